What follows belongs to an exercise in optimizing a design on an open flow for small area, a short achievable clock period and few clock cycles per item; a production flow would make more cautious choices. Only simulation tests tie the RTL to the original design; equivalence was not proved. Runs are listed by start time; runs that overlapped did not see each other's results, and the first one shown may already differ from the original design. Not every run is shown, and edits may drop behaviour that the tests do not exercise.

<file path="flow/run.sh">
#!/bin/bash
# synth_recipe.tcl (not shown) runs the flow's synth.tcl, then flattens the netlist and writes it again
# the make line also repeats each setting of config.mk as NAME=value (left out here)
make -C /OpenROAD-flow-scripts/flow DESIGN_CONFIG=/design/flow/config.mk WORK_HOME=/design/flow/orfs CLKGATE_MAP_FILE= SYNTH_SCRIPT=/design/flow/synth_recipe.tcl finish
</file>
<file path="flow/config.mk">
export PLATFORM = sky130hd
export DESIGN_NAME = angle_slew_limiter_unit
export DESIGN_NICKNAME = angle_slew_limiter_unit
export VERILOG_FILES = /design/flow/design.v
export SDC_FILE = /design/flow/constraint.sdc
export NUM_CORES = 4
export LEC_CHECK = 0
export CAP_MARGIN = 20
export CORE_MARGIN = 2
export CORE_UTILIZATION = 40
export SLEW_MARGIN = 20
</file>
<file path="flow/constraint.sdc">
create_clock -name core_clock -period 7.5 [get_ports {clk}]
set_input_delay 1.5000 -clock core_clock [delete_from_list [all_inputs] [get_ports {clk}]]
set_output_delay 1.5000 -clock core_clock [all_outputs]
set_load 0.01 [all_outputs]
</file>
<file path="flow/design.v">
`timescale 1ns / 1ps
package asl_pkg;
    localparam int VEC_WIDTH    = 16;
    localparam int ANGLE_WIDTH  = 16;
    localparam int CORDIC_ITERS = 16;
    localparam int STAMP_W      = 32;
    localparam int RATE_W       = 32;
    localparam int OUT_ANGLE_W  = 16;
    localparam int CW      = VEC_WIDTH + 3;
    localparam int ZW      = 32;
    localparam int ITER_W  = $clog2(CORDIC_ITERS);
    localparam logic [ZW-1:0] Z_HALF  = {1'b1, {(ZW-1){1'b0}}};
    localparam logic [ZW-1:0] Z_ROUND = ZW'(1) << (ZW - 1 - ANGLE_WIDTH);
    localparam int LIM_SHIFT = 16;
    localparam int CNT_W     = $clog2(STAMP_W);
    localparam int ACC_W     = (ANGLE_WIDTH + LIM_SHIFT + 1 > RATE_W) ?
                               ANGLE_WIDTH + LIM_SHIFT + 2 : RATE_W + 2;
    localparam logic [ANGLE_WIDTH-1:0] HALF_TURN = {1'b1, {(ANGLE_WIDTH-1){1'b0}}};
    localparam logic [ACC_W-1:0] SAT_LIM =
        (ACC_W'(HALF_TURN) + ACC_W'(1)) << LIM_SHIFT;
    typedef enum logic [2:0] {
        ST_IDLE,
        ST_TGT_GO,
        ST_TGT_RUN,
        ST_SRC_RUN,
        ST_APPLY
    } asl_state_t;
    typedef struct packed {
        logic                        start;
        logic signed [VEC_WIDTH-1:0] x;
        logic signed [VEC_WIDTH-1:0] y;
    } cordic_cmd_t;
    typedef struct packed {
        logic                   done;
        logic [ANGLE_WIDTH-1:0] angle;
    } cordic_stat_t;
    typedef struct packed {
        logic              start;
        logic [RATE_W-1:0] rate;
        logic [STAMP_W-1:0] dt;
    } mul_cmd_t;
    typedef struct packed {
        logic                   busy;
        logic [ANGLE_WIDTH-1:0] lim;
    } mul_stat_t;
    function automatic logic [ZW-1:0] atan_entry(input logic [4:0] idx);
        case (idx)
            5'd0:    atan_entry = 32'd536870912;
            5'd1:    atan_entry = 32'd316933406;
            5'd2:    atan_entry = 32'd167458907;
            5'd3:    atan_entry = 32'd85004756;
            5'd4:    atan_entry = 32'd42667331;
            5'd5:    atan_entry = 32'd21354465;
            5'd6:    atan_entry = 32'd10679838;
            5'd7:    atan_entry = 32'd5340245;
            5'd8:    atan_entry = 32'd2670163;
            5'd9:    atan_entry = 32'd1335087;
            5'd10:   atan_entry = 32'd667544;
            5'd11:   atan_entry = 32'd333772;
            5'd12:   atan_entry = 32'd166886;
            5'd13:   atan_entry = 32'd83443;
            5'd14:   atan_entry = 32'd41722;
            5'd15:   atan_entry = 32'd20861;
            5'd16:   atan_entry = 32'd10430;
            5'd17:   atan_entry = 32'd5215;
            5'd18:   atan_entry = 32'd2608;
            5'd19:   atan_entry = 32'd1304;
            5'd20:   atan_entry = 32'd652;
            5'd21:   atan_entry = 32'd326;
            5'd22:   atan_entry = 32'd163;
            5'd23:   atan_entry = 32'd81;
            default: atan_entry = '0;
        endcase
    endfunction
endpackage
`timescale 1ns / 1ps
module asl_cordic
(
    input  logic                  clk,
    input  logic                  rst_n,
    input  asl_pkg::cordic_cmd_t  cmd,
    output asl_pkg::cordic_stat_t stat
);
    logic signed [asl_pkg::CW-1:0] x_reg, x_next;
    logic signed [asl_pkg::CW-1:0] y_reg, y_next;
    logic [asl_pkg::ZW-1:0]        z_reg, z_next;
    logic [asl_pkg::ITER_W-1:0]    iter_reg, iter_next;
    logic                          busy_reg, busy_next;
    logic                          done_reg, done_next;
    logic signed [asl_pkg::CW-1:0] xe, ye, xs, ys;
    logic                          y_pos;
    logic [asl_pkg::ZW-1:0]        tab, z_rnd;
    always_comb
    begin
        xe    = asl_pkg::CW'(cmd.x);
        ye    = asl_pkg::CW'(cmd.y);
        xs    = x_reg >>> iter_reg;
        ys    = y_reg >>> iter_reg;
        y_pos = !y_reg[asl_pkg::CW-1] && (y_reg != '0);
        tab   = asl_pkg::atan_entry(5'(iter_reg));
        x_next    = x_reg;
        y_next    = y_reg;
        z_next    = z_reg;
        iter_next = iter_reg;
        busy_next = busy_reg;
        done_next = 1'b0;
        if (cmd.start)
        begin
            if (xe[asl_pkg::CW-1])
            begin
                x_next = -xe;
                y_next = -ye;
                z_next = asl_pkg::Z_HALF;
            end
            else
            begin
                x_next = xe;
                y_next = ye;
                z_next = '0;
            end
            iter_next = '0;
            busy_next = 1'b1;
        end
        else if (busy_reg)
        begin
            if (y_pos)
            begin
                x_next = x_reg + ys;
                y_next = y_reg - xs;
                z_next = z_reg + tab;
            end
            else
            begin
                x_next = x_reg - ys;
                y_next = y_reg + xs;
                z_next = z_reg - tab;
            end
            iter_next = iter_reg + 1'b1;
            if (iter_reg == asl_pkg::ITER_W'(asl_pkg::CORDIC_ITERS - 1))
            begin
                busy_next = 1'b0;
                done_next = 1'b1;
            end
        end
    end
    always_ff @(posedge clk or negedge rst_n)
    begin
        if (!rst_n)
        begin
            busy_reg <= 1'b0;
            done_reg <= 1'b0;
            iter_reg <= '0;
        end
        else
        begin
            busy_reg <= busy_next;
            done_reg <= done_next;
            iter_reg <= iter_next;
        end
    end
    always_ff @(posedge clk)
    begin
        x_reg <= x_next;
        y_reg <= y_next;
        z_reg <= z_next;
    end
    assign z_rnd      = z_reg + asl_pkg::Z_ROUND;
    assign stat.angle = z_rnd[asl_pkg::ZW-1 -: asl_pkg::ANGLE_WIDTH];
    assign stat.done  = done_reg;
endmodule
`timescale 1ns / 1ps
module asl_slew_mul
(
    input  logic               clk,
    input  logic               rst_n,
    input  asl_pkg::mul_cmd_t  cmd,
    output asl_pkg::mul_stat_t stat
);
    logic [asl_pkg::RATE_W-1:0]  rate_reg, rate_next;
    logic [asl_pkg::STAMP_W-1:0] dt_reg, dt_next;
    logic [asl_pkg::ACC_W-1:0]   acc_reg, acc_next;
    logic [asl_pkg::CNT_W-1:0]   cnt_reg, cnt_next;
    logic                        sat_reg, sat_next;
    logic                        busy_reg, busy_next;
    logic [asl_pkg::ACC_W-1:0]   acc_sum;
    always_comb
    begin
        acc_sum = {acc_reg[asl_pkg::ACC_W-2:0], 1'b0} +
                  (dt_reg[asl_pkg::STAMP_W-1] ? asl_pkg::ACC_W'(rate_reg) : '0);
        rate_next = rate_reg;
        dt_next   = dt_reg;
        acc_next  = acc_reg;
        cnt_next  = cnt_reg;
        sat_next  = sat_reg;
        busy_next = busy_reg;
        if (cmd.start)
        begin
            rate_next = cmd.rate;
            dt_next   = cmd.dt;
            acc_next  = '0;
            cnt_next  = '0;
            sat_next  = 1'b0;
            busy_next = 1'b1;
        end
        else if (busy_reg)
        begin
            dt_next  = {dt_reg[asl_pkg::STAMP_W-2:0], 1'b0};
            cnt_next = cnt_reg + 1'b1;
            if (!sat_reg)
            begin
                if (acc_sum >= asl_pkg::SAT_LIM)
                    sat_next = 1'b1;
                else
                    acc_next = acc_sum;
            end
            if (cnt_reg == asl_pkg::CNT_W'(asl_pkg::STAMP_W - 1))
                busy_next = 1'b0;
        end
    end
    always_ff @(posedge clk or negedge rst_n)
    begin
        if (!rst_n)
        begin
            busy_reg <= 1'b0;
            sat_reg  <= 1'b0;
            cnt_reg  <= '0;
        end
        else
        begin
            busy_reg <= busy_next;
            sat_reg  <= sat_next;
            cnt_reg  <= cnt_next;
        end
    end
    always_ff @(posedge clk)
    begin
        rate_reg <= rate_next;
        dt_reg   <= dt_next;
        acc_reg  <= acc_next;
    end
    assign stat.busy = busy_reg;
    assign stat.lim  = sat_reg ? asl_pkg::HALF_TURN :
                       acc_reg[asl_pkg::LIM_SHIFT +: asl_pkg::ANGLE_WIDTH];
endmodule
`timescale 1ns / 1ps
module angle_slew_limiter_unit
(
    input  logic                                   clk,
    input  logic                                   rst_n,
    input  logic                                   cfg_valid,
    output logic                                   cfg_ready,
    input  logic [asl_pkg::RATE_W-1:0]             cfg_max_rate,
    input  logic                                   frame_valid,
    output logic                                   frame_ready,
    input  logic signed [asl_pkg::VEC_WIDTH-1:0]   frame_tgt_x,
    input  logic signed [asl_pkg::VEC_WIDTH-1:0]   frame_tgt_y,
    input  logic signed [asl_pkg::VEC_WIDTH-1:0]   frame_src_x,
    input  logic signed [asl_pkg::VEC_WIDTH-1:0]   frame_src_y,
    input  logic [asl_pkg::STAMP_W-1:0]            frame_stamp_us,
    output logic                                   result_valid,
    input  logic                                   result_ready,
    output logic signed [asl_pkg::OUT_ANGLE_W-1:0] result_angle,
    output logic                                   result_was_limited,
    output logic                                   result_was_held
);
    asl_pkg::asl_state_t state_reg, state_next;
    logic signed [asl_pkg::VEC_WIDTH-1:0] tx_reg, tx_next;
    logic signed [asl_pkg::VEC_WIDTH-1:0] ty_reg, ty_next;
    logic signed [asl_pkg::VEC_WIDTH-1:0] sx_reg, sx_next;
    logic signed [asl_pkg::VEC_WIDTH-1:0] sy_reg, sy_next;
    logic [asl_pkg::STAMP_W-1:0]          stamp_reg, stamp_next;
    logic                                 held_reg, held_next;
    logic [asl_pkg::ANGLE_WIDTH-1:0] ang_t_reg, ang_t_next;
    logic [asl_pkg::ANGLE_WIDTH-1:0] desired_reg, desired_next;
    logic [asl_pkg::ANGLE_WIDTH-1:0] cur_angle_reg, cur_angle_next;
    logic [asl_pkg::STAMP_W-1:0]     last_stamp_reg, last_stamp_next;
    logic [asl_pkg::RATE_W-1:0]      max_rate_reg;
    logic                                  out_valid_reg, out_valid_next;
    logic signed [asl_pkg::OUT_ANGLE_W-1:0] out_angle_reg, out_angle_next;
    logic                                  out_lim_reg, out_lim_next;
    logic                                  out_held_reg, out_held_next;
    asl_pkg::cordic_cmd_t  cor_cmd;
    asl_pkg::cordic_stat_t cor_stat;
    asl_pkg::mul_cmd_t     mul_cmd;
    asl_pkg::mul_stat_t    mul_stat;
    logic                                  frame_acc;
    logic [asl_pkg::ANGLE_WIDTH-1:0]       delta, step, new_angle;
    logic signed [asl_pkg::ANGLE_WIDTH:0]  delta_x, lim_x, lim_sum;
    logic                                  over_pos, over_neg, limiting;
    logic                                  apply_go;
    asl_cordic u_cordic
    (
        .clk   (clk),
        .rst_n (rst_n),
        .cmd   (cor_cmd),
        .stat  (cor_stat)
    );
    asl_slew_mul u_mul
    (
        .clk   (clk),
        .rst_n (rst_n),
        .cmd   (mul_cmd),
        .stat  (mul_stat)
    );
    assign cfg_ready = 1'b1;
    always_ff @(posedge clk or negedge rst_n)
    begin
        if (!rst_n)
            max_rate_reg <= '0;
        else if (cfg_valid)
            max_rate_reg <= cfg_max_rate;
    end
    assign frame_ready = (state_reg == asl_pkg::ST_IDLE);
    assign frame_acc   = frame_valid && frame_ready;
    assign mul_cmd.start = frame_acc;
    assign mul_cmd.rate  = max_rate_reg;
    assign mul_cmd.dt    = frame_stamp_us - last_stamp_reg;
    always_comb
    begin
        delta     = desired_reg - cur_angle_reg;
        delta_x   = {delta[asl_pkg::ANGLE_WIDTH-1], delta};
        lim_x     = {1'b0, mul_stat.lim};
        lim_sum   = delta_x + lim_x;
        over_pos  = delta_x > lim_x;
        over_neg  = lim_sum[asl_pkg::ANGLE_WIDTH];
        limiting  = (max_rate_reg != '0);
        if (over_pos)
            step = mul_stat.lim;
        else if (over_neg)
            step = '0 - mul_stat.lim;
        else
            step = delta;
        new_angle = limiting ? (cur_angle_reg + step) : desired_reg;
    end
    assign apply_go = !mul_stat.busy && (!out_valid_reg || result_ready);
    always_comb
    begin
        state_next      = state_reg;
        tx_next         = tx_reg;
        ty_next         = ty_reg;
        sx_next         = sx_reg;
        sy_next         = sy_reg;
        stamp_next      = stamp_reg;
        held_next       = held_reg;
        ang_t_next      = ang_t_reg;
        desired_next    = desired_reg;
        cur_angle_next  = cur_angle_reg;
        last_stamp_next = last_stamp_reg;
        out_valid_next  = out_valid_reg && !result_ready;
        out_angle_next  = out_angle_reg;
        out_lim_next    = out_lim_reg;
        out_held_next   = out_held_reg;
        cor_cmd.start = 1'b0;
        cor_cmd.x     = tx_reg;
        cor_cmd.y     = ty_reg;
        case (state_reg)
            asl_pkg::ST_IDLE:
            begin
                if (frame_acc)
                begin
                    tx_next    = frame_tgt_x;
                    ty_next    = frame_tgt_y;
                    sx_next    = frame_src_x;
                    sy_next    = frame_src_y;
                    stamp_next = frame_stamp_us;
                    held_next  = ((frame_tgt_x == '0) && (frame_tgt_y == '0)) ||
                                 ((frame_src_x == '0) && (frame_src_y == '0));
                    state_next = asl_pkg::ST_TGT_GO;
                end
            end
            asl_pkg::ST_TGT_GO:
            begin
                cor_cmd.start = 1'b1;
                state_next    = asl_pkg::ST_TGT_RUN;
            end
            asl_pkg::ST_TGT_RUN:
            begin
                if (cor_stat.done)
                begin
                    ang_t_next    = cor_stat.angle;
                    cor_cmd.start = 1'b1;
                    cor_cmd.x     = sx_reg;
                    cor_cmd.y     = sy_reg;
                    state_next    = asl_pkg::ST_SRC_RUN;
                end
            end
            asl_pkg::ST_SRC_RUN:
            begin
                if (cor_stat.done)
                begin
                    desired_next = held_reg ? cur_angle_reg : (ang_t_reg - cor_stat.angle);
                    state_next   = asl_pkg::ST_APPLY;
                end
            end
            asl_pkg::ST_APPLY:
            begin
                if (apply_go)
                begin
                    cur_angle_next  = new_angle;
                    last_stamp_next = stamp_reg;
                    out_valid_next  = 1'b1;
                    out_angle_next  = asl_pkg::OUT_ANGLE_W'(signed'(new_angle));
                    out_lim_next    = limiting && (over_pos || over_neg);
                    out_held_next   = held_reg;
                    state_next      = asl_pkg::ST_IDLE;
                end
            end
            default:
            begin
                state_next = asl_pkg::ST_IDLE;
            end
        endcase
    end
    always_ff @(posedge clk or negedge rst_n)
    begin
        if (!rst_n)
        begin
            state_reg      <= asl_pkg::ST_IDLE;
            cur_angle_reg  <= '0;
            last_stamp_reg <= '0;
            out_valid_reg  <= 1'b0;
        end
        else
        begin
            state_reg      <= state_next;
            cur_angle_reg  <= cur_angle_next;
            last_stamp_reg <= last_stamp_next;
            out_valid_reg  <= out_valid_next;
        end
    end
    always_ff @(posedge clk)
    begin
        tx_reg        <= tx_next;
        ty_reg        <= ty_next;
        sx_reg        <= sx_next;
        sy_reg        <= sy_next;
        stamp_reg     <= stamp_next;
        held_reg      <= held_next;
        ang_t_reg     <= ang_t_next;
        desired_reg   <= desired_next;
        out_angle_reg <= out_angle_next;
        out_lim_reg   <= out_lim_next;
        out_held_reg  <= out_held_next;
    end
    assign result_valid       = out_valid_reg;
    assign result_angle       = out_angle_reg;
    assign result_was_limited = out_lim_reg;
    assign result_was_held    = out_held_reg;
endmodule
</file>
==> results.toml, run 1 <==
[run_status]
outcome = "complete, no violations"

[timing]
tightest_slew_ps = 949
skew_ps = 33.5
relSlewSlack_pct = 36.3
fmax_mhz = 141
holdWs_ps = 454
final_hold_viol_count = 0
period_share_pct = 94.3
min_period_ps = 7070
finalSetupViolations = 0
drv_slew = 0

[clocking]
path_clk_slew_ps = 60
clock_latency_ps = 620
clk_path_buf_depth = 3
ctsHoldBuffers = 0
cts_num_sinks = 411
cts_tree = "built"
root_buffer = "clkbuf_16"
cts_buffers = 50
htreeDepth = 2

[grt]
track_usage_pct = 19.9
antenna_found_initial = 4
grt_max_degree = 99
grt_pass1_vias = 22300
grt_pass1_wl_microns = 122000
overflow = 0

[final_layout]
largest_reg_flops = 33
nNetsFinal = 3612
syn2layout_area_growth_pct = 15.5
diodes = 0
instances_no_fill = 4245
final_layout_size_suffix_gt1_share_pct = 9.28
fill_cells = 6923
stdcell_area_sq_mm = 0.0341
utilization_pct = 46.7

[yosys]
synthTopCellsByArea = "edfxtp_1, ha_1, dfrtp_1"
ys_seq_elements = 411
syn_avg_cell_area_sq_um = 9.50
synth_top_cell_by_area = "edfxtp_1"
synthArstFlopShare_pct = 23.6
ys_warn_count = 3
syn_area_sq_mm = 0.0295
ys_seq_area_share_pct = 39.0
synth_edf_count = 281
synth_top_area_share_pct = 28.6
synth.distinct_cells = 97
synthCells = 3106
synth_flop_cell = "edfxtp_1"

[die]
num_io_pins = 154
fp.dieH_microns = 276
core_sq_mm = 0.0730
die_x_microns = 276
dieArea_sq_mm = 0.0760
start_util_pct = 40.5
rows = 99

[route]
wl_per_cell_microns = 17.8
drc = 0
vias_per_cell = 5.46
routed-via-count = 23200
detail-route-antenna-nets = 0
first_iter_violations = 1607
drtPass1Iterations = 5
drt-total-wl_microns = 75600

[placement]
routabilityCongestion = 0.933
io_buffers = 152
place_inst = 4147
dp_hpwl_microns = 56300
placed_area_sq_mm = 0.0322

[worst_setup_path]
crit_fanout = 4
slowest_stage = "fa_1"
r2r_cells = 38
path_class = "reg2reg"
ff2ff_setup_slack_ps = 430
crit_path_max_incr_delay_ps = 390
crit_path_start_kind = "flop"
critical_path_required_ps = 8000
worstPathArrival_ps = 7570
crit_path_end_kind = "flop"

[hold_path]
hold_depth = 2
hold_class = "reg2reg"

[flow_run]
cap_viol_max_count = 0
==> logic make-up (layout without fill, tap and decap cells) <==
kind of cell / Yosys count / count (layout) / synth area share (%)
and+or+nand+nor: 990 / 990 / 16.0
buffers and inverters: 279 / 459 / 3.71
AOI/OAI and AO/OA: 777 / 777 / 16.2
muxes: 163 / 163 / 7.38
xor gates and xnor gates: 250 / 250 / 7.46
other: 1 / 1 / 0.0127
DFF: 411 / 411 / 39.0
adders and majority gates: 235 / 235 / 10.2
==> layer usage <==
layer	share of wire [%]	up-vias	wire [microns]	GRT usage, %
met5	0.053	-	40	0
met4	1.7	6	1310	4.17
met3	4.1	90	3110	2.66
met2	47	417	35500	33.0
met1	47	11100	35600	27.7
li1	-	11600	-	-
==> area by class of cell <==
class | count | area, sq um | share of cell area [%]
well taps | 959 | 1200 | 3.52
flip-flops and latches | 411 | 11500 | 33.8
inverters | 150 | 568 | 1.67
multi-input cells | 2416 | 17000 | 50.0
repair buffers | 215 | 2030 | 5.95
clock inverters | 32 | 358 | 1.05
clock buffers | 62 | 1380 | 4.04
==> timing repair <==
| action | in CTS | in global routing |
|---|---|---|
| setup buffers | 0 | 3 |
| setup endpoints to repair | 5 | 16 |
| gates resized for setup | 3 | 24 |
| pin swaps | 0 | 13 |
==> path summary, 6_finish.rpt <==
check / startpoint / endpoint
min: stamp_reg[30] / last_stamp_reg[30]
max in group asynchronous: rst_n / u_cordic.iter_reg[2]
min reg2reg: stamp_reg[30] / last_stamp_reg[30]
max: desired_reg[0] / cur_angle_reg[14]
max reg2reg: desired_reg[0] / cur_angle_reg[14]
min in group asynchronous: rst_n / last_stamp_reg[20]
==> cell usage after synthesis, drive strengths merged (67+ instances only) <==
| library cell | number |
|---|---|
| a21oi | 216 |
| clkbuf | 86 |
| dfrtp | 97 |
| edfxtp | 281 |
| ha | 227 |
| inv | 147 |
| mux2i | 67 |
| nand2 | 328 |
| nor2 | 236 |
| o21ai | 258 |
| xnor2 | 153 |
| xor2 | 96 |
==> metrics by stage <==
step / TNS [ps] / setup slack [ps]
2_1_floorplan: 0 / 437
3_3_place_gp: 0 / 14.6
3_5_place_dp: -377 / -177
4_1_cts: 0 / 4.08
5_1_grt: -153 / -69.9
6_report: 0 / 427
==> cells in the final DEF, fill, tap and decap left out, drive strengths merged, types with 9 or more instances in the layout <==
cell type	instances
a211oi	21
a21o	64
a21oi	216
a22oi	12
a31oi	17
and2	48
and3	27
buf	64
clkbuf	62
clkdlybuf4s50	151
clkinv	21
dfrtp	97
dfxtp	33
edfxtp	281
ha	227
inv	151
mux2	58
mux2i	67
mux4	38
nand2	328
nand2b	61
nand3	59
nand4	29
nor2	236
nor2b	27
nor3	62
nor4	36
o211ai	25
o21a	26
o21ai	258
o21bai	28
o22ai	10
o31ai	22
or3	36
or4	9
xnor2	153
xor2	96
==> critical path: cells and delay by family, from the launching register on <==
kind	cells	cell delay, ps
fa+ha+maj	5	1480
xor+xnor	2	170
mux	2	530
compound gates	21	3520
simple gates	6	790
flops	1	380
buf+inv	2	120
Testbench counts, summed over its fixed seeds: cycles 75,840, items 2,048.
Power of run 1 is not shown: the default activity estimate is doubtful for this run.
## Run 2: large edit since run 1, in outline
flow/design.v: 449 -> 3565 lines; modules unchanged: 0
  asl_cordic: edited, 94 -> 279 lines
  asl_slew_mul: edited, 73 -> 1828 lines, shown in part
  angle_slew_limiter_unit: edited, 204 -> 1447 lines, not shown
  code outside the modules changed too, not shown
==> module asl_cordic as of run 2 <==
module asl_cordic (
    input  logic        clk,
    input  logic [16:0] x_in,    
    input  logic [16:0] y_in,    
    input  logic        f_in,    
    output logic        flip_out,
    output logic [15:0] d_out
);
    logic f1;
    assign f1 = f_in;
    logic [16:0] x_0;
    logic [16:0] y_0;
    assign x_0 = x_in;
    assign y_0 = y_in;
    logic d_0;
    assign d_0 = !y_0[16] && (y_0 != '0);
    logic [16:0] x_1;
    logic [16:0] y_1;
    logic [16:0] ys_0;
    assign ys_0 = y_0[16:0];
    logic [16:0] xs_0;
    assign xs_0 = x_0[16:0];
    assign x_1 = x_0 + (ys_0 ^ {17{!d_0}}) + 17'(!d_0);
    assign y_1 = y_0[16:0] + (xs_0 ^ {17{d_0}}) + 17'(d_0);
    logic [16:0] rx_1;
    logic [16:0] ry_1;
    logic [0:0] rd_1;
    logic rf_1;
    always_ff @(posedge clk) begin
        rx_1 <= x_1;
        ry_1 <= y_1;
        rd_1 <= {d_0};
        rf_1 <= f1;
    end
    logic d_1;
    assign d_1 = !ry_1[16] && (ry_1 != '0);
    logic [16:0] x_2;
    logic [16:0] y_2;
    logic [16:0] ys_1;
    assign ys_1 = {{1{ry_1[16]}}, ry_1[16:1]};
    logic [16:0] xs_1;
    assign xs_1 = {1'd0, rx_1[16:1]};
    assign x_2 = rx_1 + (ys_1 ^ {17{!d_1}}) + 17'(!d_1);
    assign y_2 = ry_1[16:0] + (xs_1 ^ {17{d_1}}) + 17'(d_1);
    logic [16:0] rx_2;
    logic [16:0] ry_2;
    logic [1:0] rd_2;
    logic rf_2;
    always_ff @(posedge clk) begin
        rx_2 <= x_2;
        ry_2 <= y_2;
        rd_2 <= {d_1, rd_1};
        rf_2 <= rf_1;
    end
    logic d_2;
    assign d_2 = !ry_2[16] && (ry_2 != '0);
    logic [16:0] x_3;
    logic [15:0] y_3;
    logic [16:0] ys_2;
    assign ys_2 = {{2{ry_2[16]}}, ry_2[16:2]};
    logic [15:0] xs_2;
    assign xs_2 = {1'd0, rx_2[16:2]};
    assign x_3 = rx_2 + (ys_2 ^ {17{!d_2}}) + 17'(!d_2);
    assign y_3 = ry_2[15:0] + (xs_2 ^ {16{d_2}}) + 16'(d_2);
    logic [16:0] rx_3;
    logic [15:0] ry_3;
    logic [2:0] rd_3;
    logic rf_3;
    always_ff @(posedge clk) begin
        rx_3 <= x_3;
        ry_3 <= y_3;
        rd_3 <= {d_2, rd_2};
        rf_3 <= rf_2;
    end
    logic d_3;
    assign d_3 = !ry_3[15] && (ry_3 != '0);
    logic [16:0] x_4;
    logic [13:0] y_4;
    logic [16:0] ys_3;
    assign ys_3 = {{4{ry_3[15]}}, ry_3[15:3]};
    logic [13:0] xs_3;
    assign xs_3 = rx_3[16:3];
    assign x_4 = rx_3 + (ys_3 ^ {17{!d_3}}) + 17'(!d_3);
    assign y_4 = ry_3[13:0] + (xs_3 ^ {14{d_3}}) + 14'(d_3);
    logic [16:0] rx_4;
    logic [13:0] ry_4;
    logic [3:0] rd_4;
    logic rf_4;
    always_ff @(posedge clk) begin
        rx_4 <= x_4;
        ry_4 <= y_4;
        rd_4 <= {d_3, rd_3};
        rf_4 <= rf_3;
    end
    logic d_4;
    assign d_4 = !ry_4[13] && (ry_4 != '0);
    logic [16:0] x_5;
    logic [13:0] y_5;
    logic [16:0] ys_4;
    assign ys_4 = {{7{ry_4[13]}}, ry_4[13:4]};
    logic [13:0] xs_4;
    assign xs_4 = {1'd0, rx_4[16:4]};
    assign x_5 = rx_4 + (ys_4 ^ {17{!d_4}}) + 17'(!d_4);
    assign y_5 = ry_4[13:0] + (xs_4 ^ {14{d_4}}) + 14'(d_4);
    logic [16:0] rx_5;
    logic [13:0] ry_5;
    logic [4:0] rd_5;
    logic rf_5;
    always_ff @(posedge clk) begin
        rx_5 <= x_5;
        ry_5 <= y_5;
        rd_5 <= {d_4, rd_4};
        rf_5 <= rf_4;
    end
    logic d_5;
    assign d_5 = !ry_5[13] && (ry_5 != '0);
    logic [16:0] x_6;
    logic [12:0] y_6;
    logic [16:0] ys_5;
    assign ys_5 = {{8{ry_5[13]}}, ry_5[13:5]};
    logic [12:0] xs_5;
    assign xs_5 = {1'd0, rx_5[16:5]};
    assign x_6 = rx_5 + (ys_5 ^ {17{!d_5}}) + 17'(!d_5);
    assign y_6 = ry_5[12:0] + (xs_5 ^ {13{d_5}}) + 13'(d_5);
    logic [16:0] rx_6;
    logic [12:0] ry_6;
    logic [5:0] rd_6;
    logic rf_6;
    always_ff @(posedge clk) begin
        rx_6 <= x_6;
        ry_6 <= y_6;
        rd_6 <= {d_5, rd_5};
        rf_6 <= rf_5;
    end
    logic d_6;
    assign d_6 = !ry_6[12] && (ry_6 != '0);
    logic [16:0] x_7;
    logic [11:0] y_7;
    logic [16:0] ys_6;
    assign ys_6 = {{10{ry_6[12]}}, ry_6[12:6]};
    logic [11:0] xs_6;
    assign xs_6 = {1'd0, rx_6[16:6]};
    assign x_7 = rx_6 + (ys_6 ^ {17{!d_6}}) + 17'(!d_6);
    assign y_7 = ry_6[11:0] + (xs_6 ^ {12{d_6}}) + 12'(d_6);
    logic [16:0] rx_7;
    logic [11:0] ry_7;
    logic [6:0] rd_7;
    logic rf_7;
    always_ff @(posedge clk) begin
        rx_7 <= x_7;
        ry_7 <= y_7;
        rd_7 <= {d_6, rd_6};
        rf_7 <= rf_6;
    end
    logic d_7;
    assign d_7 = !ry_7[11] && (ry_7 != '0);
    logic [16:0] x_8;
    logic [10:0] y_8;
    logic [16:0] ys_7;
    assign ys_7 = {{12{ry_7[11]}}, ry_7[11:7]};
    logic [10:0] xs_7;
    assign xs_7 = {1'd0, rx_7[16:7]};
    assign x_8 = rx_7 + (ys_7 ^ {17{!d_7}}) + 17'(!d_7);
    assign y_8 = ry_7[10:0] + (xs_7 ^ {11{d_7}}) + 11'(d_7);
    logic [16:0] rx_8;
    logic [10:0] ry_8;
    logic [7:0] rd_8;
    logic rf_8;
    always_ff @(posedge clk) begin
        rx_8 <= x_8;
        ry_8 <= y_8;
        rd_8 <= {d_7, rd_7};
        rf_8 <= rf_7;
    end
    logic d_8;
    assign d_8 = !ry_8[10] && (ry_8 != '0);
    logic [16:0] x_9;
    logic [9:0] y_9;
    logic [16:0] ys_8;
    assign ys_8 = {{14{ry_8[10]}}, ry_8[10:8]};
    logic [9:0] xs_8;
    assign xs_8 = {1'd0, rx_8[16:8]};
    assign x_9 = rx_8 + (ys_8 ^ {17{!d_8}}) + 17'(!d_8);
    assign y_9 = ry_8[9:0] + (xs_8 ^ {10{d_8}}) + 10'(d_8);
    logic d_9;
    assign d_9 = !y_9[9] && (y_9 != '0);
    logic [16:0] x_10;
    logic [8:0] y_10;
    logic [16:0] ys_9;
    assign ys_9 = {{16{y_9[9]}}, y_9[9:9]};
    logic [8:0] xs_9;
    assign xs_9 = {1'd0, x_9[16:9]};
    assign x_10 = x_9 + (ys_9 ^ {17{!d_9}}) + 17'(!d_9);
    assign y_10 = y_9[8:0] + (xs_9 ^ {9{d_9}}) + 9'(d_9);
    logic [16:0] rx_9;
    logic [8:0] ry_9;
    logic [9:0] rd_9;
    logic rf_9;
    always_ff @(posedge clk) begin
        rx_9 <= x_10;
        ry_9 <= y_10;
        rd_9 <= {d_9, d_8, rd_8};
        rf_9 <= rf_8;
    end
    logic d_10;
    assign d_10 = !ry_9[8] && (ry_9 != '0);
    logic [16:0] x_11;
    logic [7:0] y_11;
    logic [16:0] ys_10;
    assign ys_10 = {17{ry_9[8]}};
    logic [7:0] xs_10;
    assign xs_10 = {1'd0, rx_9[16:10]};
    assign x_11 = rx_9 + (ys_10 ^ {17{!d_10}}) + 17'(!d_10);
    assign y_11 = ry_9[7:0] + (xs_10 ^ {8{d_10}}) + 8'(d_10);
    logic d_11;
    assign d_11 = !y_11[7] && (y_11 != '0);
    logic [16:0] x_12;
    logic [6:0] y_12;
    logic [16:0] ys_11;
    assign ys_11 = {17{y_11[7]}};
    logic [6:0] xs_11;
    assign xs_11 = {1'd0, x_11[16:11]};
    assign x_12 = x_11 + (ys_11 ^ {17{!d_11}}) + 17'(!d_11);
    assign y_12 = y_11[6:0] + (xs_11 ^ {7{d_11}}) + 7'(d_11);
    logic [16:0] rx_10;
    logic [6:0] ry_10;
    logic [11:0] rd_10;
    logic rf_10;
    always_ff @(posedge clk) begin
        rx_10 <= x_12;
        ry_10 <= y_12;
        rd_10 <= {d_11, d_10, rd_9};
        rf_10 <= rf_9;
    end
    logic d_12;
    assign d_12 = !ry_10[6] && (ry_10 != '0);
    logic [16:0] x_13;
    logic [5:0] y_13;
    logic [16:0] ys_12;
    assign ys_12 = {17{ry_10[6]}};
    logic [5:0] xs_12;
    assign xs_12 = {1'd0, rx_10[16:12]};
    assign x_13 = rx_10 + (ys_12 ^ {17{!d_12}}) + 17'(!d_12);
    assign y_13 = ry_10[5:0] + (xs_12 ^ {6{d_12}}) + 6'(d_12);
    logic d_13;
    assign d_13 = !y_13[5] && (y_13 != '0);
    logic [16:0] x_14;
    logic [4:0] y_14;
    logic [16:0] ys_13;
    assign ys_13 = {17{y_13[5]}};
    logic [4:0] xs_13;
    assign xs_13 = {1'd0, x_13[16:13]};
    assign x_14 = x_13 + (ys_13 ^ {17{!d_13}}) + 17'(!d_13);
    assign y_14 = y_13[4:0] + (xs_13 ^ {5{d_13}}) + 5'(d_13);
    logic [16:0] rx_11;
    logic [4:0] ry_11;
    logic [13:0] rd_11;
    logic rf_11;
    always_ff @(posedge clk) begin
        rx_11 <= x_14;
        ry_11 <= y_14;
        rd_11 <= {d_13, d_12, rd_10};
        rf_11 <= rf_10;
    end
    logic d_14;
    assign d_14 = !ry_11[4] && (ry_11 != '0);
    logic [16:0] x_15;
    logic [4:0] y_15;
    logic [16:0] ys_14;
    assign ys_14 = {17{ry_11[4]}};
    logic [4:0] xs_14;
    assign xs_14 = {2'd0, rx_11[16:14]};
    assign x_15 = rx_11 + (ys_14 ^ {17{!d_14}}) + 17'(!d_14);
    assign y_15 = ry_11[4:0] + (xs_14 ^ {5{d_14}}) + 5'(d_14);
    logic d_15;
    assign d_15 = !y_15[4] && (y_15 != '0);
    assign d_out = {d_15, d_14, rd_11};
    assign flip_out = rf_11;
endmodule
==> module asl_slew_mul, changes in run 2, first 53 of 1890 lines <==
@@ -1,73 +1,1828 @@
 module asl_slew_mul
 (
-    input  logic               clk,
-    input  logic               rst_n,
-    input  asl_pkg::mul_cmd_t  cmd,
-    output asl_pkg::mul_stat_t stat
+    input  logic        clk,
+    input  logic [31:0] rate,
+    input  logic [31:0] dt,
+    output logic [14:0] lim,
+    output logic        nolim
 );
-    logic [asl_pkg::RATE_W-1:0]  rate_reg, rate_next;
-    logic [asl_pkg::STAMP_W-1:0] dt_reg, dt_next;
-    logic [asl_pkg::ACC_W-1:0]   acc_reg, acc_next;
-    logic [asl_pkg::CNT_W-1:0]   cnt_reg, cnt_next;
-    logic                        sat_reg, sat_next;
-    logic                        busy_reg, busy_next;
-    logic [asl_pkg::ACC_W-1:0]   acc_sum;
+    logic [31:0] rate_or;    
+    logic [31:0] big_v;
+    logic        big_c, rz_c;
     always_comb
     begin
-        acc_sum = {acc_reg[asl_pkg::ACC_W-2:0], 1'b0} +
-                  (dt_reg[asl_pkg::STAMP_W-1] ? asl_pkg::ACC_W'(rate_reg) : '0);
-        rate_next = rate_reg;
-        dt_next   = dt_reg;
-        acc_next  = acc_reg;
-        cnt_next  = cnt_reg;
-        sat_next  = sat_reg;
-        busy_next = busy_reg;
-        if (cmd.start)
-        begin
-            rate_next = cmd.rate;
-            dt_next   = cmd.dt;
-            acc_next  = '0;
-            cnt_next  = '0;
-            sat_next  = 1'b0;
-            busy_next = 1'b1;
-        end
-        else if (busy_reg)
-        begin
-            dt_next  = {dt_reg[asl_pkg::STAMP_W-2:0], 1'b0};
-            cnt_next = cnt_reg + 1'b1;
-            if (!sat_reg)
-            begin
-                if (acc_sum >= asl_pkg::SAT_LIM)
-                    sat_next = 1'b1;
-                else
-                    acc_next = acc_sum;
-            end
--- a/flow/config.mk
+++ b/flow/config.mk
@@ -6,6 +6,8 @@
 export NUM_CORES = 4
 export LEC_CHECK = 0
+export ABC_CLOCK_PERIOD_IN_PS = 4500
 export CAP_MARGIN = 20
 export CORE_MARGIN = 2
-export CORE_UTILIZATION = 40
+export CORE_UTILIZATION = 50
+export SETUP_SLACK_MARGIN = 3.0
 export SLEW_MARGIN = 20
==> results.toml, run 2 <==
[timing]
period_share_pct = 82.8
final_hold_viol_count = 0
min_period_ps = 6210
drv_slew = 0
relSlewSlack_pct = 26.4
tightest_slew_ps = 1100
finalSetupViolations = 0
skew_ps = 79.8
rsz0062_at_grt = "yes"
setup_tns_ps = 0
fmax_mhz = 161

[yosys]
ys_seq_elements = 1729
synthArstFlopShare_pct = 6.65
synth_top_cell_by_area = "dfxtp_1"
ys_seq_area_share_pct = 35.1
syn_avg_cell_area_sq_um = 9.63
yosys.area_share.simple_pct = 10.7
synth_common_cells = "dfxtp_1, ha_1, nor2_1, inv_1, xnor2_1"
synth_compound_area_share_pct = 16.4
synth_comb_area_leader = "adder cells"
synth_edf_count = 306
yosysMostFrequentCell = "dfxtp_1"
synth_mux_area_share_pct = 2.09
synth_top_area_share_pct = 24.0
synth_flop_cell = "dfxtp_1"
synthCells = 11300
synth.distinct_cells = 104
synthAdderAreaFrac_pct = 21.0
syn_area_sq_mm = 0.109
synthTopCellsByArea = "dfxtp_1, ha_1, fa_1"
synth-xor-area-share_pct = 10.2
ys_warn_count = 6

[placement]
dp_hpwl_microns = 202000
io_buffers = 152
routabilityCongestion = 0.900

[clocking]
ctsHoldBuffers = 0
htreeDepth = 4
root_buffer = "clkbuf_16"
cts_tree = "built"
path_clk_slew_ps = 60
clk_path_buf_depth = 3
cts_buffers = 187
cts_num_sinks = 1729
clock_latency_ps = 870

[grt]
track_usage_pct = 24.9
antenna_found_initial = 13
grt_pass1_wl_microns = 447000
grt_max_degree = 104
overflow = 0
grt_pass1_vias = 83200

[worst_setup_path]
critPathTopFamily = "compound AO/OA/AOI/OAI gates"
critical_path_required_ps = 8100
worstPathArrival_ps = 6810
slowest_stage = "or4_4"
crit_fanout = 8
crit_top_cell = "a21oi_2"
path_class = "reg2reg"
crit_buf_inv = 4
crit_path_end_kind = "flop"
crit_path_max_incr_delay_ps = 550
crit_path_start_kind = "flop"

[run_status]
outcome = "complete, no violations"

[die]
rows = 171
start_util_pct = 50.2
num_io_pins = 154
core_sq_mm = 0.217
dieArea_sq_mm = 0.222
die_x_microns = 471
fp.dieH_microns = 471

[final_layout]
nNetsFinal = 13500
largest_reg_flops = 288
final_layout_size_suffix_gt1_share_pct = 15.8
reg_top3 = "mem: 288 flops, lim_p: 195 flops"
syn2layout_area_growth_pct = 19.2
fill_cells = 17900
multi_input_area_sq_mm = 0.0707
ff_latch_area_sq_mm = 0.0384
final_common_cell = "dfxtp_1"
layout_common_cells = "dfxtp_1, ha_1, nor2_1"

[route]
routed-via-count = 83600
first_iter_violations = 5411
drtPass1Iterations = 7
drc = 0
wl_per_cell_microns = 19.2
drt-total-wl_microns = 286000
detail-route-antenna-nets = 0
vias_per_cell = 5.61

[flow_run]
cap_viol_max_count = 0

[hold_path]
hold_class = "reg2reg"
-- run 2: area by class of cell --
| cell class | count | area share [%] |
|---|---|---|
| flip-flops and latches | 1729 | 29.6 |
| clock buffers | 253 | 4.00 |
| clock inverters | 97 | 1.10 |
| inverters | 876 | 2.60 |
| well taps | 2854 | 2.75 |
| multi-input cells | 8287 | 54.5 |
| repair buffers | 782 | 5.49 |
| diodes | 6 | 0.0116 |
-- run 2: logic make-up after synthesis --
logic type / after synthesis
flip-flops: 1729
adder cells (fa/ha/maj): 1548
AND/OR/NAND/NOR: 2496
other: 2
multiplexers: 153
AO/OA/AOI/OAI: 2809
XOR/XNOR: 1265
buffers and inverters: 1311
-- run 2: path summary, 6_finish.rpt --
path                         startpoint             to  slack, ps  depth (start not counted)
max                            cur_q[2]      mem[5][3]       1290                         30
min                        u_cor_t.rf_9  u_cor_t.rf_10        260                          0
max reg2reg                    cur_q[2]      mem[5][3]       1290                         30
min reg2reg                u_cor_t.rf_9  u_cor_t.rf_10        260                          0
max in group asynchronous         rst_n      rate_q[1]       5290                          2
min in group asynchronous         rst_n      fcnt_q[0]        680                          1
-- run 2: metal layers --
layer / routed length, microns / up-vias / part of all wire, % / GRT usage (%)
met5: 60 / - / 0.021 / 0
met4: 9560 / 8 / 3.3 / 7.99
met2: 139000 / 2214 / 48 / 42.9
met3: 14500 / 549 / 5.1 / 3.46
li1: - / 40700 / - / -
met1: 123000 / 40100 / 43 / 32.0
-- run 2: timing repair --
| item | 4_1_cts | 5_1_grt |
|---|---|---|
| cloned | 10 | 6 |
| setup buffers | 372 | 152 |
| pin swaps | 313 | 267 |
| gates resized for setup | 510 | 460 |
| setup endpoints to repair | 495 | 490 |
-- run 2: metrics by stage --
| stage | setup slack, ps | utilization [%] | instance area, sq um | hold WS, ps | std cells |
|---|---|---|---|---|---|
| floorplan | 1550 | - | 110000 | 309 | 11300 |
| global placement | 615 | 52.8 | 114000 | 310 | 14000 |
| CTS | 1330 | 58.4 | 126000 | 247 | 14700 |
| global route | 1140 | 59.9 | 130000 | 257 | 14900 |
| detailed placement | 540 | 52.8 | 114000 | 312 | 14000 |
| finish | 1290 | 59.9 | 130000 | 259 | 14900 |
Testbench counts for the RTL of run 2, summed over its fixed seeds: cycles 2,592, items 2,048.
Power of run 2 is not shown: default switching activity piles up to over one toggle a cycle in this logic, so the estimate is an artifact.
==> run 3, diff against run 2 <==
--- a/flow/design.v
+++ b/flow/design.v
@@ -192,98 +192,138 @@
     assign x_9 = rx_8 + (ys_8 ^ {17{!d_8}}) + 17'(!d_8);
     assign y_9 = ry_8[9:0] + (xs_8 ^ {10{d_8}}) + 10'(d_8);
+    logic [16:0] rx_9;
+    logic [9:0] ry_9;
+    logic [8:0] rd_9;
+    logic rf_9;
+    always_ff @(posedge clk) begin
+        rx_9 <= x_9;
+        ry_9 <= y_9;
+        rd_9 <= {d_8, rd_8};
+        rf_9 <= rf_8;
+    end
     logic d_9;
-    assign d_9 = !y_9[9] && (y_9 != '0);
+    assign d_9 = !ry_9[9] && (ry_9 != '0);
     logic [16:0] x_10;
     logic [8:0] y_10;
     logic [16:0] ys_9;
-    assign ys_9 = {{16{y_9[9]}}, y_9[9:9]};
+    assign ys_9 = {{16{ry_9[9]}}, ry_9[9:9]};
     logic [8:0] xs_9;
-    assign xs_9 = {1'd0, x_9[16:9]};
-    assign x_10 = x_9 + (ys_9 ^ {17{!d_9}}) + 17'(!d_9);
-    assign y_10 = y_9[8:0] + (xs_9 ^ {9{d_9}}) + 9'(d_9);
-    logic [16:0] rx_9;
-    logic [8:0] ry_9;
-    logic [9:0] rd_9;
-    logic rf_9;
+    assign xs_9 = {1'd0, rx_9[16:9]};
+    assign x_10 = rx_9 + (ys_9 ^ {17{!d_9}}) + 17'(!d_9);
+    assign y_10 = ry_9[8:0] + (xs_9 ^ {9{d_9}}) + 9'(d_9);
+    logic [16:0] rx_10;
+    logic [8:0] ry_10;
+    logic [9:0] rd_10;
+    logic rf_10;
     always_ff @(posedge clk) begin
-        rx_9 <= x_10;
-        ry_9 <= y_10;
-        rd_9 <= {d_9, d_8, rd_8};
-        rf_9 <= rf_8;
+        rx_10 <= x_10;
+        ry_10 <= y_10;
+        rd_10 <= {d_9, rd_9};
+        rf_10 <= rf_9;
     end
     logic d_10;
-    assign d_10 = !ry_9[8] && (ry_9 != '0);
+    assign d_10 = !ry_10[8] && (ry_10 != '0);
     logic [16:0] x_11;
     logic [7:0] y_11;
     logic [16:0] ys_10;
-    assign ys_10 = {17{ry_9[8]}};
+    assign ys_10 = {17{ry_10[8]}};
     logic [7:0] xs_10;
-    assign xs_10 = {1'd0, rx_9[16:10]};
-    assign x_11 = rx_9 + (ys_10 ^ {17{!d_10}}) + 17'(!d_10);
-    assign y_11 = ry_9[7:0] + (xs_10 ^ {8{d_10}}) + 8'(d_10);
+    assign xs_10 = {1'd0, rx_10[16:10]};
+    assign x_11 = rx_10 + (ys_10 ^ {17{!d_10}}) + 17'(!d_10);
+    assign y_11 = ry_10[7:0] + (xs_10 ^ {8{d_10}}) + 8'(d_10);
+    logic [16:0] rx_11;
+    logic [7:0] ry_11;
+    logic [10:0] rd_11;
+    logic rf_11;
+    always_ff @(posedge clk) begin
+        rx_11 <= x_11;
+        ry_11 <= y_11;
+        rd_11 <= {d_10, rd_10};
+        rf_11 <= rf_10;
+    end
     logic d_11;
-    assign d_11 = !y_11[7] && (y_11 != '0);
+    assign d_11 = !ry_11[7] && (ry_11 != '0);
     logic [16:0] x_12;
     logic [6:0] y_12;
     logic [16:0] ys_11;
-    assign ys_11 = {17{y_11[7]}};
+    assign ys_11 = {17{ry_11[7]}};
     logic [6:0] xs_11;
-    assign xs_11 = {1'd0, x_11[16:11]};
-    assign x_12 = x_11 + (ys_11 ^ {17{!d_11}}) + 17'(!d_11);
-    assign y_12 = y_11[6:0] + (xs_11 ^ {7{d_11}}) + 7'(d_11);
-    logic [16:0] rx_10;
-    logic [6:0] ry_10;
-    logic [11:0] rd_10;
-    logic rf_10;
+    assign xs_11 = {1'd0, rx_11[16:11]};
+    assign x_12 = rx_11 + (ys_11 ^ {17{!d_11}}) + 17'(!d_11);
+    assign y_12 = ry_11[6:0] + (xs_11 ^ {7{d_11}}) + 7'(d_11);
+    logic [16:0] rx_12;
+    logic [6:0] ry_12;
+    logic [11:0] rd_12;
+    logic rf_12;
     always_ff @(posedge clk) begin
-        rx_10 <= x_12;
-        ry_10 <= y_12;
-        rd_10 <= {d_11, d_10, rd_9};
-        rf_10 <= rf_9;
+        rx_12 <= x_12;
+        ry_12 <= y_12;
+        rd_12 <= {d_11, rd_11};
+        rf_12 <= rf_11;
     end
     logic d_12;
-    assign d_12 = !ry_10[6] && (ry_10 != '0);
+    assign d_12 = !ry_12[6] && (ry_12 != '0);
     logic [16:0] x_13;
     logic [5:0] y_13;
     logic [16:0] ys_12;
-    assign ys_12 = {17{ry_10[6]}};
+    assign ys_12 = {17{ry_12[6]}};
     logic [5:0] xs_12;
-    assign xs_12 = {1'd0, rx_10[16:12]};
-    assign x_13 = rx_10 + (ys_12 ^ {17{!d_12}}) + 17'(!d_12);
-    assign y_13 = ry_10[5:0] + (xs_12 ^ {6{d_12}}) + 6'(d_12);
+    assign xs_12 = {1'd0, rx_12[16:12]};
+    assign x_13 = rx_12 + (ys_12 ^ {17{!d_12}}) + 17'(!d_12);
+    assign y_13 = ry_12[5:0] + (xs_12 ^ {6{d_12}}) + 6'(d_12);
+    logic [16:0] rx_13;
+    logic [5:0] ry_13;
+    logic [12:0] rd_13;
+    logic rf_13;
+    always_ff @(posedge clk) begin
+        rx_13 <= x_13;
+        ry_13 <= y_13;
+        rd_13 <= {d_12, rd_12};
+        rf_13 <= rf_12;
+    end
     logic d_13;
-    assign d_13 = !y_13[5] && (y_13 != '0);
+    assign d_13 = !ry_13[5] && (ry_13 != '0);
     logic [16:0] x_14;
     logic [4:0] y_14;
     logic [16:0] ys_13;
-    assign ys_13 = {17{y_13[5]}};
+    assign ys_13 = {17{ry_13[5]}};
     logic [4:0] xs_13;
-    assign xs_13 = {1'd0, x_13[16:13]};
-    assign x_14 = x_13 + (ys_13 ^ {17{!d_13}}) + 17'(!d_13);
-    assign y_14 = y_13[4:0] + (xs_13 ^ {5{d_13}}) + 5'(d_13);
-    logic [16:0] rx_11;
-    logic [4:0] ry_11;
-    logic [13:0] rd_11;
-    logic rf_11;
+    assign xs_13 = {1'd0, rx_13[16:13]};
+    assign x_14 = rx_13 + (ys_13 ^ {17{!d_13}}) + 17'(!d_13);
+    assign y_14 = ry_13[4:0] + (xs_13 ^ {5{d_13}}) + 5'(d_13);
+    logic [16:0] rx_14;
+    logic [4:0] ry_14;
+    logic [13:0] rd_14;
+    logic rf_14;
     always_ff @(posedge clk) begin
-        rx_11 <= x_14;
-        ry_11 <= y_14;
-        rd_11 <= {d_13, d_12, rd_10};
-        rf_11 <= rf_10;
+        rx_14 <= x_14;
+        ry_14 <= y_14;
+        rd_14 <= {d_13, rd_13};
+        rf_14 <= rf_13;
     end
     logic d_14;
-    assign d_14 = !ry_11[4] && (ry_11 != '0);
+    assign d_14 = !ry_14[4] && (ry_14 != '0);
     logic [16:0] x_15;
     logic [4:0] y_15;
     logic [16:0] ys_14;
-    assign ys_14 = {17{ry_11[4]}};
+    assign ys_14 = {17{ry_14[4]}};
     logic [4:0] xs_14;
-    assign xs_14 = {2'd0, rx_11[16:14]};
-    assign x_15 = rx_11 + (ys_14 ^ {17{!d_14}}) + 17'(!d_14);
-    assign y_15 = ry_11[4:0] + (xs_14 ^ {5{d_14}}) + 5'(d_14);
+    assign xs_14 = {2'd0, rx_14[16:14]};
+    assign x_15 = rx_14 + (ys_14 ^ {17{!d_14}}) + 17'(!d_14);
+    assign y_15 = ry_14[4:0] + (xs_14 ^ {5{d_14}}) + 5'(d_14);
+    logic [16:0] rx_15;
+    logic [4:0] ry_15;
+    logic [14:0] rd_15;
+    logic rf_15;
+    always_ff @(posedge clk) begin
+        rx_15 <= x_15;
+        ry_15 <= y_15;
+        rd_15 <= {d_14, rd_14};
+        rf_15 <= rf_14;
+    end
     logic d_15;
-    assign d_15 = !y_15[4] && (y_15 != '0);
-    assign d_out = {d_15, d_14, rd_11};
-    assign flip_out = rf_11;
+    assign d_15 = !ry_15[4] && (ry_15 != '0);
+    assign d_out = {d_15, rd_15};
+    assign flip_out = rf_15;
 endmodule
 `timescale 1ns / 1ps
@@ -2137,8 +2177,8 @@
     output logic                                   result_was_held
 );
-    localparam int G     = 12;           
+    localparam int G     = 16;           
     localparam int MST   = 2;         
-    localparam int SST   = 15;         
-    localparam int DEPTH = 17;       
+    localparam int SST   = 19;         
+    localparam int DEPTH = 21;       
     localparam int CNT_W = $clog2(DEPTH + 1);
     localparam int PTR_W = $clog2(DEPTH);
--- a/flow/config.mk
+++ b/flow/config.mk
@@ -6,8 +6,8 @@
 export NUM_CORES = 4
 export LEC_CHECK = 0
-export ABC_CLOCK_PERIOD_IN_PS = 4500
+export ABC_CLOCK_PERIOD_IN_PS = 4000
 export CAP_MARGIN = 20
 export CORE_MARGIN = 2
 export CORE_UTILIZATION = 50
-export SETUP_SLACK_MARGIN = 3.0
+export SETUP_SLACK_MARGIN = 3.5
 export SLEW_MARGIN = 20
==> results.toml, run 3 <==
[timing]
skew_ps = 35.8
period_share_pct = 76.3
min_period_ps = 5720
drv_slew = 0
fmax_mhz = 175
relSlewSlack_pct = 26.1
finalSetupViolations = 0
tightest_slew_ps = 1100
final_hold_viol_count = 0
rsz0062_at_grt = "yes"
setup_tns_ps = 0

[yosys]
synth_edf_count = 378
ys_seq_elements = 2139
synth_common_cells = "dfxtp_1, ha_1, xnor2_1, nor2_1"
synthTopCellsByArea = "dfxtp_1, ha_1, edfxtp_1"
synthCells = 11400
synth_flop_cell = "dfxtp_1"
ys_seq_area_share_pct = 40.2
yosysMostFrequentCell = "dfxtp_1"
syn_avg_cell_area_sq_um = 10.3
synth_top_cell_by_area = "dfxtp_1"
synth_top_area_share_pct = 28.0
ys_warn_count = 6
synth.distinct_cells = 100
syn_area_sq_mm = 0.117
synthArstFlopShare_pct = 5.66

[clocking]
path_clk_slew_ps = 60
root_buffer = "clkbuf_16"
cts_buffers = 223
cts_tree = "built"
clock_latency_ps = 880
htreeDepth = 4
clk_path_buf_depth = 3
cts_num_sinks = 2139

[die]
num_io_pins = 154
die_x_microns = 488
rows = 177
start_util_pct = 50.4
core_sq_mm = 0.233
dieArea_sq_mm = 0.239
fp.dieH_microns = 488

[final_layout]
syn2layout_area_growth_pct = 17.0
instances_no_fill = 15200
final_common_cell = "dfxtp_1"
nNetsFinal = 13500
final_layout_size_suffix_gt1_share_pct = 13.3
largest_reg_flops = 360
reg_top3 = "mem: 360 flops, lim_p: 255 flops"
layout_common_cells = "dfxtp_1, ha_1, xnor2_1"

[grt]
grt_util_met1_pct = 30.5
grt_max_degree = 107
track_usage_pct = 24.5
antenna_found_initial = 6
grt_pass1_vias = 84900
grt_pass1_wl_microns = 465000
grt_most_used_layer = "met2"
grt.met2_usage_pct = 42.6
met3_usage_pct = 3.24
overflow = 0

[route]
detail-route-antenna-nets = 0
drtPass1Iterations = 6
wl_per_cell_microns = 19.6
routed-via-count = 83600
drt-total-wl_microns = 297000
vias_per_cell = 5.50
first_iter_violations = 5538
drc = 0

[placement]
place_inst = 14400
routabilityCongestion = 0.906
dp_hpwl_microns = 211000
io_buffers = 152

[run_status]
outcome = "complete, no violations"

[worst_setup_path]
crit_path_max_incr_delay_ps = 510
crit_path_start_kind = "flop"
critical_path_required_ps = 8090
crit_path_end_kind = "flop"
crit_fanout = 6
crit_top_cell = "o21ai_1"
path_class = "reg2reg"
slowest_stage = "a221o_4"
worstPathArrival_ps = 6310
critPathTopFamily = "compound AO/OA/AOI/OAI gates"
crit_buf_inv = 4

[hold_path]
hold_class = "reg2reg"

[flow_run]
cap_viol_max_count = 0
## run 3: path summary, 6_finish.rpt
check                      slack, ps               end  depth (start not counted)              from
min in group asynchronous        720          cur_q[3]                          1             rst_n
min                              310  u_cor_t.rd_11[4]                          0  u_cor_t.rd_10[4]
max reg2reg                     1780        mem[9][10]                         29          cur_q[0]
max in group asynchronous       5320        rate_q[21]                          2             rst_n
max                             1780        mem[9][10]                         29          cur_q[0]
min reg2reg                      310  u_cor_t.rd_11[4]                          0  u_cor_t.rd_10[4]
## run 3: worst reg2reg max path, delay by kind of cell (launching register included)
kind | cells | cell delay (ps)
xor gates and xnor gates | 2 | 380
buffers and inverters | 4 | 590
and+or+nand+nor | 9 | 1090
DFF | 1 | 410
adders and majority gates | 4 | 1220
AOI/OAI and AO/OA | 10 | 1730
## run 3: metrics by stage
step	area (sq um)	setup slack [ps]	hold slack (ps)	utilization, %
floorplan	118000	2250	309	-
global placement	123000	1310	310	52.6
detailed placement	123000	1290	312	52.6
CTS	135000	1750	305	57.9
global route	137000	1490	315	58.9
finish	137000	1780	306	58.9
## run 3: area by class of cell
| cell class | count | area [sq um] |
|---|---|---|
| antenna | 3 | 7.51 |
| clock buffer | 297 | 6290 |
| clock inverter | 126 | 1510 |
| fill | 19700 | 95800 |
| inverter | 810 | 3090 |
| multi-input combinational | 8111 | 69500 |
| sequential | 2139 | 47400 |
| tap | 3132 | 3920 |
| timing repair buffer | 569 | 5560 |
## run 3: layer usage
metal | share of wire, % | vias up
li1 | - | 40900
met1 | 42 | 39900
met2 | 49 | 2144
met3 | 4.8 | 605
met4 | 4.2 | 2
met5 | 0.0054 | -
## run 3: logic make-up after synthesis
family	synth area share, %
multiplexers	2.60
adder cells (fa/ha/maj)	19.5
flip-flops	40.2
AND/OR/NAND/NOR	9.10
XOR/XNOR	10.0
AO/OA/AOI/OAI	14.5
buffers and inverters	4.00
other	0.00640
## run 3: what timing repair did
action	4_1_cts	5_1_grt
gates cloned	54	8
setup endpoints to repair	679	542
pin swaps	184	190
resized for setup	481	304
hold buffers	0	0
setup buffers	190	117
Testbench counts for the RTL of run 3, summed over its fixed seeds: cycles 2,720, items 2,048.
Power of run 3 is left out for the same reason.
==> run 4, diff against run 3 <==
--- a/flow/design.v
+++ b/flow/design.v
@@ -50,5 +50,10 @@
     logic [16:0] xs_1;
     assign xs_1 = {1'd0, rx_1[16:1]};
-    assign x_2 = rx_1 + (ys_1 ^ {17{!d_1}}) + 17'(!d_1);
+    logic [16:0] xt_1;
+    logic [1:0] xh_1;
+    assign xt_1 = d_1 ? ({2'b00, rx_1[14:0]} + ys_1[16:0]) : ({2'b00, rx_1[14:0]} - ys_1[16:0]);
+    assign xh_1 = (xt_1[16:15] == 2'b01) ? (rx_1[16:15] + 1'b1) :
+                   (xt_1[16:15] == 2'b11) ? (rx_1[16:15] - 1'b1) : rx_1[16:15];
+    assign x_2 = {xh_1, xt_1[14:0]};
     assign y_2 = ry_1[16:0] + (xs_1 ^ {17{d_1}}) + 17'(d_1);
     logic [16:0] rx_2;
@@ -70,5 +75,10 @@
     logic [15:0] xs_2;
     assign xs_2 = {1'd0, rx_2[16:2]};
-    assign x_3 = rx_2 + (ys_2 ^ {17{!d_2}}) + 17'(!d_2);
+    logic [15:0] xt_2;
+    logic [2:0] xh_2;
+    assign xt_2 = d_2 ? ({2'b00, rx_2[13:0]} + ys_2[15:0]) : ({2'b00, rx_2[13:0]} - ys_2[15:0]);
+    assign xh_2 = (xt_2[15:14] == 2'b01) ? (rx_2[16:14] + 1'b1) :
+                   (xt_2[15:14] == 2'b11) ? (rx_2[16:14] - 1'b1) : rx_2[16:14];
+    assign x_3 = {xh_2, xt_2[13:0]};
     assign y_3 = ry_2[15:0] + (xs_2 ^ {16{d_2}}) + 16'(d_2);
     logic [16:0] rx_3;
@@ -90,5 +100,10 @@
     logic [13:0] xs_3;
     assign xs_3 = rx_3[16:3];
-    assign x_4 = rx_3 + (ys_3 ^ {17{!d_3}}) + 17'(!d_3);
+    logic [13:0] xt_3;
+    logic [4:0] xh_3;
+    assign xt_3 = d_3 ? ({2'b00, rx_3[11:0]} + ys_3[13:0]) : ({2'b00, rx_3[11:0]} - ys_3[13:0]);
+    assign xh_3 = (xt_3[13:12] == 2'b01) ? (rx_3[16:12] + 1'b1) :
+                   (xt_3[13:12] == 2'b11) ? (rx_3[16:12] - 1'b1) : rx_3[16:12];
+    assign x_4 = {xh_3, xt_3[11:0]};
     assign y_4 = ry_3[13:0] + (xs_3 ^ {14{d_3}}) + 14'(d_3);
     logic [16:0] rx_4;
@@ -110,5 +125,10 @@
     logic [13:0] xs_4;
     assign xs_4 = {1'd0, rx_4[16:4]};
-    assign x_5 = rx_4 + (ys_4 ^ {17{!d_4}}) + 17'(!d_4);
+    logic [10:0] xt_4;
+    logic [7:0] xh_4;
+    assign xt_4 = d_4 ? ({2'b00, rx_4[8:0]} + ys_4[10:0]) : ({2'b00, rx_4[8:0]} - ys_4[10:0]);
+    assign xh_4 = (xt_4[10:9] == 2'b01) ? (rx_4[16:9] + 1'b1) :
+                   (xt_4[10:9] == 2'b11) ? (rx_4[16:9] - 1'b1) : rx_4[16:9];
+    assign x_5 = {xh_4, xt_4[8:0]};
     assign y_5 = ry_4[13:0] + (xs_4 ^ {14{d_4}}) + 14'(d_4);
     logic [16:0] rx_5;
@@ -130,5 +150,10 @@
     logic [12:0] xs_5;
     assign xs_5 = {1'd0, rx_5[16:5]};
-    assign x_6 = rx_5 + (ys_5 ^ {17{!d_5}}) + 17'(!d_5);
+    logic [9:0] xt_5;
+    logic [8:0] xh_5;
+    assign xt_5 = d_5 ? ({2'b00, rx_5[7:0]} + ys_5[9:0]) : ({2'b00, rx_5[7:0]} - ys_5[9:0]);
+    assign xh_5 = (xt_5[9:8] == 2'b01) ? (rx_5[16:8] + 1'b1) :
+                   (xt_5[9:8] == 2'b11) ? (rx_5[16:8] - 1'b1) : rx_5[16:8];
+    assign x_6 = {xh_5, xt_5[7:0]};
     assign y_6 = ry_5[12:0] + (xs_5 ^ {13{d_5}}) + 13'(d_5);
     logic [16:0] rx_6;
@@ -150,5 +175,10 @@
     logic [11:0] xs_6;
     assign xs_6 = {1'd0, rx_6[16:6]};
-    assign x_7 = rx_6 + (ys_6 ^ {17{!d_6}}) + 17'(!d_6);
+    logic [7:0] xt_6;
+    logic [10:0] xh_6;
+    assign xt_6 = d_6 ? ({2'b00, rx_6[5:0]} + ys_6[7:0]) : ({2'b00, rx_6[5:0]} - ys_6[7:0]);
+    assign xh_6 = (xt_6[7:6] == 2'b01) ? (rx_6[16:6] + 1'b1) :
+                   (xt_6[7:6] == 2'b11) ? (rx_6[16:6] - 1'b1) : rx_6[16:6];
+    assign x_7 = {xh_6, xt_6[5:0]};
     assign y_7 = ry_6[11:0] + (xs_6 ^ {12{d_6}}) + 12'(d_6);
     logic [16:0] rx_7;
@@ -170,5 +200,10 @@
     logic [10:0] xs_7;
     assign xs_7 = {1'd0, rx_7[16:7]};
-    assign x_8 = rx_7 + (ys_7 ^ {17{!d_7}}) + 17'(!d_7);
+    logic [5:0] xt_7;
+    logic [12:0] xh_7;
+    assign xt_7 = d_7 ? ({2'b00, rx_7[3:0]} + ys_7[5:0]) : ({2'b00, rx_7[3:0]} - ys_7[5:0]);
+    assign xh_7 = (xt_7[5:4] == 2'b01) ? (rx_7[16:4] + 1'b1) :
+                   (xt_7[5:4] == 2'b11) ? (rx_7[16:4] - 1'b1) : rx_7[16:4];
+    assign x_8 = {xh_7, xt_7[3:0]};
     assign y_8 = ry_7[10:0] + (xs_7 ^ {11{d_7}}) + 11'(d_7);
     logic [16:0] rx_8;
@@ -190,5 +225,10 @@
     logic [9:0] xs_8;
     assign xs_8 = {1'd0, rx_8[16:8]};
-    assign x_9 = rx_8 + (ys_8 ^ {17{!d_8}}) + 17'(!d_8);
+    logic [3:0] xt_8;
+    logic [14:0] xh_8;
+    assign xt_8 = d_8 ? ({2'b00, rx_8[1:0]} + ys_8[3:0]) : ({2'b00, rx_8[1:0]} - ys_8[3:0]);
+    assign xh_8 = (xt_8[3:2] == 2'b01) ? (rx_8[16:2] + 1'b1) :
+                   (xt_8[3:2] == 2'b11) ? (rx_8[16:2] - 1'b1) : rx_8[16:2];
+    assign x_9 = {xh_8, xt_8[1:0]};
     assign y_9 = ry_8[9:0] + (xs_8 ^ {10{d_8}}) + 10'(d_8);
     logic [16:0] rx_9;
@@ -210,120 +250,110 @@
     logic [8:0] xs_9;
     assign xs_9 = {1'd0, rx_9[16:9]};
-    assign x_10 = rx_9 + (ys_9 ^ {17{!d_9}}) + 17'(!d_9);
+    logic [2:0] xt_9;
+    logic [15:0] xh_9;
+    assign xt_9 = d_9 ? ({2'b00, rx_9[0:0]} + ys_9[2:0]) : ({2'b00, rx_9[0:0]} - ys_9[2:0]);
+    assign xh_9 = (xt_9[2:1] == 2'b01) ? (rx_9[16:1] + 1'b1) :
+                   (xt_9[2:1] == 2'b11) ? (rx_9[16:1] - 1'b1) : rx_9[16:1];
+    assign x_10 = {xh_9, xt_9[0:0]};
     assign y_10 = ry_9[8:0] + (xs_9 ^ {9{d_9}}) + 9'(d_9);
-    logic [16:0] rx_10;
-    logic [8:0] ry_10;
-    logic [9:0] rd_10;
-    logic rf_10;
-    always_ff @(posedge clk) begin
-        rx_10 <= x_10;
-        ry_10 <= y_10;
-        rd_10 <= {d_9, rd_9};
-        rf_10 <= rf_9;
-    end
     logic d_10;
-    assign d_10 = !ry_10[8] && (ry_10 != '0);
+    assign d_10 = !y_10[8] && (y_10 != '0);
     logic [16:0] x_11;
     logic [7:0] y_11;
     logic [16:0] ys_10;
-    assign ys_10 = {17{ry_10[8]}};
+    assign ys_10 = {17{y_10[8]}};
     logic [7:0] xs_10;
-    assign xs_10 = {1'd0, rx_10[16:10]};
-    assign x_11 = rx_10 + (ys_10 ^ {17{!d_10}}) + 17'(!d_10);
-    assign y_11 = ry_10[7:0] + (xs_10 ^ {8{d_10}}) + 8'(d_10);
-    logic [16:0] rx_11;
-    logic [7:0] ry_11;
-    logic [10:0] rd_11;
-    logic rf_11;
+    assign xs_10 = {1'd0, x_10[16:10]};
+    logic [2:0] xt_10;
+    logic [15:0] xh_10;
+    assign xt_10 = d_10 ? ({2'b00, x_10[0:0]} + ys_10[2:0]) : ({2'b00, x_10[0:0]} - ys_10[2:0]);
+    assign xh_10 = (xt_10[2:1] == 2'b01) ? (x_10[16:1] + 1'b1) :
+                   (xt_10[2:1] == 2'b11) ? (x_10[16:1] - 1'b1) : x_10[16:1];
+    assign x_11 = {xh_10, xt_10[0:0]};
+    assign y_11 = y_10[7:0] + (xs_10 ^ {8{d_10}}) + 8'(d_10);
+    logic [16:0] rx_10;
+    logic [7:0] ry_10;
+    logic [10:0] rd_10;
+    logic rf_10;
     always_ff @(posedge clk) begin
-        rx_11 <= x_11;
-        ry_11 <= y_11;
-        rd_11 <= {d_10, rd_10};
-        rf_11 <= rf_10;
+        rx_10 <= x_11;
+        ry_10 <= y_11;
+        rd_10 <= {d_10, d_9, rd_9};
+        rf_10 <= rf_9;
     end
     logic d_11;
-    assign d_11 = !ry_11[7] && (ry_11 != '0);
+    assign d_11 = !ry_10[7] && (ry_10 != '0);
     logic [16:0] x_12;
     logic [6:0] y_12;
     logic [16:0] ys_11;
-    assign ys_11 = {17{ry_11[7]}};
+    assign ys_11 = {17{ry_10[7]}};
     logic [6:0] xs_11;
-    assign xs_11 = {1'd0, rx_11[16:11]};
-    assign x_12 = rx_11 + (ys_11 ^ {17{!d_11}}) + 17'(!d_11);
-    assign y_12 = ry_11[6:0] + (xs_11 ^ {7{d_11}}) + 7'(d_11);
-    logic [16:0] rx_12;
-    logic [6:0] ry_12;
-    logic [11:0] rd_12;
-    logic rf_12;
-    always_ff @(posedge clk) begin
-        rx_12 <= x_12;
-        ry_12 <= y_12;
-        rd_12 <= {d_11, rd_11};
-        rf_12 <= rf_11;
-    end
+    assign xs_11 = {1'd0, rx_10[16:11]};
+    logic [2:0] xt_11;
+    logic [15:0] xh_11;
+    assign xt_11 = d_11 ? ({2'b00, rx_10[0:0]} + ys_11[2:0]) : ({2'b00, rx_10[0:0]} - ys_11[2:0]);
+    assign xh_11 = (xt_11[2:1] == 2'b01) ? (rx_10[16:1] + 1'b1) :
+                   (xt_11[2:1] == 2'b11) ? (rx_10[16:1] - 1'b1) : rx_10[16:1];
+    assign x_12 = {xh_11, xt_11[0:0]};
+    assign y_12 = ry_10[6:0] + (xs_11 ^ {7{d_11}}) + 7'(d_11);
     logic d_12;
-    assign d_12 = !ry_12[6] && (ry_12 != '0);
+    assign d_12 = !y_12[6] && (y_12 != '0);
     logic [16:0] x_13;
     logic [5:0] y_13;
     logic [16:0] ys_12;
-    assign ys_12 = {17{ry_12[6]}};
+    assign ys_12 = {17{y_12[6]}};
     logic [5:0] xs_12;
-    assign xs_12 = {1'd0, rx_12[16:12]};
-    assign x_13 = rx_12 + (ys_12 ^ {17{!d_12}}) + 17'(!d_12);
-    assign y_13 = ry_12[5:0] + (xs_12 ^ {6{d_12}}) + 6'(d_12);
-    logic [16:0] rx_13;
-    logic [5:0] ry_13;
-    logic [12:0] rd_13;
-    logic rf_13;
+    assign xs_12 = {1'd0, x_12[16:12]};
+    logic [2:0] xt_12;
+    logic [15:0] xh_12;
+    assign xt_12 = d_12 ? ({2'b00, x_12[0:0]} + ys_12[2:0]) : ({2'b00, x_12[0:0]} - ys_12[2:0]);
+    assign xh_12 = (xt_12[2:1] == 2'b01) ? (x_12[16:1] + 1'b1) :
+                   (xt_12[2:1] == 2'b11) ? (x_12[16:1] - 1'b1) : x_12[16:1];
+    assign x_13 = {xh_12, xt_12[0:0]};
+    assign y_13 = y_12[5:0] + (xs_12 ^ {6{d_12}}) + 6'(d_12);
+    logic [16:0] rx_11;
+    logic [5:0] ry_11;
+    logic [12:0] rd_11;
+    logic rf_11;
     always_ff @(posedge clk) begin
-        rx_13 <= x_13;
-        ry_13 <= y_13;
-        rd_13 <= {d_12, rd_12};
-        rf_13 <= rf_12;
+        rx_11 <= x_13;
+        ry_11 <= y_13;
+        rd_11 <= {d_12, d_11, rd_10};
+        rf_11 <= rf_10;
     end
     logic d_13;
-    assign d_13 = !ry_13[5] && (ry_13 != '0);
+    assign d_13 = !ry_11[5] && (ry_11 != '0);
     logic [16:0] x_14;
     logic [4:0] y_14;
     logic [16:0] ys_13;
-    assign ys_13 = {17{ry_13[5]}};
+    assign ys_13 = {17{ry_11[5]}};
     logic [4:0] xs_13;
-    assign xs_13 = {1'd0, rx_13[16:13]};
-    assign x_14 = rx_13 + (ys_13 ^ {17{!d_13}}) + 17'(!d_13);
-    assign y_14 = ry_13[4:0] + (xs_13 ^ {5{d_13}}) + 5'(d_13);
-    logic [16:0] rx_14;
-    logic [4:0] ry_14;
-    logic [13:0] rd_14;
-    logic rf_14;
-    always_ff @(posedge clk) begin
-        rx_14 <= x_14;
-        ry_14 <= y_14;
-        rd_14 <= {d_13, rd_13};
-        rf_14 <= rf_13;
-    end
+    assign xs_13 = {1'd0, rx_11[16:13]};
+    logic [2:0] xt_13;
+    logic [15:0] xh_13;
+    assign xt_13 = d_13 ? ({2'b00, rx_11[0:0]} + ys_13[2:0]) : ({2'b00, rx_11[0:0]} - ys_13[2:0]);
+    assign xh_13 = (xt_13[2:1] == 2'b01) ? (rx_11[16:1] + 1'b1) :
+                   (xt_13[2:1] == 2'b11) ? (rx_11[16:1] - 1'b1) : rx_11[16:1];
+    assign x_14 = {xh_13, xt_13[0:0]};
+    assign y_14 = ry_11[4:0] + (xs_13 ^ {5{d_13}}) + 5'(d_13);
     logic d_14;
-    assign d_14 = !ry_14[4] && (ry_14 != '0);
+    assign d_14 = !y_14[4] && (y_14 != '0);
     logic [16:0] x_15;
     logic [4:0] y_15;
     logic [16:0] ys_14;
-    assign ys_14 = {17{ry_14[4]}};
+    assign ys_14 = {17{y_14[4]}};
     logic [4:0] xs_14;
-    assign xs_14 = {2'd0, rx_14[16:14]};
-    assign x_15 = rx_14 + (ys_14 ^ {17{!d_14}}) + 17'(!d_14);
-    assign y_15 = ry_14[4:0] + (xs_14 ^ {5{d_14}}) + 5'(d_14);
-    logic [16:0] rx_15;
-    logic [4:0] ry_15;
-    logic [14:0] rd_15;
-    logic rf_15;
-    always_ff @(posedge clk) begin
-        rx_15 <= x_15;
-        ry_15 <= y_15;
-        rd_15 <= {d_14, rd_14};
-        rf_15 <= rf_14;
-    end
+    assign xs_14 = {2'd0, x_14[16:14]};
+    logic [2:0] xt_14;
+    logic [15:0] xh_14;
+    assign xt_14 = d_14 ? ({2'b00, x_14[0:0]} + ys_14[2:0]) : ({2'b00, x_14[0:0]} - ys_14[2:0]);
+    assign xh_14 = (xt_14[2:1] == 2'b01) ? (x_14[16:1] + 1'b1) :
+                   (xt_14[2:1] == 2'b11) ? (x_14[16:1] - 1'b1) : x_14[16:1];
+    assign x_15 = {xh_14, xt_14[0:0]};
+    assign y_15 = y_14[4:0] + (xs_14 ^ {5{d_14}}) + 5'(d_14);
     logic d_15;
-    assign d_15 = !ry_15[4] && (ry_15 != '0);
-    assign d_out = {d_15, rd_15};
-    assign flip_out = rf_15;
+    assign d_15 = !y_15[4] && (y_15 != '0);
+    assign d_out = {d_15, d_14, d_13, rd_11};
+    assign flip_out = rf_11;
 endmodule
 `timescale 1ns / 1ps
@@ -2177,8 +2207,8 @@
     output logic                                   result_was_held
 );
-    localparam int G     = 16;           
+    localparam int G     = 12;           
     localparam int MST   = 2;         
-    localparam int SST   = 19;         
-    localparam int DEPTH = 21;       
+    localparam int SST   = 15;         
+    localparam int DEPTH = 17;       
     localparam int CNT_W = $clog2(DEPTH + 1);
     localparam int PTR_W = $clog2(DEPTH);
@@ -2888,8 +2918,10 @@
     assign zt_w306 = 1'b1 ^ dt_w[1];
     assign zt_w307 = 1'b1 & dt_w[1];
-    logic [31:0] zt_a, zt_b, zt_z;
+    logic [31:0] zt_a, zt_b;
+    logic [15:0] zt_lo;
+    logic zt_c;
     assign zt_a = {1'b1, dt_w[0], zt_w306, zt_w304, zt_w302, zt_w300, zt_w298, zt_w296, zt_w294, zt_w292, zt_w290, zt_w288, zt_w286, zt_w284, zt_w282, zt_w280, zt_w278, zt_w276, zt_w274, zt_w272, zt_w270, zt_w268, zt_w266, zt_w264, zt_w262, zt_w260, zt_w258, zt_w256, zt_w254, zt_w252, zt_w250, 1'b0};
     assign zt_b = {ft_w, zt_w307, zt_w305, zt_w303, zt_w301, zt_w299, zt_w297, zt_w295, zt_w293, zt_w291, zt_w289, zt_w287, zt_w285, zt_w283, zt_w281, zt_w279, zt_w277, zt_w275, zt_w273, zt_w271, zt_w269, zt_w267, zt_w265, zt_w263, zt_w261, zt_w259, zt_w257, zt_w255, zt_w253, zt_w251, dt_w[15], 1'b0};
-    assign zt_z = zt_a + zt_b;
+    assign {zt_c, zt_lo} = {1'b0, zt_a[15:0]} + {1'b0, zt_b[15:0]};
     logic zs_w0;
     logic zs_w1;
@@ -3508,33 +3540,41 @@
     assign zs_w306 = 1'b1 ^ ds_w[1];
     assign zs_w307 = 1'b1 & ds_w[1];
-    logic [31:0] zs_a, zs_b, zs_z;
+    logic [31:0] zs_a, zs_b;
+    logic [15:0] zs_lo;
+    logic zs_c;
     assign zs_a = {1'b1, ds_w[0], zs_w306, zs_w304, zs_w302, zs_w300, zs_w298, zs_w296, zs_w294, zs_w292, zs_w290, zs_w288, zs_w286, zs_w284, zs_w282, zs_w280, zs_w278, zs_w276, zs_w274, zs_w272, zs_w270, zs_w268, zs_w266, zs_w264, zs_w262, zs_w260, zs_w258, zs_w256, zs_w254, zs_w252, zs_w250, 1'b0};
     assign zs_b = {fs_w, zs_w307, zs_w305, zs_w303, zs_w301, zs_w299, zs_w297, zs_w295, zs_w293, zs_w291, zs_w289, zs_w287, zs_w285, zs_w283, zs_w281, zs_w279, zs_w277, zs_w275, zs_w273, zs_w271, zs_w269, zs_w267, zs_w265, zs_w263, zs_w261, zs_w259, zs_w257, zs_w255, zs_w253, zs_w251, ds_w[15], 1'b0};
-    assign zs_z = zs_a + zs_b;
+    assign {zs_c, zs_lo} = {1'b0, zs_a[15:0]} + {1'b0, zs_b[15:0]};
     logic [15:0] bt, bs;
     logic [15:0] des;
+    logic [15:0] zt_ah, zt_bh, zs_ah, zs_bh;
+    logic        zt_cq, zs_cq;
     always_ff @(posedge clk)
     begin
-        bt <= zt_z[31:16];
-        bs <= zs_z[31:16];
-        des <= bt - bs;
+        zt_ah <= zt_a[31:16];
+        zt_bh <= zt_b[31:16];
+        zt_cq <= zt_c;
+        zs_ah <= zs_a[31:16];
+        zs_bh <= zs_b[31:16];
+        zs_cq <= zs_c;
+        des   <= (zt_ah + zt_bh + 16'(zt_cq)) - (zs_ah + zs_bh + 16'(zs_cq));
     end
+    assign bt = '0;
+    assign bs = '0;
     logic [15:0] cur_q;
-    logic [15:0] q, lim16, new_angle, cur_p, cur_m;
-    logic signed [18:0] wn, wp;
-    logic qlt, over_pos, over_neg, held_s, nolim_s, limd;
+    logic [15:0] lim16, new_angle, cur_p, cur_m;
+    logic [17:0] ss, xs;
+    logic [18:0] ys;
+    logic [1:0]  kk;
+    logic over_pos, over_neg, held_s, nolim_s, limd;
     assign held_s  = held_p[SST];
     assign nolim_s = nolim_p[SST];
     assign lim16   = {1'b0, lim_p[SST]};
-    assign q       = des ^ 16'h8000;
-    assign qlt     = q < cur_q;
-    logic signed [18:0] qx, cx, lx;
-    assign qx = {3'b000, q};
-    assign cx = {3'b000, cur_q};
-    assign lx = {3'b000, lim16};
-    assign wn = qx - cx + lx - 19'sd32768;
-    assign wp = qx - cx - lx - 19'sd32769;
-    assign over_neg = qlt ? (wn < -19'sd65536) : (wn < 19'sd0);
-    assign over_pos = !(qlt ? (wp < -19'sd65536) : (wp < 19'sd0));
+    assign ss = {2'b00, des} + {2'b00, ~cur_q} + 18'd32769;
+    assign xs = {3'b000, lim_p[SST]} + {2'b00, des} + {2'b00, ~cur_q} + 18'd32769;
+    assign ys = {4'b0000, ~lim_p[SST]} + 19'd32768 + {3'b000, des} + {3'b000, ~cur_q} + 19'd32769;
+    assign kk = ss[17:16];
+    assign over_neg = xs[17:15] < {kk, 1'b1};
+    assign over_pos = ys[18:15] >= ({1'b0, kk, 1'b0} + 4'd3);
     assign cur_p = cur_q + lim16;
     assign cur_m = cur_q - lim16;
--- a/flow/config.mk
+++ b/flow/config.mk
@@ -6,8 +6,9 @@
 export NUM_CORES = 4
 export LEC_CHECK = 0
+export ABC_AREA = 1
 export ABC_CLOCK_PERIOD_IN_PS = 4000
 export CAP_MARGIN = 20
 export CORE_MARGIN = 2
-export CORE_UTILIZATION = 50
-export SETUP_SLACK_MARGIN = 3.5
+export CORE_UTILIZATION = 45
+export SETUP_SLACK_MARGIN = 3.3
 export SLEW_MARGIN = 20
==> results.toml, run 4 <==
[die]
rows = 177
die_x_microns = 488
fp.dieH_microns = 488
start_util_pct = 45.2
dieArea_sq_mm = 0.238
num_io_pins = 154
core_sq_mm = 0.233

[grt]
grt_pass1_wl_microns = 415000
overflow = 0
grt_max_degree = 79
antenna_found_initial = 6
grt_pass1_vias = 78600
track_usage_pct = 21.5

[yosys]
synth_common_cells = "nand2_1, inv_1, dfxtp_1, xor2_1, ha_1"
synthTopCellsByArea = "dfxtp_1, fa_1, xor2_1"
synth_top_area_share_pct = 26.0
syn_area_sq_mm = 0.105
synth_top_cell_by_area = "dfxtp_1"
ys_seq_elements = 1789
synth_flop_cell = "dfxtp_1"
synth.distinct_cells = 74
synthArstFlopShare_pct = 6.43
syn_avg_cell_area_sq_um = 9.05
synthCells = 11600
yosysMostFrequentCell = "nand2_1"
synth_edf_count = 306
ys_warn_count = 6
ys_seq_area_share_pct = 37.5

[timing]
setup_tns_ps = 0
drv_slew = 0
min_period_ps = 4190
period_share_pct = 55.8
finalSetupViolations = 0
fmax_mhz = 239
final_hold_viol_count = 0
relSlewSlack_pct = 28.6
tightest_slew_ps = 1070
rsz0062_at_grt = "yes"
skew_ps = 57.2

[worst_setup_path]
crit_path_max_incr_delay_ps = 440
crit_fanout = 17
path_class = "reg2reg"
crit_top_cell = "nand2_1"
slowest_stage = "or4_4"
crit_path_start_kind = "flop"
crit_path_end_kind = "flop"
worstPathArrival_ps = 4830
critical_path_required_ps = 8140
path_cells = "inv_2 > fa_1 > ha_1 > nand2_1 > nor2_1 > nand2_1 > o211ai_1 > buf_4 > a21oi_2 > or4_4 > a21oi_4 > nor2_1 > ha_1 > nand2_1 > nand3b_1 > nand2_4 > buf_12 > o21ai_0 > nand2_1 > nand3_1 > nand2_4 > nand2_4 > nand2_1 > nand2_1"

[clocking]
path_clk_slew_ps = 70
clock_latency_ps = 860
clk_path_buf_depth = 3
cts_num_sinks = 1789
root_buffer = "clkbuf_16"
htreeDepth = 4
cts_tree = "built"
cts_buffers = 191

[final_layout]
reg_top3 = "mem: 288 flops, lim_p: 195 flops"
ff_latch_area_sq_mm = 0.0396
fill_cells = 21200
final_layout_size_suffix_gt1_share_pct = 7.93
nNetsFinal = 13400
final_common_cell = "nand2_1"
multi_input_area_sq_mm = 0.0603
layout_common_cells = "nand2_1, inv_1, dfxtp_1"
largest_reg_flops = 288
syn2layout_area_growth_pct = 13.9

[route]
drt-total-wl_microns = 260000
drc = 0
wl_per_cell_microns = 17.2
drtPass1Iterations = 6
first_iter_violations = 5149
detail-route-antenna-nets = 0
vias_per_cell = 5.15
routed-via-count = 77900

[placement]
routabilityCongestion = 0.897
dp_hpwl_microns = 196000
io_buffers = 152

[run_status]
outcome = "complete, no violations"

[hold_path]
hold_class = "reg2reg"

[flow_run]
cap_viol_max_count = 0
[run 4: changes by cell type in the layout (fill, tap and decap cells not counted), moves of 108 or more]
| cell | delta |
|---|---|
| o21a_1 | -131 |
| ha_1 | -191 |
| a21o_1 | -127 |
| dfxtp_1 | -240 |
| xnor2_1 | -536 |
| xor2_1 | +686 |
| mux4_2 | -108 |
| o22ai_1 | +206 |
| nand3_1 | +250 |
| buf_4 | -118 |
| inv_1 | +698 |
| a21oi_1 | -124 |
| nor2b_1 | -129 |
| nand2_1 | +1072 |
[run 4: layout make-up]
cell class              instances  area share, %
inverters                    1546           4.91
repair inverters                1        0.00626
flip-flops and latches       1789           33.0
multi-input cells            8043           50.3
clock inverters               118           1.35
diodes                          2        0.00418
well taps                    3043           3.18
repair buffers                372           2.94
clock buffers                 234           4.30
[run 4: worst paths after layout]
kind	start	to	slack (ps)	cells after the start
worst max register to register	cur_q[6]	out_q[16]	3310	24
max in group asynchronous	rst_n	cur_q[1]	5800	2
min in group asynchronous	rst_n	last_q[22]	520	1
worst max-delay path	cur_q[6]	out_q[16]	3310	24
worst min-delay path	lim_p[3][10]	lim_p[4][10]	270	0
worst min register to register	lim_p[3][10]	lim_p[4][10]	270	0
[run 4: metal layers]
layer / up-vias / track usage [%] / part of all wire (%)
met1: 37000 / 28.7 / 45
li1: 38600 / - / -
met5: - / 0 / 0
met3: 410 / 2.94 / 5.1
met2: 1895 / 36.4 / 47
met4: 0 / 6.22 / 2.6
[run 4: repair_timing]
item | 4_1_cts | 5_1_grt
setup buffers | 69 | 82
gates cloned | 2 | 8
pin swaps | 27 | 109
endpoints found under the setup margin | 428 | 427
gates resized for setup | 157 | 263
hold buffers | 0 | 0
[run 4: stage by stage]
stage	util [%]	hold slack [ps]	std cells	setup WS, ps	area, sq um
final	51.5	270	15100	3310	120000
after global routing	51.5	280	15100	3080	120000
after CTS	50.8	259	15100	3300	118000
after detailed placement	47.4	312	14600	1710	110000
after global placement	47.3	310	14600	1500	110000
after floorplan	-	310	11600	3350	105000
[run 4: logic make-up after synthesis]
group / share of synthesized area (%)
muxes: 0.00951
and+or+nand+nor: 13.3
adders and majority gates: 20.1
buffers and inverters: 6.47
other: 0.00714
DFF: 37.5
AOI/OAI and AO/OA: 10.1
xor gates and xnor gates: 12.5
[run 4: worst max-delay path, delay by kind of cell, from the launching register on]
| kind | cells | cell delay [ps] |
|---|---|---|
| AO/OA/AOI/OAI | 4 | 390 |
| adder cells (fa/ha/maj) | 3 | 1000 |
| buffers and inverters | 3 | 420 |
| flip-flops | 1 | 410 |
| AND/OR/NAND/NOR | 14 | 1750 |
Testbench counts for the RTL of run 4, summed over its fixed seeds: cycles 2,592, items 2,048.
Power of run 4 is left out for the same reason.
--- run 5: outline of the changes from run 4 ---
flow/design.v: 3645 -> 4061 lines; modules unchanged: 1
  asl_cordic: edited, 349 -> 379 lines
  angle_slew_limiter_unit: edited, 1457 -> 1843 lines, shown in part
==> module asl_cordic, changes in run 5 <==
@@ -248,102 +248,132 @@
     assign x_10 = {xh_9, xt_9[0:0]};
     assign y_10 = ry_9[8:0] + (xs_9 ^ {9{d_9}}) + 9'(d_9);
+    logic [16:0] rx_10;
+    logic [8:0] ry_10;
+    logic [9:0] rd_10;
+    logic rf_10;
+    always_ff @(posedge clk) begin
+        rx_10 <= x_10;
+        ry_10 <= y_10;
+        rd_10 <= {d_9, rd_9};
+        rf_10 <= rf_9;
+    end
     logic d_10;
-    assign d_10 = !y_10[8] && (y_10 != '0);
+    assign d_10 = !ry_10[8] && (ry_10 != '0);
     logic [16:0] x_11;
     logic [7:0] y_11;
     logic [16:0] ys_10;
-    assign ys_10 = {17{y_10[8]}};
+    assign ys_10 = {17{ry_10[8]}};
     logic [7:0] xs_10;
-    assign xs_10 = {1'd0, x_10[16:10]};
+    assign xs_10 = {1'd0, rx_10[16:10]};
     logic [2:0] xt_10;
     logic [15:0] xh_10;
-    assign xt_10 = d_10 ? ({2'b00, x_10[0:0]} + ys_10[2:0]) : ({2'b00, x_10[0:0]} - ys_10[2:0]);
-    assign xh_10 = (xt_10[2:1] == 2'b01) ? (x_10[16:1] + 1'b1) :
-                   (xt_10[2:1] == 2'b11) ? (x_10[16:1] - 1'b1) : x_10[16:1];
+    assign xt_10 = d_10 ? ({2'b00, rx_10[0:0]} + ys_10[2:0]) : ({2'b00, rx_10[0:0]} - ys_10[2:0]);
+    assign xh_10 = (xt_10[2:1] == 2'b01) ? (rx_10[16:1] + 1'b1) :
+                   (xt_10[2:1] == 2'b11) ? (rx_10[16:1] - 1'b1) : rx_10[16:1];
     assign x_11 = {xh_10, xt_10[0:0]};
-    assign y_11 = y_10[7:0] + (xs_10 ^ {8{d_10}}) + 8'(d_10);
-    logic [16:0] rx_10;
-    logic [7:0] ry_10;
-    logic [10:0] rd_10;
-    logic rf_10;
+    assign y_11 = ry_10[7:0] + (xs_10 ^ {8{d_10}}) + 8'(d_10);
+    logic [16:0] rx_11;
+    logic [7:0] ry_11;
+    logic [10:0] rd_11;
+    logic rf_11;
     always_ff @(posedge clk) begin
-        rx_10 <= x_11;
-        ry_10 <= y_11;
-        rd_10 <= {d_10, d_9, rd_9};
-        rf_10 <= rf_9;
+        rx_11 <= x_11;
+        ry_11 <= y_11;
+        rd_11 <= {d_10, rd_10};
+        rf_11 <= rf_10;
     end
     logic d_11;
-    assign d_11 = !ry_10[7] && (ry_10 != '0);
+    assign d_11 = !ry_11[7] && (ry_11 != '0);
     logic [16:0] x_12;
     logic [6:0] y_12;
     logic [16:0] ys_11;
-    assign ys_11 = {17{ry_10[7]}};
+    assign ys_11 = {17{ry_11[7]}};
     logic [6:0] xs_11;
-    assign xs_11 = {1'd0, rx_10[16:11]};
+    assign xs_11 = {1'd0, rx_11[16:11]};
     logic [2:0] xt_11;
     logic [15:0] xh_11;
-    assign xt_11 = d_11 ? ({2'b00, rx_10[0:0]} + ys_11[2:0]) : ({2'b00, rx_10[0:0]} - ys_11[2:0]);
-    assign xh_11 = (xt_11[2:1] == 2'b01) ? (rx_10[16:1] + 1'b1) :
-                   (xt_11[2:1] == 2'b11) ? (rx_10[16:1] - 1'b1) : rx_10[16:1];
+    assign xt_11 = d_11 ? ({2'b00, rx_11[0:0]} + ys_11[2:0]) : ({2'b00, rx_11[0:0]} - ys_11[2:0]);
+    assign xh_11 = (xt_11[2:1] == 2'b01) ? (rx_11[16:1] + 1'b1) :
+                   (xt_11[2:1] == 2'b11) ? (rx_11[16:1] - 1'b1) : rx_11[16:1];
     assign x_12 = {xh_11, xt_11[0:0]};
-    assign y_12 = ry_10[6:0] + (xs_11 ^ {7{d_11}}) + 7'(d_11);
+    assign y_12 = ry_11[6:0] + (xs_11 ^ {7{d_11}}) + 7'(d_11);
+    logic [16:0] rx_12;
+    logic [6:0] ry_12;
+    logic [11:0] rd_12;
+    logic rf_12;
+    always_ff @(posedge clk) begin
+        rx_12 <= x_12;
+        ry_12 <= y_12;
+        rd_12 <= {d_11, rd_11};
+        rf_12 <= rf_11;
+    end
     logic d_12;
-    assign d_12 = !y_12[6] && (y_12 != '0);
+    assign d_12 = !ry_12[6] && (ry_12 != '0);
     logic [16:0] x_13;
     logic [5:0] y_13;
     logic [16:0] ys_12;
-    assign ys_12 = {17{y_12[6]}};
+    assign ys_12 = {17{ry_12[6]}};
     logic [5:0] xs_12;
-    assign xs_12 = {1'd0, x_12[16:12]};
+    assign xs_12 = {1'd0, rx_12[16:12]};
     logic [2:0] xt_12;
     logic [15:0] xh_12;
-    assign xt_12 = d_12 ? ({2'b00, x_12[0:0]} + ys_12[2:0]) : ({2'b00, x_12[0:0]} - ys_12[2:0]);
-    assign xh_12 = (xt_12[2:1] == 2'b01) ? (x_12[16:1] + 1'b1) :
-                   (xt_12[2:1] == 2'b11) ? (x_12[16:1] - 1'b1) : x_12[16:1];
+    assign xt_12 = d_12 ? ({2'b00, rx_12[0:0]} + ys_12[2:0]) : ({2'b00, rx_12[0:0]} - ys_12[2:0]);
+    assign xh_12 = (xt_12[2:1] == 2'b01) ? (rx_12[16:1] + 1'b1) :
+                   (xt_12[2:1] == 2'b11) ? (rx_12[16:1] - 1'b1) : rx_12[16:1];
     assign x_13 = {xh_12, xt_12[0:0]};
-    assign y_13 = y_12[5:0] + (xs_12 ^ {6{d_12}}) + 6'(d_12);
-    logic [16:0] rx_11;
-    logic [5:0] ry_11;
-    logic [12:0] rd_11;
-    logic rf_11;
+    assign y_13 = ry_12[5:0] + (xs_12 ^ {6{d_12}}) + 6'(d_12);
+    logic [16:0] rx_13;
+    logic [5:0] ry_13;
+    logic [12:0] rd_13;
+    logic rf_13;
     always_ff @(posedge clk) begin
-        rx_11 <= x_13;
-        ry_11 <= y_13;
-        rd_11 <= {d_12, d_11, rd_10};
-        rf_11 <= rf_10;
+        rx_13 <= x_13;
+        ry_13 <= y_13;
+        rd_13 <= {d_12, rd_12};
+        rf_13 <= rf_12;
     end
     logic d_13;
-    assign d_13 = !ry_11[5] && (ry_11 != '0);
+    assign d_13 = !ry_13[5] && (ry_13 != '0);
     logic [16:0] x_14;
     logic [4:0] y_14;
     logic [16:0] ys_13;
-    assign ys_13 = {17{ry_11[5]}};
+    assign ys_13 = {17{ry_13[5]}};
     logic [4:0] xs_13;
-    assign xs_13 = {1'd0, rx_11[16:13]};
+    assign xs_13 = {1'd0, rx_13[16:13]};
     logic [2:0] xt_13;
     logic [15:0] xh_13;
-    assign xt_13 = d_13 ? ({2'b00, rx_11[0:0]} + ys_13[2:0]) : ({2'b00, rx_11[0:0]} - ys_13[2:0]);
-    assign xh_13 = (xt_13[2:1] == 2'b01) ? (rx_11[16:1] + 1'b1) :
-                   (xt_13[2:1] == 2'b11) ? (rx_11[16:1] - 1'b1) : rx_11[16:1];
+    assign xt_13 = d_13 ? ({2'b00, rx_13[0:0]} + ys_13[2:0]) : ({2'b00, rx_13[0:0]} - ys_13[2:0]);
+    assign xh_13 = (xt_13[2:1] == 2'b01) ? (rx_13[16:1] + 1'b1) :
+                   (xt_13[2:1] == 2'b11) ? (rx_13[16:1] - 1'b1) : rx_13[16:1];
     assign x_14 = {xh_13, xt_13[0:0]};
-    assign y_14 = ry_11[4:0] + (xs_13 ^ {5{d_13}}) + 5'(d_13);
+    assign y_14 = ry_13[4:0] + (xs_13 ^ {5{d_13}}) + 5'(d_13);
+    logic [16:0] rx_14;
+    logic [4:0] ry_14;
+    logic [13:0] rd_14;
+    logic rf_14;
+    always_ff @(posedge clk) begin
+        rx_14 <= x_14;
+        ry_14 <= y_14;
+        rd_14 <= {d_13, rd_13};
+        rf_14 <= rf_13;
+    end
     logic d_14;
-    assign d_14 = !y_14[4] && (y_14 != '0);
+    assign d_14 = !ry_14[4] && (ry_14 != '0);
     logic [16:0] x_15;
     logic [4:0] y_15;
     logic [16:0] ys_14;
-    assign ys_14 = {17{y_14[4]}};
+    assign ys_14 = {17{ry_14[4]}};
     logic [4:0] xs_14;
-    assign xs_14 = {2'd0, x_14[16:14]};
+    assign xs_14 = {2'd0, rx_14[16:14]};
     logic [2:0] xt_14;
     logic [15:0] xh_14;
-    assign xt_14 = d_14 ? ({2'b00, x_14[0:0]} + ys_14[2:0]) : ({2'b00, x_14[0:0]} - ys_14[2:0]);
-    assign xh_14 = (xt_14[2:1] == 2'b01) ? (x_14[16:1] + 1'b1) :
-                   (xt_14[2:1] == 2'b11) ? (x_14[16:1] - 1'b1) : x_14[16:1];
+    assign xt_14 = d_14 ? ({2'b00, rx_14[0:0]} + ys_14[2:0]) : ({2'b00, rx_14[0:0]} - ys_14[2:0]);
+    assign xh_14 = (xt_14[2:1] == 2'b01) ? (rx_14[16:1] + 1'b1) :
+                   (xt_14[2:1] == 2'b11) ? (rx_14[16:1] - 1'b1) : rx_14[16:1];
     assign x_15 = {xh_14, xt_14[0:0]};
-    assign y_15 = y_14[4:0] + (xs_14 ^ {5{d_14}}) + 5'(d_14);
+    assign y_15 = ry_14[4:0] + (xs_14 ^ {5{d_14}}) + 5'(d_14);
     logic d_15;
     assign d_15 = !y_15[4] && (y_15 != '0);
-    assign d_out = {d_15, d_14, d_13, rd_11};
-    assign flip_out = rf_11;
+    assign d_out = {d_15, d_14, rd_14};
+    assign flip_out = rf_14;
 endmodule
==> module angle_slew_limiter_unit as of run 5, first 40 of 1843 lines <==
module angle_slew_limiter_unit
(
    input  logic                                   clk,
    input  logic                                   rst_n,
    input  logic                                   cfg_valid,
    output logic                                   cfg_ready,
    input  logic [asl_pkg::RATE_W-1:0]             cfg_max_rate,
    input  logic                                   frame_valid,
    output logic                                   frame_ready,
    input  logic signed [asl_pkg::VEC_WIDTH-1:0]   frame_tgt_x,
    input  logic signed [asl_pkg::VEC_WIDTH-1:0]   frame_tgt_y,
    input  logic signed [asl_pkg::VEC_WIDTH-1:0]   frame_src_x,
    input  logic signed [asl_pkg::VEC_WIDTH-1:0]   frame_src_y,
    input  logic [asl_pkg::STAMP_W-1:0]            frame_stamp_us,
    output logic                                   result_valid,
    input  logic                                   result_ready,
    output logic signed [asl_pkg::OUT_ANGLE_W-1:0] result_angle,
    output logic                                   result_was_limited,
    output logic                                   result_was_held
);
    localparam int G     = 15;           
    localparam int MST   = 2;         
    localparam int SST   = 18;         
    localparam int DEPTH = 20;       
    localparam int CNT_W = $clog2(DEPTH + 1);
    localparam int PTR_W = $clog2(DEPTH);
    logic [31:0] rate_q;
    logic [31:0] last_q;
    logic [CNT_W-1:0] cnt_q, cnt_n;
    logic ready_q;
    logic acc, take;
    logic rv_q;
    assign cfg_ready   = 1'b1;
    assign frame_ready = ready_q;
    assign acc  = frame_valid && ready_q;
    assign take = rv_q && result_ready;
    assign cnt_n = cnt_q + CNT_W'(acc) - CNT_W'(take);
    always_ff @(posedge clk or negedge rst_n)
    begin
        if (!rst_n)
--- a/flow/config.mk
+++ b/flow/config.mk
@@ -7,8 +7,8 @@
 export LEC_CHECK = 0
 export ABC_AREA = 1
-export ABC_CLOCK_PERIOD_IN_PS = 4000
+export ABC_CLOCK_PERIOD_IN_PS = 3500
 export CAP_MARGIN = 20
 export CORE_MARGIN = 2
 export CORE_UTILIZATION = 45
-export SETUP_SLACK_MARGIN = 3.3
+export SETUP_SLACK_MARGIN = 3.8
 export SLEW_MARGIN = 20
==> results.toml, run 5 <==
[die]
dieArea_sq_mm = 0.263
start_util_pct = 45.3
fp.dieH_microns = 513
num_io_pins = 154
die_x_microns = 513
rows = 186
core_sq_mm = 0.257

[worst_setup_path]
critical_path_required_ps = 8150
worstPathArrival_ps = 4750
crit_fanout = 6
crit_path_start_kind = "flop"
path_class = "reg2reg"
crit_path_end_kind = "flop"

[yosys]
ys_seq_area_share_pct = 41.2
ys_warn_count = 6
synthArstFlopShare_pct = 5.49
syn_area_sq_mm = 0.116
yosysMostFrequentCell = "nand2_1"
syn_avg_cell_area_sq_um = 9.34
synthCells = 12500
synth_top_cell_by_area = "dfxtp_1"
synthTopCellsByArea = "dfxtp_1, fa_1, edfxtp_1"
synth_top_area_share_pct = 29.3
synth_edf_count = 360
ys_seq_elements = 2187
synth_common_cells = "nand2_1, dfxtp_1, inv_1, xor2_1, ha_1"
synth_flop_cell = "dfxtp_1"
synth.distinct_cells = 81

[timing]
rsz0062_at_grt = "yes"
relSlewSlack_pct = 19.1
min_period_ps = 4090
drv_slew = 0
setup_tns_ps = 0
fin_ws_ps = 3410
skew_ps = 83.2
finalSetupViolations = 0
fmax_mhz = 244
final_hold_viol_count = 0
period_share_pct = 54.6
tightest_slew_ps = 1200

[grt]
grt_pass1_wl_microns = 458000
grt_max_degree = 92
track_usage_pct = 21.5
grt_pass1_vias = 85800
antenna_found_initial = 16
overflow = 0

[placement]
routabilityCongestion = 0.925
place_ws_ps = 2330
io_buffers = 152
place_inst = 15800
dp_hpwl_microns = 213000

[clocking]
cts_buffers = 234
clock_latency_ps = 910
cts_tree = "built"
htreeDepth = 4
clk_path_buf_depth = 4
cts_num_sinks = 2187
path_clk_slew_ps = 60
root_buffer = "clkbuf_16"

[route]
drt-total-wl_microns = 294000
first_iter_violations = 4940
drtPass1Iterations = 7
vias_per_cell = 5.15
detail-route-antenna-nets = 0
routed-via-count = 84800
drc = 0
wl_per_cell_microns = 17.8

[final_layout]
instances_no_fill = 16500
final_layout_size_suffix_gt1_share_pct = 11.0
largest_reg_flops = 342
syn2layout_area_growth_pct = 16.8
final_common_cell = "nand2_1"
nNetsFinal = 14400
reg_top3 = "mem: 342 flops, lim_p: 240 flops"
fill_cells = 23000
layout_common_cells = "nand2_1, dfxtp_1, inv_1"

[hold_path]
hold_class = "reg2reg"

[flow_run]
cap_viol_max_count = 0

[run_status]
outcome = "complete, no violations"
==> run 5: cell count changes in the layout (fill, tap and decap cells not counted), sizes merged, moves of 45 or more <==
cell	before	now
dfxtp	1368	1707
nand2	1759	1947
clkbuf	236	311
nor2	763	829
buf	220	275
edfxtp	306	360
o22ai	283	328
==> run 5: worst paths after layout <==
path                                     from            end  slack (ps)  cells after the start
worst max-delay path                 cur_q[1]      mem[8][1]        3410                     25
worst min-delay path            u_cor_s.rf_12  u_cor_s.rf_13         280                      0
worst max register to register       cur_q[1]      mem[8][1]        3410                     25
worst min register to register  u_cor_s.rf_12  u_cor_s.rf_13         280                      0
max in group asynchronous               rst_n     rate_q[21]        5960                      2
min in group asynchronous               rst_n        rp_q[3]         510                      1
==> run 5: layout make-up <==
type                    count  area (sq um)  area share [%]
repair inverters           21           209           0.154
flip-flops and latches   2187         48100            35.4
diodes                      3          7.51         0.00552
clock buffers             305          6520            4.79
well taps                3384          4230            3.11
inverters                1536          6010            4.42
multi-input cells        8492         65000            47.8
repair buffers            432          4220            3.10
clock inverters           124          1730            1.27
==> run 5: per-stage QoR <==
step | utilization [%] | hold slack, ps | instance area, sq um
6_report | 52.9 | 285 | 136000
3_5_place_dp | 47.2 | 312 | 121000
4_1_cts | 51.5 | 286 | 133000
2_1_floorplan | - | 310 | 116000
5_1_grt | 52.9 | 305 | 136000
3_3_place_gp | 47.2 | 310 | 121000
==> run 5: repair_timing <==
action                                  4_1_cts  5_1_grt
hold buffers                                  0        0
endpoints found under the setup margin      755      553
setup buffers                                94      142
resized for setup                           423      501
pin swaps                                    96      196
gates cloned                                 36       15
==> run 5: kinds of logic after synthesis <==
family | count (synthesis) | synth area share [%]
AO/OA/AOI/OAI | 1896 | 9.31
flip-flops | 2187 | 41.2
AND/OR/NAND/NOR | 3630 | 13.3
multiplexers | 3 | 0.0269
buffers and inverters | 1810 | 5.96
XOR/XNOR | 1533 | 11.6
other | 2 | 0.00645
adder cells (fa/ha/maj) | 1404 | 18.6
==> run 5: layer usage <==
| metal | GRT usage [%] | vias to the layer above | wire [microns] |
|---|---|---|---|
| li1 | - | 41700 | - |
| met1 | 26.5 | 40500 | 123000 |
| met2 | 38.4 | 2123 | 146000 |
| met3 | 2.74 | 583 | 13900 |
| met4 | 7.42 | 2 | 11200 |
| met5 | 0 | - | 11 |
==> run 5: critical path: stages (launching register included) <==
cell	delay, ps
dfrtp_2	470
inv_4	110
fa_1	440
ha_1	330
nand2_2	70
inv_2	50
nand2_1	40
nand2_1	70
nand2_1	60
nand2_2	100
a21oi_2	70
or2_4	250
a21oi_4	200
nor2_4	50
ha_4	260
nand2_2	50
inv_2	70
nand3_4	120
nand2_8	120
nand3_4	140
buf_4	190
buf_6	110
nand3_4	100
clkinvlp_4	180
buf_6	150
buf_12	120
Testbench counts for the RTL of run 5, summed over its fixed seeds: cycles 2,688, items 2,048.
Power of run 5 is left out for the same reason.
--- run 6: outline of the changes from run 5 ---
flow/design.v: 4061 -> 3647 lines; modules unchanged: 1
  asl_cordic: edited, 379 -> 349 lines
  angle_slew_limiter_unit: edited, 1843 -> 1459 lines, shown in part
==> module asl_cordic, changes in run 6 <==
@@ -248,132 +248,102 @@
     assign x_10 = {xh_9, xt_9[0:0]};
     assign y_10 = ry_9[8:0] + (xs_9 ^ {9{d_9}}) + 9'(d_9);
-    logic [16:0] rx_10;
-    logic [8:0] ry_10;
-    logic [9:0] rd_10;
-    logic rf_10;
-    always_ff @(posedge clk) begin
-        rx_10 <= x_10;
-        ry_10 <= y_10;
-        rd_10 <= {d_9, rd_9};
-        rf_10 <= rf_9;
-    end
     logic d_10;
-    assign d_10 = !ry_10[8] && (ry_10 != '0);
+    assign d_10 = !y_10[8] && (y_10 != '0);
     logic [16:0] x_11;
     logic [7:0] y_11;
     logic [16:0] ys_10;
-    assign ys_10 = {17{ry_10[8]}};
+    assign ys_10 = {17{y_10[8]}};
     logic [7:0] xs_10;
-    assign xs_10 = {1'd0, rx_10[16:10]};
+    assign xs_10 = {1'd0, x_10[16:10]};
     logic [2:0] xt_10;
     logic [15:0] xh_10;
-    assign xt_10 = d_10 ? ({2'b00, rx_10[0:0]} + ys_10[2:0]) : ({2'b00, rx_10[0:0]} - ys_10[2:0]);
-    assign xh_10 = (xt_10[2:1] == 2'b01) ? (rx_10[16:1] + 1'b1) :
-                   (xt_10[2:1] == 2'b11) ? (rx_10[16:1] - 1'b1) : rx_10[16:1];
+    assign xt_10 = d_10 ? ({2'b00, x_10[0:0]} + ys_10[2:0]) : ({2'b00, x_10[0:0]} - ys_10[2:0]);
+    assign xh_10 = (xt_10[2:1] == 2'b01) ? (x_10[16:1] + 1'b1) :
+                   (xt_10[2:1] == 2'b11) ? (x_10[16:1] - 1'b1) : x_10[16:1];
     assign x_11 = {xh_10, xt_10[0:0]};
-    assign y_11 = ry_10[7:0] + (xs_10 ^ {8{d_10}}) + 8'(d_10);
-    logic [16:0] rx_11;
-    logic [7:0] ry_11;
-    logic [10:0] rd_11;
-    logic rf_11;
+    assign y_11 = y_10[7:0] + (xs_10 ^ {8{d_10}}) + 8'(d_10);
+    logic [16:0] rx_10;
+    logic [7:0] ry_10;
+    logic [10:0] rd_10;
+    logic rf_10;
     always_ff @(posedge clk) begin
-        rx_11 <= x_11;
-        ry_11 <= y_11;
-        rd_11 <= {d_10, rd_10};
-        rf_11 <= rf_10;
+        rx_10 <= x_11;
+        ry_10 <= y_11;
+        rd_10 <= {d_10, d_9, rd_9};
+        rf_10 <= rf_9;
     end
     logic d_11;
-    assign d_11 = !ry_11[7] && (ry_11 != '0);
+    assign d_11 = !ry_10[7] && (ry_10 != '0);
     logic [16:0] x_12;
     logic [6:0] y_12;
     logic [16:0] ys_11;
-    assign ys_11 = {17{ry_11[7]}};
+    assign ys_11 = {17{ry_10[7]}};
     logic [6:0] xs_11;
-    assign xs_11 = {1'd0, rx_11[16:11]};
+    assign xs_11 = {1'd0, rx_10[16:11]};
     logic [2:0] xt_11;
     logic [15:0] xh_11;
-    assign xt_11 = d_11 ? ({2'b00, rx_11[0:0]} + ys_11[2:0]) : ({2'b00, rx_11[0:0]} - ys_11[2:0]);
-    assign xh_11 = (xt_11[2:1] == 2'b01) ? (rx_11[16:1] + 1'b1) :
-                   (xt_11[2:1] == 2'b11) ? (rx_11[16:1] - 1'b1) : rx_11[16:1];
+    assign xt_11 = d_11 ? ({2'b00, rx_10[0:0]} + ys_11[2:0]) : ({2'b00, rx_10[0:0]} - ys_11[2:0]);
+    assign xh_11 = (xt_11[2:1] == 2'b01) ? (rx_10[16:1] + 1'b1) :
+                   (xt_11[2:1] == 2'b11) ? (rx_10[16:1] - 1'b1) : rx_10[16:1];
     assign x_12 = {xh_11, xt_11[0:0]};
-    assign y_12 = ry_11[6:0] + (xs_11 ^ {7{d_11}}) + 7'(d_11);
-    logic [16:0] rx_12;
-    logic [6:0] ry_12;
-    logic [11:0] rd_12;
-    logic rf_12;
-    always_ff @(posedge clk) begin
-        rx_12 <= x_12;
-        ry_12 <= y_12;
-        rd_12 <= {d_11, rd_11};
-        rf_12 <= rf_11;
-    end
+    assign y_12 = ry_10[6:0] + (xs_11 ^ {7{d_11}}) + 7'(d_11);
     logic d_12;
-    assign d_12 = !ry_12[6] && (ry_12 != '0);
+    assign d_12 = !y_12[6] && (y_12 != '0);
     logic [16:0] x_13;
     logic [5:0] y_13;
     logic [16:0] ys_12;
-    assign ys_12 = {17{ry_12[6]}};
+    assign ys_12 = {17{y_12[6]}};
     logic [5:0] xs_12;
-    assign xs_12 = {1'd0, rx_12[16:12]};
+    assign xs_12 = {1'd0, x_12[16:12]};
     logic [2:0] xt_12;
     logic [15:0] xh_12;
-    assign xt_12 = d_12 ? ({2'b00, rx_12[0:0]} + ys_12[2:0]) : ({2'b00, rx_12[0:0]} - ys_12[2:0]);
-    assign xh_12 = (xt_12[2:1] == 2'b01) ? (rx_12[16:1] + 1'b1) :
-                   (xt_12[2:1] == 2'b11) ? (rx_12[16:1] - 1'b1) : rx_12[16:1];
+    assign xt_12 = d_12 ? ({2'b00, x_12[0:0]} + ys_12[2:0]) : ({2'b00, x_12[0:0]} - ys_12[2:0]);
+    assign xh_12 = (xt_12[2:1] == 2'b01) ? (x_12[16:1] + 1'b1) :
+                   (xt_12[2:1] == 2'b11) ? (x_12[16:1] - 1'b1) : x_12[16:1];
     assign x_13 = {xh_12, xt_12[0:0]};
-    assign y_13 = ry_12[5:0] + (xs_12 ^ {6{d_12}}) + 6'(d_12);
-    logic [16:0] rx_13;
-    logic [5:0] ry_13;
-    logic [12:0] rd_13;
-    logic rf_13;
+    assign y_13 = y_12[5:0] + (xs_12 ^ {6{d_12}}) + 6'(d_12);
+    logic [16:0] rx_11;
+    logic [5:0] ry_11;
+    logic [12:0] rd_11;
+    logic rf_11;
     always_ff @(posedge clk) begin
-        rx_13 <= x_13;
-        ry_13 <= y_13;
-        rd_13 <= {d_12, rd_12};
-        rf_13 <= rf_12;
+        rx_11 <= x_13;
+        ry_11 <= y_13;
+        rd_11 <= {d_12, d_11, rd_10};
+        rf_11 <= rf_10;
     end
     logic d_13;
-    assign d_13 = !ry_13[5] && (ry_13 != '0);
+    assign d_13 = !ry_11[5] && (ry_11 != '0);
     logic [16:0] x_14;
     logic [4:0] y_14;
     logic [16:0] ys_13;
-    assign ys_13 = {17{ry_13[5]}};
+    assign ys_13 = {17{ry_11[5]}};
     logic [4:0] xs_13;
-    assign xs_13 = {1'd0, rx_13[16:13]};
+    assign xs_13 = {1'd0, rx_11[16:13]};
     logic [2:0] xt_13;
     logic [15:0] xh_13;
-    assign xt_13 = d_13 ? ({2'b00, rx_13[0:0]} + ys_13[2:0]) : ({2'b00, rx_13[0:0]} - ys_13[2:0]);
-    assign xh_13 = (xt_13[2:1] == 2'b01) ? (rx_13[16:1] + 1'b1) :
-                   (xt_13[2:1] == 2'b11) ? (rx_13[16:1] - 1'b1) : rx_13[16:1];
+    assign xt_13 = d_13 ? ({2'b00, rx_11[0:0]} + ys_13[2:0]) : ({2'b00, rx_11[0:0]} - ys_13[2:0]);
+    assign xh_13 = (xt_13[2:1] == 2'b01) ? (rx_11[16:1] + 1'b1) :
+                   (xt_13[2:1] == 2'b11) ? (rx_11[16:1] - 1'b1) : rx_11[16:1];
     assign x_14 = {xh_13, xt_13[0:0]};
-    assign y_14 = ry_13[4:0] + (xs_13 ^ {5{d_13}}) + 5'(d_13);
-    logic [16:0] rx_14;
-    logic [4:0] ry_14;
-    logic [13:0] rd_14;
-    logic rf_14;
-    always_ff @(posedge clk) begin
-        rx_14 <= x_14;
-        ry_14 <= y_14;
-        rd_14 <= {d_13, rd_13};
-        rf_14 <= rf_13;
-    end
+    assign y_14 = ry_11[4:0] + (xs_13 ^ {5{d_13}}) + 5'(d_13);
     logic d_14;
-    assign d_14 = !ry_14[4] && (ry_14 != '0);
+    assign d_14 = !y_14[4] && (y_14 != '0);
     logic [16:0] x_15;
     logic [4:0] y_15;
     logic [16:0] ys_14;
-    assign ys_14 = {17{ry_14[4]}};
+    assign ys_14 = {17{y_14[4]}};
     logic [4:0] xs_14;
-    assign xs_14 = {2'd0, rx_14[16:14]};
+    assign xs_14 = {2'd0, x_14[16:14]};
     logic [2:0] xt_14;
     logic [15:0] xh_14;
-    assign xt_14 = d_14 ? ({2'b00, rx_14[0:0]} + ys_14[2:0]) : ({2'b00, rx_14[0:0]} - ys_14[2:0]);
-    assign xh_14 = (xt_14[2:1] == 2'b01) ? (rx_14[16:1] + 1'b1) :
-                   (xt_14[2:1] == 2'b11) ? (rx_14[16:1] - 1'b1) : rx_14[16:1];
+    assign xt_14 = d_14 ? ({2'b00, x_14[0:0]} + ys_14[2:0]) : ({2'b00, x_14[0:0]} - ys_14[2:0]);
+    assign xh_14 = (xt_14[2:1] == 2'b01) ? (x_14[16:1] + 1'b1) :
+                   (xt_14[2:1] == 2'b11) ? (x_14[16:1] - 1'b1) : x_14[16:1];
     assign x_15 = {xh_14, xt_14[0:0]};
-    assign y_15 = ry_14[4:0] + (xs_14 ^ {5{d_14}}) + 5'(d_14);
+    assign y_15 = y_14[4:0] + (xs_14 ^ {5{d_14}}) + 5'(d_14);
     logic d_15;
     assign d_15 = !y_15[4] && (y_15 != '0);
-    assign d_out = {d_15, d_14, rd_14};
-    assign flip_out = rf_14;
+    assign d_out = {d_15, d_14, d_13, rd_11};
+    assign flip_out = rf_11;
 endmodule
==> module angle_slew_limiter_unit as of run 6, first 40 of 1459 lines <==
module angle_slew_limiter_unit
(
    input  logic                                   clk,
    input  logic                                   rst_n,
    input  logic                                   cfg_valid,
    output logic                                   cfg_ready,
    input  logic [asl_pkg::RATE_W-1:0]             cfg_max_rate,
    input  logic                                   frame_valid,
    output logic                                   frame_ready,
    input  logic signed [asl_pkg::VEC_WIDTH-1:0]   frame_tgt_x,
    input  logic signed [asl_pkg::VEC_WIDTH-1:0]   frame_tgt_y,
    input  logic signed [asl_pkg::VEC_WIDTH-1:0]   frame_src_x,
    input  logic signed [asl_pkg::VEC_WIDTH-1:0]   frame_src_y,
    input  logic [asl_pkg::STAMP_W-1:0]            frame_stamp_us,
    output logic                                   result_valid,
    input  logic                                   result_ready,
    output logic signed [asl_pkg::OUT_ANGLE_W-1:0] result_angle,
    output logic                                   result_was_limited,
    output logic                                   result_was_held
);
    localparam int G     = 12;           
    localparam int MST   = 2;         
    localparam int SST   = 15;         
    localparam int DEPTH = 17;       
    localparam int CNT_W = $clog2(DEPTH + 1);
    localparam int PTR_W = $clog2(DEPTH);
    logic [31:0] rate_q;
    logic [31:0] last_q;
    logic [CNT_W-1:0] cnt_q, cnt_n;
    logic ready_q;
    logic acc, take;
    logic rv_q;
    assign cfg_ready   = 1'b1;
    assign frame_ready = ready_q;
    assign acc  = frame_valid && ready_q;
    assign take = rv_q && result_ready;
    assign cnt_n = cnt_q + CNT_W'(acc) - CNT_W'(take);
    always_ff @(posedge clk or negedge rst_n)
    begin
        if (!rst_n)
--- a/flow/config.mk
+++ b/flow/config.mk
@@ -7,8 +7,8 @@
 export LEC_CHECK = 0
 export ABC_AREA = 1
-export ABC_CLOCK_PERIOD_IN_PS = 3500
+export ABC_CLOCK_PERIOD_IN_PS = 4000
 export CAP_MARGIN = 20
 export CORE_MARGIN = 2
 export CORE_UTILIZATION = 45
-export SETUP_SLACK_MARGIN = 3.8
+export SETUP_SLACK_MARGIN = 3.6
 export SLEW_MARGIN = 20
==> results.toml, run 6 <==
[worst_setup_path]
critical_path_required_ps = 8250
crit_path_max_incr_delay_ps = 400
r2r_cells = 23
path_class = "reg2reg"
crit_path_start_kind = "flop"
crit_path_end_kind = "flop"
startpoint = "cur_q[10]"
slowest_stage = "dfrtp_2"
cp-endpoint = "mem[14][9]"
path_cells = "inv_2 > buf_4 > fa_1 > ha_1 > a21oi_2 > o21ai_0 > a21oi_1 > nand2_1 > nand2_2 > nand2_1 > nor2_1 > nor2_2 > ha_1 > nand2_2 > nand3b_4 > buf_4 > buf_6 > nand2_4 > o21ai_1 > nand2_1 > nand3_2 > a21boi_4 > clkbuf_16"
crit_top_cell = "nand2_1"
crit_fanout = 8
reg2reg_to = "mem[14][9]"
r2r_start = "cur_q[10]"
ff2ff_setup_slack_ps = 3310
worstPathArrival_ps = 4940

[grt]
antenna_found_initial = 7
grt_pass1_vias = 79500
grt_max_degree = 96
track_usage_pct = 21.6
grt_pass1_wl_microns = 416000
overflow = 0

[yosys]
syn_avg_cell_area_sq_um = 9.07
synthCells = 11600
synthTopCellsByArea = "dfxtp_1, fa_1, xor2_1"
yosysMostFrequentCell = "nand2_1"
ys_seq_elements = 1789
synth_common_cells = "nand2_1, inv_1, dfxtp_1, xor2_1, ha_1"
ys_warn_count = 6
synth_edf_count = 306
synth_top_area_share_pct = 26.0
syn_area_sq_mm = 0.105
synth.distinct_cells = 81
synth_flop_cell = "dfxtp_1"
synthArstFlopShare_pct = 6.43
ys_seq_area_share_pct = 37.4
synth_top_cell_by_area = "dfxtp_1"

[final_layout]
largest_reg_flops = 288
layout_common_cells = "nand2_1, inv_1, dfxtp_1"
final_common_cell = "nand2_1"
final_layout_size_suffix_gt1_share_pct = 11.4
syn2layout_area_growth_pct = 17.1
utilization_pct = 53.0
reg_top3 = "mem: 288 flops, lim_p: 195 flops"
nNetsFinal = 13600
fill_cells = 20800

[route]
drt-total-wl_microns = 262000
drtPass1Iterations = 6
vias_per_cell = 5.11
drc = 0
routed-via-count = 78500
first_iter_violations = 4609
detail-route-antenna-nets = 0
wl_per_cell_microns = 17.0

[clocking]
cts_num_sinks = 1789
root_buffer = "clkbuf_16"
htreeDepth = 4
clk_path_buf_depth = 3
path_clk_slew_ps = 60
clock_latency_ps = 870
cts_buffers = 192
cts_tree = "built"

[timing]
finalSetupViolations = 0
drv_slew = 0
fin_ws_ps = 3310
final_hold_viol_count = 0
skew_ps = 40.5
relSlewSlack_pct = 24.3
fmax_mhz = 238
rsz0062_at_grt = "yes"
period_share_pct = 55.9
setup_tns_ps = 0
min_period_ps = 4190
tightest_slew_ps = 1130

[die]
core_sq_mm = 0.233
fp.dieH_microns = 488
rows = 177
die_x_microns = 488
dieArea_sq_mm = 0.238
start_util_pct = 45.3
num_io_pins = 154

[placement]
routabilityCongestion = 0.919
dp_hpwl_microns = 191000
io_buffers = 152
place_ws_ps = 1790

[flow_run]
cap_viol_max_count = 0

[hold_path]
hold_class = "reg2reg"
min_from = "lim_p[11][7]"

[run_status]
outcome = "complete, no violations"
[run 6: cell types whose count changed in the layout (fill, tap and decap cells not counted), moves of 20 or more]
| cell | delta |
|---|---|
| clkbuf_16 | -41 |
| xor2_1 | -23 |
| o22ai_1 | -35 |
| xnor2_1 | -28 |
| o21ai_0 | -94 |
| nand3_4 | -20 |
| dfxtp_1 | -357 |
| nand2_1 | -64 |
| nor2_1 | -109 |
| edfxtp_1 | -54 |
| buf_4 | +39 |
| ha_1 | -41 |
[run 6: per-layer routing]
layer  vias up  routed length (microns)  track usage, %
met5         -                        0               0
met1     37100                   114000            27.5
met3       564                    13200            3.29
met2      1995                   124000            36.7
met4         0                     9920            8.05
li1      38800                        -               -
[run 6: critical path, delay by kind of cell (launching register included)]
kind	cells	cell delay, ps
compound gates	5	850
fa+ha+maj	3	1040
flops	1	400
simple gates	10	1110
buf+inv	5	660
[run 6: layout make-up]
class | count | area, sq um | share of cell area (%)
sequential | 1789 | 39600 | 32.1
inverter | 1532 | 5850 | 4.74
tap | 3132 | 3920 | 3.18
antenna | 2 | 5.00 | 0.00406
multi-input combinational | 8051 | 62300 | 50.5
timing repair buffer | 492 | 4850 | 3.94
clock inverter | 103 | 1510 | 1.23
clock buffer | 250 | 5270 | 4.27
timing repair inverter | 1 | 7.51 | 0.00609
[run 6: worst min-delay path by stage]
| stage | to | slack, ps | cells after the start |
|---|---|---|---|
| 2_1_floorplan | ds_w[2] | 310 | 0 |
| 3_3_place_gp | lim_p[4][14] | 310 | 0 |
| 3_5_place_dp | ds_w[6] | 310 | 0 |
| 4_1_cts | lim_p[12][7] | 290 | 0 |
| 5_1_grt | u_cor_s.rd_10[1] | 300 | 0 |
| 6_report | lim_p[12][7] | 290 | 0 |
[run 6: cell families (layout without fill, tap and decap cells)]
family	count (synthesis)	after routing	share of synthesized area, %
other cells	2	5	0.00713
buf+inv	1788	2378	6.43
flops	1789	1789	37.4
fa+ha+maj	1361	1361	20.1
simple gates	3376	3390	13.7
xor+xnor	1511	1511	12.7
mux	1	1	0.00950
compound gates	1785	1785	9.69
[run 6: through the flow]
stage	instance area (sq um)	hold WS, ps	instances
floorplan	105000	310	11600
global placement	110000	310	14700
CTS	121000	289	15200
finish	123000	285	15400
detailed placement	110000	312	14700
global route	123000	304	15400
[run 6: what timing repair did]
action	4_1_cts	5_1_grt
hold buffers	0	0
pin swaps	166	219
setup endpoints to repair	508	476
setup buffers	163	112
cloned	18	9
gates resized for setup	475	385
Testbench counts for the RTL of run 6, summed over its fixed seeds: cycles 2,592, items 2,048.
Power of run 6 is left out for the same reason.
## Run 7: large edit since run 6, in outline
flow/design.v: 3647 -> 4081 lines; modules unchanged: 2
  angle_slew_limiter_unit: edited, 1459 -> 1893 lines, shown in part
==> module angle_slew_limiter_unit as of run 7, first 40 of 1893 lines <==
module angle_slew_limiter_unit
(
    input  logic                                   clk,
    input  logic                                   rst_n,
    input  logic                                   cfg_valid,
    output logic                                   cfg_ready,
    input  logic [asl_pkg::RATE_W-1:0]             cfg_max_rate,
    input  logic                                   frame_valid,
    output logic                                   frame_ready,
    input  logic signed [asl_pkg::VEC_WIDTH-1:0]   frame_tgt_x,
    input  logic signed [asl_pkg::VEC_WIDTH-1:0]   frame_tgt_y,
    input  logic signed [asl_pkg::VEC_WIDTH-1:0]   frame_src_x,
    input  logic signed [asl_pkg::VEC_WIDTH-1:0]   frame_src_y,
    input  logic [asl_pkg::STAMP_W-1:0]            frame_stamp_us,
    output logic                                   result_valid,
    input  logic                                   result_ready,
    output logic signed [asl_pkg::OUT_ANGLE_W-1:0] result_angle,
    output logic                                   result_was_limited,
    output logic                                   result_was_held
);
    localparam int G     = 12;           
    localparam int MST   = 2;         
    localparam int SST   = 15;         
    localparam int DEPTH = 17;       
    localparam int CNT_W = $clog2(DEPTH + 1);
    localparam int PTR_W = $clog2(DEPTH);
    logic [31:0] rate_q;
    logic [31:0] last_q;
    logic [CNT_W-1:0] cnt_q, cnt_n;
    logic ready_q;
    logic acc, take;
    logic rv_q;
    assign cfg_ready   = 1'b1;
    assign frame_ready = ready_q;
    assign acc  = frame_valid && ready_q;
    assign take = rv_q && result_ready;
    assign cnt_n = cnt_q + CNT_W'(acc) - CNT_W'(take);
    always_ff @(posedge clk or negedge rst_n)
    begin
        if (!rst_n)
--- a/flow/config.mk
+++ b/flow/config.mk
@@ -11,4 +11,6 @@
 export CORE_MARGIN = 2
 export CORE_UTILIZATION = 45
+export CTS_BUF_LIST = sky130_fd_sc_hd__clkbuf_8
+export CTS_CLUSTER_SIZE = 20
 export SETUP_SLACK_MARGIN = 3.6
 export SLEW_MARGIN = 20
==> results.toml, run 7 <==
[clocking]
htreeDepth = 5
ctsHoldBuffers = 0
cts_buffers = 340
root_buffer = "clkbuf_8"
clock_latency_ps = 1130
cts_num_sinks = 1888
clk_path_buf_depth = 4
cts_tree = "built"
path_clk_slew_ps = 60

[yosys]
synthArstFlopShare_pct = 6.14
syn_area_sq_mm = 0.109
ys_warn_count = 6
synth.distinct_cells = 77
synth_common_cells = "nand2_1, inv_1, dfxtp_1, xor2_1, ha_1"
synthCells = 11900
synth_flop_cell = "dfxtp_1"
yosysMostFrequentCell = "nand2_1"
ys_seq_elements = 1888
synth_top_cell_by_area = "dfxtp_1"
synth_top_area_share_pct = 27.0
synthTopCellsByArea = "dfxtp_1, fa_1, ha_1"
ys_seq_area_share_pct = 38.2
synth_edf_count = 308
syn_avg_cell_area_sq_um = 9.16

[timing]
drv_slew = 0
tightest_slew_ps = 1130
rsz0062_at_grt = "yes"
final_hold_viol_count = 0
relSlewSlack_pct = 24.0
skew_ps = 117
period_share_pct = 55.2
fmax_mhz = 241
min_period_ps = 4140
finalSetupViolations = 0
setup_tns_ps = 0

[route]
drc = 0
vias_per_cell = 5.13
met1Wirelength_microns = 121000
wl_per_cell_microns = 17.4
drt-total-wl_microns = 275000
detail-route-antenna-nets = 0
routed-via-count = 81100
highest_layer = "met4"
routed-wl-met2_microns = 131000
first_iter_violations = 5322
wl_met3_microns = 15000
drtPass1Iterations = 6

[die]
start_util_pct = 45.2
num_io_pins = 154
die_x_microns = 495
dieArea_sq_mm = 0.245
core_sq_mm = 0.240
rows = 180
fp.dieH_microns = 495

[placement]
place_inst = 15000
io_buffers = 152
routabilityCongestion = 0.920
dp_hpwl_microns = 203000

[run_status]
outcome = "complete, no violations"

[final_layout]
layout_common_cells = "inv_1, nand2_1, dfxtp_1"
final_layout_size_suffix_gt1_share_pct = 11.8
instances_no_fill = 15800
utilization_pct = 52.4
syn2layout_area_growth_pct = 15.8
reg_top3 = "mem: 288 flops, lim_p: 195 flops"
final_common_cell = "inv_1"
largest_reg_flops = 288
nNetsFinal = 13900

[flow_run]
cap_viol_max_count = 0

[worst_setup_path]
path_cells = "inv_4 > fa_1 > ha_1 > nand2_1 > nor2_1 > nand2_2 > nand2_4 > a21oi_2 > or4_4 > a21oi_4 > nor2_1 > ha_1 > nand2_1 > nand3b_4 > buf_12 > nand2_8 > buf_6 > nand3_4 > nand2_2 > nand2_2 > nand3_2 > nand3_2 > nand2_1 > nand2_1"
crit_path_max_incr_delay_ps = 520
critical_path_required_ps = 8390
crit_fanout = 8
startpoint = "cur_q[3]"
slowest_stage = "dfrtp_4"
crit_path_start_kind = "flop"
worstPathArrival_ps = 5030
path_class = "reg2reg"
r2r_start = "cur_q[3]"
crit_top_cell = "nand2_1"
crit_path_end_kind = "flop"

[hold_path]
hold_class = "reg2reg"
min_from = "lim_p[4][8]"

[grt]
antenna_found_initial = 9
grt_max_degree = 116
grt_pass1_vias = 81900
grt_pass1_wl_microns = 433000
overflow = 0
track_usage_pct = 21.8
-- run 7: changes by cell type in the layout (fill, tap and decap cells not counted), sizes merged, moves of 16 or more --
cell,before,now
nor3,163,180
nor2,720,776
inv,1502,1639
ha,813,867
nand2,1840,1701
dfxtp,1368,1464
o21ai,544,604
xor2,1189,1163
o211ai,19,53
buf,334,290
a221oi,29,7
xnor2,321,337
clkbuf,258,420
o221ai,30,67
-- run 7: path summary, 6_finish.rpt --
path | end | slack (ps) | cells after the start
max in group asynchronous | rate_q[13] | 5700 | 2
min in group asynchronous | pend_q | 410 | 1
hold / removal | lim_p[5][8] | 290 | 0
setup reg to reg | out_q[2] | 3360 | 24
hold reg to reg | lim_p[5][8] | 290 | 0
setup / recovery | out_q[2] | 3360 | 24
-- run 7: timing repair --
item	in CTS	in global routing
gates resized for setup	261	491
pin swaps	72	215
cloned	7	17
endpoints found under the setup margin	226	200
setup buffers	87	155
hold endpoints to repair	0	0
-- run 7: final cells by class --
class,instances,area [sq um]
clock buffers,413,5680
well taps,3185,3990
multi-input cells,8129,63100
repair buffers,447,4160
repair inverters,1,5.00
inverters,1583,6040
flip-flops and latches,1888,41600
diodes,3,7.51
fillers,21900,114000
clock inverters,173,1230
-- run 7: routing by layer --
metal,track usage (%),up-vias
met3,3.44,527
met2,36.9,2078
li1,-,39900
met5,0,-
met1,28.5,38600
met4,6.93,0
-- run 7: metrics by stage --
stage	area, sq um	setup WS, ps	hold WS [ps]
floorplan	109000	3610	310
global placement	113000	2210	310
detailed placement	114000	2150	312
CTS	122000	3410	280
global route	126000	3150	288
finish	126000	3360	291
-- run 7: worst max-delay path, delay by kind of cell, from the launching register on --
| kind | cells | cell delay (ps) |
|---|---|---|
| buffers and inverters | 3 | 380 |
| adders and majority gates | 3 | 970 |
| AOI/OAI and AO/OA | 2 | 230 |
| DFF | 1 | 520 |
| and+or+nand+nor | 16 | 1780 |
-- run 7: cell families after synthesis --
kind of cell               count (synthesis)  share of synthesized area [%]
other                                      2                        0.00691
xor gates and xnor gates                1500                           12.2
adders and majority gates               1411                           20.0
DFF                                     1888                           38.2
muxes                                      4                         0.0369
and+or+nand+nor                         3303                           13.1
buffers and inverters                   1854                           6.47
AOI/OAI and AO/OA                       1892                           10.0
Testbench counts for the RTL of run 7, summed over its fixed seeds: cycles 2,592, items 2,048.
Power of run 7 is left out for the same reason.
==> run 8, diff against run 7 <==
--- a/flow/config.mk
+++ b/flow/config.mk
@@ -10,7 +10,5 @@
 export CAP_MARGIN = 20
 export CORE_MARGIN = 2
-export CORE_UTILIZATION = 45
-export CTS_BUF_LIST = sky130_fd_sc_hd__clkbuf_8
-export CTS_CLUSTER_SIZE = 20
-export SETUP_SLACK_MARGIN = 3.6
+export CORE_UTILIZATION = 50
+export SETUP_SLACK_MARGIN = 3.8
 export SLEW_MARGIN = 20
==> results.toml, run 8 <==
[run_status]
outcome = "complete, no violations"

[worst_setup_path]
critical_path_required_ps = 8110
startpoint = "cur_q[6]"
crit_fanout = 5
worstPathArrival_ps = 4730
r2r_start = "cur_q[6]"
crit_path_end_kind = "flop"
path_class = "reg2reg"
crit_path_start_kind = "flop"

[timing]
tightest_slew_ps = 1090
min_period_ps = 4120
rsz0062_at_grt = "yes"
period_share_pct = 54.9
finalSetupViolations = 0
drv_slew = 0
holdWs_ps = 289
fmax_mhz = 243
final_hold_viol_count = 0
skew_ps = 49.3
setup_tns_ps = 0
relSlewSlack_pct = 27.5

[grt]
grt_max_degree = 107
track_usage_pct = 23.7
antenna_found_initial = 4
grt_pass1_wl_microns = 424000
grt_pass1_vias = 80400
overflow = 0

[die]
rows = 171
core_sq_mm = 0.217
dieArea_sq_mm = 0.221
die_x_microns = 470
fp.dieH_microns = 470
start_util_pct = 50.2
num_io_pins = 154

[clocking]
cts_num_sinks = 1888
htreeDepth = 4
clock_latency_ps = 860
ctsHoldBuffers = 0
path_clk_slew_ps = 60
cts_tree = "built"
clk_path_buf_depth = 3
cts_buffers = 200
root_buffer = "clkbuf_16"

[final_layout]
nNetsFinal = 13900
utilization_pct = 58.8
syn2layout_area_growth_pct = 17.2
final_layout_size_suffix_gt1_share_pct = 12.7
reg_top3 = "mem: 288 flops, lim_p: 195 flops"
layout_common_cells = "nand2_1, inv_1, dfxtp_1"
largest_reg_flops = 288
final_common_cell = "nand2_1"

[flow_run]
cap_viol_max_count = 0

[placement]
io_buffers = 152
routabilityCongestion = 0.948
dp_hpwl_microns = 198000

[yosys]
synth_top_area_share_pct = 27.0
synth.distinct_cells = 77
ys_seq_area_share_pct = 38.2
syn_avg_cell_area_sq_um = 9.16
ys_seq_elements = 1888
synthCells = 11900
synth_common_cells = "nand2_1, inv_1, dfxtp_1, xor2_1, ha_1"
synth_edf_count = 308
synthTopCellsByArea = "dfxtp_1, fa_1, ha_1"
synthArstFlopShare_pct = 6.14
syn_area_sq_mm = 0.109
synth_top_cell_by_area = "dfxtp_1"
yosysMostFrequentCell = "nand2_1"
synth_flop_cell = "dfxtp_1"
ys_warn_count = 6

[hold_path]
min_from = "u_cor_t.rd_7[1]"
hold_class = "reg2reg"

[route]
vias_per_cell = 5.26
drc = 0
first_iter_violations = 5622
drt-total-wl_microns = 271000
routed-via-count = 81000
wl_per_cell_microns = 17.6
drtPass1Iterations = 7
detail-route-antenna-nets = 0
run 8: timing repair:
action                                  4_1_cts  5_1_grt
setup buffers                               150      218
gates resized for setup                     400      566
cloned                                       19       11
pin swaps                                   162      313
endpoints found under the setup margin      342      221
run 8: stage by stage:
stage | cells | setup WS [ps] | area [sq um]
floorplan | 11900 | 3770 | 109000
global placement | 14600 | 2460 | 113000
detailed placement | 14600 | 2470 | 113000
CTS | 15200 | 3510 | 123000
global route | 15400 | 3190 | 127000
finish | 15400 | 3380 | 127000
run 8: area by class of cell:
cell class | count | area [sq um]
Clock inverter | 93 | 1400
Timing Repair inverter | 2 | 10.0
Fill cell | 18800 | 89200
Multi-Input combinational cell | 8128 | 63600
Timing Repair Buffer | 581 | 5420
Antenna cell | 1 | 2.50
Inverter | 1583 | 6040
Tap cell | 2854 | 3570
Sequential cell | 1888 | 41600
Clock buffer | 275 | 5720
run 8: cells by family (layout without fill, tap and decap cells):
logic type,Yosys count,after routing,synth area share (%)
AND/OR/NAND/NOR,3303,3318,13.1
AO/OA/AOI/OAI,1892,1892,10.0
flip-flops,1888,1888,38.2
buffers and inverters,1854,2534,6.47
XOR/XNOR,1500,1500,12.2
adder cells (fa/ha/maj),1411,1411,20.0
multiplexers,4,4,0.0369
other,2,4,0.00691
run 8: metal layers:
layer | vias up | wire length (microns) | track usage, %
met5 | - | 0 | 0
met4 | 0 | 10100 | 8.38
met3 | 569 | 12700 | 3.16
met2 | 2011 | 129000 | 40.4
met1 | 38500 | 119000 | 30.8
li1 | 39900 | - | -
run 8: critical path: stages, from the launching register on:
cell	delay (ps)
dfrtp_4	480
inv_2	90
fa_1	450
ha_4	300
nand2_1	80
o21a_1	200
nand2_2	90
a21oi_2	60
or4_4	430
a21oi_2	170
nor2_1	60
ha_1	280
nand2_1	70
nand3b_4	240
buf_8	160
buf_12	110
nand3_2	60
nand2_1	60
nand2_1	50
nand3_1	60
nand2_1	80
nand2_2	90
nand2_1	50
nand2_1	80
nand2_1	60
run 8: path summary, 6_finish.rpt:
check	cells after the start	to	slack, ps
min	0	u_cor_t.rd_8[1]	290
max reg2reg	24	out_q[4]	3380
max	24	out_q[4]	3380
max in group asynchronous	2	cur_q[11]	5440
min in group asynchronous	1	last_q[25]	660
min reg2reg	0	u_cor_t.rd_8[1]	290
Power of run 8 is left out for the same reason.
==> run 9, diff against run 8 <==
--- a/flow/config.mk
+++ b/flow/config.mk
@@ -10,5 +10,5 @@
 export CAP_MARGIN = 20
 export CORE_MARGIN = 2
-export CORE_UTILIZATION = 50
-export SETUP_SLACK_MARGIN = 3.8
+export CORE_UTILIZATION = 45
+export SETUP_SLACK_MARGIN = 3.3
 export SLEW_MARGIN = 20
==> results.toml, run 9 <==
[timing]
fmax_mhz = 241
skew_ps = 49.4
period_share_pct = 55.3
tightest_slew_ps = 1160
relSlewSlack_pct = 22.8
finalSetupViolations = 0
final_hold_viol_count = 0
setup_tns_ps = 0
drv_slew = 0
rsz0062_at_grt = "yes"
min_period_ps = 4150

[final_layout]
largest_reg_flops = 288
syn2layout_area_growth_pct = 13.9
final_layout_size_suffix_gt1_share_pct = 7.96
fill_cells = 21900
layout_common_cells = "nand2_1, inv_1, dfxtp_1"
reg_top3 = "mem: 288 flops, lim_p: 195 flops"
nNetsFinal = 13700
ff_latch_area_sq_mm = 0.0415
multi_input_area_sq_mm = 0.0617
final_common_cell = "nand2_1"

[die]
start_util_pct = 45.2
fp.dieH_microns = 495
core_sq_mm = 0.240
die_x_microns = 495
dieArea_sq_mm = 0.245
num_io_pins = 154
rows = 180

[flow_run]
cap_viol_max_count = 0

[yosys]
synth_flop_cell = "dfxtp_1"
ys_seq_area_share_pct = 38.2
ys_warn_count = 6
ys_seq_elements = 1888
yosysMostFrequentCell = "nand2_1"
syn_area_sq_mm = 0.109
syn_avg_cell_area_sq_um = 9.16
synthTopCellsByArea = "dfxtp_1, fa_1, ha_1"
synth_edf_count = 308
synthCells = 11900
synth_top_area_share_pct = 27.0
synthArstFlopShare_pct = 6.14
synth.distinct_cells = 77
synth_common_cells = "nand2_1, inv_1, dfxtp_1, xor2_1, ha_1"
synth_top_cell_by_area = "dfxtp_1"

[route]
drt-total-wl_microns = 269000
drc = 0
detail-route-antenna-nets = 0
drtPass1Iterations = 7
wl_per_cell_microns = 17.4
vias_per_cell = 5.14
first_iter_violations = 4728
routed-via-count = 79500

[worst_setup_path]
crit_fanout = 7
worstPathArrival_ps = 4750
critical_path_required_ps = 8110
crit_path_start_kind = "flop"
crit_path_end_kind = "flop"
ff2ff_setup_slack_ps = 3350
path_class = "reg2reg"

[grt]
overflow = 0
antenna_found_initial = 6
grt_max_degree = 108
grt_pass1_wl_microns = 429000
grt_pass1_vias = 80200
track_usage_pct = 21.6

[placement]
io_buffers = 152
dp_hpwl_microns = 202000
routabilityCongestion = 0.904

[clocking]
htreeDepth = 4
cts_tree = "built"
cts_buffers = 207
path_clk_slew_ps = 60
ctsHoldBuffers = 0
root_buffer = "clkbuf_16"
clock_latency_ps = 870
clk_path_buf_depth = 3
cts_num_sinks = 1888

[run_status]
outcome = "complete, no violations"

[hold_path]
hold_class = "reg2reg"
==> run 9: cell counts after synthesis <==
No cell type changed its count.
==> run 9: worst max-delay path, stage by stage, from the launching register on <==
cell and delay, ps:
dfrtp_4 500, clkinvlp_4 100, fa_1 420, ha_1 280, nand4_1 90, nand2_1 100
nand2_1 70, nand2_2 130, a21oi_2 70, or4_4 450, a21oi_4 190, nor2_4 70
ha_4 250, nand2_1 40, nand3b_4 250, nand2_8 140, buf_12 140, nand2_2 50
nand2_2 90, nand2_4 40, nand3_2 60, nand2_1 70, nand2_2 80, nand2_1 50
nand2_1 90, nand2_1 50
==> run 9: worst paths after layout <==
check | from | end | depth (start not counted)
worst max-delay path | cur_q[1] | out_q[11] | 25
worst min-delay path | u_cor_t.rd_9[7] | u_cor_t.rd_10[7] | 0
worst max register to register | cur_q[1] | out_q[11] | 25
worst min register to register | u_cor_t.rd_9[7] | u_cor_t.rd_10[7] | 0
max in group asynchronous | rst_n | rate_q[13] | 2
min in group asynchronous | rst_n | fcnt_q[3] | 1
==> run 9: timing repair <==
item / CTS / global route
gates resized for setup: 151 / 281
setup endpoints to repair: 144 / 153
setup buffers: 54 / 65
pin swaps: 40 / 122
gates cloned: 3 / 4
==> run 9: layout make-up <==
cell class	instances	share of cell area, %
Clock inverter	125	1.47
Tap cell	3185	3.22
Timing Repair inverter	1	0.00404
Multi-Input combinational cell	8116	49.8
Clock buffer	267	4.64
Antenna cell	4	0.00809
Sequential cell	1888	33.6
Inverter	1583	4.84
Timing Repair Buffer	317	2.43
==> run 9: routing by layer <==
| metal | global-route usage [%] | share of wire, % | vias to the layer above |
|---|---|---|---|
| met1 | 28.7 | 45 | 37900 |
| met2 | 37.0 | 48 | 1817 |
| met4 | 5.64 | 2.5 | 0 |
| met5 | 0 | 0 | - |
| met3 | 2.93 | 4.7 | 440 |
| li1 | - | - | 39400 |
==> run 9: cell families (layout without fill, tap and decap cells) <==
logic type               count (synthesis)  count (layout)  share of synthesized area (%)
AO/OA/AOI/OAI                         1892            1892                           10.0
XOR/XNOR                              1500            1500                           12.2
adder cells (fa/ha/maj)               1411            1411                           20.0
buffers and inverters                 1854            2293                           6.47
flip-flops                            1888            1888                           38.2
multiplexers                             4               4                         0.0369
other                                    2               7                        0.00691
AND/OR/NAND/NOR                       3303            3306                           13.1
==> run 9: through the flow <==
step                area, sq um  hold slack, ps  utilization (%)  std cells  setup slack [ps]
detailed placement       113000             312             47.2      15000              1790
floorplan                109000             310                -      11900              3320
global route             124000             297             51.5      15500              3150
global placement         113000             310             47.2      15000              1860
finish                   124000             297             51.5      15500              3350
CTS                      122000             290             50.8      15400              3230
Power of run 9 is left out for the same reason.
==> run 10, diff against run 9 <==
==> flow/design.v: back to that of run 6 <==
--- a/flow/config.mk
+++ b/flow/config.mk
@@ -7,5 +7,5 @@
 export LEC_CHECK = 0
 export ABC_AREA = 1
-export ABC_CLOCK_PERIOD_IN_PS = 4000
+export ABC_CLOCK_PERIOD_IN_PS = 4500
 export CAP_MARGIN = 20
 export CORE_MARGIN = 2
==> results.toml, run 10 <==
[flow_run]
cap_viol_max_count = 0

[clocking]
clock_latency_ps = 860
ctsHoldBuffers = 0
clk_path_buf_depth = 3
root_buffer = "clkbuf_16"
htreeDepth = 4
cts_buffers = 193
path_clk_slew_ps = 70
cts_num_sinks = 1789
cts_tree = "built"

[timing]
rsz0062_at_grt = "yes"
min_period_ps = 4170
relSlewSlack_pct = 23.9
drv_slew = 0
final_hold_viol_count = 0
setup_tns_ps = 0
period_share_pct = 55.6
fmax_mhz = 240
tightest_slew_ps = 1130
finalSetupViolations = 0
skew_ps = 58.6

[yosys]
synthArstFlopShare_pct = 6.43
synth_compound_area_share_pct = 9.69
synth_mux_area_share_pct = 0.00950
synth_comb_area_leader = "adder cells"
syn_avg_cell_area_sq_um = 9.07
ys_warn_count = 6
synth_top_area_share_pct = 26.0
synth.distinct_cells = 81
synthAdderAreaFrac_pct = 20.1
ys_seq_elements = 1789
synth_flop_cell = "dfxtp_1"
ys_seq_area_share_pct = 37.4
yosysMostFrequentCell = "nand2_1"
synth-xor-area-share_pct = 12.7
synthTopCellsByArea = "dfxtp_1, fa_1, xor2_1"
synth_edf_count = 306
synth_common_cells = "nand2_1, inv_1, dfxtp_1, xor2_1, ha_1"
yosys.area_share.simple_pct = 13.7
synthCells = 11600
synth_top_cell_by_area = "dfxtp_1"
syn_area_sq_mm = 0.105

[run_status]
outcome = "complete, no violations"

[placement]
dp_hpwl_microns = 192000
place_inst = 14700
io_buffers = 152
routabilityCongestion = 0.918

[final_layout]
syn2layout_area_growth_pct = 14.8
largest_reg_flops = 288
nNetsFinal = 13400
final_common_cell = "nand2_1"
final_layout_size_suffix_gt1_share_pct = 8.86
fill_cells = 21300
instances_no_fill = 15300
reg_top3 = "mem: 288 flops, lim_p: 195 flops"
utilization_pct = 52.0
layout_common_cells = "nand2_1, inv_1, dfxtp_1"

[die]
dieArea_sq_mm = 0.238
start_util_pct = 45.3
fp.dieH_microns = 488
num_io_pins = 154
core_sq_mm = 0.233
die_x_microns = 488
rows = 177

[grt]
antenna_found_initial = 5
grt_pass1_vias = 79000
grt_pass1_wl_microns = 413000
track_usage_pct = 21.3
overflow = 0
grt_max_degree = 90

[worst_setup_path]
crit_fanout = 16
crit_path_start_kind = "flop"
r2r_cells = 24
critical_path_required_ps = 8060
path_class = "reg2reg"
ff2ff_setup_slack_ps = 3330
crit_path_end_kind = "flop"
worstPathArrival_ps = 4730
r2r_start = "cur_q[2]"
startpoint = "cur_q[2]"
reg2reg_to = "mem[11][5]"

[hold_path]
hold_class = "reg2reg"
min_from = "lim_p[14][2]"
hold_depth = 0
hold_end = "lim_p[15][2]"

[route]
first_iter_violations = 4990
drtPass1Iterations = 6
drt-total-wl_microns = 257000
routed-via-count = 77600
detail-route-antenna-nets = 0
drc = 0
wl_per_cell_microns = 16.9
vias_per_cell = 5.08
[run 10: cell type report]
type | count | area, sq um | area share [%]
timing repair inverter | 1 | 5.00 | 0.00414
sequential | 1789 | 39600 | 32.7
tap | 3132 | 3920 | 3.24
antenna | 2 | 5.00 | 0.00414
multi-input combinational | 8046 | 60800 | 50.3
clock inverter | 105 | 1520 | 1.25
clock buffer | 262 | 5560 | 4.60
timing repair buffer | 390 | 3720 | 3.07
inverter | 1532 | 5830 | 4.82
[run 10: logic make-up (layout without fill, tap and decap cells)]
group | Yosys count | count (layout)
adder cells (fa/ha/maj) | 1361 | 1361
multiplexers | 1 | 1
buffers and inverters | 1788 | 2290
AND/OR/NAND/NOR | 3376 | 3384
other | 2 | 5
flip-flops | 1789 | 1789
XOR/XNOR | 1511 | 1511
AO/OA/AOI/OAI | 1785 | 1786
[run 10: metal layers]
metal	share of wire [%]	GRT usage [%]
met5	0	0
met3	4.6	2.58
met2	47	36.2
met4	2.6	5.91
met1	45	28.6
[run 10: timing repair]
| action | in CTS | in global routing |
|---|---|---|
| hold endpoints to repair | 0 | 0 |
| resized for setup | 177 | 285 |
| pin swaps | 31 | 120 |
| gates cloned | 6 | 6 |
| setup endpoints to repair | 428 | 429 |
| setup buffers | 72 | 109 |
[run 10: per-stage QoR]
| step | hold WS [ps] | instance area [sq um] | setup WS [ps] |
|---|---|---|---|
| after floorplan | 310 | 105000 | 3330 |
| after global placement | 310 | 110000 | 1490 |
| after detailed placement | 312 | 110000 | 1380 |
| after CTS | 276 | 119000 | 3300 |
| after global routing | 284 | 121000 | 3090 |
| final | 274 | 121000 | 3330 |
[run 10: worst max-delay path: stages (launching register included)]
cell and delay, ps:
dfrtp_2 450, inv_2 100, fa_1 470, ha_4 300, nand3_2 60, o21ai_2 170
nand2_1 70, o211ai_1 180, nand2_1 160, nand2_2 120, nand2_4 70, a21oi_4 190
nor2_4 60, ha_4 260, nand2_2 40, nand3b_4 220, clkbuf_16 210, nand2_8 110
buf_12 110, nand2_4 40, o21ai_2 50, nand2_1 90, nand3_2 110, a21boi_4 90
buf_12 160
[run 10: worst max-delay path by stage]
stage               slack, ps  depth (start not counted)           endpoint
floorplan                3330                         20         mem[0][12]
global placement         1490                         21         mem[11][9]
detailed placement       1380                         21         mem[13][6]
CTS                      3300                         16      u_mul.pp_r479
global route             3090                         25  u_cor_t.rx_11[15]
finish                   3330                         24         mem[11][5]
Testbench counts for the RTL of run 10, summed over its fixed seeds: cycles 2,592, items 2,048.
Power of run 10 is left out for the same reason.
==> run 11, diff against run 10 <==
--- a/flow/design.v
+++ b/flow/design.v
@@ -13,4 +13,5 @@
     input  logic [16:0] y_in,    
     input  logic        f_in,    
+    input  logic        d0_in,   
     output logic        flip_out,
     output logic [15:0] d_out
@@ -18,243 +19,221 @@
     logic f1;
     assign f1 = f_in;
-    logic [16:0] x_0;
-    logic [16:0] y_0;
-    assign x_0 = x_in;
-    assign y_0 = y_in;
     logic d_0;
-    assign d_0 = !y_0[16] && (y_0 != '0);
-    logic [16:0] x_1;
-    logic [16:0] y_1;
-    logic [16:0] ys_0;
-    assign ys_0 = y_0[16:0];
-    logic [16:0] xs_0;
-    assign xs_0 = x_0[16:0];
-    assign x_1 = x_0 + (ys_0 ^ {17{!d_0}}) + 17'(!d_0);
-    assign y_1 = y_0[16:0] + (xs_0 ^ {17{d_0}}) + 17'(d_0);
-    logic [16:0] rx_1;
-    logic [16:0] ry_1;
-    logic [0:0] rd_1;
-    logic rf_1;
-    always_ff @(posedge clk) begin
-        rx_1 <= x_1;
-        ry_1 <= y_1;
-        rd_1 <= {d_0};
-        rf_1 <= f1;
-    end
+    assign d_0 = d0_in;
     logic d_1;
-    assign d_1 = !ry_1[16] && (ry_1 != '0);
+    assign d_1 = !y_in[16] && (y_in != '0);
     logic [16:0] x_2;
     logic [16:0] y_2;
     logic [16:0] ys_1;
-    assign ys_1 = {{1{ry_1[16]}}, ry_1[16:1]};
+    assign ys_1 = {{1{y_in[16]}}, y_in[16:1]};
     logic [16:0] xs_1;
-    assign xs_1 = {1'd0, rx_1[16:1]};
+    assign xs_1 = {1'd0, x_in[16:1]};
     logic [16:0] xt_1;
     logic [1:0] xh_1;
-    assign xt_1 = d_1 ? ({2'b00, rx_1[14:0]} + ys_1[16:0]) : ({2'b00, rx_1[14:0]} - ys_1[16:0]);
-    assign xh_1 = (xt_1[16:15] == 2'b01) ? (rx_1[16:15] + 1'b1) :
-                   (xt_1[16:15] == 2'b11) ? (rx_1[16:15] - 1'b1) : rx_1[16:15];
+    assign xt_1 = d_1 ? ({2'b00, x_in[14:0]} + ys_1[16:0]) : ({2'b00, x_in[14:0]} - ys_1[16:0]);
+    assign xh_1 = (xt_1[16:15] == 2'b01) ? (x_in[16:15] + 1'b1) :
+                   (xt_1[16:15] == 2'b11) ? (x_in[16:15] - 1'b1) : x_in[16:15];
     assign x_2 = {xh_1, xt_1[14:0]};
-    assign y_2 = ry_1[16:0] + (xs_1 ^ {17{d_1}}) + 17'(d_1);
-    logic [16:0] rx_2;
-    logic [16:0] ry_2;
-    logic [1:0] rd_2;
-    logic rf_2;
+    assign y_2 = y_in[16:0] + (xs_1 ^ {17{d_1}}) + 17'(d_1);
+    logic [16:0] rx_1;
+    logic [16:0] ry_1;
+    logic [1:0] rd_1;
+    logic rf_1;
     always_ff @(posedge clk) begin
-        rx_2 <= x_2;
-        ry_2 <= y_2;
-        rd_2 <= {d_1, rd_1};
-        rf_2 <= rf_1;
+        rx_1 <= x_2;
+        ry_1 <= y_2;
+        rd_1 <= {d_1, d_0};
+        rf_1 <= f1;
     end
     logic d_2;
-    assign d_2 = !ry_2[16] && (ry_2 != '0);
+    assign d_2 = !ry_1[16] && (ry_1 != '0);
     logic [16:0] x_3;
     logic [15:0] y_3;
     logic [16:0] ys_2;
-    assign ys_2 = {{2{ry_2[16]}}, ry_2[16:2]};
+    assign ys_2 = {{2{ry_1[16]}}, ry_1[16:2]};
     logic [15:0] xs_2;
-    assign xs_2 = {1'd0, rx_2[16:2]};
+    assign xs_2 = {1'd0, rx_1[16:2]};
     logic [15:0] xt_2;
     logic [2:0] xh_2;
-    assign xt_2 = d_2 ? ({2'b00, rx_2[13:0]} + ys_2[15:0]) : ({2'b00, rx_2[13:0]} - ys_2[15:0]);
-    assign xh_2 = (xt_2[15:14] == 2'b01) ? (rx_2[16:14] + 1'b1) :
-                   (xt_2[15:14] == 2'b11) ? (rx_2[16:14] - 1'b1) : rx_2[16:14];
+    assign xt_2 = d_2 ? ({2'b00, rx_1[13:0]} + ys_2[15:0]) : ({2'b00, rx_1[13:0]} - ys_2[15:0]);
+    assign xh_2 = (xt_2[15:14] == 2'b01) ? (rx_1[16:14] + 1'b1) :
+                   (xt_2[15:14] == 2'b11) ? (rx_1[16:14] - 1'b1) : rx_1[16:14];
     assign x_3 = {xh_2, xt_2[13:0]};
-    assign y_3 = ry_2[15:0] + (xs_2 ^ {16{d_2}}) + 16'(d_2);
-    logic [16:0] rx_3;
-    logic [15:0] ry_3;
-    logic [2:0] rd_3;
-    logic rf_3;
+    assign y_3 = ry_1[15:0] + (xs_2 ^ {16{d_2}}) + 16'(d_2);
+    logic [16:0] rx_2;
+    logic [15:0] ry_2;
+    logic [2:0] rd_2;
+    logic rf_2;
     always_ff @(posedge clk) begin
-        rx_3 <= x_3;
-        ry_3 <= y_3;
-        rd_3 <= {d_2, rd_2};
-        rf_3 <= rf_2;
+        rx_2 <= x_3;
+        ry_2 <= y_3;
+        rd_2 <= {d_2, rd_1};
+        rf_2 <= rf_1;
     end
     logic d_3;
-    assign d_3 = !ry_3[15] && (ry_3 != '0);
+    assign d_3 = !ry_2[15] && (ry_2 != '0);
     logic [16:0] x_4;
     logic [13:0] y_4;
     logic [16:0] ys_3;
-    assign ys_3 = {{4{ry_3[15]}}, ry_3[15:3]};
+    assign ys_3 = {{4{ry_2[15]}}, ry_2[15:3]};
     logic [13:0] xs_3;
-    assign xs_3 = rx_3[16:3];
+    assign xs_3 = rx_2[16:3];
     logic [13:0] xt_3;
     logic [4:0] xh_3;
-    assign xt_3 = d_3 ? ({2'b00, rx_3[11:0]} + ys_3[13:0]) : ({2'b00, rx_3[11:0]} - ys_3[13:0]);
-    assign xh_3 = (xt_3[13:12] == 2'b01) ? (rx_3[16:12] + 1'b1) :
-                   (xt_3[13:12] == 2'b11) ? (rx_3[16:12] - 1'b1) : rx_3[16:12];
+    assign xt_3 = d_3 ? ({2'b00, rx_2[11:0]} + ys_3[13:0]) : ({2'b00, rx_2[11:0]} - ys_3[13:0]);
+    assign xh_3 = (xt_3[13:12] == 2'b01) ? (rx_2[16:12] + 1'b1) :
+                   (xt_3[13:12] == 2'b11) ? (rx_2[16:12] - 1'b1) : rx_2[16:12];
     assign x_4 = {xh_3, xt_3[11:0]};
-    assign y_4 = ry_3[13:0] + (xs_3 ^ {14{d_3}}) + 14'(d_3);
-    logic [16:0] rx_4;
-    logic [13:0] ry_4;
-    logic [3:0] rd_4;
-    logic rf_4;
+    assign y_4 = ry_2[13:0] + (xs_3 ^ {14{d_3}}) + 14'(d_3);
+    logic [16:0] rx_3;
+    logic [13:0] ry_3;
+    logic [3:0] rd_3;
+    logic rf_3;
     always_ff @(posedge clk) begin
-        rx_4 <= x_4;
-        ry_4 <= y_4;
-        rd_4 <= {d_3, rd_3};
-        rf_4 <= rf_3;
+        rx_3 <= x_4;
+        ry_3 <= y_4;
+        rd_3 <= {d_3, rd_2};
+        rf_3 <= rf_2;
     end
     logic d_4;
-    assign d_4 = !ry_4[13] && (ry_4 != '0);
+    assign d_4 = !ry_3[13] && (ry_3 != '0);
     logic [16:0] x_5;
     logic [13:0] y_5;
     logic [16:0] ys_4;
-    assign ys_4 = {{7{ry_4[13]}}, ry_4[13:4]};
+    assign ys_4 = {{7{ry_3[13]}}, ry_3[13:4]};
     logic [13:0] xs_4;
-    assign xs_4 = {1'd0, rx_4[16:4]};
+    assign xs_4 = {1'd0, rx_3[16:4]};
     logic [10:0] xt_4;
     logic [7:0] xh_4;
-    assign xt_4 = d_4 ? ({2'b00, rx_4[8:0]} + ys_4[10:0]) : ({2'b00, rx_4[8:0]} - ys_4[10:0]);
-    assign xh_4 = (xt_4[10:9] == 2'b01) ? (rx_4[16:9] + 1'b1) :
-                   (xt_4[10:9] == 2'b11) ? (rx_4[16:9] - 1'b1) : rx_4[16:9];
+    assign xt_4 = d_4 ? ({2'b00, rx_3[8:0]} + ys_4[10:0]) : ({2'b00, rx_3[8:0]} - ys_4[10:0]);
+    assign xh_4 = (xt_4[10:9] == 2'b01) ? (rx_3[16:9] + 1'b1) :
+                   (xt_4[10:9] == 2'b11) ? (rx_3[16:9] - 1'b1) : rx_3[16:9];
     assign x_5 = {xh_4, xt_4[8:0]};
-    assign y_5 = ry_4[13:0] + (xs_4 ^ {14{d_4}}) + 14'(d_4);
-    logic [16:0] rx_5;
-    logic [13:0] ry_5;
-    logic [4:0] rd_5;
-    logic rf_5;
+    assign y_5 = ry_3[13:0] + (xs_4 ^ {14{d_4}}) + 14'(d_4);
+    logic [16:0] rx_4;
+    logic [13:0] ry_4;
+    logic [4:0] rd_4;
+    logic rf_4;
     always_ff @(posedge clk) begin
-        rx_5 <= x_5;
-        ry_5 <= y_5;
-        rd_5 <= {d_4, rd_4};
-        rf_5 <= rf_4;
+        rx_4 <= x_5;
+        ry_4 <= y_5;
+        rd_4 <= {d_4, rd_3};
+        rf_4 <= rf_3;
     end
     logic d_5;
-    assign d_5 = !ry_5[13] && (ry_5 != '0);
+    assign d_5 = !ry_4[13] && (ry_4 != '0);
     logic [16:0] x_6;
     logic [12:0] y_6;
     logic [16:0] ys_5;
-    assign ys_5 = {{8{ry_5[13]}}, ry_5[13:5]};
+    assign ys_5 = {{8{ry_4[13]}}, ry_4[13:5]};
     logic [12:0] xs_5;
-    assign xs_5 = {1'd0, rx_5[16:5]};
+    assign xs_5 = {1'd0, rx_4[16:5]};
     logic [9:0] xt_5;
     logic [8:0] xh_5;
-    assign xt_5 = d_5 ? ({2'b00, rx_5[7:0]} + ys_5[9:0]) : ({2'b00, rx_5[7:0]} - ys_5[9:0]);
-    assign xh_5 = (xt_5[9:8] == 2'b01) ? (rx_5[16:8] + 1'b1) :
-                   (xt_5[9:8] == 2'b11) ? (rx_5[16:8] - 1'b1) : rx_5[16:8];
+    assign xt_5 = d_5 ? ({2'b00, rx_4[7:0]} + ys_5[9:0]) : ({2'b00, rx_4[7:0]} - ys_5[9:0]);
+    assign xh_5 = (xt_5[9:8] == 2'b01) ? (rx_4[16:8] + 1'b1) :
+                   (xt_5[9:8] == 2'b11) ? (rx_4[16:8] - 1'b1) : rx_4[16:8];
     assign x_6 = {xh_5, xt_5[7:0]};
-    assign y_6 = ry_5[12:0] + (xs_5 ^ {13{d_5}}) + 13'(d_5);
-    logic [16:0] rx_6;
-    logic [12:0] ry_6;
-    logic [5:0] rd_6;
-    logic rf_6;
+    assign y_6 = ry_4[12:0] + (xs_5 ^ {13{d_5}}) + 13'(d_5);
+    logic [16:0] rx_5;
+    logic [12:0] ry_5;
+    logic [5:0] rd_5;
+    logic rf_5;
     always_ff @(posedge clk) begin
-        rx_6 <= x_6;
-        ry_6 <= y_6;
-        rd_6 <= {d_5, rd_5};
-        rf_6 <= rf_5;
+        rx_5 <= x_6;
+        ry_5 <= y_6;
+        rd_5 <= {d_5, rd_4};
+        rf_5 <= rf_4;
     end
     logic d_6;
-    assign d_6 = !ry_6[12] && (ry_6 != '0);
+    assign d_6 = !ry_5[12] && (ry_5 != '0);
     logic [16:0] x_7;
     logic [11:0] y_7;
     logic [16:0] ys_6;
-    assign ys_6 = {{10{ry_6[12]}}, ry_6[12:6]};
+    assign ys_6 = {{10{ry_5[12]}}, ry_5[12:6]};
     logic [11:0] xs_6;
-    assign xs_6 = {1'd0, rx_6[16:6]};
+    assign xs_6 = {1'd0, rx_5[16:6]};
     logic [7:0] xt_6;
     logic [10:0] xh_6;
-    assign xt_6 = d_6 ? ({2'b00, rx_6[5:0]} + ys_6[7:0]) : ({2'b00, rx_6[5:0]} - ys_6[7:0]);
-    assign xh_6 = (xt_6[7:6] == 2'b01) ? (rx_6[16:6] + 1'b1) :
-                   (xt_6[7:6] == 2'b11) ? (rx_6[16:6] - 1'b1) : rx_6[16:6];
+    assign xt_6 = d_6 ? ({2'b00, rx_5[5:0]} + ys_6[7:0]) : ({2'b00, rx_5[5:0]} - ys_6[7:0]);
+    assign xh_6 = (xt_6[7:6] == 2'b01) ? (rx_5[16:6] + 1'b1) :
+                   (xt_6[7:6] == 2'b11) ? (rx_5[16:6] - 1'b1) : rx_5[16:6];
     assign x_7 = {xh_6, xt_6[5:0]};
-    assign y_7 = ry_6[11:0] + (xs_6 ^ {12{d_6}}) + 12'(d_6);
-    logic [16:0] rx_7;
-    logic [11:0] ry_7;
-    logic [6:0] rd_7;
-    logic rf_7;
+    assign y_7 = ry_5[11:0] + (xs_6 ^ {12{d_6}}) + 12'(d_6);
+    logic [16:0] rx_6;
+    logic [11:0] ry_6;
+    logic [6:0] rd_6;
+    logic rf_6;
     always_ff @(posedge clk) begin
-        rx_7 <= x_7;
-        ry_7 <= y_7;
-        rd_7 <= {d_6, rd_6};
-        rf_7 <= rf_6;
+        rx_6 <= x_7;
+        ry_6 <= y_7;
+        rd_6 <= {d_6, rd_5};
+        rf_6 <= rf_5;
     end
     logic d_7;
-    assign d_7 = !ry_7[11] && (ry_7 != '0);
+    assign d_7 = !ry_6[11] && (ry_6 != '0);
     logic [16:0] x_8;
     logic [10:0] y_8;
     logic [16:0] ys_7;
-    assign ys_7 = {{12{ry_7[11]}}, ry_7[11:7]};
+    assign ys_7 = {{12{ry_6[11]}}, ry_6[11:7]};
     logic [10:0] xs_7;
-    assign xs_7 = {1'd0, rx_7[16:7]};
+    assign xs_7 = {1'd0, rx_6[16:7]};
     logic [5:0] xt_7;
     logic [12:0] xh_7;
-    assign xt_7 = d_7 ? ({2'b00, rx_7[3:0]} + ys_7[5:0]) : ({2'b00, rx_7[3:0]} - ys_7[5:0]);
-    assign xh_7 = (xt_7[5:4] == 2'b01) ? (rx_7[16:4] + 1'b1) :
-                   (xt_7[5:4] == 2'b11) ? (rx_7[16:4] - 1'b1) : rx_7[16:4];
+    assign xt_7 = d_7 ? ({2'b00, rx_6[3:0]} + ys_7[5:0]) : ({2'b00, rx_6[3:0]} - ys_7[5:0]);
+    assign xh_7 = (xt_7[5:4] == 2'b01) ? (rx_6[16:4] + 1'b1) :
+                   (xt_7[5:4] == 2'b11) ? (rx_6[16:4] - 1'b1) : rx_6[16:4];
     assign x_8 = {xh_7, xt_7[3:0]};
-    assign y_8 = ry_7[10:0] + (xs_7 ^ {11{d_7}}) + 11'(d_7);
-    logic [16:0] rx_8;
-    logic [10:0] ry_8;
-    logic [7:0] rd_8;
-    logic rf_8;
+    assign y_8 = ry_6[10:0] + (xs_7 ^ {11{d_7}}) + 11'(d_7);
+    logic [16:0] rx_7;
+    logic [10:0] ry_7;
+    logic [7:0] rd_7;
+    logic rf_7;
     always_ff @(posedge clk) begin
-        rx_8 <= x_8;
-        ry_8 <= y_8;
-        rd_8 <= {d_7, rd_7};
-        rf_8 <= rf_7;
+        rx_7 <= x_8;
+        ry_7 <= y_8;
+        rd_7 <= {d_7, rd_6};
+        rf_7 <= rf_6;
     end
     logic d_8;
-    assign d_8 = !ry_8[10] && (ry_8 != '0);
+    assign d_8 = !ry_7[10] && (ry_7 != '0);
     logic [16:0] x_9;
     logic [9:0] y_9;
     logic [16:0] ys_8;
-    assign ys_8 = {{14{ry_8[10]}}, ry_8[10:8]};
+    assign ys_8 = {{14{ry_7[10]}}, ry_7[10:8]};
     logic [9:0] xs_8;
-    assign xs_8 = {1'd0, rx_8[16:8]};
+    assign xs_8 = {1'd0, rx_7[16:8]};
     logic [3:0] xt_8;
     logic [14:0] xh_8;
-    assign xt_8 = d_8 ? ({2'b00, rx_8[1:0]} + ys_8[3:0]) : ({2'b00, rx_8[1:0]} - ys_8[3:0]);
-    assign xh_8 = (xt_8[3:2] == 2'b01) ? (rx_8[16:2] + 1'b1) :
-                   (xt_8[3:2] == 2'b11) ? (rx_8[16:2] - 1'b1) : rx_8[16:2];
+    assign xt_8 = d_8 ? ({2'b00, rx_7[1:0]} + ys_8[3:0]) : ({2'b00, rx_7[1:0]} - ys_8[3:0]);
+    assign xh_8 = (xt_8[3:2] == 2'b01) ? (rx_7[16:2] + 1'b1) :
+                   (xt_8[3:2] == 2'b11) ? (rx_7[16:2] - 1'b1) : rx_7[16:2];
     assign x_9 = {xh_8, xt_8[1:0]};
-    assign y_9 = ry_8[9:0] + (xs_8 ^ {10{d_8}}) + 10'(d_8);
-    logic [16:0] rx_9;
-    logic [9:0] ry_9;
-    logic [8:0] rd_9;
-    logic rf_9;
+    assign y_9 = ry_7[9:0] + (xs_8 ^ {10{d_8}}) + 10'(d_8);
+    logic [16:0] rx_8;
+    logic [9:0] ry_8;
+    logic [8:0] rd_8;
+    logic rf_8;
     always_ff @(posedge clk) begin
-        rx_9 <= x_9;
-        ry_9 <= y_9;
-        rd_9 <= {d_8, rd_8};
-        rf_9 <= rf_8;
+        rx_8 <= x_9;
+        ry_8 <= y_9;
+        rd_8 <= {d_8, rd_7};
+        rf_8 <= rf_7;
     end
     logic d_9;
-    assign d_9 = !ry_9[9] && (ry_9 != '0);
+    assign d_9 = !ry_8[9] && (ry_8 != '0);
     logic [16:0] x_10;
     logic [8:0] y_10;
     logic [16:0] ys_9;
-    assign ys_9 = {{16{ry_9[9]}}, ry_9[9:9]};
+    assign ys_9 = {{16{ry_8[9]}}, ry_8[9:9]};
     logic [8:0] xs_9;
-    assign xs_9 = {1'd0, rx_9[16:9]};
+    assign xs_9 = {1'd0, rx_8[16:9]};
     logic [2:0] xt_9;
     logic [15:0] xh_9;
-    assign xt_9 = d_9 ? ({2'b00, rx_9[0:0]} + ys_9[2:0]) : ({2'b00, rx_9[0:0]} - ys_9[2:0]);
-    assign xh_9 = (xt_9[2:1] == 2'b01) ? (rx_9[16:1] + 1'b1) :
-                   (xt_9[2:1] == 2'b11) ? (rx_9[16:1] - 1'b1) : rx_9[16:1];
+    assign xt_9 = d_9 ? ({2'b00, rx_8[0:0]} + ys_9[2:0]) : ({2'b00, rx_8[0:0]} - ys_9[2:0]);
+    assign xh_9 = (xt_9[2:1] == 2'b01) ? (rx_8[16:1] + 1'b1) :
+                   (xt_9[2:1] == 2'b11) ? (rx_8[16:1] - 1'b1) : rx_8[16:1];
     assign x_10 = {xh_9, xt_9[0:0]};
-    assign y_10 = ry_9[8:0] + (xs_9 ^ {9{d_9}}) + 9'(d_9);
+    assign y_10 = ry_8[8:0] + (xs_9 ^ {9{d_9}}) + 9'(d_9);
     logic d_10;
     assign d_10 = !y_10[8] && (y_10 != '0);
@@ -272,29 +251,29 @@
     assign x_11 = {xh_10, xt_10[0:0]};
     assign y_11 = y_10[7:0] + (xs_10 ^ {8{d_10}}) + 8'(d_10);
-    logic [16:0] rx_10;
-    logic [7:0] ry_10;
-    logic [10:0] rd_10;
-    logic rf_10;
+    logic [16:0] rx_9;
+    logic [7:0] ry_9;
+    logic [10:0] rd_9;
+    logic rf_9;
     always_ff @(posedge clk) begin
-        rx_10 <= x_11;
-        ry_10 <= y_11;
-        rd_10 <= {d_10, d_9, rd_9};
-        rf_10 <= rf_9;
+        rx_9 <= x_11;
+        ry_9 <= y_11;
+        rd_9 <= {d_10, d_9, rd_8};
+        rf_9 <= rf_8;
     end
     logic d_11;
-    assign d_11 = !ry_10[7] && (ry_10 != '0);
+    assign d_11 = !ry_9[7] && (ry_9 != '0);
     logic [16:0] x_12;
     logic [6:0] y_12;
     logic [16:0] ys_11;
-    assign ys_11 = {17{ry_10[7]}};
+    assign ys_11 = {17{ry_9[7]}};
     logic [6:0] xs_11;
-    assign xs_11 = {1'd0, rx_10[16:11]};
+    assign xs_11 = {1'd0, rx_9[16:11]};
     logic [2:0] xt_11;
     logic [15:0] xh_11;
-    assign xt_11 = d_11 ? ({2'b00, rx_10[0:0]} + ys_11[2:0]) : ({2'b00, rx_10[0:0]} - ys_11[2:0]);
-    assign xh_11 = (xt_11[2:1] == 2'b01) ? (rx_10[16:1] + 1'b1) :
-                   (xt_11[2:1] == 2'b11) ? (rx_10[16:1] - 1'b1) : rx_10[16:1];
+    assign xt_11 = d_11 ? ({2'b00, rx_9[0:0]} + ys_11[2:0]) : ({2'b00, rx_9[0:0]} - ys_11[2:0]);
+    assign xh_11 = (xt_11[2:1] == 2'b01) ? (rx_9[16:1] + 1'b1) :
+                   (xt_11[2:1] == 2'b11) ? (rx_9[16:1] - 1'b1) : rx_9[16:1];
     assign x_12 = {xh_11, xt_11[0:0]};
-    assign y_12 = ry_10[6:0] + (xs_11 ^ {7{d_11}}) + 7'(d_11);
+    assign y_12 = ry_9[6:0] + (xs_11 ^ {7{d_11}}) + 7'(d_11);
     logic d_12;
     assign d_12 = !y_12[6] && (y_12 != '0);
@@ -312,29 +291,29 @@
     assign x_13 = {xh_12, xt_12[0:0]};
     assign y_13 = y_12[5:0] + (xs_12 ^ {6{d_12}}) + 6'(d_12);
-    logic [16:0] rx_11;
-    logic [5:0] ry_11;
-    logic [12:0] rd_11;
-    logic rf_11;
+    logic [16:0] rx_10;
+    logic [5:0] ry_10;
+    logic [12:0] rd_10;
+    logic rf_10;
     always_ff @(posedge clk) begin
-        rx_11 <= x_13;
-        ry_11 <= y_13;
-        rd_11 <= {d_12, d_11, rd_10};
-        rf_11 <= rf_10;
+        rx_10 <= x_13;
+        ry_10 <= y_13;
+        rd_10 <= {d_12, d_11, rd_9};
+        rf_10 <= rf_9;
     end
     logic d_13;
-    assign d_13 = !ry_11[5] && (ry_11 != '0);
+    assign d_13 = !ry_10[5] && (ry_10 != '0);
     logic [16:0] x_14;
     logic [4:0] y_14;
     logic [16:0] ys_13;
-    assign ys_13 = {17{ry_11[5]}};
+    assign ys_13 = {17{ry_10[5]}};
     logic [4:0] xs_13;
-    assign xs_13 = {1'd0, rx_11[16:13]};
+    assign xs_13 = {1'd0, rx_10[16:13]};
     logic [2:0] xt_13;
     logic [15:0] xh_13;
-    assign xt_13 = d_13 ? ({2'b00, rx_11[0:0]} + ys_13[2:0]) : ({2'b00, rx_11[0:0]} - ys_13[2:0]);
-    assign xh_13 = (xt_13[2:1] == 2'b01) ? (rx_11[16:1] + 1'b1) :
-                   (xt_13[2:1] == 2'b11) ? (rx_11[16:1] - 1'b1) : rx_11[16:1];
+    assign xt_13 = d_13 ? ({2'b00, rx_10[0:0]} + ys_13[2:0]) : ({2'b00, rx_10[0:0]} - ys_13[2:0]);
+    assign xh_13 = (xt_13[2:1] == 2'b01) ? (rx_10[16:1] + 1'b1) :
+                   (xt_13[2:1] == 2'b11) ? (rx_10[16:1] - 1'b1) : rx_10[16:1];
     assign x_14 = {xh_13, xt_13[0:0]};
-    assign y_14 = ry_11[4:0] + (xs_13 ^ {5{d_13}}) + 5'(d_13);
+    assign y_14 = ry_10[4:0] + (xs_13 ^ {5{d_13}}) + 5'(d_13);
     logic d_14;
     assign d_14 = !y_14[4] && (y_14 != '0);
@@ -354,6 +333,6 @@
     logic d_15;
     assign d_15 = !y_15[4] && (y_15 != '0);
-    assign d_out = {d_15, d_14, d_13, rd_11};
-    assign flip_out = rf_11;
+    assign d_out = {d_15, d_14, d_13, rd_10};
+    assign flip_out = rf_10;
 endmodule
 `timescale 1ns / 1ps
@@ -2207,8 +2186,8 @@
     output logic                                   result_was_held
 );
-    localparam int G     = 12;           
+    localparam int G     = 11;           
     localparam int MST   = 2;         
-    localparam int SST   = 15;         
-    localparam int DEPTH = 17;       
+    localparam int SST   = 14;         
+    localparam int DEPTH = 16;       
     localparam int CNT_W = $clog2(DEPTH + 1);
     localparam int PTR_W = $clog2(DEPTH);
@@ -2250,12 +2229,24 @@
     assign tf0 = frame_tgt_x[15];
     assign sf0 = frame_src_x[15];
+    logic [16:0] txf, tyf, tya, sxf, syf, sya;
+    logic        td0, sd0, td1, sd1;
+    assign txf = {frame_tgt_x[15], frame_tgt_x} ^ {17{tf0}};
+    assign tyf = {frame_tgt_y[15], frame_tgt_y} ^ {17{tf0}};
+    assign tya = {frame_tgt_y[15], frame_tgt_y} ^ {17{frame_tgt_y[15]}};
+    assign sxf = {frame_src_x[15], frame_src_x} ^ {17{sf0}};
+    assign syf = {frame_src_y[15], frame_src_y} ^ {17{sf0}};
+    assign sya = {frame_src_y[15], frame_src_y} ^ {17{frame_src_y[15]}};
+    assign td0 = tf0 ? frame_tgt_y[15] : (!frame_tgt_y[15] && (frame_tgt_y != '0));
+    assign sd0 = sf0 ? frame_src_y[15] : (!frame_src_y[15] && (frame_src_y != '0));
     always_ff @(posedge clk)
     begin
         tf1   <= tf0;
         sf1   <= sf0;
-        tx1   <= tf0 ? (17'd0 - {frame_tgt_x[15], frame_tgt_x}) : {frame_tgt_x[15], frame_tgt_x};
-        ty1   <= tf0 ? (17'd0 - {frame_tgt_y[15], frame_tgt_y}) : {frame_tgt_y[15], frame_tgt_y};
-        sx1   <= sf0 ? (17'd0 - {frame_src_x[15], frame_src_x}) : {frame_src_x[15], frame_src_x};
-        sy1   <= sf0 ? (17'd0 - {frame_src_y[15], frame_src_y}) : {frame_src_y[15], frame_src_y};
+        tx1   <= txf + tya + 17'(tf0) + 17'(frame_tgt_y[15]);
+        ty1   <= td0 ? (tyf + ~txf + 17'd1) : (tyf + txf + {15'd0, tf0, 1'b0});
+        sx1   <= sxf + sya + 17'(sf0) + 17'(frame_src_y[15]);
+        sy1   <= sd0 ? (syf + ~sxf + 17'd1) : (syf + sxf + {15'd0, sf0, 1'b0});
+        td1   <= td0;
+        sd1   <= sd0;
         dt1   <= frame_stamp_us - last_q;
         held1 <= ((frame_tgt_x == '0) && (frame_tgt_y == '0)) ||
@@ -2272,6 +2263,6 @@
     logic        ft_c, fs_c;
     logic [15:0] dt_c, ds_c;
-    asl_cordic u_cor_t (.clk(clk), .x_in(tx1), .y_in(ty1), .f_in(tf1), .flip_out(ft_c), .d_out(dt_c));
-    asl_cordic u_cor_s (.clk(clk), .x_in(sx1), .y_in(sy1), .f_in(sf1), .flip_out(fs_c), .d_out(ds_c));
+    asl_cordic u_cor_t (.clk(clk), .x_in(tx1), .y_in(ty1), .f_in(tf1), .d0_in(td1), .flip_out(ft_c), .d_out(dt_c));
+    asl_cordic u_cor_s (.clk(clk), .x_in(sx1), .y_in(sy1), .f_in(sf1), .d0_in(sd1), .flip_out(fs_c), .d_out(ds_c));
     logic        ft_w, fs_w;
     logic [15:0] dt_w, ds_w;
--- a/flow/config.mk
+++ b/flow/config.mk
@@ -7,5 +7,5 @@
 export LEC_CHECK = 0
 export ABC_AREA = 1
-export ABC_CLOCK_PERIOD_IN_PS = 4500
+export ABC_CLOCK_PERIOD_IN_PS = 4000
 export CAP_MARGIN = 20
 export CORE_MARGIN = 2
==> results.toml, run 11 <==
[clocking]
ctsHoldBuffers = 0
cts_num_sinks = 1685
clock_latency_ps = 860
path_clk_slew_ps = 60
root_buffer = "clkbuf_16"
cts_tree = "built"
cts_buffers = 187
htreeDepth = 4
clk_path_buf_depth = 3

[grt]
overflow = 0
met3_usage_pct = 2.77
antenna_found_initial = 9
grt_most_used_layer = "met2"
track_usage_pct = 21.8
grt_pass1_vias = 79000
grt_max_degree = 76
grt_pass1_wl_microns = 416000
grt_util_met1_pct = 28.5
grt.met2_usage_pct = 37.5

[route]
wl_per_cell_microns = 17.4
drt-total-wl_microns = 263000
first_iter_violations = 4665
vias_per_cell = 5.16
detail-route-antenna-nets = 0
drtPass1Iterations = 9
routed-via-count = 77900
drc = 0

[worst_setup_path]
r2r_cells = 23
critical_path_required_ps = 8080
reg2reg_to = "mem[12][16]"
crit_path_start_kind = "flop"
ff2ff_setup_slack_ps = 3270
worstPathArrival_ps = 4810
path_class = "reg2reg"
r2r_start = "cur_q[1]"
crit_fanout = 7
crit_path_end_kind = "flop"

[yosys]
ys_seq_area_share_pct = 35.7
synth_edf_count = 288
synth_common_cells = "nand2_1, inv_1, dfxtp_1, xor2_1, ha_1"
yosysMostFrequentCell = "nand2_1"
synthTopCellsByArea = "dfxtp_1, ha_1, fa_1"
synth_flop_cell = "dfxtp_1"
synth_top_area_share_pct = 24.7
synth_top_cell_by_area = "dfxtp_1"
ys_warn_count = 6
ys_seq_elements = 1685
syn_area_sq_mm = 0.104
syn_avg_cell_area_sq_um = 8.98
synth.distinct_cells = 85
synthArstFlopShare_pct = 6.77
synthCells = 11600

[final_layout]
largest_reg_flops = 270
multi_input_area_sq_mm = 0.0616
syn2layout_area_growth_pct = 14.5
nNetsFinal = 13500
final_common_cell = "nand2_1"
utilization_pct = 51.8
reg_top3 = "mem: 270 flops, lim_p: 180 flops"
layout_common_cells = "nand2_1, inv_1, dfxtp_1"
final_layout_size_suffix_gt1_share_pct = 8.61
fill_cells = 21000
instances_no_fill = 15100
ff_latch_area_sq_mm = 0.0373

[die]
fp.dieH_microns = 485
num_io_pins = 154
dieArea_sq_mm = 0.235
rows = 176
start_util_pct = 45.3
core_sq_mm = 0.230
die_x_microns = 485

[timing]
skew_ps = 83.3
min_period_ps = 4230
drv_slew = 0
setup_tns_ps = 0
fmax_mhz = 236
relSlewSlack_pct = 25.5
holdWs_ps = 256
rsz0062_at_grt = "yes"
tightest_slew_ps = 1110
final_hold_viol_count = 0
period_share_pct = 56.4
finalSetupViolations = 0

[placement]
routabilityCongestion = 0.909
io_buffers = 152
dp_hpwl_microns = 196000
place_inst = 14600

[hold_path]
hold_class = "reg2reg"
hold_end = "dt_w[9]"
min_from = "u_cor_t.rd_10[9]"
hold_depth = 0

[flow_run]
cap_viol_max_count = 0

[run_status]
outcome = "complete, no violations"
run 11: timing repair:
item / 4_1_cts / 5_1_grt
setup buffers: 66 / 100
endpoints found under the hold margin: 0 / 0
gates cloned: 6 / 12
pin swaps: 27 / 114
endpoints found under the setup margin: 380 / 425
resized for setup: 178 / 334
run 11: cells by family (layout without fill, tap and decap cells):
family | Yosys count | count (layout) | synth area share (%)
fa+ha+maj | 1442 | 1442 | 21.3
buf+inv | 1883 | 2351 | 6.85
compound gates | 1824 | 1826 | 10.2
other cells | 1 | 4 | 0.00360
flops | 1685 | 1685 | 35.7
simple gates | 3281 | 3290 | 13.5
mux | 4 | 4 | 0.0421
xor+xnor | 1471 | 1471 | 12.4
run 11: area by class of cell:
class	instances	area share (%)
Tap cell	3026	3.18
Inverter	1619	5.17
Timing Repair inverter	1	0.00630
Multi-Input combinational cell	8034	51.8
Clock buffer	242	4.35
Antenna cell	3	0.00630
Timing Repair Buffer	385	3.12
Clock inverter	104	1.12
Sequential cell	1685	31.3
run 11: metal layers:
metal / up-vias / wire length [microns]
li1: 38500 / -
met1: 37100 / 117000
met2: 1878 / 127000
met3: 472 / 12400
met4: 8 / 7820
met5: - / 56
run 11: critical path: stages, from the launching register on:
cell and delay [ps]:
dfrtp_2 390, clkinvlp_4 140, ha_4 190, ha_4 250
a31o_4 160, a21oi_4 50, o221a_4 240, o31ai_4 300
buf_4 170, nor2_4 30, or2_4 270, buf_6 120
ha_4 250, nand2_2 40, nand3b_1 270, nand2_4 210
buf_12 120, clkbuf_16 150, nand2_2 50, o21ai_2 60
nand2_2 80, nand3_4 90, a21boi_4 120, clkbuf_16 190
run 11: worst max-delay path by stage:
stage | start | endpoint | slack [ps] | depth (start not counted)
2_1_floorplan | frame_src_x[15] | sy1[15] | 3120 | 23
3_3_place_gp | cur_q[9] | mem[4][5] | 2270 | 22
3_5_place_dp | cur_q[9] | mem[10][5] | 2130 | 22
4_1_cts | cur_q[8] | out_q[13] | 3290 | 27
5_1_grt | cur_q[1] | mem[12][16] | 3160 | 23
6_report | cur_q[1] | mem[12][16] | 3270 | 23
run 11: through the flow:
stage	area [sq um]	setup slack, ps
6_report	119000	3270
2_1_floorplan	104000	3120
4_1_cts	117000	3290
3_3_place_gp	109000	2270
3_5_place_dp	109000	2130
5_1_grt	119000	3160
Testbench counts for the RTL of run 11, summed over its fixed seeds: cycles 2,560, items 2,048.
Power of run 11 is left out for the same reason.
==> run 12, diff against run 11 <==
--- a/flow/design.v
+++ b/flow/design.v
@@ -3598,17 +3598,23 @@
     logic [FPW-1:0] wp_q, rp_q;
     logic [CNT_W-1:0] fcnt_q;
-    logic [17:0] res_d, out_q;
-    logic out_free, fifo_nz, push, pop;
+    logic [17:0] res_d, pend_d, out_q;
+    logic [1:0]  lh_q;
+    logic pend_q;
+    logic out_free, fifo_nz, push, pop, direct;
     assign res_d    = {new_angle, limd, held_s};
+    assign pend_d   = {cur_q, lh_q};
     assign out_free = !rv_q || result_ready;
     assign fifo_nz  = (fcnt_q != '0);
-    assign push = v[SST] && !(out_free && !fifo_nz);
-    assign pop  = out_free && fifo_nz;
+    assign direct = out_free && !fifo_nz && !pend_q;
+    assign push   = pend_q && !(out_free && !fifo_nz);
+    assign pop    = out_free && fifo_nz;
     always_ff @(posedge clk)
     begin
         if (push)
-            mem[wp_q] <= res_d;
+            mem[wp_q] <= pend_d;
         if (out_free)
-            out_q <= fifo_nz ? mem[rp_q] : res_d;
+            out_q <= fifo_nz ? mem[rp_q] : (pend_q ? pend_d : res_d);
+        if (v[SST])
+            lh_q <= {limd, held_s};
     end
     always_ff @(posedge clk or negedge rst_n)
@@ -3620,4 +3626,5 @@
             fcnt_q <= '0;
             rv_q   <= 1'b0;
+            pend_q <= 1'b0;
         end
         else
@@ -3628,6 +3635,7 @@
                 rp_q <= (rp_q == FPW'(FD - 1)) ? '0 : rp_q + 1'b1;
             fcnt_q <= fcnt_q + CNT_W'(push) - CNT_W'(pop);
+            pend_q <= v[SST] && !direct;
             if (out_free)
-                rv_q <= fifo_nz || v[SST];
+                rv_q <= fifo_nz || pend_q || v[SST];
         end
     end
==> results.toml, run 12 <==
[run_status]
outcome = "complete, no violations"

[yosys]
synth_flop_cell = "dfxtp_1"
synthTopCellsByArea = "dfxtp_1, ha_1, fa_1"
syn_avg_cell_area_sq_um = 8.96
synthArstFlopShare_pct = 6.81
synth_top_cell_by_area = "dfxtp_1"
synth_comb_area_leader = "adder cells"
synth_common_cells = "nand2_1, inv_1, dfxtp_1, xor2_1, ha_1"
synthCells = 11600
ys_seq_area_share_pct = 35.8
synth_compound_area_share_pct = 10.5
syn_area_sq_mm = 0.104
ys_warn_count = 6
ys_seq_elements = 1688
synth.distinct_cells = 76
synth-xor-area-share_pct = 12.3
yosysMostFrequentCell = "nand2_1"
synth_top_area_share_pct = 24.7
yosys.area_share.simple_pct = 13.1
synth_edf_count = 290
synthAdderAreaFrac_pct = 21.3
synth_mux_area_share_pct = 0.0481

[placement]
routabilityCongestion = 0.927
io_buffers = 152
dp_hpwl_microns = 195000

[worst_setup_path]
critical_path_required_ps = 8220
path_class = "reg2reg"
crit_fanout = 3
crit_path_end_kind = "flop"
startpoint = "ds_w[3]"
reg2reg_to = "zs_cq"
worstPathArrival_ps = 4880
ff2ff_setup_slack_ps = 3340
r2r_cells = 15
crit_path_start_kind = "flop"
r2r_start = "ds_w[3]"

[route]
detail-route-antenna-nets = 0
drtPass1Iterations = 6
drt-total-wl_microns = 257000
drc = 0
vias_per_cell = 5.15
routed-via-count = 77800
first_iter_violations = 4977
wl_per_cell_microns = 17.0

[final_layout]
syn2layout_area_growth_pct = 13.9
layout_common_cells = "nand2_1, inv_1, dfxtp_1"
largest_reg_flops = 270
final_layout_size_suffix_gt1_share_pct = 8.00
nNetsFinal = 13500
reg_top3 = "mem: 270 flops, lim_p: 180 flops"
final_common_cell = "nand2_1"

[grt]
grt_max_degree = 65
overflow = 0
grt_pass1_vias = 77700
grt_pass1_wl_microns = 410000
track_usage_pct = 21.4
antenna_found_initial = 3

[timing]
holdWs_ps = 302
final_hold_viol_count = 0
setup_tns_ps = 0
relSlewSlack_pct = 31.3
drv_slew = 0
skew_ps = 54.2
period_share_pct = 55.5
finalSetupViolations = 0
min_period_ps = 4160
fmax_mhz = 240
rsz0062_at_grt = "yes"
tightest_slew_ps = 1020

[clocking]
clock_latency_ps = 850
root_buffer = "clkbuf_16"
clk_path_buf_depth = 3
cts_tree = "built"
ctsHoldBuffers = 0
path_clk_slew_ps = 60
cts_buffers = 182
cts_num_sinks = 1688
htreeDepth = 4

[die]
core_sq_mm = 0.230
die_x_microns = 485
num_io_pins = 154
rows = 176
dieArea_sq_mm = 0.235
start_util_pct = 45.2
fp.dieH_microns = 485

[hold_path]
hold_depth = 0
min_from = "lim_p[7][6]"
hold_end = "lim_p[8][6]"
hold_class = "reg2reg"

[flow_run]
cap_viol_max_count = 0
## run 12: layout make-up
cell class	count	area, sq um
Clock inverter	78	1200
Tap cell	3026	3790
Fill cell	21100	111000
Sequential cell	1688	37400
Clock buffer	257	5310
Inverter	1633	6220
Multi-Input combinational cell	8041	61000
Timing Repair Buffer	385	3450
Antenna cell	2	5.00
## run 12: cells by family after synthesis
family / count (synthesis)
mux: 5
fa+ha+maj: 1442
simple gates: 3226
xor+xnor: 1463
flops: 1688
compound gates: 1897
buf+inv: 1885
other cells: 1
## run 12: worst max-delay path, cell delays in order, from the launching register on
cell and delay [ps]:
dfxtp_4 370, clkinvlp_4 110, ha_4 300, fa_1 440
fa_1 540, inv_1 60, fa_1 450, fa_1 550
ha_4 220, a21oi_1 110, o21ai_1 90, nor2_2 170
nor2_1 60, a2111o_1 370, a21oi_2 140, o21ai_1 60
## run 12: how the worst max path moves through the flow
| stage | to | cells past startpoint |
|---|---|---|
| after floorplan | sy1[14] | 17 |
| after global placement | sx1[16] | 14 |
| after detailed placement | sx1[16] | 14 |
| after CTS | out_q[12] | 23 |
| after global routing | zs_cq | 15 |
| final | zs_cq | 15 |
## run 12: per-layer routing
metal	share of wire, %	up-vias	GRT usage (%)
li1	-	38600	-
met1	45	36900	28.3
met2	48	1900	36.5
met3	4.6	440	2.72
met4	2.8	0	6.55
met5	0	-	0
## run 12: through the flow
stage / std cells / setup slack [ps] / util, % / area, sq um
after floorplan: 11600 / 3270 / - / 104000
after CTS: 15000 / 3290 / 50.5 / 116000
after detailed placement: 14600 / 1960 / 47.3 / 109000
after global routing: 15100 / 3150 / 51.5 / 118000
after global placement: 14600 / 2020 / 47.3 / 109000
final: 15100 / 3340 / 51.5 / 118000
## run 12: what timing repair did
action	in CTS	in global routing
setup buffers	51	120
hold endpoints to repair	0	0
pin swaps	42	108
gates resized for setup	167	314
endpoints found under the setup margin	152	180
cloned	3	7
Testbench counts for the RTL of run 12, summed over its fixed seeds: cycles 2,560, items 2,048.
Power of run 12 is left out for the same reason.
==> run 13, diff against run 12 <==
--- a/flow/config.mk
+++ b/flow/config.mk
@@ -7,5 +7,5 @@
 export LEC_CHECK = 0
 export ABC_AREA = 1
-export ABC_CLOCK_PERIOD_IN_PS = 4000
+export ABC_CLOCK_PERIOD_IN_PS = 4500
 export CAP_MARGIN = 20
 export CORE_MARGIN = 2
==> results.toml, run 13 <==
[grt]
grt_pass1_vias = 77700
overflow = 0
antenna_found_initial = 3
grt_pass1_wl_microns = 410000
track_usage_pct = 21.4
grt_max_degree = 65

[route]
drc = 0
highest_layer = "met4"
first_iter_violations = 4977
wl_per_cell_microns = 17.0
detail-route-antenna-nets = 0
wl_met3_microns = 12000
drtPass1Iterations = 6
routed-via-count = 77800
routed-wl-met2_microns = 123000
vias_per_cell = 5.15
drt-total-wl_microns = 257000
met1Wirelength_microns = 115000

[yosys]
synthArstFlopShare_pct = 6.81
syn_area_sq_mm = 0.104
synthCells = 11600
synth_flop_cell = "dfxtp_1"
ys_seq_area_share_pct = 35.8
syn_avg_cell_area_sq_um = 8.96
synthTopCellsByArea = "dfxtp_1, ha_1, fa_1"
synth_edf_count = 290
ys_warn_count = 6
synth_top_cell_by_area = "dfxtp_1"
synth.distinct_cells = 76
synth_top_area_share_pct = 24.7
ys_seq_elements = 1688
synth_common_cells = "nand2_1, inv_1, dfxtp_1, xor2_1, ha_1"
yosysMostFrequentCell = "nand2_1"

[clocking]
cts_buffers = 182
htreeDepth = 4
cts_tree = "built"
clock_latency_ps = 850
path_clk_slew_ps = 60
root_buffer = "clkbuf_16"
cts_num_sinks = 1688
clk_path_buf_depth = 3

[die]
fp.dieH_microns = 485
rows = 176
die_x_microns = 485
core_sq_mm = 0.230
dieArea_sq_mm = 0.235
start_util_pct = 45.2
num_io_pins = 154

[flow_run]
cap_viol_max_count = 0

[final_layout]
fill_cells = 21100
syn2layout_area_growth_pct = 13.9
final_common_cell = "nand2_1"
largest_reg_flops = 270
layout_common_cells = "nand2_1, inv_1, dfxtp_1"
reg_top3 = "mem: 270 flops, lim_p: 180 flops"
nNetsFinal = 13500
final_layout_size_suffix_gt1_share_pct = 8.00
instances_no_fill = 15100

[worst_setup_path]
crit_top_cell = "fa_1"
crit_buf_inv = 2
crit_path_start_kind = "flop"
critical_path_required_ps = 8220
crit_path_max_incr_delay_ps = 550
critPathTopFamily = "adder cells"
crit_path_end_kind = "flop"
path_class = "reg2reg"
worstPathArrival_ps = 4880
crit_fanout = 3
slowest_stage = "fa_1"
path_cells = "clkinvlp_4 > ha_4 > fa_1 > fa_1 > inv_1 > fa_1 > fa_1 > ha_4 > a21oi_1 > o21ai_1 > nor2_2 > nor2_1 > a2111o_1 > a21oi_2 > o21ai_1"

[timing]
min_period_ps = 4160
skew_ps = 54.2
fmax_mhz = 240
tightest_slew_ps = 1020
drv_slew = 0
setup_tns_ps = 0
period_share_pct = 55.5
relSlewSlack_pct = 31.3
fin_ws_ps = 3340
finalSetupViolations = 0
holdWs_ps = 302
final_hold_viol_count = 0
rsz0062_at_grt = "yes"

[hold_path]
hold_class = "reg2reg"

[placement]
place_inst = 14600
place_ws_ps = 1960
io_buffers = 152
routabilityCongestion = 0.927
dp_hpwl_microns = 195000

[run_status]
outcome = "complete, no violations"
run 13: final timing paths:
path | start | to | slack, ps | cells after the start
min in group asynchronous | rst_n | rp_q[2] | 590 | 1
max in group asynchronous | rst_n | rate_q[0] | 5540 | 2
setup reg to reg | ds_w[3] | zs_cq | 3340 | 15
setup / recovery | ds_w[3] | zs_cq | 3340 | 15
hold reg to reg | lim_p[7][6] | lim_p[8][6] | 300 | 0
hold / removal | lim_p[7][6] | lim_p[8][6] | 300 | 0
run 13: cells by family after synthesis:
family / count (synthesis) / synth area share [%]
fa+ha+maj: 1442 / 21.3
compound gates: 1897 / 10.5
buf+inv: 1885 / 6.87
simple gates: 3226 / 13.1
xor+xnor: 1463 / 12.3
other cells: 1 / 0.00361
flops: 1688 / 35.8
mux: 5 / 0.0481
run 13: layout make-up:
class / instances / area (sq um) / share of cell area, %
diodes: 2 / 5.00 / 0.00423
clock buffers: 257 / 5310 / 4.49
clock inverters: 78 / 1200 / 1.01
inverters: 1633 / 6220 / 5.25
multi-input cells: 8041 / 61000 / 51.5
flip-flops and latches: 1688 / 37400 / 31.6
well taps: 3026 / 3790 / 3.20
repair buffers: 385 / 3450 / 2.91
run 13: routing by layer:
layer / vias up / GRT usage (%)
li1: 38600 / -
met1: 36900 / 28.3
met3: 440 / 2.72
met5: - / 0
met2: 1900 / 36.5
met4: 0 / 6.55
run 13: metrics by stage:
step           area [sq um]  utilization, %
6_report             118000            51.5
5_1_grt              118000            51.5
4_1_cts              116000            50.5
3_5_place_dp         109000            47.3
3_3_place_gp         109000            47.3
2_1_floorplan        104000               -
run 13: what timing repair did:
item,in CTS,in global routing
gates resized for setup,167,314
hold buffers,0,0
pin swaps,42,108
gates cloned,3,7
endpoints found under the setup margin,152,180
setup buffers,51,120
Power of run 13 is left out for the same reason.
==> run 14, diff against run 13 <==
--- a/flow/design.v
+++ b/flow/design.v
@@ -3598,23 +3598,17 @@
     logic [FPW-1:0] wp_q, rp_q;
     logic [CNT_W-1:0] fcnt_q;
-    logic [17:0] res_d, pend_d, out_q;
-    logic [1:0]  lh_q;
-    logic pend_q;
-    logic out_free, fifo_nz, push, pop, direct;
+    logic [17:0] res_d, out_q;
+    logic out_free, fifo_nz, push, pop;
     assign res_d    = {new_angle, limd, held_s};
-    assign pend_d   = {cur_q, lh_q};
     assign out_free = !rv_q || result_ready;
     assign fifo_nz  = (fcnt_q != '0);
-    assign direct = out_free && !fifo_nz && !pend_q;
-    assign push   = pend_q && !(out_free && !fifo_nz);
-    assign pop    = out_free && fifo_nz;
+    assign push = v[SST] && !(out_free && !fifo_nz);
+    assign pop  = out_free && fifo_nz;
     always_ff @(posedge clk)
     begin
         if (push)
-            mem[wp_q] <= pend_d;
+            mem[wp_q] <= res_d;
         if (out_free)
-            out_q <= fifo_nz ? mem[rp_q] : (pend_q ? pend_d : res_d);
-        if (v[SST])
-            lh_q <= {limd, held_s};
+            out_q <= fifo_nz ? mem[rp_q] : res_d;
     end
     always_ff @(posedge clk or negedge rst_n)
@@ -3626,5 +3620,4 @@
             fcnt_q <= '0;
             rv_q   <= 1'b0;
-            pend_q <= 1'b0;
         end
         else
@@ -3635,7 +3628,6 @@
                 rp_q <= (rp_q == FPW'(FD - 1)) ? '0 : rp_q + 1'b1;
             fcnt_q <= fcnt_q + CNT_W'(push) - CNT_W'(pop);
-            pend_q <= v[SST] && !direct;
             if (out_free)
-                rv_q <= fifo_nz || pend_q || v[SST];
+                rv_q <= fifo_nz || v[SST];
         end
     end
==> results.toml, run 14 <==
[clocking]
clk_path_buf_depth = 3
clock_latency_ps = 860
cts_buffers = 187
htreeDepth = 4
cts_num_sinks = 1685
cts_tree = "built"
path_clk_slew_ps = 60
root_buffer = "clkbuf_16"
ctsHoldBuffers = 0

[yosys]
synth_top_area_share_pct = 24.7
synth_flop_cell = "dfxtp_1"
ys_warn_count = 6
synth_edf_count = 288
ys_seq_area_share_pct = 35.7
synth_common_cells = "nand2_1, inv_1, dfxtp_1, xor2_1, ha_1"
synthTopCellsByArea = "dfxtp_1, ha_1, fa_1"
syn_avg_cell_area_sq_um = 8.98
synthArstFlopShare_pct = 6.77
synthCells = 11600
yosysMostFrequentCell = "nand2_1"
synth_top_cell_by_area = "dfxtp_1"
syn_area_sq_mm = 0.104
ys_seq_elements = 1685
synth.distinct_cells = 85

[grt]
antenna_found_initial = 9
track_usage_pct = 21.8
grt_max_degree = 76
grt_pass1_vias = 79000
overflow = 0
grt_pass1_wl_microns = 416000

[final_layout]
utilization_pct = 51.8
multi_input_area_sq_mm = 0.0616
reg_top3 = "mem: 270 flops, lim_p: 180 flops"
largest_reg_flops = 270
nNetsFinal = 13500
final_layout_size_suffix_gt1_share_pct = 8.61
final_common_cell = "nand2_1"
ff_latch_area_sq_mm = 0.0373
syn2layout_area_growth_pct = 14.5
fill_cells = 21000
layout_common_cells = "nand2_1, inv_1, dfxtp_1"

[route]
drt-total-wl_microns = 263000
wl_per_cell_microns = 17.4
wl_met3_microns = 12400
routed-via-count = 77900
drc = 0
routed-wl-met2_microns = 127000
detail-route-antenna-nets = 0
vias_per_cell = 5.16
met1Wirelength_microns = 117000
drtPass1Iterations = 9
first_iter_violations = 4665
highest_layer = "met5"

[timing]
min_period_ps = 4230
skew_ps = 83.3
drv_slew = 0
holdWs_ps = 256
relSlewSlack_pct = 25.5
final_hold_viol_count = 0
tightest_slew_ps = 1110
period_share_pct = 56.4
setup_tns_ps = 0
rsz0062_at_grt = "yes"
fmax_mhz = 236
finalSetupViolations = 0

[die]
start_util_pct = 45.3
rows = 176
core_sq_mm = 0.230
num_io_pins = 154
dieArea_sq_mm = 0.235
fp.dieH_microns = 485
die_x_microns = 485

[placement]
dp_hpwl_microns = 196000
routabilityCongestion = 0.909
io_buffers = 152

[worst_setup_path]
crit_path_end_kind = "flop"
crit_fanout = 7
worstPathArrival_ps = 4810
r2r_start = "cur_q[1]"
critical_path_required_ps = 8080
crit_path_start_kind = "flop"
path_class = "reg2reg"
startpoint = "cur_q[1]"

[flow_run]
cap_viol_max_count = 0

[run_status]
outcome = "complete, no violations"

[hold_path]
min_from = "u_cor_t.rd_10[9]"
hold_class = "reg2reg"
run 14: cell count changes after synthesis, sizes merged, moves of 8 or more:
cell,before,now
a21boi,30,43
a21oi,675,621
a22o,11,1
clkbuf,180,189
inv,1614,1601
nand2,1728,1802
nor2,711,663
nor3,138,162
nor4,57,65
o21ai,595,554
xnor2,327,301
xor2,1136,1170
run 14: final cells by class:
| type | instances | share of cell area (%) |
|---|---|---|
| clock inverters | 104 | 1.12 |
| repair buffers | 385 | 3.12 |
| flip-flops and latches | 1685 | 31.3 |
| diodes | 3 | 0.00630 |
| well taps | 3026 | 3.18 |
| clock buffers | 242 | 4.35 |
| inverters | 1619 | 5.17 |
| repair inverters | 1 | 0.00630 |
| multi-input cells | 8034 | 51.8 |
run 14: what timing repair did:
action                                  CTS  global route
pin swaps                                27           114
cloned                                    6            12
setup buffers                            66           100
resized for setup                       178           334
endpoints found under the setup margin  380           425
endpoints found under the hold margin     0             0
run 14: cells by family (layout without fill, tap and decap cells):
kind of cell               count (synthesis)  after routing  synth area share [%]
muxes                                      4              4                0.0421
DFF                                     1685           1685                  35.7
adders and majority gates               1442           1442                  21.3
AOI/OAI and AO/OA                       1824           1826                  10.2
other                                      1              4               0.00360
and+or+nand+nor                         3281           3290                  13.5
xor gates and xnor gates                1471           1471                  12.4
buffers and inverters                   1883           2351                  6.85
run 14: per-stage QoR:
step                cell area, sq um  std cells  setup slack, ps
detailed placement            109000      14600             2130
floorplan                     104000      11600             3120
global route                  119000      15100             3160
finish                        119000      15100             3270
global placement              109000      14600             2270
CTS                           117000      15000             3290
run 14: path summary, 6_finish.rpt:
path | depth (start not counted) | slack (ps) | to
setup / recovery | 23 | 3270 | mem[12][16]
hold / removal | 0 | 260 | dt_w[9]
setup reg to reg | 23 | 3270 | mem[12][16]
hold reg to reg | 0 | 260 | dt_w[9]
max in group asynchronous | 2 | 5510 | rate_q[19]
min in group asynchronous | 1 | 660 | rp_q[1]
run 14: per-layer routing:
layer | up-vias | track usage [%]
li1 | 38500 | -
met1 | 37100 | 28.5
met2 | 1878 | 37.5
met3 | 472 | 2.77
met4 | 8 | 6.55
met5 | - | 0
run 14: critical path: stages, from the launching register on:
cell and delay [ps]:
dfrtp_2 390, clkinvlp_4 140, ha_4 190, ha_4 250, a31o_4 160, a21oi_4 50
o221a_4 240, o31ai_4 300, buf_4 170, nor2_4 30, or2_4 270, buf_6 120
ha_4 250, nand2_2 40, nand3b_1 270, nand2_4 210, buf_12 120, clkbuf_16 150
nand2_2 50, o21ai_2 60, nand2_2 80, nand3_4 90, a21boi_4 120, clkbuf_16 190
Testbench counts for the RTL of run 14, summed over its fixed seeds: cycles 2,560, items 2,048.
Power of run 14 is left out for the same reason.
==> run 15, diff against run 14 <==
--- a/flow/design.v
+++ b/flow/design.v
@@ -3598,17 +3598,23 @@
     logic [FPW-1:0] wp_q, rp_q;
     logic [CNT_W-1:0] fcnt_q;
-    logic [17:0] res_d, out_q;
-    logic out_free, fifo_nz, push, pop;
+    logic [17:0] res_d, pend_d, out_q;
+    logic [1:0]  lh_q;
+    logic pend_q;
+    logic out_free, fifo_nz, push, pop, direct;
     assign res_d    = {new_angle, limd, held_s};
+    assign pend_d   = {cur_q, lh_q};
     assign out_free = !rv_q || result_ready;
     assign fifo_nz  = (fcnt_q != '0);
-    assign push = v[SST] && !(out_free && !fifo_nz);
-    assign pop  = out_free && fifo_nz;
+    assign direct = out_free && !fifo_nz && !pend_q;
+    assign push   = pend_q && !(out_free && !fifo_nz);
+    assign pop    = out_free && fifo_nz;
     always_ff @(posedge clk)
     begin
         if (push)
-            mem[wp_q] <= res_d;
+            mem[wp_q] <= pend_d;
         if (out_free)
-            out_q <= fifo_nz ? mem[rp_q] : res_d;
+            out_q <= fifo_nz ? mem[rp_q] : (pend_q ? pend_d : res_d);
+        if (v[SST])
+            lh_q <= {limd, held_s};
     end
     always_ff @(posedge clk or negedge rst_n)
@@ -3620,4 +3626,5 @@
             fcnt_q <= '0;
             rv_q   <= 1'b0;
+            pend_q <= 1'b0;
         end
         else
@@ -3628,6 +3635,7 @@
                 rp_q <= (rp_q == FPW'(FD - 1)) ? '0 : rp_q + 1'b1;
             fcnt_q <= fcnt_q + CNT_W'(push) - CNT_W'(pop);
+            pend_q <= v[SST] && !direct;
             if (out_free)
-                rv_q <= fifo_nz || v[SST];
+                rv_q <= fifo_nz || pend_q || v[SST];
         end
     end
--- a/flow/config.mk
+++ b/flow/config.mk
@@ -7,8 +7,8 @@
 export LEC_CHECK = 0
 export ABC_AREA = 1
-export ABC_CLOCK_PERIOD_IN_PS = 4500
+export ABC_CLOCK_PERIOD_IN_PS = 4000
 export CAP_MARGIN = 20
 export CORE_MARGIN = 2
 export CORE_UTILIZATION = 45
-export SETUP_SLACK_MARGIN = 3.3
+export SETUP_SLACK_MARGIN = 3.5
 export SLEW_MARGIN = 20
==> results.toml, run 15 <==
[route]
drtPass1Iterations = 6
wl_per_cell_microns = 17.2
routed-via-count = 78200
detail-route-antenna-nets = 0
first_iter_violations = 5056
drc = 0
drt-total-wl_microns = 261000
vias_per_cell = 5.15

[timing]
tightest_slew_ps = 1080
fmax_mhz = 241
drv_slew = 0
finalSetupViolations = 0
final_hold_viol_count = 0
setup_tns_ps = 0
min_period_ps = 4150
relSlewSlack_pct = 27.7
skew_ps = 45.0
period_share_pct = 55.4
rsz0062_at_grt = "yes"

[grt]
grt_max_degree = 68
antenna_found_initial = 5
grt_pass1_vias = 78600
track_usage_pct = 21.6
overflow = 0
grt_pass1_wl_microns = 413000

[final_layout]
syn2layout_area_growth_pct = 16.0
final_layout_size_suffix_gt1_share_pct = 10.7
reg_top3 = "mem: 270 flops, lim_p: 180 flops"
largest_reg_flops = 270
final_common_cell = "nand2_1"
nNetsFinal = 13600
fill_cells = 21000
layout_common_cells = "nand2_1, inv_1, dfxtp_1"

[clocking]
htreeDepth = 4
clock_latency_ps = 860
root_buffer = "clkbuf_16"
path_clk_slew_ps = 60
cts_num_sinks = 1688
ctsHoldBuffers = 0
cts_tree = "built"
clk_path_buf_depth = 3
cts_buffers = 185

[worst_setup_path]
crit_fanout = 6
critical_path_required_ps = 8210
crit_path_end_kind = "flop"
crit_path_start_kind = "flop"
r2r_start = "ds_w[3]"
path_class = "reg2reg"
worstPathArrival_ps = 4860
r2r_cells = 15
ff2ff_setup_slack_ps = 3350
startpoint = "ds_w[3]"
reg2reg_to = "zs_cq"

[hold_path]
hold_class = "reg2reg"
hold_end = "dt_w[2]"
hold_depth = 0
min_from = "u_cor_t.rd_10[2]"

[flow_run]
cap_viol_max_count = 0

[yosys]
synth_flop_cell = "dfxtp_1"
ys_seq_area_share_pct = 35.8
synth.distinct_cells = 76
yosysMostFrequentCell = "nand2_1"
ys_warn_count = 6
ys_seq_elements = 1688
synth_top_area_share_pct = 24.7
synth_common_cells = "nand2_1, inv_1, dfxtp_1, xor2_1, ha_1"
synthCells = 11600
synthArstFlopShare_pct = 6.81
synth_top_cell_by_area = "dfxtp_1"
syn_area_sq_mm = 0.104
syn_avg_cell_area_sq_um = 8.96
synthTopCellsByArea = "dfxtp_1, ha_1, fa_1"
synth_edf_count = 290

[die]
rows = 176
core_sq_mm = 0.230
die_x_microns = 485
dieArea_sq_mm = 0.235
start_util_pct = 45.2
num_io_pins = 154
fp.dieH_microns = 485

[placement]
dp_hpwl_microns = 196000
io_buffers = 152
routabilityCongestion = 0.911

[run_status]
outcome = "complete, no violations"
run 15: cell types whose count changed after synthesis, moves of 11 or more:
cell / before / now
nand2_1: 1779 / 1711
xnor2_1: 296 / 327
o21ai_0: 507 / 554
inv_1: 1583 / 1598
a21boi_0: 39 / 28
a21oi_1: 618 / 673
xor2_1: 1167 / 1135
nor2_1: 648 / 699
nor3_1: 142 / 128
run 15: what timing repair did:
| item | in CTS | in global routing |
|---|---|---|
| setup buffers | 123 | 115 |
| cloned | 8 | 2 |
| pin swaps | 136 | 206 |
| resized for setup | 373 | 429 |
| setup endpoints to repair | 223 | 282 |
run 15: through the flow:
stage	utilization (%)	std cells	hold slack (ps)	cell area, sq um	setup slack, ps
floorplan	-	11600	309	104000	3450
global placement	47.5	14600	310	109000	2300
detailed placement	47.5	14600	312	109000	2240
CTS	51.3	15100	296	118000	3290
global route	52.5	15200	290	121000	3190
finish	52.5	15200	301	121000	3350
run 15: kinds of logic (layout without fill, tap and decap cells):
group                      count (synthesis)  in the layout  synth area share, %
and+or+nand+nor                         3226           3232                 13.1
AOI/OAI and AO/OA                       1897           1898                 10.5
buffers and inverters                   1885           2427                 6.87
DFF                                     1688           1688                 35.8
xor gates and xnor gates                1463           1464                 12.3
adders and majority gates               1442           1442                 21.3
muxes                                      5              5               0.0481
other                                      1              5              0.00361
run 15: worst max-delay path, cell delays in order, from the launching register on:
cell      delay (ps)
dfxtp_4          410
inv_6             70
ha_4             240
fa_1             470
fa_1             530
inv_1             60
fa_1             460
fa_1             540
ha_4             220
a21oi_2          110
o21ai_1           80
nor2_2           150
nor2_1            60
a2111o_1         360
a21oi_2          180
o21ai_2          100
run 15: worst max-delay path by stage:
stage               slack, ps  cells past startpoint  endpoint
floorplan                3450                     20   ty1[15]
global placement         2300                     14   sx1[16]
detailed placement       2240                     14   sx1[16]
finish                   3350                     15     zs_cq
CTS                      3290                     15     zs_cq
global route             3190                     28  out_q[6]
run 15: layout make-up:
class | instances | area [sq um] | area share (%)
clock buffers | 245 | 5240 | 4.34
flip-flops and latches | 1688 | 37500 | 31.1
repair buffers | 452 | 4060 | 3.36
inverters | 1633 | 6240 | 5.17
well taps | 3026 | 3790 | 3.14
clock inverters | 97 | 1270 | 1.05
multi-input cells | 8042 | 62600 | 51.9
diodes | 4 | 10.0 | 0.00830
run 15: layer usage:
layer  GRT usage (%)  routed length (microns)  up-vias
met5           0.204                       63        -
met3            3.09                    12400      483
met2            37.3                   126000     1900
met1            27.8                   114000    37000
met4            7.27                     8720        2
li1                -                        -    38700
Testbench counts for the RTL of run 15, summed over its fixed seeds: cycles 2,560, items 2,048.
Power of run 15 is left out for the same reason.

## static timing again, ports no longer ideal
The flow's constraints put no driver on any port. The routed layouts listed below were extracted and timed again, unchanged, in two steps. Step 1 (the two cells are an assumption about what drives the block):
set clk [get_ports {clk}]
set_driving_cell -lib_cell sky130_fd_sc_hd__clkbuf_16 $clk
set_driving_cell -lib_cell sky130_fd_sc_hd__buf_2 [delete_from_list [all_inputs] $clk]
Step 2, shift: input delay + t, output delay - t, t = (earliest + latest rising clock arrival at the registers) / 2. This alone moves slack from input paths to output paths. Three values: no drivers, after step 1, after step 2; two values: the first two.
run	t (ns)	setup slack, ns	hold WS [ns]	worst data-port slew with drivers (ns)
run 1	0.665	0.427 / 0.427 / 0.427	0.454 / 0.454 / 0.454	0.15
run 2	0.922	1.289 / 1.289 / 1.289	0.259 / 0.259 / 0.259	0.11
run 3	0.960	1.781 / 1.781 / 1.781	0.306 / 0.306 / 0.306	0.06
run 4	0.939	3.312 / 3.312 / 2.820	0.270 / 0.270 / 0.270	0.07
run 5	0.957	3.406 / 3.406 / 3.149	0.285 / 0.285 / 0.285	0.06
run 6	0.949	3.307 / 3.307 / 2.870	0.285 / 0.285 / 0.285	0.08
run 7	1.151	3.358 / 3.358 / 2.803	0.291 / 0.291 / 0.291	0.09
run 8	0.933	3.380 / 3.380 / 3.030	0.289 / 0.289 / 0.289	0.05
run 9	0.936	3.352 / 3.352 / 2.710	0.297 / 0.297 / 0.297	0.09
run 10	0.921	3.331 / 3.331 / 2.938	0.274 / 0.274 / 0.274	0.06
run 11	0.915	3.271 / 3.271 / 2.698	0.256 / 0.256 / 0.256	0.09
run 12	0.925	3.340 / 3.340 / 2.692	0.302 / 0.302 / 0.302	0.06
run 13	0.925	3.340 / 3.340 / 2.692	0.302 / 0.302 / 0.302	0.06
run 14	0.915	3.271 / 3.271 / 2.698	0.256 / 0.256 / 0.256	0.09
run 15	0.934	3.345 / 3.345 / 2.800	0.301 / 0.301 / 0.301	0.08
After both steps every run listed still meets setup and hold.
